Source: an optimization exercise on an open RTL-to-GDS flow (aim: small area). Production flows keep margins and buffers that such runs may drop.
Function was checked by simulation only, so behaviour that the tests miss may differ from the original.
Runs are listed by start time; runs that overlapped did not see each other's results, and the first one shown may already differ from the original design.
The series may have gaps, and a smaller design here may also do less where the tests do not look.
Power figures rest on the tool's default switching activity, not on a simulated workload. No driver is modelled on the clock port, so clocking that relies on it looks cheaper here than on a real chip.

<file path="flow/design.v">
`default_nettype none
package rv_pkg;
    localparam int XLEN       = 32;
    localparam int REG_ADDR_W = 5;
    localparam int SLICE = 4;
    localparam int NPH   = XLEN / SLICE;
    localparam int PH_W  = 3;
    localparam logic [6:0] OPC_OP_IMM = 7'b0010011;
    localparam logic [6:0] OPC_STORE  = 7'b0100011;
    localparam logic [6:0] OPC_LOAD   = 7'b0000011;
    localparam logic [6:0] OPC_LUI    = 7'b0110111;
    localparam logic [6:0] OPC_AUIPC  = 7'b0010111;
    localparam logic [6:0] OPC_JAL    = 7'b1101111;
    localparam logic [6:0] OPC_JALR   = 7'b1100111;
    localparam logic [2:0] F3_ADDI = 3'b000;
    localparam logic [2:0] F3_SW   = 3'b010;
    localparam logic [2:0] F3_LW   = 3'b010;
    localparam logic [2:0] F3_JALR = 3'b000;
    localparam logic [7:0] WMASK_WORD = 8'b0000_1111;
endpackage
`default_nettype wire
`timescale 1ns/1ps
`default_nettype none
import rv_pkg::*;
module rv_pc_reg
(
    input  wire logic            clk_i,
    input  wire logic            load_i,
    input  wire logic [XLEN-1:0] pc_next_i,
    input  wire logic [PH_W-1:0] ph_i,
    output logic      [XLEN-1:0] pc_o,
    output logic     [SLICE-1:0] pc_slice_o
);
    logic [XLEN-1:1] pc_q;
    always_ff @(posedge clk_i) begin
        if (load_i) begin
            pc_q <= pc_next_i[XLEN-1:1];
        end
    end
    assign pc_o       = {pc_q, 1'b0};
    assign pc_slice_o = pc_o[ph_i*SLICE +: SLICE];
endmodule
`default_nettype wire
`timescale 1ns/1ps
`default_nettype none
import rv_pkg::*;
module rv_idu
(
    input  wire logic [XLEN-1:0] inst_i,
    input  wire logic [PH_W-1:0] ph_i,
    output logic                 addi_o,
    output logic                 lui_o,
    output logic                 auipc_o,
    output logic                 jal_o,
    output logic                 jalr_o,
    output logic                 lw_o,
    output logic                 sw_o,
    output logic    [SLICE-1:0]  imm_slice_o
);
    logic [6:0]      opcode;
    logic [2:0]      funct3;
    logic [XLEN-1:0] imm;
    assign opcode = inst_i[6:0];
    assign funct3 = inst_i[14:12];
    assign addi_o  = (opcode == OPC_OP_IMM) && (funct3 == F3_ADDI);
    assign lui_o   = (opcode == OPC_LUI);
    assign auipc_o = (opcode == OPC_AUIPC);
    assign jal_o   = (opcode == OPC_JAL);
    assign jalr_o  = (opcode == OPC_JALR) && (funct3 == F3_JALR);
    assign lw_o    = (opcode == OPC_LOAD) && (funct3 == F3_LW);
    assign sw_o    = (opcode == OPC_STORE) && (funct3 == F3_SW);
    always_comb begin
        if (lui_o || auipc_o) begin
            imm = {inst_i[31:12], 12'b0};
        end else if (jal_o) begin
            imm = {{(XLEN-20){inst_i[31]}}, inst_i[19:12], inst_i[20], inst_i[30:21], 1'b0};
        end else if (sw_o) begin
            imm = {{(XLEN-12){inst_i[31]}}, inst_i[31:25], inst_i[11:7]};
        end else begin
            imm = {{(XLEN-12){inst_i[31]}}, inst_i[31:20]};
        end
    end
    assign imm_slice_o = imm[ph_i*SLICE +: SLICE];
endmodule
`default_nettype wire
`timescale 1ns/1ps
`default_nettype none
import rv_pkg::*;
module rv_regfile
(
    input  wire logic                  clk_i,
    input  wire logic                  clr_i,
    input  wire logic [REG_ADDR_W-1:0] raddr1_i,
    input  wire logic [REG_ADDR_W-1:0] raddr2_i,
    output logic      [SLICE-1:0]      rdata1_o,
    output logic      [SLICE-1:0]      rdata2_o,
    input  wire logic                  wen_i,
    input  wire logic [REG_ADDR_W-1:0] waddr_i,
    input  wire logic [SLICE-1:0]      wdata_i
);
    localparam int NUM_REGS = 2 ** REG_ADDR_W;
    logic [SLICE-1:0] slice [NUM_REGS];
    assign slice[0] = '0;
    for (genvar r = 1; r < NUM_REGS; r++) begin : g_reg
        logic [XLEN-1:0] q;
        logic            we;
        assign we = clr_i | (wen_i & (waddr_i == REG_ADDR_W'(r)));
        always_ff @(posedge clk_i) begin
            q <= {we ? wdata_i : q[SLICE-1:0], q[XLEN-1:SLICE]};
        end
        assign slice[r] = q[SLICE-1:0];
    end
    assign rdata1_o = slice[raddr1_i];
    assign rdata2_o = slice[raddr2_i];
endmodule
`default_nettype wire
`timescale 1ns/1ps
`default_nettype none
import rv_pkg::*;
module rv_exu
(
    input  wire logic             clk_i,
    input  wire logic             first_i,
    input  wire logic [SLICE-1:0] a_i,
    input  wire logic [SLICE-1:0] b_i,
    input  wire logic [SLICE-1:0] pc_i,
    output logic      [SLICE-1:0] sum_o,
    output logic      [SLICE-1:0] link_o
);
    logic cy_q;
    logic lcy_q;
    logic cy;
    logic lcy;
    assign {cy, sum_o}   = a_i + b_i + SLICE'(first_i ? 1'b0 : cy_q);
    assign {lcy, link_o} = pc_i + (first_i ? SLICE'(4) : SLICE'(lcy_q));
    always_ff @(posedge clk_i) begin
        cy_q  <= cy;
        lcy_q <= lcy;
    end
endmodule
`default_nettype wire
`timescale 1ns/1ps
`default_nettype none
import rv_pkg::*;
module rv_core_top
(
    input  wire logic            clk_i,
    input  wire logic            rst_n_i,
    output logic      [XLEN-1:0] inst_addr_o,
    input  wire logic [XLEN-1:0] inst_i,
    output logic                 mem_wen_o,
    output logic      [XLEN-1:0] mem_waddr_o,
    output logic      [XLEN-1:0] mem_wdata_o,
    output logic      [7:0]      mem_wmask_o,
    output logic      [XLEN-1:0] mem_raddr_o,
    input  wire logic [XLEN-1:0] mem_rdata_i
);
    logic [PH_W-1:0]  ph_q;
    logic             clr_q;
    logic             p2_q;
    logic             wen_q;
    logic             first;
    logic             last;
    logic             addi, lui, auipc, jal, jalr, lw, sw;
    logic [SLICE-1:0] imm_slice;
    logic [SLICE-1:0] rs1_slice;
    logic [SLICE-1:0] rs2_slice;
    logic [SLICE-1:0] pc_slice;
    logic [SLICE-1:0] op1;
    logic [SLICE-1:0] sum;
    logic [SLICE-1:0] link;
    logic [XLEN-1:0]  pc;
    logic             rf_wen;
    logic [SLICE-1:0] rf_wdata;
    logic [XLEN-1:0]  addr_q;
    logic [XLEN-1:0]  addr_next;
    logic [SLICE-1:0] addr_in;
    logic [XLEN-1:0]  data_q;
    logic             pc_load;
    logic             mem_op;
    assign first  = (ph_q == '0);
    assign last   = (ph_q == PH_W'(NPH - 1));
    assign mem_op = lw | sw;
    always_ff @(posedge clk_i or negedge rst_n_i) begin
        if (!rst_n_i) begin
            ph_q  <= '0;
            clr_q <= 1'b1;
            p2_q  <= 1'b0;
            wen_q <= 1'b0;
        end else begin
            ph_q  <= ph_q + 1'b1;
            wen_q <= last & ~clr_q & ~p2_q & sw;
            if (last) begin
                clr_q <= 1'b0;
                p2_q  <= ~clr_q & ~p2_q & mem_op;
            end
        end
    end
    rv_idu i_rv_idu (
        .inst_i      (inst_i),
        .ph_i        (ph_q),
        .addi_o      (addi),
        .lui_o       (lui),
        .auipc_o     (auipc),
        .jal_o       (jal),
        .jalr_o      (jalr),
        .lw_o        (lw),
        .sw_o        (sw),
        .imm_slice_o (imm_slice)
    );
    rv_regfile i_rv_regfile (
        .clk_i    (clk_i),
        .clr_i    (clr_q),
        .raddr1_i (inst_i[19:15]),
        .raddr2_i (inst_i[24:20]),
        .rdata1_o (rs1_slice),
        .rdata2_o (rs2_slice),
        .wen_i    (rf_wen),
        .waddr_i  (inst_i[11:7]),
        .wdata_i  (rf_wdata)
    );
    rv_pc_reg i_rv_pc_reg (
        .clk_i      (clk_i),
        .load_i     (pc_load),
        .pc_next_i  (addr_next),
        .ph_i       (ph_q),
        .pc_o       (pc),
        .pc_slice_o (pc_slice)
    );
    assign op1 = lui ? '0 : ((auipc | jal) ? pc_slice : rs1_slice);
    rv_exu i_rv_exu (
        .clk_i   (clk_i),
        .first_i (first),
        .a_i     (op1),
        .b_i     (imm_slice),
        .pc_i    (pc_slice),
        .sum_o   (sum),
        .link_o  (link)
    );
    assign rf_wen = ~clr_q & (p2_q ? lw : (addi | lui | auipc | jal | jalr));
    always_comb begin
        if (clr_q) begin
            rf_wdata = '0;
        end else if (p2_q) begin
            rf_wdata = first ? mem_rdata_i[SLICE-1:0] : data_q[SLICE-1:0];
        end else if (jal | jalr) begin
            rf_wdata = link;
        end else begin
            rf_wdata = sum;
        end
    end
    always_comb begin
        if (clr_q) begin
            addr_in = '0;
        end else if (~p2_q & (jal | jalr | mem_op)) begin
            addr_in = sum;
        end else begin
            addr_in = link;
        end
    end
    assign addr_next = {addr_in, addr_q[XLEN-1:SLICE]};
    assign pc_load   = last & (clr_q | p2_q | ~mem_op);
    always_ff @(posedge clk_i) begin
        addr_q <= addr_next;
    end
    always_ff @(posedge clk_i) begin
        data_q[XLEN-1:XLEN-SLICE] <= rs2_slice;
        if (p2_q & first) begin
            data_q[XLEN-SLICE-1:0] <= mem_rdata_i[XLEN-1:SLICE];
        end else begin
            data_q[XLEN-SLICE-1:0] <= data_q[XLEN-1:SLICE];
        end
    end
    assign inst_addr_o = pc;
    assign mem_raddr_o = addr_q;
    assign mem_waddr_o = addr_q;
    assign mem_wdata_o = data_q;
    assign mem_wmask_o = WMASK_WORD;
    assign mem_wen_o   = wen_q;
endmodule
`default_nettype wire
</file>
<file path="flow/config.mk">
export PLATFORM = sky130hd
export DESIGN_NAME = rv_core_top
export DESIGN_NICKNAME = rv_core_top
export VERILOG_FILES = /design/flow/design.v
export SDC_FILE = /design/flow/constraint.sdc
export NUM_CORES = 8
export LEC_CHECK = 0
export CAP_MARGIN = 20
export CORE_MARGIN = 2
export CORE_UTILIZATION = 30
export SLEW_MARGIN = 20
</file>
<file path="flow/constraint.sdc">
create_clock -name core_clock -period 13.0 [get_ports {clk_i}]
set_input_delay 2.6000 -clock core_clock [delete_from_list [all_inputs] [get_ports {clk_i}]]
set_output_delay 2.6000 -clock core_clock [all_outputs]
set_load 0.01 [all_outputs]
</file>
<file path="flow/run.sh">
#!/bin/bash
# synth_recipe.tcl (not shown) runs the flow's synth.tcl, then flattens the netlist and writes it again
# the make line also repeats each setting of config.mk as NAME=value (left out here)
make -C /OpenROAD-flow-scripts/flow DESIGN_CONFIG=/design/flow/config.mk WORK_HOME=/design/flow/orfs CLKGATE_MAP_FILE= SYNTH_SCRIPT=/design/flow/synth_recipe.tcl finish
</file>
==> results of run 1 <==
-- worst register-to-register path, delay by kind of cell (launching register included) --
family | cells | cell delay [ps]
flops | 1 | 440
compound gates | 5 | 1980
simple gates | 1 | 140
mux | 4 | 750
fa+ha+maj | 2 | 830
buf+inv | 1 | 80
-- cells by family (layout without fill, tap and decap cells) --
group,count (synthesis),after routing
AO/OA/AOI/OAI,318,318
XOR/XNOR,3,3
adder cells (fa/ha/maj),11,11
buffers and inverters,155,405
flip-flops,1095,1095
multiplexers,136,136
other,2,9
AND/OR/NAND/NOR,397,397
-- cell usage in the layout (no fill, tap or decap), types with 10 or more instances in the layout --
| cell type | count |
|---|---|
| a221oi_1 | 14 |
| mux2_2 | 52 |
| mux2i_1 | 74 |
| nand2_1 | 69 |
| nand3_1 | 124 |
| clkbuf_1 | 20 |
| edfxtp_1 | 31 |
| a21oi_1 | 36 |
| nor3_1 | 11 |
| clkdlybuf4s50_1 | 184 |
| o21ai_0 | 96 |
| nor2b_1 | 30 |
| nand4_2 | 14 |
| nand2b_1 | 11 |
| nor2_1 | 65 |
| o31ai_1 | 32 |
| clkbuf_8 | 12 |
| a22o_1 | 11 |
| bufinv_16 | 11 |
| clkbuf_16 | 99 |
| buf_4 | 24 |
| a22oi_1 | 17 |
| dfxtp_1 | 1058 |
| and3_1 | 10 |
| o211ai_1 | 11 |
| clkinv_2 | 19 |
| a31oi_1 | 18 |
| inv_1 | 13 |
-- layout make-up --
| cell class | count | area, um2 | share of cell area, % |
|---|---|---|---|
| clock buffers | 131 | 2720 | 7.68 |
| clock inverters | 43 | 552 | 1.56 |
| inverters | 14 | 52.6 | 0.149 |
| multi-input cells | 874 | 6120 | 17.3 |
| flip-flops and latches | 1095 | 22300 | 63.0 |
| well taps | 1276 | 1600 | 4.51 |
| repair buffers | 217 | 2070 | 5.84 |
-- power breakdown --
part	switching [mW]	leakage, nW	internal (mW)	total, mW
Combinational	0.124	3.13	0.0635	0.187
Sequential	0.0104	8.90	3.39	3.40
Clock	1.19	1.61	1.69	2.88
-- metal layers --
metal,vias up,part of all wire (%)
li1,7686,-
met2,485,46
met1,8073,46
met5,-,0.017
met3,140,5.0
met4,2,2.8
-- sequential cells by signal, summed over array words and instances, names as in the netlist --
| register | flops |
|---|---|
| addr_q | 32 |
| clr_q | 1 |
| data_q | 32 |
| i_rv_exu.cy_q | 1 |
| i_rv_exu.lcy_q | 1 |
| i_rv_pc_reg.pc_q | 31 |
| i_rv_regfile.g.q | 992 |
| p2_q | 1 |
| ph_q | 3 |
| wen_q | 1 |
-- through the flow --
step                      util (%)  std cells
after floorplan                  -       2124
after global placement        33.3       3476
after detailed placement      33.3       3476
after CTS                     36.7       3650
after global routing          36.7       3650
final                         36.7       3650
-- worst min-delay path by stage --
stage,start,to,slack (ps),depth (start not counted)
6_report,i_rv_regfile.g_reg[15].q[6],i_rv_regfile.g_reg[15].q[2],310,0
3_5_place_dp,i_rv_regfile.g_reg[4].q[7],i_rv_regfile.g_reg[4].q[3],310,0
5_1_grt,i_rv_regfile.g_reg[3].q[18],i_rv_regfile.g_reg[3].q[14],310,0
4_1_cts,i_rv_regfile.g_reg[23].q[29],i_rv_regfile.g_reg[23].q[25],310,0
3_3_place_gp,i_rv_regfile.g_reg[19].q[18],i_rv_regfile.g_reg[19].q[14],310,0
2_1_floorplan,i_rv_regfile.g_reg[10].q[4],i_rv_regfile.g_reg[10].q[0],310,0
==> summary.txt, run 1 <==
Outcome: complete, no violations
Met3 usage: 2.67%
Min Hold Slack: 311 ps
Initial drt markers: 1320
Die Area: 99600 um2
Final Wtd Congestion: 0.916
Cell Rows: 114
Synth top area cells: dfxtp_1 (73%), edfxtp_1 (3.2%), mux2i_1 (2.5%), nand3_1 (2.1%), mux2_2 (2.0%)
Critical R2R Launch: i_rv_regfile.g_reg[13].q[0]
Skew final: 26.7 ps
VDD IR-drop max: 0.122 mV
Post-CTS Hold Buffers: 0
Post-synthesis simple-gate area fraction: 7.46%
Power Density: 183 nW/um2
M2 GR Usage: 23.6%
Post-synthesis compound-gate area fraction: 7.47%
Clock latency (worst-skew pair): 650 ps
PortBufs: 193
Setup_tns: 0 ps
Post-DP Area: 32100 um2
Post-synth ARST share: 0.548%
Vias per cell: 4.49
Cts repair resizes: 0
Period utilisation layout: 50.3%
Total gr overflow: 0
Synth top area share: 72.7%
Yosys cell types: 81
CP delay by family, top: simple AND/OR/NAND/NOR gates
Yosys reg bits: 1095
Post-synthesis mux area share: 5.30%
Slew headroom: 31.1%
WL per Instance: 20.7 um
Final min period: 6540 ps
Largest family of logic cells by synthesized area: compound AO/OA/AOI/OAI gates
Clock buffer count from CTS: 96
Cells on worst reg2reg path: 13
DRC Markers: 0
Post-synth top area cell: dfxtp_1
Max Slew Vio Count: 0
Unrepaired setup endpoints after global routing: no
Setup crit end kind: flop
# setup viols final: 0
Initial antenna violation count: 6
Pin count of the biggest net entering global routing: 56
Vias in the first global route: 16.1k
Mean Syn Cell Area: 13.8 um2
Setup Buffers After CTS: 0
Crit path kind: in2reg
Drt first pass iters: 6
Final Cell Area: 35400 um2
Crit path largest cell delay: 790 ps
Hold Crit Class: reg2reg
# fillers: 9160
Main flop type after synthesis: dfxtp_1
Post-synth EDFFs: 31
Cell Area, Synth: 29100 um2
Critical Path Fanout Max: 43
Grt met1 use: 20.5%
Post-synthesis sequential area ratio: 76.4%
Synthesized instance count: 2117
Area grow syn2layout: 21.4%
R2R setup slack: 8700 ps
IO Pins: 203
CTS max path bufs: 3
Proportion of layout cells with a drive suffix above 1: 12.0%
Top-count cell post-synth: dfxtp_1
CTS tree: built
Nets@finish: 2375
Setup WS pre-CTS: 5870 ps
CTS root buffer: clkbuf_16
Worst endpoint data arrival time: 7020 ps
CTS Sinks: 1095
Buf+Inv Stages, Crit Path: 3
Worst reg2reg endpoint: i_rv_regfile.g_reg[16].q[29]
Dpl hpwl: 53700 um
Area share of fa/ha/maj cells after synthesis: 0.524%
Die Wd: 316 um
H-tree Lvls: 3
Vias post-DR: 16.4k
Worst Setup SP: inst_i[16]
Setup crit end: i_rv_regfile.g_reg[5].q[29]
Setup WS post-layout: 6460 ps
Tightest Pin Transition: 1030 ps
P_leak: 13.6 nW
First-pass GRT wire length: 109000 um
Slowest CP cell: nor2b_1
MaxCap Viol Count: 0
Gr usage total: 14.9%
Diodes inserted: 0
Synth warn: 6
Crit path cell chain: buf_2, buf_4, nor2b_1, nand3_1, o31ai_1, a211oi_1, o21ai_0, o221ai_1, fa_1, inv_1, fa_1, mux2i_1, a21oi_1, nand2_1, o21ai_0
Post-synthesis xor/xnor area fraction: 0.0902%
Startpoint Class: input pin
Clk slew on worst S/H paths: 70 ps
Initial Utilization: 30.2%
Area of the core: 96400 um2
Vert. Die Dim: 316 um
Total Routed Length: 75500 um
Peak Freq: 153 MHz
Final Hold Fails: 0
Top cells by count, synth: dfxtp_1 (1058), nand3_1 (124), o21ai_0 (98)
Levels on crit path: 15
ANT nets after route: 0
GRT busiest layer: met2
Total power: 6.47 mW
CP Data Required Time: 13480 ps
==> inputs of run 2 (changes only) <==
--- a/flow/config.mk
+++ b/flow/config.mk
@@ -9,3 +9,4 @@
 export CORE_MARGIN = 2
-export CORE_UTILIZATION = 30
+export CORE_UTILIZATION = 60
+export CTS_BUF_LIST = sky130_fd_sc_hd__clkbuf_2 sky130_fd_sc_hd__clkbuf_4
 export SLEW_MARGIN = 20
==> run 2 against run 1 <==
Net effect:
- design area fell by 2.8%
- critical path depth fell by 1
- clock power fell by 9.7%
- critical path type unchanged
- largest cell class unchanged
==> summary.txt, run 2 <==
Critical Path Fanout Max: 41 (-4.7%)
Peak Freq: 157 MHz (+2.8%)
Crit path kind: in2reg
Max reg flops: 992 (unchanged)
Vias post-DR: 17.5k (+7.0%)
R2R setup slack: 8460 ps (-240 ps)
Hold Crit Class: reg2reg
Vert. Die Dim: 224 um (-29%)
Proportion of layout cells with a drive suffix above 1: 19.6% (+7.6 points)
Clock latency (worst-skew pair): 1090 ps (+440 ps)
Clk slew on worst S/H paths: 70 ps (about the same)
Internal Power: 4.81 mW (-6.5%)
Setup WS pre-CTS: 5710 ps (-157 ps)
Setup crit end kind: flop
CTS root buffer: clkbuf_4
Top-count cell post-synth: dfxtp_1
Final min period: 6360 ps (-175 ps)
Max Slew Vio Count: 0 (unchanged)
Cells on worst reg2reg path: 11 (-2)
Worst endpoint data arrival time: 7250 ps (+230 ps)
Top reg by flops: i_rv_regfile.g.q
Unrepaired setup endpoints after global routing: no
Post-synth ARST share: 0.548% (unchanged)
Cts repair resizes: 0 (unchanged)
Die Area: 50300 um2 (-49%)
Main flop type after synthesis: dfxtp_1
CTS tree: built
Sequential share of power: 54.9% (+2.4 points)
Vias in the first global route: 17.7k (+9.7%)
Setup WS post-layout: 6640 ps (+175 ps)
Initial antenna violation count: 3 (-3)
Hold Crit Depth: 0 (unchanged)
M2 GR Usage: 45.1% (+21 points)
WL per Instance: 23.0 um (+11%)
H-tree Lvls: 4 (+1)
Total gr overflow: 0 (unchanged)
Pin count of the biggest net entering global routing: 63 (+13%)
P_leak: 13.9 nW (+1.6%)
Post-CTS Hold Buffers: 0 (unchanged)
Worst reg2reg endpoint: i_rv_regfile.g_reg[17].q[29]
Cell Area, Synth: 29100 um2 (unchanged)
Synth warn: 6 (unchanged)
Synth top area share: 72.7% (unchanged)
PortBufs: 193 (unchanged)
Area grow syn2layout: 18.0%
Yosys cell types: 81 (unchanged)
Final Cell Area: 34400 um2 (-2.8%)
Startpoint Class: input pin
Critical R2R Launch: ph_q[0]
Switching Share: 22.2% (+1.7 points)
Setup Buffers After CTS: 0 (unchanged)
Post-synthesis sequential area ratio: 76.4% (unchanged)
Most frequent cells in the layout: dfxtp_1 (1058), clkbuf_4 (358), clkdlybuf4s50_1 (184)
Post-synth EDFFs: 31 (unchanged)
MaxCap Viol Count: 0 (unchanged)
IO Pins: 203 (unchanged)
CTS Sinks: 1095 (unchanged)
Clock buffer count from CTS: 234 (+140%)
Final Hold Fails: 0 (unchanged)
VDD IR-drop max: 0.206 mV (+69%)
Initial drt markers: 1366 (+3.5%)
Total Routed Length: 74300 um (-1.6%)
Skew final: 58.4 ps (+31.7 ps)
Power share of the combinational group: 2.9% (about the same)
Die Wd: 224 um (-29%)
Mean Syn Cell Area: 13.8 um2 (unchanged)
Area of the core: 47800 um2 (-50%)
Power Density: 180 nW/um2 (-1.7%)
Vias per cell: 5.43 (+21%)
Hold path startpoint: i_rv_regfile.g_reg[8].q[21]
Post-synth top area cell: dfxtp_1
Cell Rows: 80 (-30%)
Initial Utilization: 60.9% (+31 points)
Psw: 1.37 mW (+3.2%)
Final Wtd Congestion: 0.957 (+4.5%)
Synthesized instance count: 2117 (unchanged)
ANT nets after route: 0 (unchanged)
Top cells by count, synth: dfxtp_1 (1058), nand3_1 (124), o21ai_0 (98)
GRT busiest layer: met2
CP Data Required Time: 13890 ps (+410 ps)
Period utilisation layout: 49.0% (-1.3 points)
Synth top area cells: dfxtp_1 (73%), edfxtp_1 (3.2%), mux2i_1 (2.5%), nand3_1 (2.1%), mux2_2 (2.0%)
Gr usage total: 29.3% (+14 points)
Nets@finish: 2509 (+5.6%)
Setup_tns: 0 ps (unchanged)
Dpl hpwl: 49600 um (-7.6%)
Tightest Pin Transition: 999 ps (-30.7 ps)
Hold EP: i_rv_regfile.g_reg[8].q[17]
Drt first pass iters: 6 (unchanged)
Post-DP Area: 31200 um2 (-2.7%)
# setup viols final: 0 (unchanged)
Grt met1 use: 38.3% (+18 points)
Met3 usage: 8.11% (+5.4 points)
Outcome: complete, no violations
Most common cell after layout, fill and taps aside: dfxtp_1
Clock share of power: 42.1% (-2.5 points)
Yosys reg bits: 1095 (unchanged)
DRC Markers: 0 (unchanged)
CTS max path bufs: 3 (unchanged)
Slew headroom: 33.3% (+2.2 points)
Top Registers: i_rv_regfile.g.q (992), addr_q (32), data_q (32)
First-pass GRT wire length: 108000 um (-1.1%)
run 2: area by class of cell:
| type | count | area [um2] |
|---|---|---|
| sequential | 1095 | 22300 |
| fill | 3139 | 13500 |
| timing repair buffer | 213 | 2040 |
| inverter | 14 | 52.6 |
| clock buffer | 358 | 2690 |
| tap | 615 | 769 |
| antenna | 9 | 22.5 |
| multi-input combinational | 874 | 6120 |
| clock inverter | 52 | 414 |
run 2: cell families after synthesis:
group | after synthesis | synth area share [%]
AND/OR/NAND/NOR | 397 | 7.46
flip-flops | 1095 | 76.4
other | 2 | 0.0258
AO/OA/AOI/OAI | 318 | 7.47
adder cells (fa/ha/maj) | 11 | 0.524
multiplexers | 136 | 5.30
buffers and inverters | 155 | 2.72
XOR/XNOR | 3 | 0.0902
run 2: routing by layer:
layer | share of wire, % | vias up
li1 | - | 8114
met1 | 43 | 8499
met2 | 46 | 734
met3 | 6.9 | 177
met4 | 4.0 | 2
met5 | 0.015 | -
run 2: power groups by stage:
| stage | clock network (mW) | registers, mW | logic [mW] |
|---|---|---|---|
| detailed placement | 0 | 3.47 | 0.178 |
| global route | 2.84 | 3.39 | 0.190 |
| finish | 2.60 | 3.39 | 0.182 |
| floorplan | 0 | 3.47 | 0.0966 |
| CTS | 2.66 | 3.39 | 0.179 |
| global placement | 0 | 3.47 | 0.175 |
run 2: how the worst max path moves through the flow:
stage / start / to / cells past startpoint
finish: inst_i[15] / i_rv_regfile.g_reg[17].q[29] / 14
detailed placement: inst_i[15] / i_rv_regfile.g_reg[17].q[29] / 14
global route: inst_i[15] / i_rv_regfile.g_reg[28].q[29] / 14
global placement: inst_i[15] / i_rv_regfile.g_reg[2].q[29] / 14
CTS: inst_i[15] / i_rv_regfile.g_reg[17].q[29] / 14
floorplan: inst_i[17] / i_rv_regfile.g_reg[4].q[29] / 16
run 2: through the flow:
| stage | std cells | hold WS (ps) | total power [mW] | util [%] |
|---|---|---|---|---|
| after CTS | 3221 | 278 | 6.24 | 71.8 |
| after global placement | 2811 | 310 | 3.65 | 65.3 |
| after floorplan | 2124 | 310 | 3.57 | - |
| after detailed placement | 2811 | 312 | 3.65 | 65.3 |
| after global routing | 3225 | 280 | 6.42 | 71.8 |
| final | 3230 | 287 | 6.18 | 71.8 |
run 2: critical path, stage by stage:
cell and delay [ps]:
buf_2 680, mux2_2 410, a32oi_1 220, mux2i_1 100, a2111oi_0 410, o21ai_0 260
o221ai_1 320, fa_1 260, inv_1 80, fa_1 500, mux2i_1 260, a21oi_1 130
nand2_1 730, o21ai_0 280
==> inputs of run 3 (changes only) <==
--- a/flow/config.mk
+++ b/flow/config.mk
@@ -9,4 +9,4 @@
 export CORE_MARGIN = 2
-export CORE_UTILIZATION = 60
-export CTS_BUF_LIST = sky130_fd_sc_hd__clkbuf_2 sky130_fd_sc_hd__clkbuf_4
+export CORE_UTILIZATION = 30
+export CTS_BUF_LIST = sky130_fd_sc_hd__clkbuf_4 sky130_fd_sc_hd__clkbuf_8
 export SLEW_MARGIN = 20
==> run 3 against run 2 <==
Net effect:
- register-to-register slack better by 230 ps
- clock-buffer cell count decreased by 115
- first-iteration DRC count decreased by 11%
- worst hold slack improved by 12 ps
- die area rose by 98%
- combinational power up 3%
- highest routed layer unchanged
- still clean on timing, DRC and antenna
- area after synthesis did not move
- final cell count grew 16%
- wire length grew 2.3%
==> summary.txt, run 3 <==
VDD IR-drop max: 0.0799 mV (-61%)
Hold path startpoint: i_rv_regfile.g_reg[12].q[23]
Final Hold Fails: 0 (unchanged)
Slew headroom: 30.9% (-2.4 points)
Sequential share of power: 52.8% (-2.1 points)
Psw: 1.35 mW (-1.6%)
Critical Path Fanout Max: 43 (+4.9%)
Gr usage total: 15.1% (-14 points)
CTS tree: built
Post-CTS Hold Buffers: 0 (unchanged)
Crit path kind: in2reg
Switching Share: 20.9% (-1.3 points)
Power share of the combinational group: 2.9% (about the same)
# fillers: 9206 (+190%)
# setup viols final: 0 (unchanged)
Synthesized instance count: 2117 (unchanged)
Cell Rows: 114 (+43%)
Setup WS post-layout: 6600 ps (-38.6 ps)
Top reg by flops: i_rv_regfile.g.q
MaxCap Viol Count: 0 (unchanged)
CTS max path bufs: 3 (unchanged)
WL met2: 34700 um (+2.5%)
Proportion of layout cells with a drive suffix above 1: 16.3% (-3.3 points)
Clock latency (worst-skew pair): 800 ps (-290 ps)
Vias in the first global route: 16.7k (-5.8%)
Main flop type after synthesis: dfxtp_1
Vert. Die Dim: 316 um (+41%)
Post-synth EDFFs: 31 (unchanged)
Power Density: 181 nW/um2 (+0.83%)
Setup_tns: 0 ps (unchanged)
Most common cell after layout, fill and taps aside: dfxtp_1
Critical R2R Launch: i_rv_regfile.g_reg[13].q[0]
Final min period: 6400 ps (+38.6 ps)
Final Wtd Congestion: 0.916 (-4.3%)
ANT nets after route: 0 (unchanged)
Met3 wire len: 3980 um (-22%)
Max Slew Vio Count: 0 (unchanged)
Internal Power: 5.09 mW (+5.9%)
First-pass GRT wire length: 111000 um (+2.5%)
Startpoint Class: input pin
Top-count cell post-synth: dfxtp_1
Period utilisation layout: 49.3% (+0.30 points)
Setup Buffers After CTS: 0 (unchanged)
Final Cell Area: 35500 um2 (+3.4%)
Die Area: 99600 um2 (+98%)
CTS Sinks: 1095 (unchanged)
Clock share of power: 44.3% (+2.2 points)
Max Used Layer: met5
Dpl hpwl: 53700 um (+8.2%)
Hold Crit Depth: 0 (unchanged)
Fin util: 36.8% (-35 points)
Initial Utilization: 30.2% (-31 points)
DRC Markers: 0 (unchanged)
Synth top area share: 72.7% (unchanged)
Initial drt markers: 1222 (-11%)
Clock buffer count from CTS: 155 (-34%)
Hold EP: i_rv_regfile.g_reg[12].q[19]
Area grow syn2layout: 21.9%
Worst reg2reg endpoint: i_rv_regfile.g_reg[16].q[29]
Post-synth top area cell: dfxtp_1
Post-DP Area: 32100 um2 (+2.7%)
Post-synthesis sequential area ratio: 76.4% (unchanged)
Area of the core: 96400 um2 (+100%)
Setup crit end kind: flop
Mean Syn Cell Area: 13.8 um2 (unchanged)
Peak Freq: 156 MHz (-0.60%)
Outcome: complete, no violations
Met1 wire length: 34800 um (+7.8%)
Top cells by count, synth: dfxtp_1 (1058), nand3_1 (124), o21ai_0 (98)
Max reg flops: 992 (unchanged)
IO Pins: 203 (unchanged)
Total gr overflow: 0 (unchanged)
Vias post-DR: 16.7k (-4.8%)
WL per Instance: 20.3 um (-12%)
CTS root buffer: clkbuf_8
Drt first pass iters: 5 (-1)
P_leak: 13.8 nW (-0.16%)
Die Wd: 316 um (+41%)
Synth top area cells: dfxtp_1 (73%), edfxtp_1 (3.2%), mux2i_1 (2.5%), nand3_1 (2.1%), mux2_2 (2.0%)
R2R setup slack: 8690 ps (+230 ps)
H-tree Lvls: 4 (unchanged)
Post-synth ARST share: 0.548% (unchanged)
Yosys cell types: 81 (unchanged)
Total Routed Length: 76000 um (+2.3%)
Pin count of the biggest net entering global routing: 56 (-11%)
Vias per cell: 4.45 (-18%)
Cts repair resizes: 0 (unchanged)
Nets@finish: 2434 (-3.0%)
Synth warn: 6 (unchanged)
Setup WS pre-CTS: 5870 ps (+157 ps)
Clk slew on worst S/H paths: 60 ps (about the same)
Yosys reg bits: 1095 (unchanged)
Tightest Pin Transition: 1030 ps (+35.4 ps)
Unrepaired setup endpoints after global routing: no
Initial antenna violation count: 8 (+5)
Cell Area, Synth: 29100 um2 (unchanged)
PortBufs: 193 (unchanged)
Top Registers: i_rv_regfile.g.q (992), addr_q (32), data_q (32)
Most frequent cells in the layout: dfxtp_1 (1058), clkbuf_8 (191), clkdlybuf4s50_1 (184)
Worst endpoint data arrival time: 7010 ps (-240 ps)
Cells on worst reg2reg path: 13 (+2)
CP Data Required Time: 13610 ps (-280 ps)
Hold Crit Class: reg2reg
Skew final: 37.1 ps (-21.2 ps)
-- run 3: cell type report --
cell class                 count  area [um2]  share of cell area [%]
timing repair buffer         217        2070                    5.82
antenna                        1        2.50                 0.00704
multi-input combinational    874        6120                    17.2
tap                         1276        1600                    4.49
sequential                  1095       22300                    62.7
clock buffer                 243        3020                    8.50
inverter                      14        52.6                   0.148
clock inverter                29         413                    1.16
-- run 3: worst max path at each step --
stage	from	to	slack, ps
after global placement	inst_i[16]	i_rv_regfile.g_reg[22].q[29]	5970
after detailed placement	inst_i[16]	i_rv_regfile.g_reg[5].q[29]	5870
final	inst_i[16]	i_rv_regfile.g_reg[31].q[29]	6600
after CTS	inst_i[16]	i_rv_regfile.g_reg[31].q[29]	6690
after global routing	inst_i[16]	i_rv_regfile.g_reg[31].q[29]	6410
after floorplan	inst_i[17]	i_rv_regfile.g_reg[4].q[29]	7170
-- run 3: stage by stage --
step / hold slack (ps) / power (mW) / std cells
after floorplan: 310 / 3.57 / 2124
after global placement: 310 / 3.66 / 3476
after detailed placement: 312 / 3.66 / 3476
after CTS: 290 / 6.52 / 3748
after global routing: 292 / 6.69 / 3749
final: 299 / 6.44 / 3749
-- run 3: layer usage --
layer	vias to the layer above	track usage, %
met4	6	6.38
met1	8155	20.2
met5	-	0
met2	517	23.4
met3	161	3.60
li1	7841	-
-- run 3: worst max-delay path: stages --
cell and delay [ps]:
buf_2 80, buf_4 430, nor2b_1 830, nand3_1 180, o31ai_1 120, a211oi_1 110, o21ai_0 250, o221ai_1 190
fa_1 460, inv_1 100, fa_1 430, mux2i_1 250, a21oi_1 110, nand2_1 600, o21ai_0 230
-- run 3: cells by family (layout without fill, tap and decap cells) --
logic type | Yosys count | count (layout) | share of synthesized area, %
compound gates | 318 | 318 | 7.47
xor+xnor | 3 | 3 | 0.0902
fa+ha+maj | 11 | 11 | 0.524
buf+inv | 155 | 503 | 2.72
flops | 1095 | 1095 | 76.4
mux | 136 | 136 | 5.30
other cells | 2 | 10 | 0.0258
simple gates | 397 | 397 | 7.46
-- run 3: power by group through the flow --
stage | Combinational (mW) | Sequential [mW] | Clock (mW)
3_3_place_gp | 0.184 | 3.47 | 0
3_5_place_dp | 0.185 | 3.47 | 0
4_1_cts | 0.186 | 3.40 | 2.94
6_report | 0.188 | 3.40 | 2.85
5_1_grt | 0.197 | 3.40 | 3.09
2_1_floorplan | 0.0966 | 3.47 | 0
==> inputs of run 4 (changes only) <==
--- a/flow/config.mk
+++ b/flow/config.mk
@@ -9,4 +9,6 @@
 export CORE_MARGIN = 2
-export CORE_UTILIZATION = 30
-export CTS_BUF_LIST = sky130_fd_sc_hd__clkbuf_4 sky130_fd_sc_hd__clkbuf_8
+export CORE_UTILIZATION = 60
+export CTS_BUF_LIST = sky130_fd_sc_hd__clkbuf_16
+export CTS_CLUSTER_DIAMETER = 80
+export CTS_CLUSTER_SIZE = 35
 export SLEW_MARGIN = 20
==> run 4 against run 3 <==
Net effect:
- combinational power decreased by 4%
- power decreased by 19%
- wire length decreased by 6.9%
- first-iteration DRC count increased by 32%
- sequential cell count unchanged
- via count decreased by 3.1%
- worst hold slack got worse by 5.5 ps
- sequential power about the same
- clock skew increased by 3.0 ps
==> summary.txt, run 4 <==
Die Area: 50300 um2 (-49%)
Vias in the first global route: 15.6k (-6.5%)
Clock buffer count from CTS: 40 (-74%)
CP delay by family, top: compound AO/OA/AOI/OAI gates
VDD IR-drop max: 0.187 mV (+130%)
Pin count of the biggest net entering global routing: 63 (+13%)
Post-synthesis mux area share: 5.30% (unchanged)
Most common cell after layout, fill and taps aside: dfxtp_1
Final min period: 6750 ps (+349 ps)
Power Density: 160 nW/um2 (-12%)
Initial drt markers: 1616 (+32%)
ANT nets after route: 0 (unchanged)
Peak Freq: 148 MHz (-5.2%)
Yosys reg bits: 1095 (unchanged)
Crit path kind: in2reg
Total power: 5.21 mW (-19%)
Total Routed Length: 70700 um (-6.9%)
DRC Markers: 0 (unchanged)
Clock latency (worst-skew pair): 620 ps (-180 ps)
Area of the core: 47800 um2 (-50%)
Buf+Inv Stages, Crit Path: 2 (-1)
Proportion of layout cells with a drive suffix above 1: 8.18% (-8.1 points)
# fillers: 3309 (-64%)
Psw: 1.11 mW (-18%)
Max reg flops: 992 (unchanged)
Top-count cell post-synth: dfxtp_1
Hold Crit Class: reg2reg
Cell Area, Synth: 29100 um2 (unchanged)
Critical Path Fanout Max: 41 (-4.7%)
Top reg by flops: i_rv_regfile.g.q
Cts repair resizes: 0 (unchanged)
# setup viols final: 0 (unchanged)
Post-synthesis compound-gate area fraction: 7.47% (unchanged)
Yosys cell types: 81 (unchanged)
Most frequent cells in the layout: dfxtp_1 (1058), clkdlybuf4s50_1 (184), nand3_1 (124)
Post-synthesis simple-gate area fraction: 7.46% (unchanged)
Setup WS pre-CTS: 5710 ps (-157 ps)
Initial Utilization: 60.9% (+31 points)
Vias post-DR: 16.2k (-3.1%)
Post-synth EDFFs: 31 (unchanged)
R2R setup slack: 8550 ps (-140 ps)
PortBufs: 193 (unchanged)
P_leak: 12.6 nW (-8.7%)
Crit path cell chain: buf_2, mux2_2, a32oi_1, mux2i_1, a2111oi_0, o21ai_0, o221ai_1, fa_1, inv_1, fa_1, mux2i_1, a21oi_1, nand2_1, o21ai_0
Synth warn: 6 (unchanged)
Period utilisation layout: 51.9% (+2.7 points)
MaxCap Viol Count: 0 (unchanged)
Final Wtd Congestion: 0.957 (+4.5%)
Setup Buffers After CTS: 0 (unchanged)
Cell Rows: 80 (-30%)
Dpl hpwl: 49600 um (-7.6%)
CTS max path bufs: 3 (unchanged)
Crit path largest cell delay: 670 ps (-160 ps)
CTS tree: built
Skew final: 40.1 ps (+2.99 ps)
Outcome: complete, no violations
Post-synth ARST share: 0.548% (unchanged)
Mean Syn Cell Area: 13.8 um2 (unchanged)
Die Wd: 224 um (-29%)
Gr usage total: 27.6% (+12 points)
Slowest CP cell: buf_2
Final Hold Fails: 0 (unchanged)
Layout Cells excl Fill: 2867 (-24%)
IO Pins: 203 (unchanged)
Clk slew on worst S/H paths: 120 ps (+60 ps)
Unrepaired setup endpoints after global routing: no
Setup WS post-layout: 6250 ps (-349 ps)
Synth top area cells: dfxtp_1 (73%), edfxtp_1 (3.2%), mux2i_1 (2.5%), nand3_1 (2.1%), mux2_2 (2.0%)
H-tree Lvls: 2 (-2)
Post-CTS Hold Buffers: 0 (unchanged)
Vias per cell: 5.64 (+27%)
CTS Sinks: 1095 (unchanged)
Tightest Pin Transition: 989 ps (-45.4 ps)
Sequential share of power: 65.2% (+12 points)
Total gr overflow: 0 (unchanged)
Top cells by count, synth: dfxtp_1 (1058), nand3_1 (124), o21ai_0 (98)
Power share of the combinational group: 3.5% (+0.6 points)
Min Hold Slack: 294 ps (-5.53 ps)
Switching Share: 21.2% (+0.29 points)
WL per Instance: 24.7 um (+22%)
Drt first pass iters: 7 (+2)
First-pass GRT wire length: 102000 um (-8.1%)
Synth top area share: 72.7% (unchanged)
Top Registers: i_rv_regfile.g.q (992), addr_q (32), data_q (32)
Largest family of logic cells by synthesized area: compound AO/OA/AOI/OAI gates
Main flop type after synthesis: dfxtp_1
Internal Power: 4.11 mW (-19%)
Area share of fa/ha/maj cells after synthesis: 0.524% (unchanged)
Max Slew Vio Count: 0 (unchanged)
Nets@finish: 2315 (-4.9%)
CP Data Required Time: 13460 ps (-150 ps)
Post-synthesis xor/xnor area fraction: 0.0902% (unchanged)
Initial antenna violation count: 1 (-7)
Synthesized instance count: 2117 (unchanged)
Clock share of power: 31.3% (-13 points)
Setup_tns: 0 ps (unchanged)
Post-synth top area cell: dfxtp_1
Startpoint Class: input pin
CTS root buffer: clkbuf_16
FF+latch area: 22300 um2 (unchanged)
Post-synthesis sequential area ratio: 76.4% (unchanged)
Worst endpoint data arrival time: 7210 ps (+200 ps)
Slew headroom: 33.9% (+3.0 points)
Area grow syn2layout: 11.6%
Cell Count Post-Placement: 2811 (-19%)
Vert. Die Dim: 224 um (-29%)
Setup crit end kind: flop
Multi-input logic area: 6120 um2 (about the same)
[run 4: power by group through the flow]
stage               Combinational, mW  Sequential (mW)  Clock [mW]
finish                          0.181             3.40        1.63
global route                    0.190             3.40        1.76
CTS                             0.178             3.40        1.66
detailed placement              0.178             3.47           0
global placement                0.175             3.47           0
floorplan                      0.0966             3.47           0
[run 4: area by class of cell]
cell class	count	share of cell area, %
multi-input cells	874	18.8
clock inverters	12	0.689
diodes	2	0.0154
inverters	14	0.162
clock buffers	42	3.23
flip-flops and latches	1095	68.5
repair buffers	213	6.26
well taps	615	2.37
[run 4: path summary, 6_finish.rpt]
path | cells past startpoint | start | endpoint
setup / recovery | 14 | inst_i[15] | i_rv_regfile.g_reg[17].q[29]
hold / removal | 0 | i_rv_regfile.g_reg[18].q[13] | i_rv_regfile.g_reg[18].q[9]
setup reg to reg | 12 | ph_q[1] | i_rv_regfile.g_reg[17].q[29]
hold reg to reg | 0 | i_rv_regfile.g_reg[18].q[13] | i_rv_regfile.g_reg[18].q[9]
max in group asynchronous | 1 | rst_n_i | clr_q
min in group asynchronous | 1 | rst_n_i | ph_q[1]
[run 4: logic make-up after synthesis]
logic type / Yosys count
simple gates: 397
fa+ha+maj: 11
other cells: 2
flops: 1095
xor+xnor: 3
buf+inv: 155
compound gates: 318
mux: 136
[run 4: metrics by stage]
step	cell area, um2	utilization [%]
final	32500	68.0
after detailed placement	31200	65.3
after CTS	32500	68.0
after global placement	31200	65.3
after global routing	32500	68.0
after floorplan	29200	-
[run 4: layer usage]
layer / track usage, % / share of wire (%) / up-vias / wire [um]
li1: - / - / 7506 / -
met3: 5.15 / 7.2 / 141 / 5070
met2: 43.0 / 45 / 619 / 31800
met5: 0 / 0.0099 / - / 7
met4: 10.9 / 3.9 / 2 / 2790
met1: 38.5 / 44 / 7891 / 31100
==> inputs of run 5 (changes only) <==
--- a/flow/config.mk
+++ b/flow/config.mk
@@ -9,6 +9,6 @@
 export CORE_MARGIN = 2
-export CORE_UTILIZATION = 60
+export CORE_UTILIZATION = 70
 export CTS_BUF_LIST = sky130_fd_sc_hd__clkbuf_16
-export CTS_CLUSTER_DIAMETER = 80
-export CTS_CLUSTER_SIZE = 35
+export CTS_CLUSTER_DIAMETER = 60
+export CTS_CLUSTER_SIZE = 30
 export SLEW_MARGIN = 20
==> run 5 against run 4 <==
Net effect:
- clock power increased by 4%
- area after synthesis stayed put
- register-to-register slack worse by 70 ps
- sequential cell count stayed put
- still clean on timing, DRC and antenna
- sequential power about the same
- power is 1.2% higher
- global-route usage grew 7.8 points
- die area fell by 14%
==> summary.txt, run 5 <==
CTS Sinks: 1095 (unchanged)
Initial antenna violation count: 4 (+3)
CTS root buffer: clkbuf_16
Setup Buffers After CTS: 0 (unchanged)
Top cells by count, synth: dfxtp_1 (1058), nand3_1 (124), o21ai_0 (98)
Skew final: 47.1 ps (+6.96 ps)
Post-CTS Hold Buffers: 0 (unchanged)
Clock share of power: 32.1% (+0.8 points)
Startpoint Class: input pin
Final min period: 6730 ps (-18.7 ps)
Proportion of layout cells with a drive suffix above 1: 8.33% (+0.15 points)
PortBufs: 193 (unchanged)
Clock latency (worst-skew pair): 630 ps (about the same)
Dpl hpwl: 50200 um (+1.2%)
Critical Path Fanout Max: 41 (unchanged)
Min Hold Slack: 303 ps (+9.35 ps)
Peak Freq: 149 MHz (+0.28%)
Synth top area share: 72.7% (unchanged)
Yosys reg bits: 1095 (unchanged)
Area of the core: 40900 um2 (-14%)
Clk slew on worst S/H paths: 110 ps (about the same)
Max reg flops: 992 (unchanged)
Slew headroom: 28.8% (-5.1 points)
Gr usage total: 35.4% (+7.8 points)
Vias in the first global route: 17.2k (+10%)
Hold Crit Class: reg2reg
Outcome: complete, no violations
Power Density: 162 nW/um2 (+1.2%)
Psw: 1.13 mW (+2.1%)
Tightest Pin Transition: 1060 ps (+75.1 ps)
Cell Count Post-Placement: 2729 (-2.9%)
WL per Instance: 27.7 um (+12%)
# fillers: 2154 (-35%)
Total power: 5.27 mW (+1.2%)
H-tree Lvls: 2 (unchanged)
Yosys cell types: 81 (unchanged)
Period utilisation layout: 51.8% (-0.14 points)
Crit path kind: in2reg
Clock buffer count from CTS: 45 (+13%)
Post-synth EDFFs: 31 (unchanged)
Multi-input logic area: 6120 um2 (about the same)
CTS tree: built
Mean Syn Cell Area: 13.8 um2 (unchanged)
Top-count cell post-synth: dfxtp_1
Internal Power: 4.14 mW (+0.95%)
Area grow syn2layout: 11.6% (about the same)
Top Registers: i_rv_regfile.g.q (992), addr_q (32), data_q (32)
Top reg by flops: i_rv_regfile.g.q
Synthesized instance count: 2117 (unchanged)
Most frequent cells in the layout: dfxtp_1 (1058), clkdlybuf4s50_1 (186), nand3_1 (124)
Final Hold Fails: 0 (unchanged)
Layout Cells excl Fill: 2793 (-2.6%)
ANT nets after route: 0 (unchanged)
Switching Share: 21.4% (+0.19 points)
MaxCap Viol Count: 0 (unchanged)
Nets@finish: 2322 (+0.30%)
Main flop type after synthesis: dfxtp_1
Vert. Die Dim: 208 um (-7.3%)
Cts repair resizes: 0 (unchanged)
FF+latch area: 22300 um2 (unchanged)
Most common cell after layout, fill and taps aside: dfxtp_1
Initial Utilization: 71.2% (+10 points)
Synth warn: 6 (unchanged)
Max Slew Vio Count: 0 (unchanged)
First-pass GRT wire length: 113000 um (+11%)
Pin count of the biggest net entering global routing: 59 (-6.3%)
Vias per cell: 6.14 (+9.0%)
Post-synthesis sequential area ratio: 76.4% (unchanged)
Die Area: 43300 um2 (-14%)
Setup_tns: 0 ps (unchanged)
Initial drt markers: 2368 (+47%)
VDD IR-drop max: 0.169 mV (-9.9%)
Cell Area, Synth: 29100 um2 (unchanged)
DRC Markers: 0 (unchanged)
# setup viols final: 0 (unchanged)
Power share of the combinational group: 3.5% (about the same)
IO Pins: 203 (unchanged)
Setup crit end kind: flop
Cell Rows: 74 (-7.5%)
Vias post-DR: 17.2k (+6.1%)
CTS max path bufs: 3 (unchanged)
Synth top area cells: dfxtp_1 (73%), edfxtp_1 (3.2%), mux2i_1 (2.5%), nand3_1 (2.1%), mux2_2 (2.0%)
Die Wd: 208 um (-7.3%)
Worst endpoint data arrival time: 7250 ps (+40 ps)
Drt first pass iters: 6 (-1)
Total Routed Length: 77200 um (+9.2%)
Final Wtd Congestion: 0.984 (+2.8%)
P_leak: 12.7 nW (+0.37%)
Post-synth top area cell: dfxtp_1
Post-synth ARST share: 0.548% (unchanged)
Sequential share of power: 64.4% (-0.8 points)
Total gr overflow: 0 (unchanged)
CP Data Required Time: 13520 ps (+60 ps)
Unrepaired setup endpoints after global routing: no
-- run 5: through the flow --
| step | setup WS (ps) | utilization (%) | area (um2) |
|---|---|---|---|
| 3_3_place_gp | 5880 | 76.1 | 31200 |
| 4_1_cts | 6350 | 79.4 | 32500 |
| 3_5_place_dp | 5700 | 76.1 | 31200 |
| 6_report | 6270 | 79.4 | 32500 |
| 5_1_grt | 5910 | 79.4 | 32500 |
| 2_1_floorplan | 7170 | - | 29200 |
-- run 5: kinds of logic after synthesis --
family                   count (synthesis)  share of synthesized area [%]
AO/OA/AOI/OAI                          318                           7.47
flip-flops                            1095                           76.4
AND/OR/NAND/NOR                        397                           7.46
other                                    2                         0.0258
buffers and inverters                  155                           2.72
XOR/XNOR                                 3                         0.0902
multiplexers                           136                           5.30
adder cells (fa/ha/maj)                 11                          0.524
-- run 5: area by class of cell --
cell class / instances / share of cell area, %
diodes: 3 / 0.0231
clock buffers: 47 / 3.62
clock inverters: 13 / 0.504
inverters: 14 / 0.162
multi-input cells: 874 / 18.8
flip-flops and latches: 1095 / 68.5
well taps: 532 / 2.05
repair buffers: 215 / 6.34
-- run 5: worst paths after layout --
kind	startpoint	to	slack (ps)	depth (start not counted)
max in group asynchronous	rst_n_i	clr_q	10520	1
max reg2reg	ph_q[0]	i_rv_regfile.g_reg[20].q[31]	8480	14
min reg2reg	i_rv_regfile.g_reg[7].q[31]	i_rv_regfile.g_reg[7].q[27]	300	0
max	inst_i[15]	i_rv_regfile.g_reg[17].q[29]	6270	15
min	i_rv_regfile.g_reg[7].q[31]	i_rv_regfile.g_reg[7].q[27]	300	0
min in group asynchronous	rst_n_i	wen_q	2220	1
-- run 5: critical path, stage by stage --
cell and delay [ps]:
clkdlybuf4s50_1 460, buf_4 440, mux2_2 400, a32oi_1 210
mux2i_1 110, a2111oi_0 410, o21ai_0 250, o221ai_1 270
fa_1 240, inv_1 70, fa_1 560, mux2i_1 110
a21oi_1 160, nand2_1 480, o21ai_0 450
-- run 5: power groups by stage --
stage               registers (mW)  logic [mW]  clock network [mW]
detailed placement            3.47       0.174                   0
finish                        3.40       0.183                1.69
CTS                           3.40       0.177                1.70
global route                  3.40       0.190                1.80
global placement              3.47       0.171                   0
floorplan                     3.47      0.0966                   0
-- run 5: layer usage --
layer | GRT usage, % | vias to the layer above | wire length [um]
met2 | 57.4 | 1087 | 36100
li1 | - | 7524 | -
met1 | 45.4 | 8236 | 29600
met4 | 17.4 | 4 | 4320
met5 | 0 | - | 36
met3 | 7.88 | 300 | 7230
==> inputs of run 6 (changes only) <==
==> flow/flow/run.sh (new file) <==
#!/bin/bash
# Own layout flow: the standard ORFS flow (bash standard.sh), with port
# buffers of the smallest buffer cell and a clock tree of larger sink
# clusters. Each tool's output goes to a log file in the work folder.
set -euo pipefail
CTS="-sink_clustering_enable -repair_clock_nets -dont_use_dummy_load"
CTS="$CTS -buf_list sky130_fd_sc_hd__clkbuf_16 -sink_clustering_size 35 -sink_clustering_max_diameter 80"
bash standard.sh \
    "BUFFER_PORTS_ARGS=-buffer_cell sky130_fd_sc_hd__buf_1" \
    "CTS_ARGS=$CTS" \
    finish > standard.log 2>&1
==> flow/standard.sh (new file) <==
#!/bin/bash
# synth_recipe.tcl (not shown) runs the flow's synth.tcl, then flattens the netlist and writes it again
# the make line also repeats each setting of config.mk as NAME=value (left out here)
make -C /OpenROAD-flow-scripts/flow DESIGN_CONFIG=/design/flow/config.mk WORK_HOME=/design/flow/orfs CLKGATE_MAP_FILE= SYNTH_SCRIPT=/design/flow/synth_recipe.tcl "${@:-finish}"
--- a/flow/config.mk
+++ b/flow/config.mk
@@ -9,6 +9,3 @@
 export CORE_MARGIN = 2
-export CORE_UTILIZATION = 70
-export CTS_BUF_LIST = sky130_fd_sc_hd__clkbuf_16
-export CTS_CLUSTER_DIAMETER = 60
-export CTS_CLUSTER_SIZE = 30
+export CORE_UTILIZATION = 60
 export SLEW_MARGIN = 20
removed: flow/run.sh
==> run 6 against run 5 <==
Net effect:
- area after synthesis is the same
- register-to-register slack worse by 90 ps
- worst hold slack worse by 37 ps
- sequential power barely moved
- combinational power shrank 11%
- clock skew rose by 13 ps
- critical path depth fell by 2
- global-route usage is 8.5 points lower
- sequential cell count unchanged
- clock power is 15% lower
- final cell count is 2.1% higher
- via count is 6.9% lower
- largest cell class unchanged
==> summary.txt, run 6 <==
Hold Crit Depth: 0 (unchanged)
# fillers: 3534 (+64%)
WL per Instance: 24.0 um (-13%)
Vert. Die Dim: 224 um (+7.9%)
Hold Crit Class: reg2reg
Total gr overflow: 0 (unchanged)
Post-synth ARST share: 0.548% (unchanged)
Clock latency (worst-skew pair): 610 ps (-20 ps)
Hold EP: i_rv_regfile.g_reg[15].q[17]
Initial antenna violation count: 3 (-1)
Cells on worst reg2reg path: 12 (-2)
Startpoint Class: input pin
Drt first pass iters: 6 (unchanged)
Final Wtd Congestion: 0.931 (-5.4%)
Proportion of layout cells with a drive suffix above 1: 7.65% (-0.67 points)
Fin util: 65.0% (-14 points)
Initial Utilization: 60.9% (-10 points)
CTS tree: built
Area grow syn2layout: 6.67%
Crit path cell chain: clkbuf_2, buf_4, nor2b_1, a22oi_1, o21ai_0, o221ai_1, fa_1, inv_1, fa_1, mux2i_1, a21oi_1, nand2_1, o21ai_0
Top cells by count, synth: dfxtp_1 (1058), nand3_1 (124), o21ai_0 (98)
Synth top area cells: dfxtp_1 (73%), edfxtp_1 (3.2%), mux2i_1 (2.5%), nand3_1 (2.1%), mux2_2 (2.0%)
Yosys reg bits: 1095 (unchanged)
Most frequent cells in the layout: dfxtp_1 (1058), buf_1 (184), nand3_1 (124)
IO Pins: 203 (unchanged)
Synthesized instance count: 2117 (unchanged)
Top reg by flops: i_rv_regfile.g.q
CP Data Required Time: 13390 ps (-130 ps)
MaxCap Viol Count: 0 (unchanged)
# setup viols final: 0 (unchanged)
Total power: 5.00 mW (-5.2%)
Critical R2R Launch: ph_q[1]
Post-CTS Hold Buffers: 0 (unchanged)
Gr usage total: 27.0% (-8.5 points)
Period utilisation layout: 51.8% (about the same)
Hold path startpoint: i_rv_regfile.g_reg[15].q[21]
Setup crit end kind: flop
Initial drt markers: 1419 (-40%)
Vias per cell: 5.60 (-8.8%)
Final min period: 6730 ps (-1.94 ps)
Crit path largest cell delay: 750 ps (+190 ps)
Post-synth EDFFs: 31 (unchanged)
Cell Area, Synth: 29100 um2 (unchanged)
Max Slew Vio Count: 0 (unchanged)
Top Registers: i_rv_regfile.g.q (992), addr_q (32), data_q (32)
Skew final: 60.5 ps (+13.4 ps)
Power Density: 161 nW/um2 (-0.81%)
Worst endpoint data arrival time: 7120 ps (-130 ps)
Layout Cells excl Fill: 2851 (+2.1%)
Die Wd: 224 um (+7.9%)
P_leak: 12.0 nW (-5.3%)
Peak Freq: 149 MHz (about the same)
Nets@finish: 2314 (-0.34%)
Mean Syn Cell Area: 13.8 um2 (unchanged)
CTS root buffer: clkbuf_16
Synth warn: 6 (unchanged)
Area of the core: 47800 um2 (+17%)
Unrepaired setup endpoints after global routing: no
Post-synthesis sequential area ratio: 76.4% (unchanged)
Final Hold Fails: 0 (unchanged)
Main flop type after synthesis: dfxtp_1
FF+latch area: 22300 um2 (about the same)
Crit path kind: in2reg
Synth top area share: 72.7% (unchanged)
Slew headroom: 26.5% (-2.3 points)
Setup Buffers After CTS: 0 (unchanged)
First-pass GRT wire length: 98300 um (-13%)
Cell Rows: 80 (+8.1%)
PortBufs: 193 (unchanged)
VDD IR-drop max: 0.170 mV (+0.98%)
Multi-input logic area: 6130 um2 (+0.12%)
R2R setup slack: 8390 ps (-90 ps)
Vias post-DR: 16.0k (-6.9%)
Max reg flops: 992 (unchanged)
Most common cell after layout, fill and taps aside: dfxtp_1
Pin count of the biggest net entering global routing: 62 (+5.1%)
DRC Markers: 0 (unchanged)
H-tree Lvls: 2 (unchanged)
Cell Count Post-Placement: 2811 (+3.0%)
Outcome: complete, no violations
Final Cell Area: 31100 um2 (-4.4%)
Total Routed Length: 68600 um (-11%)
Worst reg2reg endpoint: i_rv_regfile.g_reg[9].q[29]
CTS max path bufs: 3 (unchanged)
Cts repair resizes: 0 (unchanged)
Setup_tns: 0 ps (unchanged)
Tightest Pin Transition: 1100 ps (+33.9 ps)
Clk slew on worst S/H paths: 120 ps (about the same)
Slowest CP cell: nand2_1
Post-DP Area: 30100 um2 (-3.4%)
Die Area: 50300 um2 (+16%)
Critical Path Fanout Max: 43 (+4.9%)
Yosys cell types: 81 (unchanged)
CTS Sinks: 1095 (unchanged)
Top-count cell post-synth: dfxtp_1
Vias in the first global route: 15.1k (-12%)
Dpl hpwl: 48100 um (-4.2%)
Clock buffer count from CTS: 39 (-13%)
ANT nets after route: 0 (unchanged)
Post-synth top area cell: dfxtp_1
## run 6: cell counts after synthesis
No cell type changed its count.
## run 6: worst max-delay path: cells and delay by family
kind | cells | cell delay, ps
AO/OA/AOI/OAI | 5 | 1340
buffers and inverters | 3 | 590
adder cells (fa/ha/maj) | 2 | 880
multiplexers | 1 | 270
AND/OR/NAND/NOR | 2 | 1410
## run 6: kinds of logic after synthesis
group	after synthesis	share of synthesized area, %
flip-flops	1095	76.4
AND/OR/NAND/NOR	397	7.46
AO/OA/AOI/OAI	318	7.47
buffers and inverters	155	2.72
multiplexers	136	5.30
adder cells (fa/ha/maj)	11	0.524
XOR/XNOR	3	0.0902
other	2	0.0258
## run 6: through the flow
step	setup slack (ps)	hold slack, ps
floorplan	7170	310
global placement	6130	310
detailed placement	5950	312
CTS	6570	271
global route	6030	266
finish	6270	267
## run 6: metal layers
metal / GRT usage [%] / up-vias / wire [um]
met5: 0 / - / 12
met4: 10.4 / 2 / 2450
met3: 3.89 / 110 / 4230
met2: 41.7 / 584 / 30500
met1: 38.7 / 7790 / 31400
li1: - / 7479 / -
## run 6: cell type report
type | count | share of cell area (%)
antenna | 1 | 0.00805
tap | 615 | 2.48
sequential | 1095 | 71.6
clock buffer | 39 | 3.14
multi-input combinational | 874 | 19.7
timing repair buffer | 213 | 2.85
inverter | 14 | 0.169
## run 6: how the worst max path moves through the flow
stage                     cells after the start  slack, ps                           to        from
after floorplan                              16       7170  i_rv_regfile.g_reg[4].q[29]  inst_i[17]
after global placement                       15       6130  i_rv_regfile.g_reg[5].q[29]  inst_i[15]
after detailed placement                     15       5950  i_rv_regfile.g_reg[6].q[29]  inst_i[16]
final                                        13       6270  i_rv_regfile.g_reg[9].q[29]  inst_i[16]
after CTS                                    15       6570  i_rv_regfile.g_reg[9].q[29]  inst_i[16]
after global routing                         15       6030  i_rv_regfile.g_reg[9].q[29]  inst_i[17]
## run 6: where the power goes
group / switching (mW) / internal, mW / total (mW)
Combinational: 0.120 / 0.0427 / 0.163
Sequential: 0.00908 / 3.39 / 3.40
Clock: 0.895 / 0.546 / 1.44
Total: 1.02 / 3.98 / 5.00
==> inputs of run 7 (changes only) <==
--- a/flow/design.v
+++ b/flow/design.v
@@ -61,3 +61,2 @@
     logic [2:0]      funct3;
-    logic [XLEN-1:0] imm;
     assign opcode = inst_i[6:0];
@@ -71,14 +70,23 @@
     assign sw_o    = (opcode == OPC_STORE) && (funct3 == F3_SW);
+    logic            fmt_s;
+    logic            fmt_u;
+    logic            fmt_j;
+    logic [SLICE-1:0] sgn;
+    assign fmt_s = sw_o;
+    assign fmt_u = lui_o | auipc_o;
+    assign fmt_j = jal_o;
+    assign sgn   = {SLICE{inst_i[31]}};
     always_comb begin
-        if (lui_o || auipc_o) begin
-            imm = {inst_i[31:12], 12'b0};
-        end else if (jal_o) begin
-            imm = {{(XLEN-20){inst_i[31]}}, inst_i[19:12], inst_i[20], inst_i[30:21], 1'b0};
-        end else if (sw_o) begin
-            imm = {{(XLEN-12){inst_i[31]}}, inst_i[31:25], inst_i[11:7]};
-        end else begin
-            imm = {{(XLEN-12){inst_i[31]}}, inst_i[31:20]};
-        end
-    end
-    assign imm_slice_o = imm[ph_i*SLICE +: SLICE];
+        case (ph_i)
+            3'd0: imm_slice_o = fmt_u ? '0 : fmt_s ? inst_i[10:7] :
+                                fmt_j ? {inst_i[23:21], 1'b0} : inst_i[23:20];
+            3'd1: imm_slice_o = fmt_u ? '0 : fmt_s ? {inst_i[27:25], inst_i[11]} : inst_i[27:24];
+            3'd2: imm_slice_o = fmt_u ? '0 : fmt_j ? {inst_i[20], inst_i[30:28]} : inst_i[31:28];
+            3'd3: imm_slice_o = (fmt_u | fmt_j) ? inst_i[15:12] : sgn;
+            3'd4: imm_slice_o = (fmt_u | fmt_j) ? inst_i[19:16] : sgn;
+            3'd5: imm_slice_o = fmt_u ? inst_i[23:20] : sgn;
+            3'd6: imm_slice_o = fmt_u ? inst_i[27:24] : sgn;
+            default: imm_slice_o = fmt_u ? inst_i[31:28] : sgn;
+        endcase
+    end
 endmodule
@@ -92,6 +100,4 @@
     input  wire logic                  clr_i,
-    input  wire logic [REG_ADDR_W-1:0] raddr1_i,
-    input  wire logic [REG_ADDR_W-1:0] raddr2_i,
-    output logic      [SLICE-1:0]      rdata1_o,
-    output logic      [SLICE-1:0]      rdata2_o,
+    input  wire logic [REG_ADDR_W-1:0] raddr_i,
+    output logic      [SLICE-1:0]      rdata_o,
     input  wire logic                  wen_i,
@@ -112,4 +118,3 @@
     end
-    assign rdata1_o = slice[raddr1_i];
-    assign rdata2_o = slice[raddr2_i];
+    assign rdata_o = slice[raddr_i];
 endmodule
@@ -159,4 +164,6 @@
     logic             clr_q;
-    logic             p2_q;
+    logic             lw2_q;
+    logic             sw2_q;
     logic             wen_q;
+    logic             p1;
     logic             first;
@@ -165,4 +172,3 @@
     logic [SLICE-1:0] imm_slice;
-    logic [SLICE-1:0] rs1_slice;
-    logic [SLICE-1:0] rs2_slice;
+    logic [SLICE-1:0] rs_slice;
     logic [SLICE-1:0] pc_slice;
@@ -172,2 +178,5 @@
     logic [XLEN-1:0]  pc;
+    logic [REG_ADDR_W-1:0] fld_q;
+    logic [REG_ADDR_W-1:0] rf_raddr;
+    logic [REG_ADDR_W-1:0] rf_waddr;
     logic             rf_wen;
@@ -175,10 +184,8 @@
     logic [XLEN-1:0]  addr_q;
-    logic [XLEN-1:0]  addr_next;
-    logic [SLICE-1:0] addr_in;
     logic [XLEN-1:0]  data_q;
-    logic             pc_load;
-    logic             mem_op;
-    assign first  = (ph_q == '0);
-    assign last   = (ph_q == PH_W'(NPH - 1));
-    assign mem_op = lw | sw;
+    logic [XLEN-1:0]  data_next;
+    logic [SLICE-1:0] data_in;
+    assign first = (ph_q == '0);
+    assign last  = (ph_q == PH_W'(NPH - 1));
+    assign p1    = ~clr_q & ~lw2_q & ~sw2_q;
     always_ff @(posedge clk_i or negedge rst_n_i) begin
@@ -187,3 +194,4 @@
             clr_q <= 1'b1;
-            p2_q  <= 1'b0;
+            lw2_q <= 1'b0;
+            sw2_q <= 1'b0;
             wen_q <= 1'b0;
@@ -191,7 +199,13 @@
             ph_q  <= ph_q + 1'b1;
-            wen_q <= last & ~clr_q & ~p2_q & sw;
+            wen_q <= last & sw2_q;
             if (last) begin
                 clr_q <= 1'b0;
-                p2_q  <= ~clr_q & ~p2_q & mem_op;
+                lw2_q <= p1 & lw;
+                sw2_q <= p1 & sw;
             end
+        end
+    end
+    always_ff @(posedge clk_i) begin
+        if (p1) begin
+            fld_q <= sw ? inst_i[24:20] : inst_i[11:7];
         end
@@ -210,2 +224,4 @@
     );
+    assign rf_raddr = sw2_q ? fld_q : inst_i[19:15];
+    assign rf_waddr = lw2_q ? fld_q : inst_i[11:7];
     rv_regfile i_rv_regfile (
@@ -213,8 +229,6 @@
         .clr_i    (clr_q),
-        .raddr1_i (inst_i[19:15]),
-        .raddr2_i (inst_i[24:20]),
-        .rdata1_o (rs1_slice),
-        .rdata2_o (rs2_slice),
+        .raddr_i  (rf_raddr),
+        .rdata_o  (rs_slice),
         .wen_i    (rf_wen),
-        .waddr_i  (inst_i[11:7]),
+        .waddr_i  (rf_waddr),
         .wdata_i  (rf_wdata)
@@ -223,4 +237,4 @@
         .clk_i      (clk_i),
-        .load_i     (pc_load),
-        .pc_next_i  (addr_next),
+        .load_i     (last & (clr_q | p1)),
+        .pc_next_i  (data_next),
         .ph_i       (ph_q),
@@ -229,3 +243,3 @@
     );
-    assign op1 = lui ? '0 : ((auipc | jal) ? pc_slice : rs1_slice);
+    assign op1 = lui ? '0 : ((auipc | jal) ? pc_slice : rs_slice);
     rv_exu i_rv_exu (
@@ -239,3 +253,3 @@
     );
-    assign rf_wen = ~clr_q & (p2_q ? lw : (addi | lui | auipc | jal | jalr));
+    assign rf_wen = lw2_q | (p1 & (addi | lui | auipc | jal | jalr));
     always_comb begin
@@ -243,3 +257,3 @@
             rf_wdata = '0;
-        end else if (p2_q) begin
+        end else if (lw2_q) begin
             rf_wdata = first ? mem_rdata_i[SLICE-1:0] : data_q[SLICE-1:0];
@@ -251,19 +265,20 @@
     end
+    always_ff @(posedge clk_i) begin
+        addr_q <= {sw2_q ? addr_q[SLICE-1:0] : sum, addr_q[XLEN-1:SLICE]};
+    end
     always_comb begin
         if (clr_q) begin
-            addr_in = '0;
-        end else if (~p2_q & (jal | jalr | mem_op)) begin
-            addr_in = sum;
-        end else begin
-            addr_in = link;
-        end
-    end
-    assign addr_next = {addr_in, addr_q[XLEN-1:SLICE]};
-    assign pc_load   = last & (clr_q | p2_q | ~mem_op);
-    always_ff @(posedge clk_i) begin
-        addr_q <= addr_next;
-    end
-    always_ff @(posedge clk_i) begin
-        data_q[XLEN-1:XLEN-SLICE] <= rs2_slice;
-        if (p2_q & first) begin
+            data_in = '0;
+        end else if (sw2_q) begin
+            data_in = rs_slice;
+        end else if (jal | jalr) begin
+            data_in = sum;
+        end else begin
+            data_in = link;
+        end
+    end
+    assign data_next = {data_in, data_q[XLEN-1:SLICE]};
+    always_ff @(posedge clk_i) begin
+        data_q[XLEN-1:XLEN-SLICE] <= data_in;
+        if (lw2_q & first) begin
             data_q[XLEN-SLICE-1:0] <= mem_rdata_i[XLEN-1:SLICE];
--- a/flow/flow/run.sh
+++ b/flow/flow/run.sh
@@ -6,3 +6,3 @@
 CTS="-sink_clustering_enable -repair_clock_nets -dont_use_dummy_load"
-CTS="$CTS -buf_list sky130_fd_sc_hd__clkbuf_16 -sink_clustering_size 35 -sink_clustering_max_diameter 80"
+CTS="$CTS -buf_list sky130_fd_sc_hd__clkbuf_16 -sink_clustering_size 40 -sink_clustering_max_diameter 60"
 bash standard.sh \
==> run 7 against run 6 <==
Net effect:
- wire length decreased by 14%
- utilization grew 0.71 points
- clock power increased by 8%
- sequential share of layout area up 1.5 points
- clock-buffer cell count rose by 7
- non-clock buffer count shrank 10
- sequential cell count up 6
==> summary.txt, run 7 <==
Clock latency (worst-skew pair): 630 ps (+20 ps)
Initial drt markers: 1119 (-21%)
Unrepaired setup endpoints after global routing: no
# setup viols final: 0 (unchanged)
Mean Syn Cell Area: 14.6 um2 (+6.3%)
Post-DP Area: 29500 um2 (-1.8%)
PortBufs: 193 (unchanged)
Hold Crit Depth: 0 (unchanged)
Clk slew on worst S/H paths: 110 ps (about the same)
VDD IR-drop max: 0.173 mV (+1.8%)
Total gr overflow: 0 (unchanged)
Top-count cell post-synth: dfxtp_1
Nets@finish: 2187 (-5.5%)
Hold EP: i_rv_regfile.g_reg[2].q[24]
IO Pins: 203 (unchanged)
Vias in the first global route: 13.9k (-8.3%)
First-pass GRT wire length: 87100 um (-11%)
Hold path startpoint: i_rv_regfile.g_reg[2].q[28]
Final Wtd Congestion: 0.909 (-2.4%)
Vias per cell: 5.15 (-8.0%)
Dpl hpwl: 40500 um (-16%)
Hold Crit Class: reg2reg
Yosys cell types: 87 (+7.4%)
Critical R2R Launch: sw2_q
Setup crit end kind: flop
Area grow syn2layout: 7.41%
Yosys reg bits: 1101 (+0.55%)
P_leak: 11.9 nW (-1.0%)
Initial antenna violation count: 2 (-1)
Post-synthesis sequential area ratio: 78.5% (+2.1 points)
H-tree Lvls: 2 (unchanged)
Pin count of the biggest net entering global routing: 87 (+40%)
Power Density: 167 nW/um2 (+4.1%)
WL per Instance: 21.6 um (-10%)
Top reg by flops: i_rv_regfile.g.q
CTS tree: built
Synth top area cells: dfxtp_1 (74%), mux2i_1 (4.7%), edfxtp_1 (3.8%), nand2b_1 (2.8%), mux2_2 (1.7%)
Vert. Die Dim: 222 um (-0.94%)
Cell Area, Synth: 28600 um2 (-1.9%)
Proportion of layout cells with a drive suffix above 1: 6.03% (-1.6 points)
Startpoint Class: input pin
Max reg flops: 992 (unchanged)
Crit path kind: in2reg
Worst endpoint data arrival time: 7310 ps (+190 ps)
MaxCap Viol Count: 0 (unchanged)
Total Routed Length: 58700 um (-14%)
Total power: 5.14 mW (+2.8%)
Peak Freq: 146 MHz (-1.6%)
Drt first pass iters: 6 (unchanged)
Post-CTS Hold Buffers: 0 (unchanged)
Final Cell Area: 30700 um2 (-1.2%)
Main flop type after synthesis: dfxtp_1
Top cells by count, synth: dfxtp_1 (1058), mux2i_1 (133), nand2b_1 (126)
Worst reg2reg endpoint: i_rv_regfile.g_reg[17].q[29]
# fillers: 3383 (-4.3%)
Most frequent cells in the layout: dfxtp_1 (1058), buf_1 (193), mux2i_1 (133)
Tightest Pin Transition: 1040 ps (-61.9 ps)
Clock buffer count from CTS: 46 (+18%)
FF+latch area: 22400 um2 (+0.80%)
Cells on worst reg2reg path: 14 (+2)
CTS Sinks: 1101 (+0.55%)
Cell Rows: 79 (-1.3%)
Post-synth top area cell: dfxtp_1
Post-synth ARST share: 0.636% (+0.088 points)
Setup Buffers After CTS: 0 (unchanged)
Outcome: complete, no violations
CP Data Required Time: 13470 ps (+80 ps)
R2R setup slack: 7840 ps (-550 ps)
Die Wd: 222 um (-0.94%)
ANT nets after route: 0 (unchanged)
Setup_tns: 0 ps (unchanged)
DRC Markers: 0 (unchanged)
Gr usage total: 23.8% (-3.2 points)
CTS max path bufs: 3 (unchanged)
Slew headroom: 30.9% (+4.4 points)
CTS root buffer: clkbuf_16
Skew final: 81.8 ps (+21.2 ps)
Synth top area share: 74.1% (+1.4 points)
Critical Path Fanout Max: 19 (-56%)
Area of the core: 46800 um2 (-2.3%)
Die Area: 49400 um2 (-1.9%)
Multi-input logic area: 5470 um2 (-11%)
Top Registers: i_rv_regfile.g.q (992), addr_q (32), data_q (32)
Most common cell after layout, fill and taps aside: dfxtp_1
Setup WS post-layout: 6160 ps (-110 ps)
Post-synth EDFFs: 36 (+16%)
Cts repair resizes: 0 (unchanged)
Synthesized instance count: 1954 (-7.7%)
Initial Utilization: 61.1% (+0.24 points)
Setup WS pre-CTS: 5560 ps (-390 ps)
Synth warn: 6 (unchanged)
Final min period: 6840 ps (+110 ps)
Final Hold Fails: 0 (unchanged)
Vias post-DR: 14.0k (-12%)
Max Slew Vio Count: 0 (unchanged)
Period utilisation layout: 52.6% (+0.85 points)
[run 7: metrics by stage]
step,hold slack (ps),std cells,util (%)
after floorplan,310,1961,-
after global placement,310,2665,63.2
after detailed placement,312,2665,63.2
after CTS,294,2711,65.6
after global routing,288,2712,65.7
final,290,2713,65.7
[run 7: layout make-up]
cell class              count  share of cell area [%]
inverters                  19                   0.232
diodes                      1                 0.00815
multi-input cells         736                    17.8
repair buffers            203                    2.60
clock buffers              46                    3.75
flip-flops and latches   1101                    73.1
well taps                 607                    2.47
[run 7: worst max-delay path, stage by stage]
cell,delay [ps]
buf_1,330
nor3b_1,570
or2_1,710
a2111oi_0,320
nand4_1,270
nor2_1,60
nor2_1,140
fa_1,220
inv_1,60
fa_1,590
a211oi_1,100
o21bai_2,760
buf_4,410
mux2i_1,130
[run 7: routing by layer]
layer	vias up	GRT usage [%]	share of wire, %
li1	6768	-	-
met1	6701	33.4	47
met2	408	37.5	45
met3	93	4.42	5.3
met4	2	7.72	2.8
met5	-	0	0.022
[run 7: worst max path at each step]
stage	start	end	slack, ps
2_1_floorplan	inst_i[18]	i_rv_regfile.g_reg[10].q[30]	7140
3_5_place_dp	inst_i[15]	i_rv_regfile.g_reg[5].q[29]	5560
5_1_grt	inst_i[15]	i_rv_regfile.g_reg[17].q[29]	5940
4_1_cts	inst_i[15]	i_rv_regfile.g_reg[17].q[29]	6200
6_report	inst_i[15]	i_rv_regfile.g_reg[17].q[29]	6160
3_3_place_gp	inst_i[17]	i_rv_regfile.g_reg[5].q[29]	5660
[run 7: kinds of logic (layout without fill, tap and decap cells)]
family	count (synthesis)	in the layout	share of synthesized area [%]
DFF	1101	1101	78.5
and+or+nand+nor	350	350	6.86
muxes	182	182	6.86
AOI/OAI and AO/OA	177	177	4.49
buffers and inverters	124	268	2.46
adders and majority gates	14	14	0.665
xor gates and xnor gates	4	4	0.123
other	2	10	0.0263
[run 7: report_power, final]
group | switching [mW] | internal [mW] | leakage (nW)
clock network | 0.922 | 0.637 | 0.567
logic | 0.0907 | 0.0369 | 2.16
registers | 0.0251 | 3.43 | 9.15
total | 1.04 | 4.10 | 11.9
==> inputs of run 8 (changes only) <==
--- a/flow/flow/run.sh
+++ b/flow/flow/run.sh
@@ -6,3 +6,3 @@
 CTS="-sink_clustering_enable -repair_clock_nets -dont_use_dummy_load"
-CTS="$CTS -buf_list sky130_fd_sc_hd__clkbuf_16 -sink_clustering_size 40 -sink_clustering_max_diameter 60"
+CTS="$CTS -buf_list sky130_fd_sc_hd__clkbuf_16 -sink_clustering_size 35 -sink_clustering_max_diameter 80"
 bash standard.sh \
==> run 8 against run 7 <==
Net effect:
- utilization is 0.38 points lower
- via count is 0.50% higher
- critical endpoint is now i_rv_regfile.g_reg[5].q[29]
- still clean
- first-iteration DRC count is 0.63% lower
- clock skew is 0.60 ps lower
- highest routed layer is now met4
- critical path type unchanged
- register-to-register slack better by 30 ps
- fmax is 0.32% higher
- clock-buffer cell count is 7 lower
- global-route usage is 0.22 points lower
==> summary.txt, run 8 <==
Internal Power: 4.01 mW (-2.2%)
Clock buffer count from CTS: 39 (-15%)
Vias per cell: 5.19 (+0.80%)
# setup viols final: 0 (unchanged)
MaxCap Viol Count: 0 (unchanged)
WL per Instance: 21.5 um (-0.51%)
Area of the core: 46800 um2 (unchanged)
Setup_tns: 0 ps (unchanged)
Drt first pass iters: 8 (+2)
Top cells by count, synth: dfxtp_1 (1058), mux2i_1 (133), nand2b_1 (126)
Worst endpoint data arrival time: 7300 ps (about the same)
First-pass GRT wire length: 86300 um (-0.90%)
CP delay by family, top: simple AND/OR/NAND/NOR gates
Unrepaired setup endpoints after global routing: no
Gr usage total: 23.5% (-0.22 points)
Most common cell after layout, fill and taps aside: dfxtp_1
P_leak: 11.8 nW (-0.73%)
Skew final: 81.2 ps (-0.602 ps)
CTS tree: built
Yosys cell types: 87 (unchanged)
Crit path cell chain: buf_1, nor3b_1, or2_1, a2111oi_0, nand4_1, nor2_1, nor2_1, fa_1, inv_1, fa_1, a211oi_1, o21bai_2, buf_4, mux2i_1
Critical R2R Launch: sw2_q
Die Wd: 222 um (unchanged)
Clock latency (worst-skew pair): 620 ps (about the same)
Post-synth top area cell: dfxtp_1
Hold path startpoint: i_rv_regfile.g_reg[3].q[16]
ANT nets after route: 0 (unchanged)
Area grow syn2layout: 6.79%
Sequential share of power: 68.7% (+1.5 points)
Top-count cell post-synth: dfxtp_1
Initial Utilization: 61.1% (unchanged)
Final Wtd Congestion: 0.909 (unchanged)
VDD IR-drop max: 0.145 mV (-17%)
Final Hold Fails: 0 (unchanged)
Synth top area cells: dfxtp_1 (74%), mux2i_1 (4.7%), edfxtp_1 (3.8%), nand2b_1 (2.8%), mux2_2 (1.7%)
Tightest Pin Transition: 1050 ps (+19.1 ps)
Crit path kind: in2reg
Slew headroom: 28.9% (-2.0 points)
Slowest CP cell: o21bai_2
Diodes inserted: 0 (-1)
Most frequent cells in the layout: dfxtp_1 (1058), buf_1 (193), mux2i_1 (133)
Top reg by flops: i_rv_regfile.g.q
Main flop type after synthesis: dfxtp_1
Hold Crit Class: reg2reg
H-tree Lvls: 2 (unchanged)
Yosys reg bits: 1101 (unchanged)
CTS Sinks: 1101 (unchanged)
Initial drt markers: 1112 (-0.63%)
Synthesized instance count: 1954 (unchanged)
CTS max path bufs: 3 (unchanged)
Cell Rows: 79 (unchanged)
Cell Area, Synth: 28600 um2 (unchanged)
Setup WS post-layout: 6180 ps (+21.5 ps)
Die Area: 49400 um2 (unchanged)
CP Data Required Time: 13480 ps (about the same)
Final min period: 6820 ps (-21.5 ps)
Cells on worst reg2reg path: 15 (+1)
Max reg flops: 992 (unchanged)
Vias in the first global route: 13.7k (-0.88%)
Post-CTS Hold Buffers: 0 (unchanged)
Post-synth EDFFs: 36 (unchanged)
Outcome: complete, no violations
Buf+Inv Stages, Crit Path: 3 (unchanged)
IO Pins: 203 (unchanged)
DRC Markers: 0 (unchanged)
Post-DP Area: 29500 um2 (unchanged)
Vias post-DR: 14.0k (+0.50%)
Critical Path Fanout Max: 19 (unchanged)
Synth warn: 6 (unchanged)
Mean Syn Cell Area: 14.6 um2 (unchanged)
Cts repair resizes: 0 (unchanged)
Crit path largest cell delay: 750 ps (about the same)
Hold Crit Depth: 0 (unchanged)
Setup Buffers After CTS: 0 (unchanged)
Startpoint Class: input pin
Switching Share: 20.2% (-0.029 points)
Nets@finish: 2180 (-0.32%)
Initial antenna violation count: 0 (-2)
Worst Setup SP: inst_i[15]
Period utilisation layout: 52.5% (-0.17 points)
Proportion of layout cells with a drive suffix above 1: 5.72% (-0.31 points)
Psw: 1.01 mW (-2.4%)
Setup WS pre-CTS: 5560 ps (unchanged)
Max Slew Vio Count: 0 (unchanged)
Post-synth ARST share: 0.636% (unchanged)
PortBufs: 193 (unchanged)
Clock share of power: 28.7% (-1.6 points)
Synth top area share: 74.1% (unchanged)
Top Registers: i_rv_regfile.g.q (992), addr_q (32), data_q (32)
Levels on crit path: 14 (unchanged)
Pin count of the biggest net entering global routing: 87 (unchanged)
Vert. Die Dim: 222 um (unchanged)
Setup crit end kind: flop
Power Density: 165 nW/um2 (-1.7%)
Fin util: 65.3% (-0.38 points)
Post-synthesis sequential area ratio: 78.5% (unchanged)
Total Routed Length: 58300 um (-0.81%)
CTS root buffer: clkbuf_16
Power share of the combinational group: 2.5% (about the same)
Dpl hpwl: 40500 um (unchanged)
Peak Freq: 147 MHz (+0.32%)
Clk slew on worst S/H paths: 120 ps (about the same)
Final Cell Area: 30500 um2 (-0.58%)
Total gr overflow: 0 (unchanged)
[run 8: cell types whose count changed in the layout (fill, tap and decap cells not counted)]
cell,change
diode_2,-1
clkbuf_16,-7
[run 8: cell families (layout without fill, tap and decap cells)]
kind of cell | count (synthesis) | after routing | synth area share, %
flops | 1101 | 1101 | 78.5
compound gates | 177 | 177 | 4.49
mux | 182 | 182 | 6.86
fa+ha+maj | 14 | 14 | 0.665
xor+xnor | 4 | 4 | 0.123
simple gates | 350 | 350 | 6.86
buf+inv | 124 | 261 | 2.46
other cells | 2 | 9 | 0.0263
[run 8: metrics by stage]
step | hold WS, ps | cells | power (mW)
finish | 267 | 2705 | 5.03
global route | 259 | 2705 | 5.19
CTS | 263 | 2704 | 5.07
detailed placement | 312 | 2665 | 3.66
global placement | 310 | 2665 | 3.66
floorplan | 310 | 1961 | 3.61
[run 8: worst paths after layout]
kind                                               end  slack, ps
min in group asynchronous                        wen_q       1960
max in group asynchronous                        clr_q      10650
max reg2reg                i_rv_regfile.g_reg[5].q[29]       7870
min                        i_rv_regfile.g_reg[3].q[12]        270
min reg2reg                i_rv_regfile.g_reg[3].q[12]        270
max                        i_rv_regfile.g_reg[5].q[29]       6180
[run 8: layer usage]
layer	routed length (um)	GRT usage [%]	vias up	share of wire, %
met1	27100	33.3	6776	46
met4	1640	7.37	0	2.8
met3	3190	4.01	81	5.5
li1	-	-	6745	-
met2	26300	37.4	440	45
met5	0	0	-	0
[run 8: worst reg2reg max path, delay by kind of cell (launching register included)]
family,cells,cell delay (ps)
compound gates,4,1620
mux,1,150
buf+inv,3,940
simple gates,5,1380
fa+ha+maj,2,640
flops,1,340
[run 8: cell type report]
type	count	area (um2)
flip-flops and latches	1101	22400
repair buffers	203	800
well taps	607	759
clock buffers	39	976
multi-input cells	736	5470
inverters	19	71.3
fillers	3404	16200
[run 8: power by group through the flow]
| stage | Combinational, mW | Clock, mW | Sequential (mW) |
|---|---|---|---|
| final | 0.128 | 1.44 | 3.46 |
| after global routing | 0.135 | 1.59 | 3.46 |
| after CTS | 0.127 | 1.48 | 3.46 |
| after detailed placement | 0.127 | 0 | 3.53 |
| after global placement | 0.127 | 0 | 3.53 |
| after floorplan | 0.0819 | 0 | 3.53 |
==> inputs of run 9 (changes only) <==
==> flow/flow/run.sh (replaced) <==
#!/bin/bash
set -euo pipefail
CTS="-sink_clustering_enable -repair_clock_nets -dont_use_dummy_load -buf_list sky130_fd_sc_hd__clkbuf_8 -sink_clustering_size 20 -sink_clustering_max_diameter 50"
bash standard.sh \
    "BUFFER_PORTS_ARGS=-buffer_cell sky130_fd_sc_hd__buf_1" \
    "CTS_ARGS=$CTS" \
    finish > standard.log 2>&1
==> run 9 against run 8 <==
Net effect:
- wire length shrank 0.28%
- sequential power is essentially flat
- combinational power is essentially flat
==> summary.txt, run 9 <==
Outcome: complete, no violations
Peak Freq: 146 MHz (-0.19%)
Vias post-DR: 14.2k (+1.3%)
Top cells by count, synth: dfxtp_1 (1058), mux2i_1 (133), nand2b_1 (126)
Fin util: 65.3% (about the same)
Cell Rows: 79 (unchanged)
Area of the core: 46800 um2 (unchanged)
Cts repair resizes: 0 (unchanged)
Period utilisation layout: 52.6% (+0.10 points)
Crit path cell chain: buf_1, nor3b_1, or2_1, a2111oi_0, nand4_1, nor2_1, nor2_1, fa_1, inv_1, fa_1, a211oi_1, o21bai_2, buf_4, mux2i_1
Clock latency (worst-skew pair): 680 ps (+60 ps)
R2R setup slack: 7780 ps (-90 ps)
Mean Syn Cell Area: 14.6 um2 (unchanged)
Post-synthesis sequential area ratio: 78.5% (unchanged)
Max Slew Vio Count: 0 (unchanged)
Cell Count Post-Placement: 2665 (unchanged)
Top-count cell post-synth: dfxtp_1
Final min period: 6830 ps (+12.9 ps)
Max reg flops: 992 (unchanged)
Yosys cell types: 87 (unchanged)
Skew final: 82.1 ps (+0.915 ps)
Worst endpoint data arrival time: 7360 ps (+60 ps)
Synth warn: 6 (unchanged)
Nets@finish: 2211 (+1.4%)
Post-synthesis mux area share: 6.86% (unchanged)
IO Pins: 203 (unchanged)
Post-synth EDFFs: 36 (unchanged)
Post-CTS Hold Buffers: 0 (unchanged)
Synthesized instance count: 1954 (unchanged)
Startpoint Class: input pin
Dpl hpwl: 40500 um (unchanged)
Initial drt markers: 1170 (+5.2%)
Min Hold Slack: 289 ps (+22.2 ps)
Clock buffer count from CTS: 70 (+79%)
Most common cell after layout, fill and taps aside: dfxtp_1
Tightest Pin Transition: 1020 ps (-32.2 ps)
Pin count of the biggest net entering global routing: 87 (unchanged)
Top Registers: i_rv_regfile.g.q (992), addr_q (32), data_q (32)
P_leak: 11.8 nW (+0.19%)
Post-synthesis simple-gate area fraction: 6.86% (unchanged)
Initial antenna violation count: 1 (+1)
Crit path largest cell delay: 790 ps (+40 ps)
DRC Markers: 0 (unchanged)
Gr usage total: 23.6% (+0.075 points)
Vert. Die Dim: 222 um (unchanged)
PortBufs: 193 (unchanged)
CTS Sinks: 1101 (unchanged)
WL per Instance: 21.2 um (-1.4%)
Setup_tns: 0 ps (unchanged)
Slowest CP cell: o21bai_2
Post-synthesis compound-gate area fraction: 4.49% (unchanged)
Yosys reg bits: 1101 (unchanged)
Synth top area cells: dfxtp_1 (74%), mux2i_1 (4.7%), edfxtp_1 (3.8%), nand2b_1 (2.8%), mux2_2 (1.7%)
Area grow syn2layout: 6.76% (about the same)
CP delay by family, top: simple AND/OR/NAND/NOR gates
Hold Crit Class: reg2reg
Power Density: 163 nW/um2 (-1.0%)
Crit path kind: in2reg
Final Wtd Congestion: 0.909 (unchanged)
Total power: 4.97 mW (-1.1%)
CTS tree: built
Slew headroom: 31.1% (+2.2 points)
Largest family of logic cells by synthesized area: simple AND/OR/NAND/NOR gates
Setup Buffers After CTS: 0 (unchanged)
# setup viols final: 0 (unchanged)
Post-synth ARST share: 0.636% (unchanged)
Vias in the first global route: 13.9k (+1.0%)
Post-synthesis xor/xnor area fraction: 0.123% (unchanged)
Unrepaired setup endpoints after global routing: no
Initial Utilization: 61.1% (unchanged)
Critical Path Fanout Max: 19 (unchanged)
Cell Area, Synth: 28600 um2 (unchanged)
Top reg by flops: i_rv_regfile.g.q
Final Hold Fails: 0 (unchanged)
Main flop type after synthesis: dfxtp_1
Most frequent cells in the layout: dfxtp_1 (1058), buf_1 (193), mux2i_1 (133)
H-tree Lvls: 3 (+1)
Vias per cell: 5.20 (+0.14%)
CTS max path bufs: 3 (unchanged)
Total Routed Length: 58100 um (-0.28%)
ANT nets after route: 0 (unchanged)
Drt first pass iters: 5 (-3)
First-pass GRT wire length: 86100 um (-0.21%)
VDD IR-drop max: 0.142 mV (-2.3%)
Setup crit end kind: flop
Layout Cells excl Fill: 2737 (+1.2%)
Total gr overflow: 0 (unchanged)
Post-synth top area cell: dfxtp_1
CP Data Required Time: 13530 ps (+50 ps)
Proportion of layout cells with a drive suffix above 1: 7.09% (+1.4 points)
Area share of fa/ha/maj cells after synthesis: 0.665% (unchanged)
Die Wd: 222 um (unchanged)
MaxCap Viol Count: 0 (unchanged)
Buf+Inv Stages, Crit Path: 3 (unchanged)
Die Area: 49400 um2 (unchanged)
Clk slew on worst S/H paths: 110 ps (about the same)
CTS root buffer: clkbuf_8
Synth top area share: 74.1% (unchanged)
==> run 9: cell types whose count changed in the layout (fill, tap and decap cells not counted), sizes merged <==
cell    change
clkbuf     +31
diode       +1
==> run 9: report_power, final <==
part           total [mW]  internal, mW  switching [mW]
combinational       0.128        0.0369          0.0908
clock                1.39         0.488           0.904
sequential           3.45          3.43          0.0248
==> run 9: path summary, 6_finish.rpt <==
| check | start | end | cells after the start |
|---|---|---|---|
| max | inst_i[15] | i_rv_regfile.g_reg[5].q[29] | 14 |
| min | i_rv_regfile.g_reg[4].q[18] | i_rv_regfile.g_reg[4].q[14] | 0 |
| max reg2reg | sw2_q | i_rv_regfile.g_reg[23].q[31] | 16 |
| min reg2reg | i_rv_regfile.g_reg[4].q[18] | i_rv_regfile.g_reg[4].q[14] | 0 |
| max in group asynchronous | rst_n_i | ph_q[2] | 1 |
| min in group asynchronous | rst_n_i | ph_q[1] | 1 |
==> run 9: cell families (layout without fill, tap and decap cells) <==
group,Yosys count,count (layout)
multiplexers,182,182
buffers and inverters,124,292
flip-flops,1101,1101
AND/OR/NAND/NOR,350,350
adder cells (fa/ha/maj),14,14
XOR/XNOR,4,4
other,2,10
AO/OA/AOI/OAI,177,177
==> run 9: worst reg2reg max path, delay by kind of cell, from the launching register on <==
kind	cells	cell delay, ps
AND/OR/NAND/NOR	4	1790
XOR/XNOR	1	130
AO/OA/AOI/OAI	6	1120
flip-flops	1	340
adder cells (fa/ha/maj)	1	320
buffers and inverters	2	880
multiplexers	2	520
==> run 9: per-stage QoR <==
step           setup WS [ps]  instance area, um2
2_1_floorplan           7140               28600
3_3_place_gp            5660               29500
3_5_place_dp            5560               29500
4_1_cts                 6290               30500
5_1_grt                 6040               30500
6_report                6170               30500
==> run 9: final cells by class <==
type / instances / area [um2]
diodes: 1 / 2.50
multi-input cells: 736 / 5470
fillers: 3397 / 16200
well taps: 607 / 759
flip-flops and latches: 1101 / 22400
repair buffers: 203 / 800
clock buffers: 70 / 963
inverters: 19 / 71.3
==> run 9: layer usage <==
metal / global-route usage [%] / up-vias / share of wire [%] / routed length [um]
met5: 0 / - / 0 / 0
met4: 8.44 / 0 / 3.1 / 1810
met3: 4.96 / 102 / 5.4 / 3110
met2: 36.6 / 427 / 45 / 26000
met1: 33.1 / 6902 / 47 / 27200
li1: - / 6797 / - / -
==> inputs of run 10 (changes only) <==
==> flow/flow/run.sh (replaced) <==
#!/bin/bash
# Own layout flow: the standard ORFS flow (bash standard.sh) with
#  - an area-oriented ABC mapping script (a private copy of the ORFS scripts
#    folder in which only abc_area.script differs, used with ABC_AREA=1),
#  - port buffers of the smallest buffer cell,
#  - a clock tree of larger sink clusters and no dummy loads.
# Each tool's output goes to a log file in the work folder.
set -euo pipefail
rm -rf scripts
cp -r "$FLOW_HOME/scripts" scripts
printf '%s\n' strash '&get -n' '&st' '&dch' '&nf -R 1000' '&st' '&dch' '&nf -R 1000' '&put' \
    > scripts/abc_area.script
CTS="-sink_clustering_enable -repair_clock_nets -dont_use_dummy_load"
CTS="$CTS -buf_list sky130_fd_sc_hd__clkbuf_16 -sink_clustering_size 35 -sink_clustering_max_diameter 80"
bash standard.sh \
    "SCRIPTS_DIR=$PWD/scripts" \
    "ABC_AREA=1" \
    "BUFFER_PORTS_ARGS=-buffer_cell sky130_fd_sc_hd__buf_1" \
    "CTS_ARGS=$CTS" \
    finish > standard.log 2>&1
==> run 10 against run 9 <==
Net effect:
- design area is 4.5% lower
- setup slack got worse by 470 ps
- area after synthesis fell by 6.1%
- register-to-register slack lost 620 ps
- highest routed layer unchanged
- critical path depth is 6 higher
- synthesized cell count down 9.8%
- final cell count shrank 6.4%
- non-clock buffer count shrank 1
- clock skew up 34 ps
- fmax shrank 6.5%
==> summary.txt, run 10 <==
Outcome: complete, no violations
Mean Syn Cell Area: 15.2 um2 (+4.2%)
# setup viols final: 0 (unchanged)
Total Routed Length: 57800 um (-0.45%)
Vias per cell: 5.23 (+0.62%)
Most frequent cells in the layout: dfxtp_1 (1058), buf_1 (193), nor2_1 (145)
Power share of the combinational group: 2.1% (-0.5 points)
Slew headroom: 35.2% (+4.1 points)
Drt first pass iters: 5 (unchanged)
Final Wtd Congestion: 0.918 (+1.0%)
Setup crit end kind: flop
Skew final: 116 ps (+33.6 ps)
Synth top area cells: dfxtp_1 (79%), a22o_1 (4.4%), edfxtp_1 (4.0%), nor2_1 (2.0%), mux2_1 (1.6%)
Crit path kind: in2reg
IO Pins: 203 (unchanged)
VDD IR-drop max: 0.169 mV (+19%)
Psw: 0.998 mW (-2.1%)
Top-count cell post-synth: dfxtp_1
Vert. Die Dim: 216 um (-3.0%)
DRC Markers: 0 (unchanged)
Gr usage total: 24.8% (+1.1 points)
Post-synth top area cell: dfxtp_1
CTS root buffer: clkbuf_16
Clock share of power: 29.0% (+1.0 points)
Hold path startpoint: i_rv_regfile.g_reg[23].q[14]
First-pass GRT wire length: 84500 um (-1.9%)
Post-synthesis simple-gate area fraction: 4.18% (-2.7 points)
Post-synthesis mux area share: 2.29% (-4.6 points)
Largest family of logic cells by synthesized area: compound AO/OA/AOI/OAI gates
MaxCap Viol Count: 0 (unchanged)
Clock buffer count from CTS: 39 (-44%)
Post-synth EDFFs: 36 (unchanged)
Power Density: 172 nW/um2 (+5.2%)
Final Cell Area: 29100 um2 (-4.5%)
Synth top area share: 78.9% (+4.8 points)
Critical Path Fanout Max: 31 (+12)
Die Wd: 216 um (-3.0%)
Post-synthesis compound-gate area fraction: 7.74% (+3.2 points)
Critical R2R Launch: sw2_q
Layout Cells excl Fill: 2561 (-6.4%)
CP Data Required Time: 13500 ps (-30 ps)
Worst Setup SP: inst_i[18]
Period utilisation layout: 56.2% (+3.6 points)
CTS max path bufs: 3 (unchanged)
Startpoint Class: input pin
Initial Utilization: 60.7% (-0.41 points)
Post-synthesis xor/xnor area fraction: 0.130% (+0.0079 points)
Peak Freq: 137 MHz (-6.5%)
Synth warn: 6 (unchanged)
Max reg flops: 992 (unchanged)
Proportion of layout cells with a drive suffix above 1: 3.00% (-4.1 points)
Switching Share: 20.0% (-0.52 points)
Nets@finish: 2051 (-7.2%)
CTS Sinks: 1101 (unchanged)
R2R setup slack: 7160 ps (-620 ps)
Initial antenna violation count: 0 (-1)
CTS tree: built
Top reg by flops: i_rv_regfile.g.q
Total gr overflow: 0 (unchanged)
Tightest Pin Transition: 968 ps (-54.8 ps)
Max Slew Vio Count: 0 (unchanged)
Clk slew on worst S/H paths: 120 ps (about the same)
Post-CTS Hold Buffers: 0 (unchanged)
Vias in the first global route: 13.2k (-5.0%)
Cell Count Post-Placement: 2522 (-5.4%)
Post-synth ARST share: 0.636% (unchanged)
Top Registers: i_rv_regfile.g.q (992), addr_q (32), data_q (32)
Vias post-DR: 13.4k (-5.9%)
Sequential share of power: 68.9% (-0.6 points)
Top cells by count, synth: dfxtp_1 (1058), nor2_1 (145), a22o_1 (134)
Final Hold Fails: 0 (unchanged)
Initial drt markers: 984 (-16%)
PortBufs: 193 (unchanged)
P_leak: 11.2 nW (-5.0%)
H-tree Lvls: 2 (-1)
Setup_tns: 0 ps (unchanged)
Area grow syn2layout: 8.48%
ANT nets after route: 0 (unchanged)
Clock latency (worst-skew pair): 630 ps (-50 ps)
WL per Instance: 22.6 um (+6.4%)
Area share of fa/ha/maj cells after synthesis: 0.708% (+0.043 points)
Yosys cell types: 47 (-46%)
Post-synthesis sequential area ratio: 83.6% (+5.1 points)
Diodes inserted: 0 (-1)
Internal Power: 4.00 mW (+1.1%)
Unrepaired setup endpoints after global routing: no
Die Area: 46500 um2 (-5.9%)
Post-DP Area: 28100 um2 (-4.7%)
Cts repair resizes: 0 (unchanged)
Yosys reg bits: 1101 (unchanged)
Pin count of the biggest net entering global routing: 43 (-51%)
Dpl hpwl: 40400 um (-0.31%)
Cell Area, Synth: 26800 um2 (-6.1%)
Cell Rows: 77 (-2.5%)
# fillers: 3115 (-8.3%)
Hold Crit Class: reg2reg
Final min period: 7310 ps (+474 ps)
Setup Buffers After CTS: 0 (unchanged)
Worst endpoint data arrival time: 7810 ps (+450 ps)
Most common cell after layout, fill and taps aside: dfxtp_1
Synthesized instance count: 1762 (-9.8%)
Main flop type after synthesis: dfxtp_1
Area of the core: 44200 um2 (-5.4%)
-- run 10: power groups by stage --
stage          clock, mW  sequential, mW  combinational (mW)
2_1_floorplan          0            3.52              0.0579
3_3_place_gp           0            3.52               0.104
3_5_place_dp           0            3.52               0.104
4_1_cts             1.47            3.44               0.104
5_1_grt             1.58            3.45               0.112
6_report            1.45            3.44               0.105
-- run 10: final timing paths --
kind	endpoint	cells after the start
worst min register to register	i_rv_regfile.g_reg[23].q[10]	0
max in group asynchronous	clr_q	1
min in group asynchronous	ph_q[0]	1
worst max register to register	i_rv_regfile.g_reg[17].q[31]	20
worst min-delay path	i_rv_regfile.g_reg[23].q[10]	0
worst max-delay path	i_rv_regfile.g_reg[17].q[31]	20
-- run 10: critical path, cell delays in order --
cell       delay, ps
buf_1            150
mux2_1           330
nand2_1          310
nor2_1           190
a222oi_1         420
nand3_1          200
a2111oi_0        700
nand4_1          320
or2_0            280
o211ai_1         150
clkinv_1         120
ha_1             290
a21o_1           180
a21oi_1          170
xor2_1           260
clkinv_1         100
a211oi_1         410
a211oi_4          50
buf_4            280
a22o_1           250
-- run 10: layout make-up --
class | count | area [um2] | share of cell area [%]
Clock buffer | 39 | 976 | 3.35
Inverter | 15 | 56.3 | 0.193
Multi-Input combinational cell | 612 | 4120 | 14.2
Sequential cell | 1101 | 22400 | 77.0
Tap cell | 592 | 741 | 2.54
Timing Repair Buffer | 202 | 792 | 2.72
-- run 10: routing by layer --
| metal | part of all wire, % | GRT usage (%) | wire length [um] | vias to the layer above |
|---|---|---|---|---|
| met2 | 47 | 40.9 | 27300 | 367 |
| met3 | 4.6 | 3.45 | 2650 | 62 |
| met5 | 0 | 0 | 0 | - |
| li1 | - | - | - | 6368 |
| met1 | 46 | 34.9 | 26800 | 6598 |
| met4 | 1.9 | 5.98 | 1080 | 0 |
-- run 10: stage by stage --
step / utilization, % / worst slack (ps) / hold slack, ps / total power [mW]
floorplan: - / 5610 / 310 / 3.57
global placement: 63.6 / 5210 / 309 / 3.62
detailed placement: 63.6 / 5210 / 312 / 3.62
CTS: 65.9 / 5820 / 263 / 5.02
global route: 65.9 / 5440 / 270 / 5.13
finish: 65.9 / 5690 / 264 / 5.00
-- run 10: cells by family after synthesis --
kind of cell             count (synthesis)
AO/OA/AOI/OAI                          268
XOR/XNOR                                 4
adder cells (fa/ha/maj)                 14
buffers and inverters                   56
flip-flops                            1101
multiplexers                            53
other                                    2
AND/OR/NAND/NOR                        264
==> inputs of run 11 (changes only) <==
--- a/flow/design.v
+++ b/flow/design.v
@@ -28,15 +28,10 @@
     input  wire logic            load_i,
-    input  wire logic [XLEN-1:0] pc_next_i,
-    input  wire logic [PH_W-1:0] ph_i,
-    output logic      [XLEN-1:0] pc_o,
-    output logic     [SLICE-1:0] pc_slice_o
-);
-    logic [XLEN-1:1] pc_q;
+    input  wire logic [XLEN-1:0] addr_next_i,
+    output logic      [XLEN-1:0] addr_o
+);
     always_ff @(posedge clk_i) begin
         if (load_i) begin
-            pc_q <= pc_next_i[XLEN-1:1];
-        end
-    end
-    assign pc_o       = {pc_q, 1'b0};
-    assign pc_slice_o = pc_o[ph_i*SLICE +: SLICE];
+            addr_o <= addr_next_i;
+        end
+    end
 endmodule
@@ -173,3 +168,3 @@
     logic [SLICE-1:0] rs_slice;
-    logic [SLICE-1:0] pc_slice;
+    logic [SLICE-1:0] ld_slice;
     logic [SLICE-1:0] op1;
@@ -177,3 +172,3 @@
     logic [SLICE-1:0] link;
-    logic [XLEN-1:0]  pc;
+    logic [XLEN-1:0]  addr;
     logic [REG_ADDR_W-1:0] fld_q;
@@ -183,6 +178,7 @@
     logic [SLICE-1:0] rf_wdata;
-    logic [XLEN-1:0]  addr_q;
-    logic [XLEN-1:0]  data_q;
-    logic [XLEN-1:0]  data_next;
-    logic [SLICE-1:0] data_in;
+    logic [XLEN-1:0]  x_q;
+    logic [XLEN-1:0]  x_next;
+    logic [SLICE-1:0] x_in;
+    logic [XLEN-1:0]  y_q;
+    logic [SLICE-1:0] y_in;
     assign first = (ph_q == '0);
@@ -199,3 +195,3 @@
             ph_q  <= ph_q + 1'b1;
-            wen_q <= last & sw2_q;
+            wen_q <= sw2_q & (ph_q == PH_W'(NPH - 2));
             if (last) begin
@@ -236,10 +232,8 @@
     rv_pc_reg i_rv_pc_reg (
-        .clk_i      (clk_i),
-        .load_i     (last & (clr_q | p1)),
-        .pc_next_i  (data_next),
-        .ph_i       (ph_q),
-        .pc_o       (pc),
-        .pc_slice_o (pc_slice)
-    );
-    assign op1 = lui ? '0 : ((auipc | jal) ? pc_slice : rs_slice);
+        .clk_i       (clk_i),
+        .load_i      (last),
+        .addr_next_i (x_next),
+        .addr_o      (addr)
+    );
+    assign op1 = lui ? '0 : ((auipc | jal) ? x_q[SLICE-1:0] : rs_slice);
     rv_exu i_rv_exu (
@@ -249,3 +243,3 @@
         .b_i     (imm_slice),
-        .pc_i    (pc_slice),
+        .pc_i    (x_q[SLICE-1:0]),
         .sum_o   (sum),
@@ -253,3 +247,4 @@
     );
-    assign rf_wen = lw2_q | (p1 & (addi | lui | auipc | jal | jalr));
+    assign rf_wen   = lw2_q | (p1 & (addi | lui | auipc | jal | jalr));
+    assign ld_slice = mem_rdata_i[ph_q*SLICE +: SLICE];
     always_comb begin
@@ -258,3 +253,3 @@
         end else if (lw2_q) begin
-            rf_wdata = first ? mem_rdata_i[SLICE-1:0] : data_q[SLICE-1:0];
+            rf_wdata = ld_slice;
         end else if (jal | jalr) begin
@@ -265,29 +260,23 @@
     end
-    always_ff @(posedge clk_i) begin
-        addr_q <= {sw2_q ? addr_q[SLICE-1:0] : sum, addr_q[XLEN-1:SLICE]};
-    end
     always_comb begin
         if (clr_q) begin
-            data_in = '0;
-        end else if (sw2_q) begin
-            data_in = rs_slice;
-        end else if (jal | jalr) begin
-            data_in = sum;
+            x_in = '0;
+        end else if (lw2_q | sw2_q) begin
+            x_in = y_q[SLICE-1:0];
+        end else if (jal | jalr | lw | sw) begin
+            x_in = {sum[SLICE-1:1], sum[0] & ~(jalr & first)};
         end else begin
-            data_in = link;
-        end
-    end
-    assign data_next = {data_in, data_q[XLEN-1:SLICE]};
-    always_ff @(posedge clk_i) begin
-        data_q[XLEN-1:XLEN-SLICE] <= data_in;
-        if (lw2_q & first) begin
-            data_q[XLEN-SLICE-1:0] <= mem_rdata_i[XLEN-1:SLICE];
-        end else begin
-            data_q[XLEN-SLICE-1:0] <= data_q[XLEN-1:SLICE];
-        end
-    end
-    assign inst_addr_o = pc;
-    assign mem_raddr_o = addr_q;
-    assign mem_waddr_o = addr_q;
-    assign mem_wdata_o = data_q;
+            x_in = link;
+        end
+    end
+    assign x_next = {x_in, x_q[XLEN-1:SLICE]};
+    assign y_in   = sw2_q ? rs_slice : link;
+    always_ff @(posedge clk_i) begin
+        x_q <= x_next;
+        y_q <= {y_in, y_q[XLEN-1:SLICE]};
+    end
+    assign inst_addr_o = addr;
+    assign mem_raddr_o = addr;
+    assign mem_waddr_o = addr;
+    assign mem_wdata_o = {rs_slice, y_q[XLEN-1:SLICE]};
     assign mem_wmask_o = WMASK_WORD;
==> run 11 against run 10 <==
Net effect:
- still clean on timing, DRC and antenna
- utilization down 0.75 points
- die area grew 0.82%
- final cell count up 3.7%
- combinational power down 17%
- sequential power about the same
- critical path depth is 12 lower
- non-clock buffer count up 2
- wire length down 4.4%
- via count grew 1.9%
- area after synthesis grew 0.84%
- setup slack got worse by 390 ps
- clock-buffer cell count grew 1
==> summary.txt, run 11 <==
Outcome: complete, no violations
MaxCap Viol Count: 0 (unchanged)
Cell Area, Synth: 27100 um2 (+0.84%)
P_leak: 11.0 nW (-2.2%)
Cell Rows: 77 (unchanged)
Synth top area share: 78.2% (-0.66 points)
Drt first pass iters: 6 (+1)
Post-CTS Hold Buffers: 0 (unchanged)
Yosys cell types: 44 (-6.4%)
Pin count of the biggest net entering global routing: 41 (-4.7%)
Tightest Pin Transition: 1130 ps (+158 ps)
Area of the core: 44400 um2 (+0.44%)
PortBufs: 194 (+0.52%)
Final Wtd Congestion: 0.924 (+0.64%)
Synth top area cells: dfxtp_1 (78%), edfxtp_1 (4.1%), nand2_1 (3.1%), o21ai_0 (2.9%), buf_4 (2.8%)
CTS root buffer: clkbuf_16
Initial drt markers: 912 (-7.3%)
Final Cell Area: 28900 um2 (-0.70%)
Critical Path Fanout Max: 11 (-65%)
Total gr overflow: 0 (unchanged)
Period utilisation layout: 59.2% (+3.0 points)
Vias in the first global route: 13.0k (-1.1%)
VDD IR-drop max: 0.145 mV (-14%)
Internal Power: 4.00 mW (about the same)
H-tree Lvls: 2 (unchanged)
Setup WS post-layout: 5310 ps (-385 ps)
Startpoint Class: input pin
Sequential share of power: 68.9% (about the same)
Gr usage total: 23.4% (-1.3 points)
Post-synth ARST share: 0.635% (about the same)
Most common cell after layout, fill and taps aside: dfxtp_1
Post-synth EDFFs: 37 (+2.8%)
Final Hold Fails: 0 (unchanged)
IO Pins: 203 (unchanged)
Initial Utilization: 61.0% (+0.24 points)
Main flop type after synthesis: dfxtp_1
Crit path largest cell delay: 710 ps (about the same)
Nets@finish: 2143 (+4.5%)
Vias post-DR: 13.7k (+1.9%)
Most frequent cells in the layout: dfxtp_1 (1058), nand2_1 (226), buf_1 (194)
Clock latency (worst-skew pair): 620 ps (about the same)
Die Wd: 216 um (+0.41%)
Yosys reg bits: 1102 (+0.091%)
Proportion of layout cells with a drive suffix above 1: 2.91% (-0.085 points)
Peak Freq: 130 MHz (-5.0%)
First-pass GRT wire length: 80200 um (-5.1%)
Setup Buffers After CTS: 0 (unchanged)
Unrepaired setup endpoints after global routing: no
Switching Share: 19.6% (-0.35 points)
Clock share of power: 29.3% (+0.3 points)
Dpl hpwl: 38900 um (-3.8%)
DRC Markers: 0 (unchanged)
CTS Sinks: 1102 (+0.091%)
CP Data Required Time: 10400 ps (-3100 ps)
Setup WS pre-CTS: 5360 ps (+155 ps)
Synthesized instance count: 1911 (+8.5%)
Cts repair resizes: 0 (unchanged)
Mean Syn Cell Area: 14.2 um2 (-7.0%)
Layout Cells excl Fill: 2655 (+3.7%)
Top-count cell post-synth: dfxtp_1
Slew headroom: 24.4% (-11 points)
Worst endpoint data arrival time: 5090 ps (-2720 ps)
Vias per cell: 5.14 (-1.7%)
Skew final: 101 ps (-15.2 ps)
Top reg by flops: i_rv_regfile.g.q
Setup_tns: 0 ps (unchanged)
Setup crit end kind: primary output
Psw: 0.976 mW (-2.2%)
Slowest CP cell: mux2i_1
Crit path cell chain: buf_1, mux2i_1, nor3_1, a22o_1, a221oi_1, nand4_1, or3_1, buf_1
Total Routed Length: 55300 um (-4.4%)
Die Area: 46800 um2 (+0.82%)
Initial antenna violation count: 4 (+4)
Power Density: 172 nW/um2 (+0.29%)
Post-synthesis sequential area ratio: 83.0% (-0.58 points)
WL per Instance: 20.8 um (-7.7%)
Power share of the combinational group: 1.8% (-0.3 points)
CTS max path bufs: 3 (unchanged)
Top cells by count, synth: dfxtp_1 (1058), nand2_1 (226), o21ai_0 (155)
# setup viols final: 0 (unchanged)
Hold Crit Class: reg2reg
Most frequent cell on the critical path: buf_1
Post-synth top area cell: dfxtp_1
Cell Count Post-Placement: 2613 (+3.6%)
Max Slew Vio Count: 0 (unchanged)
Vert. Die Dim: 216 um (+0.41%)
CTS tree: built
Area grow syn2layout: 6.82%
ANT nets after route: 0 (unchanged)
Total power: 4.97 mW (-0.42%)
Clk slew on worst S/H paths: 110 ps (about the same)
Clock buffer count from CTS: 40 (+2.6%)
Max reg flops: 992 (unchanged)
Post-DP Area: 27900 um2 (-0.83%)
Crit path kind: in2out
Final min period: 7690 ps (+385 ps)
Synth warn: 6 (unchanged)
[run 11: cell count changes after synthesis, sizes merged, moves of 17 or more]
cell   before  now
nand2      48  226
a22o      134   12
o21ai      34  155
nor2      145   49
buf        41  100
a21oi      21   56
mux2       37    9
nor3       24   41
[run 11: per-layer routing]
layer | part of all wire [%] | track usage [%] | vias to the layer above
li1 | - | - | 6548
met1 | 44 | 31.4 | 6458
met2 | 44 | 36.8 | 507
met3 | 6.2 | 4.32 | 138
met4 | 5.1 | 12.0 | 4
met5 | 0.042 | 0 | -
[run 11: power groups by stage]
stage          Sequential (mW)  Combinational, mW  Clock (mW)
2_1_floorplan             3.50             0.0448           0
3_3_place_gp              3.51             0.0858           0
3_5_place_dp              3.51             0.0858           0
4_1_cts                   3.43             0.0861        1.49
5_1_grt                   3.43             0.0920        1.61
6_report                  3.43             0.0873        1.46
[run 11: kinds of logic after synthesis]
logic type	share of synthesized area, %
AND/OR/NAND/NOR	5.58
other	0.0277
multiplexers	1.26
buffers and inverters	2.87
flip-flops	83.0
adder cells (fa/ha/maj)	0.702
AO/OA/AOI/OAI	6.45
XOR/XNOR	0.129
[run 11: path summary, 6_finish.rpt]
check                                       startpoint                      endpoint  slack, ps  cells past startpoint
min                        i_rv_regfile.g_reg[8].q[17]   i_rv_regfile.g_reg[8].q[13]        260                      0
min in group asynchronous                      rst_n_i                       ph_q[0]       1930                      1
max in group asynchronous                      rst_n_i                         clr_q      10710                      1
min reg2reg                i_rv_regfile.g_reg[8].q[17]   i_rv_regfile.g_reg[8].q[13]        260                      0
max reg2reg                                      sw2_q  i_rv_regfile.g_reg[14].q[30]       7320                     16
max                                         inst_i[19]               mem_wdata_o[31]       5310                      8
[run 11: critical path: cells and delay by family]
family / cells / cell delay [ps]
compound gates: 2 / 560
buf+inv: 2 / 370
mux: 1 / 710
simple gates: 3 / 860
[run 11: final cells by class]
type	instances	area, um2
fill	3299	15500
tap	592	741
antenna	2	5.00
multi-input combinational	708	3880
clock buffer	40	1000
sequential	1102	22500
timing repair buffer	204	803
inverter	7	26.3
[run 11: metrics by stage]
step	util [%]	hold slack (ps)
after floorplan	-	310
after global placement	62.8	309
after detailed placement	62.8	312
after CTS	65.1	259
after global routing	65.1	259
final	65.1	258
==> inputs of run 12 (changes only) <==
--- a/flow/config.mk
+++ b/flow/config.mk
@@ -7,5 +7,5 @@
 export LEC_CHECK = 0
-export CAP_MARGIN = 20
+export CAP_MARGIN = 0
 export CORE_MARGIN = 2
 export CORE_UTILIZATION = 60
-export SLEW_MARGIN = 20
+export SLEW_MARGIN = 0
==> run 12 against run 11 <==
Net effect:
- still clean
- largest cell class unchanged
- setup slack lost 1.6 ps
- area after synthesis is the same
- clock skew grew 1.4 ps
- critical path type unchanged
- synthesized cell count is the same
- final cell count is the same
==> summary.txt, run 12 <==
Outcome: complete, no violations
Tightest Pin Transition: 1240 ps (+117 ps)
R2R setup slack: 7350 ps (+30 ps)
Cell Area, Synth: 27100 um2 (unchanged)
Gr usage total: 23.4% (unchanged)
CP Data Required Time: 10400 ps (about the same)
Synthesized instance count: 1911 (unchanged)
Min Hold Slack: 258 ps (+0.00100 ps)
Clock buffer count from CTS: 40 (unchanged)
Worst endpoint data arrival time: 5090 ps (about the same)
Post-synthesis simple-gate area fraction: 5.58% (unchanged)
Peak Freq: 130 MHz (about the same)
ANT nets after route: 0 (unchanged)
Initial drt markers: 951 (+4.3%)
Area grow syn2layout: 6.80% (about the same)
CTS tree: built
Post-synthesis compound-gate area fraction: 6.45% (unchanged)
Slew headroom: 17.2% (-7.2 points)
Vias post-DR: 13.6k (-0.32%)
Synth top area cells: dfxtp_1 (78%), edfxtp_1 (4.1%), nand2_1 (3.1%), o21ai_0 (2.9%), buf_4 (2.8%)
Most frequent cells in the layout: dfxtp_1 (1058), nand2_1 (226), buf_1 (194)
CTS Sinks: 1102 (unchanged)
Nets@finish: 2143 (unchanged)
Worst Setup SP: inst_i[19]
Total gr overflow: 0 (unchanged)
Post-synth EDFFs: 37 (unchanged)
Vias per cell: 5.13 (-0.32%)
Most common cell after layout, fill and taps aside: dfxtp_1
PortBufs: 194 (unchanged)
DRC Markers: 0 (unchanged)
Cell Count Post-Placement: 2613 (unchanged)
Final Wtd Congestion: 0.924 (unchanged)
VDD IR-drop max: 0.145 mV (about the same)
Layout Cells excl Fill: 2655 (unchanged)
Area of the core: 44400 um2 (unchanged)
Post-synthesis xor/xnor area fraction: 0.129% (unchanged)
Crit path kind: in2out
Cts repair resizes: 0 (unchanged)
Power Density: 172 nW/um2 (about the same)
Clock latency (worst-skew pair): 620 ps (about the same)
Most frequent cell on the critical path: buf_1
Mean Syn Cell Area: 14.2 um2 (unchanged)
Post-synthesis sequential area ratio: 83.0% (unchanged)
Total Routed Length: 55400 um (about the same)
Skew final: 102 ps (+1.38 ps)
Yosys reg bits: 1102 (unchanged)
Buf+Inv Stages, Crit Path: 2 (unchanged)
Period utilisation layout: 59.2% (about the same)
CTS root buffer: clkbuf_16
Slowest CP cell: mux2i_1
First-pass GRT wire length: 80200 um (unchanged)
Synth top area share: 78.2% (unchanged)
Top cells by count, synth: dfxtp_1 (1058), nand2_1 (226), o21ai_0 (155)
Post-synthesis mux area share: 1.26% (unchanged)
Crit path largest cell delay: 710 ps (about the same)
Cell Rows: 77 (unchanged)
Initial Utilization: 61.0% (unchanged)
Setup crit end kind: primary output
IO Pins: 203 (unchanged)
Startpoint Class: input pin
Levels on crit path: 8 (unchanged)
MaxCap Viol Count: 0 (unchanged)
Unrepaired setup endpoints after global routing: no
Pin count of the biggest net entering global routing: 41 (unchanged)
WL per Instance: 20.9 um (about the same)
Final min period: 7690 ps (+1.65 ps)
Die Wd: 216 um (unchanged)
Setup Buffers After CTS: 0 (unchanged)
Final Hold Fails: 0 (unchanged)
Initial antenna violation count: 4 (unchanged)
Largest family of logic cells by synthesized area: compound AO/OA/AOI/OAI gates
Main flop type after synthesis: dfxtp_1
# setup viols final: 0 (unchanged)
CTS max path bufs: 3 (unchanged)
H-tree Lvls: 2 (unchanged)
Post-CTS Hold Buffers: 0 (unchanged)
Clk slew on worst S/H paths: 110 ps (about the same)
Vias in the first global route: 13.0k (unchanged)
Vert. Die Dim: 216 um (unchanged)
Die Area: 46800 um2 (unchanged)
Drt first pass iters: 6 (unchanged)
Crit path cell chain: buf_1, mux2i_1, nor3_1, a22o_1, a221oi_1, nand4_1, or3_1, buf_1
Post-synth top area cell: dfxtp_1
Cells on worst reg2reg path: 16 (unchanged)
Worst reg2reg endpoint: i_rv_regfile.g_reg[14].q[30]
Max reg flops: 992 (unchanged)
Yosys cell types: 44 (unchanged)
Area share of fa/ha/maj cells after synthesis: 0.702% (unchanged)
Dpl hpwl: 38900 um (unchanged)
Synth warn: 6 (unchanged)
Post-synth ARST share: 0.635% (unchanged)
Top reg by flops: i_rv_regfile.g.q
Setup crit end: mem_wdata_o[31]
Critical Path Fanout Max: 11 (unchanged)
CP delay by family, top: simple AND/OR/NAND/NOR gates
Setup_tns: 0 ps (unchanged)
# fillers: 3299 (unchanged)
Max Slew Vio Count: 0 (unchanged)
Hold Crit Class: reg2reg
Top-count cell post-synth: dfxtp_1
Proportion of layout cells with a drive suffix above 1: 2.86% (-0.049 points)
P_leak: 11.0 nW (about the same)
Critical R2R Launch: sw2_q
==> run 12: how the worst min path moves through the flow <==
stage	from	endpoint	slack, ps	cells past startpoint
2_1_floorplan	i_rv_regfile.g_reg[10].q[4]	i_rv_regfile.g_reg[10].q[0]	310	0
3_3_place_gp	i_rv_regfile.g_reg[8].q[17]	i_rv_regfile.g_reg[8].q[13]	310	0
3_5_place_dp	i_rv_regfile.g_reg[12].q[4]	i_rv_regfile.g_reg[12].q[0]	310	0
4_1_cts	i_rv_regfile.g_reg[8].q[17]	i_rv_regfile.g_reg[8].q[13]	260	0
5_1_grt	i_rv_regfile.g_reg[8].q[17]	i_rv_regfile.g_reg[8].q[13]	260	0
6_report	i_rv_regfile.g_reg[8].q[17]	i_rv_regfile.g_reg[8].q[13]	260	0
==> run 12: cell families after synthesis <==
logic type,Yosys count
AO/OA/AOI/OAI,295
XOR/XNOR,4
adder cells (fa/ha/maj),14
buffers and inverters,107
flip-flops,1102
multiplexers,28
other,2
AND/OR/NAND/NOR,359
==> run 12: metrics by stage <==
stage | cell area [um2] | setup WS [ps] | power [mW] | utilization (%)
after floorplan | 27100 | 5800 | 3.54 | -
after global placement | 27900 | 5420 | 3.59 | 62.8
after detailed placement | 27900 | 5360 | 3.59 | 62.8
after CTS | 28900 | 5360 | 5.01 | 65.1
after global routing | 28900 | 5180 | 5.13 | 65.1
final | 28900 | 5310 | 4.98 | 65.1
==> run 12: per-layer routing <==
metal | vias up | track usage, % | share of wire [%]
met5 | - | 0 | 0.058
met4 | 4 | 12.0 | 5.2
met3 | 138 | 4.32 | 5.9
met2 | 489 | 36.8 | 44
met1 | 6430 | 31.4 | 45
li1 | 6550 | - | -
==> run 12: final cells by class <==
cell class	instances	area [um2]	area share [%]
Tap cell	592	741	2.56
Timing Repair Buffer	204	803	2.78
Inverter	7	26.3	0.0909
Antenna cell	2	5.00	0.0173
Sequential cell	1102	22500	77.7
Clock buffer	40	1000	3.46
Multi-Input combinational cell	708	3870	13.4
==> run 12: power by group <==
part	leakage, nW	switching (mW)	internal [mW]
Clock	0.493	0.901	0.559
Sequential	8.95	0.0115	3.42
Combinational	1.54	0.0657	0.0215
Total	11.0	0.978	4.00
==> inputs of run 13 (changes only) <==
--- a/flow/config.mk
+++ b/flow/config.mk
@@ -7,5 +7,5 @@
 export LEC_CHECK = 0
-export CAP_MARGIN = 0
+export CAP_MARGIN = 20
 export CORE_MARGIN = 2
-export CORE_UTILIZATION = 60
-export SLEW_MARGIN = 0
+export CORE_UTILIZATION = 70
+export SLEW_MARGIN = 20
==> run 13 against run 12 <==
Net effect:
- fmax increased by 0.58%
- combinational power decreased by 2.4%
- wire length increased by 4.7%
- utilization increased by 9.9 points
- synthesized cell count unchanged
- clock power about the same
- power decreased by 0.25%
- via count increased by 3.0%
- die area decreased by 14%
- critical endpoint unchanged
- highest routed layer is now met4
==> summary.txt, run 13 <==
Initial Utilization: 70.5% (+9.6 points)
Layout Cells excl Fill: 2576 (-3.0%)
Drt first pass iters: 6 (unchanged)
Main flop type after synthesis: dfxtp_1
Power Density: 173 nW/um2 (+0.24%)
Yosys reg bits: 1102 (unchanged)
Clock latency (worst-skew pair): 610 ps (about the same)
Total gr overflow: 0 (unchanged)
PortBufs: 194 (unchanged)
Setup_tns: 0 ps (unchanged)
Synth top area share: 78.2% (unchanged)
H-tree Lvls: 2 (unchanged)
Outcome: complete, no violations
Gr usage total: 28.8% (+5.4 points)
Crit path kind: in2out
Post-synthesis sequential area ratio: 83.0% (unchanged)
Hold Crit Class: reg2reg
Clock share of power: 29.2% (about the same)
WL per Instance: 22.5 um (+7.9%)
Setup Buffers After CTS: 0 (unchanged)
Pin count of the biggest net entering global routing: 41 (unchanged)
Initial drt markers: 965 (+1.5%)
MaxCap Viol Count: 0 (unchanged)
Cell Area, Synth: 27100 um2 (unchanged)
Proportion of layout cells with a drive suffix above 1: 3.01% (+0.15 points)
DRC Markers: 0 (unchanged)
Clk slew on worst S/H paths: 120 ps (about the same)
Startpoint Class: input pin
VDD IR-drop max: 0.167 mV (+15%)
Top-count cell post-synth: dfxtp_1
Synth top area cells: dfxtp_1 (78%), edfxtp_1 (4.1%), nand2_1 (3.1%), o21ai_0 (2.9%), buf_4 (2.8%)
# setup viols final: 0 (unchanged)
Post-synth ARST share: 0.635% (unchanged)
Initial antenna violation count: 0 (-4)
Final Cell Area: 28800 um2 (-0.49%)
Worst endpoint data arrival time: 5050 ps (-40 ps)
Cell Count Post-Placement: 2537 (-2.9%)
IO Pins: 203 (unchanged)
Cell Rows: 72 (-6.5%)
Critical Path Fanout Max: 11 (unchanged)
Psw: 0.990 mW (+1.3%)
Cts repair resizes: 0 (unchanged)
Fin util: 75.0% (+9.9 points)
Most common cell after layout, fill and taps aside: dfxtp_1
Post-DP Area: 27800 um2 (-0.41%)
Mean Syn Cell Area: 14.2 um2 (unchanged)
Die Area: 40300 um2 (-14%)
Dpl hpwl: 38000 um (-2.2%)
Sequential share of power: 69.1% (+0.2 points)
Synth warn: 6 (unchanged)
ANT nets after route: 0 (unchanged)
Switching Share: 20.0% (+0.30 points)
Slew headroom: 26.1% (+8.9 points)
CP Data Required Time: 10400 ps (about the same)
Vias post-DR: 14.0k (+3.0%)
Period utilisation layout: 58.8% (-0.34 points)
Vert. Die Dim: 201 um (-7.3%)
Internal Power: 3.97 mW (-0.63%)
Max reg flops: 992 (unchanged)
Die Wd: 201 um (-7.3%)
Synthesized instance count: 1911 (unchanged)
Top reg by flops: i_rv_regfile.g.q
Power share of the combinational group: 1.7% (about the same)
CTS tree: built
Post-synth top area cell: dfxtp_1
Max Slew Vio Count: 0 (unchanged)
Setup crit end kind: primary output
Setup WS pre-CTS: 5410 ps (+42.2 ps)
Total Routed Length: 57900 um (+4.7%)
Post-CTS Hold Buffers: 0 (unchanged)
Nets@finish: 2140 (-0.14%)
Slowest CP cell: mux2i_1
Peak Freq: 131 MHz (+0.58%)
Final Hold Fails: 0 (unchanged)
CTS root buffer: clkbuf_16
Most frequent cell on the critical path: buf_1
Most frequent cells in the layout: dfxtp_1 (1058), nand2_1 (226), buf_1 (194)
Tightest Pin Transition: 1100 ps (-142 ps)
Unrepaired setup endpoints after global routing: no
Area of the core: 38400 um2 (-14%)
Yosys cell types: 44 (unchanged)
Total power: 4.96 mW (-0.25%)
Diodes inserted: 0 (-2)
Crit path cell chain: buf_1, mux2i_1, nor3_1, a22o_1, a221oi_1, nand4_1, or3_1, buf_1
Final min period: 7650 ps (-44.7 ps)
First-pass GRT wire length: 85700 um (+6.8%)
Setup WS post-layout: 5350 ps (+44.7 ps)
Post-synth EDFFs: 37 (unchanged)
P_leak: 11.0 nW (-0.25%)
Top cells by count, synth: dfxtp_1 (1058), nand2_1 (226), o21ai_0 (155)
Final Wtd Congestion: 0.957 (+3.6%)
Min Hold Slack: 294 ps (+35.7 ps)
Crit path largest cell delay: 680 ps (-30 ps)
Area grow syn2layout: 6.28%
CTS Sinks: 1102 (unchanged)
Vias in the first global route: 14.1k (+8.2%)
Skew final: 55.1 ps (-46.8 ps)
CTS max path bufs: 3 (unchanged)
Vias per cell: 5.44 (+6.2%)
Clock buffer count from CTS: 38 (-5.0%)
[run 13: cell counts after synthesis]
No cell type changed its count.
[run 13: layer usage]
metal / GRT usage [%] / part of all wire, % / vias up
li1: - / - / 6529
met1: 37.6 / 42 / 6761
met2: 47.5 / 47 / 586
met3: 5.18 / 6.2 / 147
met4: 13.1 / 4.7 / 0
met5: 0 / 0 / -
[run 13: power by group through the flow]
stage               Sequential [mW]  Clock (mW)  Combinational, mW
global route                   3.43        1.56             0.0906
detailed placement             3.51           0             0.0824
finish                         3.43        1.45             0.0851
global placement               3.50           0             0.0814
CTS                            3.43        1.46             0.0837
floorplan                      3.50           0             0.0448
[run 13: critical path, delay by kind of cell]
kind | cells | cell delay (ps)
AND/OR/NAND/NOR | 3 | 950
multiplexers | 1 | 680
AO/OA/AOI/OAI | 2 | 500
buffers and inverters | 2 | 310
[run 13: worst paths after layout]
check / from / endpoint / slack (ps) / cells after the start
worst min-delay path: i_rv_regfile.g_reg[17].q[12] / i_rv_regfile.g_reg[17].q[8] / 290 / 0
min in group asynchronous: rst_n_i / wen_q / 1960 / 1
worst min register to register: i_rv_regfile.g_reg[17].q[12] / i_rv_regfile.g_reg[17].q[8] / 290 / 0
max in group asynchronous: rst_n_i / ph_q[1] / 10670 / 1
worst max register to register: sw2_q / i_rv_regfile.g_reg[25].q[29] / 7270 / 13
worst max-delay path: inst_i[19] / mem_wdata_o[31] / 5350 / 8
[run 13: final cells by class]
cell class | instances | area (um2)
Multi-Input combinational cell | 708 | 3880
Fill cell | 2225 | 9600
Sequential cell | 1102 | 22500
Tap cell | 518 | 648
Timing Repair Buffer | 203 | 796
Inverter | 7 | 26.3
Clock buffer | 38 | 951
[run 13: cells by family (layout without fill, tap and decap cells)]
kind of cell	count (synthesis)	after routing	synth area share, %
fa+ha+maj	14	14	0.702
buf+inv	107	248	2.87
compound gates	295	295	6.45
flops	1102	1102	83.0
mux	28	28	1.26
xor+xnor	4	4	0.129
simple gates	359	359	5.58
other cells	2	8	0.0277
==> inputs of run 14 (changes only) <==
--- a/flow/config.mk
+++ b/flow/config.mk
@@ -9,3 +9,3 @@
 export CORE_MARGIN = 2
-export CORE_UTILIZATION = 70
+export CORE_UTILIZATION = 50
 export SLEW_MARGIN = 20
==> run 14 against run 13 <==
Net effect:
- clock skew grew 3.9 ps
- synthesized cell count did not move
- power down 0.15%
- critical endpoint is now mem_wdata_o[30]
- largest power group unchanged
- critical path type unchanged
- combinational power rose by 3.2%
==> summary.txt, run 14 <==
H-tree Lvls: 2 (unchanged)
Synth top area cells: dfxtp_1 (78%), edfxtp_1 (4.1%), nand2_1 (3.1%), o21ai_0 (2.9%), buf_4 (2.8%)
PortBufs: 194 (unchanged)
VDD IR-drop max: 0.151 mV (-10%)
Outcome: complete, no violations
Post-synth EDFFs: 37 (unchanged)
Setup WS pre-CTS: 5380 ps (-26.8 ps)
Cell Count Post-Placement: 2716 (+7.1%)
Dpl hpwl: 37800 um (-0.42%)
Setup WS post-layout: 5320 ps (-29.4 ps)
Initial Utilization: 50.4% (-20 points)
P_leak: 11.0 nW (+0.10%)
Final min period: 7680 ps (+29.4 ps)
Initial antenna violation count: 0 (unchanged)
Pin count of the biggest net entering global routing: 41 (unchanged)
Most common cell after layout, fill and taps aside: dfxtp_1
Setup crit end kind: primary output
Final Wtd Congestion: 0.881 (-7.9%)
Clock latency (worst-skew pair): 600 ps (about the same)
Crit path kind: in2out
Met3 wire len: 2910 um (-19%)
Slew headroom: 26.0% (-0.056 points)
Synth warn: 6 (unchanged)
Power Density: 171 nW/um2 (-0.99%)
Vert. Die Dim: 237 um (+18%)
Mean Syn Cell Area: 14.2 um2 (unchanged)
Hold Crit Class: reg2reg
Fin util: 54.0% (-21 points)
Area grow syn2layout: 7.18%
Most frequent cell on the critical path: buf_1
Post-CTS Hold Buffers: 0 (unchanged)
Max reg flops: 992 (unchanged)
Post-synth top area cell: dfxtp_1
Cell Area, Synth: 27100 um2 (unchanged)
CTS Sinks: 1102 (unchanged)
Total Routed Length: 54700 um (-5.5%)
Die Area: 56000 um2 (+39%)
Top-count cell post-synth: dfxtp_1
Cts repair resizes: 0 (unchanged)
Clock buffer count from CTS: 39 (+2.6%)
Vias per cell: 4.91 (-9.7%)
Layout Cells excl Fill: 2755 (+6.9%)
Unrepaired setup endpoints after global routing: no
Synthesized instance count: 1911 (unchanged)
Total power: 4.96 mW (-0.15%)
Gr usage total: 19.4% (-9.4 points)
Cell Rows: 85 (+18%)
Clk slew on worst S/H paths: 110 ps (about the same)
# setup viols final: 0 (unchanged)
Crit path largest cell delay: 680 ps (about the same)
Die Wd: 237 um (+18%)
Initial drt markers: 1034 (+7.2%)
Crit path cell chain: buf_1, mux2i_1, nor3_1, a22o_1, a221oi_1, nand4_1, or3_1, buf_1
Post-synth ARST share: 0.635% (unchanged)
Met1 wire length: 25300 um (+3.6%)
MaxCap Viol Count: 0 (unchanged)
Setup Buffers After CTS: 0 (unchanged)
Worst endpoint data arrival time: 5080 ps (+30 ps)
Tightest Pin Transition: 1100 ps (+0.834 ps)
Critical Path Fanout Max: 11 (unchanged)
Vias in the first global route: 12.9k (-8.6%)
Setup_tns: 0 ps (unchanged)
CTS root buffer: clkbuf_16
CTS max path bufs: 3 (unchanged)
Proportion of layout cells with a drive suffix above 1: 2.91% (-0.099 points)
Synth top area share: 78.2% (unchanged)
Peak Freq: 130 MHz (-0.38%)
IO Pins: 203 (unchanged)
Startpoint Class: input pin
DRC Markers: 0 (unchanged)
First-pass GRT wire length: 80500 um (-6.1%)
Max Used Layer: met4
Max Slew Vio Count: 0 (unchanged)
Skew final: 59.0 ps (+3.86 ps)
CP Data Required Time: 10400 ps (about the same)
Yosys cell types: 44 (unchanged)
Final Hold Fails: 0 (unchanged)
R2R setup slack: 7290 ps (+20 ps)
Main flop type after synthesis: dfxtp_1
WL met2: 24600 um (-9.4%)
CTS tree: built
Total gr overflow: 0 (unchanged)
Vias post-DR: 13.5k (-3.4%)
Area of the core: 53700 um2 (+40%)
Top cells by count, synth: dfxtp_1 (1058), nand2_1 (226), o21ai_0 (155)
Drt first pass iters: 6 (unchanged)
Post-synthesis sequential area ratio: 83.0% (unchanged)
ANT nets after route: 0 (unchanged)
Most frequent cells in the layout: dfxtp_1 (1058), nand2_1 (226), buf_1 (194)
WL per Instance: 19.9 um (-12%)
Diodes inserted: 0 (unchanged)
Top reg by flops: i_rv_regfile.g.q
Yosys reg bits: 1102 (unchanged)
Period utilisation layout: 59.1% (+0.23 points)
Slowest CP cell: mux2i_1
Nets@finish: 2141 (+0.047%)
-- run 14: cell types whose count changed in the layout (fill, tap and decap cells not counted), sizes merged --
| cell | delta |
|---|---|
| buf | +1 |
-- run 14: critical path, delay by kind of cell --
family / cells / cell delay, ps
muxes: 1 / 680
and+or+nand+nor: 3 / 900
buffers and inverters: 2 / 360
AOI/OAI and AO/OA: 2 / 540
-- run 14: final timing paths --
kind | to | depth (start not counted) | start
max in group asynchronous | sw2_q | 1 | rst_n_i
min in group asynchronous | ph_q[2] | 1 | rst_n_i
max | mem_wdata_o[30] | 8 | inst_i[19]
min | i_rv_regfile.g_reg[26].q[13] | 0 | i_rv_regfile.g_reg[26].q[17]
min reg2reg | i_rv_regfile.g_reg[26].q[13] | 0 | i_rv_regfile.g_reg[26].q[17]
max reg2reg | i_rv_regfile.g_reg[18].q[31] | 15 | sw2_q
-- run 14: area by class of cell --
class | count | area (um2)
repair buffers | 203 | 796
inverters | 7 | 26.3
multi-input cells | 708 | 3880
well taps | 696 | 871
fillers | 4417 | 24700
flip-flops and latches | 1102 | 22500
clock buffers | 39 | 976
-- run 14: power by group --
part	switching (mW)	internal [mW]
sequential	0.0110	3.42
clock	0.894	0.546
combinational	0.0665	0.0213
total	0.971	3.99
-- run 14: metrics by stage --
stage	area [um2]	hold slack, ps
after floorplan	27100	310
after global placement	28000	310
after detailed placement	28000	312
after CTS	29000	271
after global routing	29000	268
final	29000	272
-- run 14: logic make-up after synthesis --
| logic type | count (synthesis) | share of synthesized area (%) |
|---|---|---|
| simple gates | 359 | 5.58 |
| mux | 28 | 1.26 |
| compound gates | 295 | 6.45 |
| xor+xnor | 4 | 0.129 |
| flops | 1102 | 83.0 |
| fa+ha+maj | 14 | 0.702 |
| buf+inv | 107 | 2.87 |
| other cells | 2 | 0.0277 |
-- run 14: metal layers --
layer,global-route usage (%),up-vias
met5,0,-
met4,7.48,0
met3,3.38,96
met2,31.7,428
met1,26.1,6486
li1,-,6530
==> inputs of run 15 (changes only) <==
--- a/flow/config.mk
+++ b/flow/config.mk
@@ -9,3 +9,5 @@
 export CORE_MARGIN = 2
-export CORE_UTILIZATION = 50
+export CORE_UTILIZATION = 60
+export GPL_ROUTABILITY_DRIVEN = 0
+export GPL_TIMING_DRIVEN = 0
 export SLEW_MARGIN = 20
==> run 15 against run 14 <==
Net effect:
- still clean
- fmax is 7.5% lower
- area after synthesis stayed put
- via count is 2.7% higher
- worst hold slack better by 29 ps
- clock skew is 0.88 ps lower
- largest cell class unchanged
- highest routed layer unchanged
==> summary.txt, run 15 <==
Hold Crit Class: reg2reg
P_leak: 11.5 nW (+4.7%)
Power share of the combinational group: 2.1% (+0.3 points)
Worst reg2reg endpoint: i_rv_regfile.g_reg[6].q[29]
ANT nets after route: 0 (unchanged)
VDD IR-drop max: 0.125 mV (-17%)
Area of the core: 44400 um2 (-17%)
Power Density: 167 nW/um2 (-2.3%)
Synth top area cells: dfxtp_1 (78%), edfxtp_1 (4.1%), nand2_1 (3.1%), o21ai_0 (2.9%), buf_4 (2.8%)
DRC Markers: 0 (unchanged)
Proportion of layout cells with a drive suffix above 1: 7.46% (+4.6 points)
H-tree Lvls: 2 (unchanged)
Cell Rows: 77 (-9.4%)
Worst endpoint data arrival time: 5700 ps (+620 ps)
Post-CTS Hold Buffers: 0 (unchanged)
Synth warn: 6 (unchanged)
Drt first pass iters: 6 (unchanged)
CTS tree: built
Synthesized instance count: 1911 (unchanged)
Outcome: complete, no violations
Clock buffer count from CTS: 39 (unchanged)
Post-synth EDFFs: 37 (unchanged)
Total power: 4.97 mW (+0.20%)
Yosys reg bits: 1102 (unchanged)
Internal Power: 4.00 mW (+0.32%)
Hold path startpoint: i_rv_regfile.g_reg[15].q[9]
FF+latch area: 22500 um2 (about the same)
CP Data Required Time: 10400 ps (about the same)
Clk slew on worst S/H paths: 110 ps (about the same)
Initial antenna violation count: 0 (unchanged)
Hold EP: i_rv_regfile.g_reg[15].q[5]
Main flop type after synthesis: dfxtp_1
Total gr overflow: 0 (unchanged)
Dpl hpwl: 34900 um (-7.8%)
Critical Path Fanout Max: 8 (-3)
First-pass GRT wire length: 75100 um (-6.7%)
Psw: 0.969 mW (-0.26%)
Setup Buffers After CTS: 0 (unchanged)
Final Cell Area: 29800 um2 (+2.6%)
Most common cell after layout, fill and taps aside: dfxtp_1
Gr usage total: 21.3% (+1.9 points)
Top reg by flops: i_rv_regfile.g.q
Max Slew Vio Count: 0 (unchanged)
Setup_tns: 0 ps (unchanged)
# fillers: 3251 (-26%)
Period utilisation layout: 63.9% (+4.8 points)
Initial drt markers: 1202 (+16%)
Vias in the first global route: 13.2k (+2.6%)
Die Wd: 216 um (-8.6%)
Top-count cell post-synth: dfxtp_1
Most frequent cells in the layout: dfxtp_1 (1058), nand2_1 (226), buf_1 (194)
IO Pins: 203 (unchanged)
Initial Utilization: 61.0% (+11 points)
Post-synth top area cell: dfxtp_1
Die Area: 46800 um2 (-16%)
Mean Syn Cell Area: 14.2 um2 (unchanged)
MaxCap Viol Count: 0 (unchanged)
Skew final: 58.1 ps (-0.879 ps)
Layout Cells excl Fill: 2750 (-0.18%)
Multi-input logic area: 3890 um2 (+0.35%)
Cts repair resizes: 0 (unchanged)
Vias per cell: 5.05 (+2.8%)
Clock latency (worst-skew pair): 610 ps (about the same)
Post-synth ARST share: 0.635% (unchanged)
Area grow syn2layout: 9.95%
Crit path kind: in2out
Sequential share of power: 69.0% (-0.2 points)
Hold Crit Depth: 0 (unchanged)
CTS root buffer: clkbuf_16
Fin util: 67.0% (+13 points)
Cell Count Post-Placement: 2710 (-0.22%)
Nets@finish: 2239 (+4.6%)
Cells on worst reg2reg path: 14 (-1)
Post-synthesis sequential area ratio: 83.0% (unchanged)
Setup crit end kind: primary output
WL per Instance: 18.2 um (-8.6%)
CTS Sinks: 1102 (unchanged)
# setup viols final: 0 (unchanged)
Tightest Pin Transition: 1090 ps (-6.90 ps)
Pin count of the biggest net entering global routing: 42 (+2.4%)
Final min period: 8300 ps (+623 ps)
Total Routed Length: 50000 um (-8.7%)
Clock share of power: 28.9% (-0.2 points)
Switching Share: 19.5% (-0.090 points)
Peak Freq: 120 MHz (-7.5%)
Final Hold Fails: 0 (unchanged)
Slew headroom: 26.5% (+0.46 points)
Unrepaired setup endpoints after global routing: no
Cell Area, Synth: 27100 um2 (unchanged)
Vert. Die Dim: 216 um (-8.6%)
R2R setup slack: 6840 ps (-450 ps)
Max reg flops: 992 (unchanged)
Top cells by count, synth: dfxtp_1 (1058), nand2_1 (226), o21ai_0 (155)
Synth top area share: 78.2% (unchanged)
PortBufs: 194 (unchanged)
Vias post-DR: 13.9k (+2.7%)
Critical R2R Launch: sw2_q
Post-DP Area: 28800 um2 (+2.7%)
Worst Setup SP: inst_i[17]
CTS max path bufs: 3 (unchanged)
Startpoint Class: input pin
Yosys cell types: 44 (unchanged)
[run 15: cell counts after synthesis]
Identical to the previous run, type by type.
[run 15: final cells by class]
cell class / instances / share of cell area, %
sequential: 1102 / 75.5
inverter: 7 / 0.0883
antenna: 1 / 0.00841
clock buffer: 39 / 3.28
multi-input combinational: 708 / 13.1
tap: 592 / 2.49
timing repair buffer: 201 / 3.04
buffer: 100 / 2.52
[run 15: per-layer routing]
| metal | vias to the layer above | share of wire [%] | global-route usage [%] |
|---|---|---|---|
| li1 | 6735 | - | - |
| met1 | 6513 | 46 | 29.8 |
| met2 | 529 | 43 | 33.1 |
| met3 | 122 | 6.4 | 3.47 |
| met4 | 0 | 4.2 | 9.66 |
| met5 | - | 0 | 0 |
[run 15: worst max-delay path: stages]
cell and delay (ps):
buf_1 180, mux2_1 410, nand2b_1 480, nor3_1 250, a22o_1 330, a221oi_1 420, nand4_1 310, or3_1 530
buf_1 180
[run 15: worst max-delay path by stage]
stage | end | slack [ps] | cells after the start
floorplan | i_rv_regfile.g_reg[10].q[30] | 5800 | 15
detailed placement | mem_wdata_o[31] | 4890 | 9
CTS | mem_wdata_o[31] | 4890 | 9
global route | mem_wdata_o[30] | 4870 | 9
finish | mem_wdata_o[31] | 4700 | 9
global placement | i_rv_regfile.g_reg[29].q[30] | 630 | 15
[run 15: logic make-up after synthesis]
kind of cell / share of synthesized area (%)
AND/OR/NAND/NOR: 5.58
AO/OA/AOI/OAI: 6.45
buffers and inverters: 2.87
adder cells (fa/ha/maj): 0.702
flip-flops: 83.0
XOR/XNOR: 0.129
other: 0.0277
multiplexers: 1.26
[run 15: metrics by stage]
| stage | worst slack, ps | hold WS, ps |
|---|---|---|
| 2_1_floorplan | 5800 | 310 |
| 3_3_place_gp | 626 | 310 |
| 3_5_place_dp | 4890 | 312 |
| 4_1_cts | 4890 | 303 |
| 5_1_grt | 4870 | 300 |
| 6_report | 4700 | 300 |
[run 15: power by group through the flow]
stage               combinational (mW)  clock, mW  sequential [mW]
global placement                0.0886          0             3.50
CTS                              0.102       1.48             3.43
global route                     0.109       1.60             3.43
floorplan                       0.0448          0             3.50
detailed placement               0.101          0             3.50
finish                           0.104       1.44             3.43
==> inputs of run 16 (changes only) <==
--- a/flow/design.v
+++ b/flow/design.v
@@ -161,3 +161,2 @@
     logic             sw2_q;
-    logic             wen_q;
     logic             p1;
@@ -192,6 +191,4 @@
             sw2_q <= 1'b0;
-            wen_q <= 1'b0;
         end else begin
             ph_q  <= ph_q + 1'b1;
-            wen_q <= sw2_q & (ph_q == PH_W'(NPH - 2));
             if (last) begin
@@ -282,4 +279,4 @@
     assign mem_wmask_o = WMASK_WORD;
-    assign mem_wen_o   = wen_q;
-endmodule
-`default_nettype wire
+    assign mem_wen_o   = sw2_q & last;
+endmodule
+`default_nettype wire
--- a/flow/flow/run.sh
+++ b/flow/flow/run.sh
@@ -13,3 +13,3 @@
 CTS="-sink_clustering_enable -repair_clock_nets -dont_use_dummy_load"
-CTS="$CTS -buf_list sky130_fd_sc_hd__clkbuf_16 -sink_clustering_size 35 -sink_clustering_max_diameter 80"
+CTS="$CTS -buf_list sky130_fd_sc_hd__clkbuf_16 sky130_fd_sc_hd__clkbuf_8 -sink_clustering_size 35 -sink_clustering_max_diameter 80"
 bash standard.sh \
--- a/flow/config.mk
+++ b/flow/config.mk
@@ -10,4 +10,2 @@
 export CORE_UTILIZATION = 60
-export GPL_ROUTABILITY_DRIVEN = 0
-export GPL_TIMING_DRIVEN = 0
 export SLEW_MARGIN = 20
==> run 16 against run 15 <==
Net effect:
- area after synthesis barely moved
- synthesized cell count barely moved
- the flow now stops in clock tree synthesis
==> summary.txt, run 16 <==
Outcome: stopped before the end
Cell Count Post-Placement: 2612 (-3.6%)
Post-DP Area: 27900 um2 (-3.1%)
Post-synth ARST share: 0.545% (-0.090 points)
PortBufs: 194 (unchanged)
Synth warn: 6 (unchanged)
Initial Utilization: 61.0% (+0.079 points)
Top cells by count, synth: dfxtp_1 (1058), nand2_1 (226), o21ai_0 (160)
Post-synth EDFFs: 37 (unchanged)
Vert. Die Dim: 216 um (about the same)
Setup WS pre-CTS: 5260 ps (+371 ps)
Stopping stage: clock tree synthesis
Final Wtd Congestion: 0.972
Post-synthesis sequential area ratio: 83.0% (about the same)
Cell Rows: 77 (unchanged)
Synth top area cells: dfxtp_1 (78%), edfxtp_1 (4.1%), nand2_1 (3.1%), o21ai_0 (3.0%), buf_4 (2.8%)
Mean Syn Cell Area: 14.1 um2 (-0.14%)
Top-count cell post-synth: dfxtp_1
IO Pins: 203 (unchanged)
Err: [ERROR STA-0564] clock_tree_synthesis positional arguments not supported.
Synthesized instance count: 1912 (+0.052%)
Cell Area, Synth: 27100 um2 (about the same)
Die Wd: 216 um (about the same)
Synth top area share: 78.3% (about the same)
Main flop type after synthesis: dfxtp_1
Dpl hpwl: 38700 um (+11%)
Yosys cell types: 44 (unchanged)
Post-synth top area cell: dfxtp_1
Yosys reg bits: 1101 (-0.091%)
run 16: changes by cell type after synthesis, sizes merged, moves of 3 or more:
cell,previous run,this run
nor2,49,42
o21ai,155,160
o211ai,4,0
nand4,12,15
run 16: power groups by stage:
stage	clock (mW)	sequential, mW	combinational [mW]
after floorplan	0	3.50	0.0447
after global placement	0	3.50	0.0852
after detailed placement	0	3.50	0.0864
run 16: through the flow:
step | hold slack, ps | utilization (%)
after floorplan | 310 | -
after detailed placement | 312 | 62.9
after global placement | 309 | 62.9
run 16: logic make-up after synthesis:
group | share of synthesized area, %
compound gates | 6.42
xor+xnor | 0.130
fa+ha+maj | 0.703
buf+inv | 2.90
flops | 83.0
mux | 1.19
other cells | 0.0278
simple gates | 5.67
run 16: worst max-delay path by stage:
stage                     cells past startpoint                      endpoint  slack, ps
after detailed placement                      8               mem_wdata_o[29]       5260
after global placement                        8               mem_wdata_o[29]       5390
after floorplan                              15  i_rv_regfile.g_reg[10].q[30]       5810
==> inputs of run 17 (changes only) <==
--- a/flow/flow/run.sh
+++ b/flow/flow/run.sh
@@ -13,3 +13,3 @@
 CTS="-sink_clustering_enable -repair_clock_nets -dont_use_dummy_load"
-CTS="$CTS -buf_list sky130_fd_sc_hd__clkbuf_16 sky130_fd_sc_hd__clkbuf_8 -sink_clustering_size 35 -sink_clustering_max_diameter 80"
+CTS="$CTS -buf_list sky130_fd_sc_hd__clkbuf_16 -sink_clustering_size 37 -sink_clustering_max_diameter 60"
 bash standard.sh \
--- a/flow/config.mk
+++ b/flow/config.mk
@@ -9,3 +9,3 @@
 export CORE_MARGIN = 2
-export CORE_UTILIZATION = 60
+export CORE_UTILIZATION = 65
 export SLEW_MARGIN = 20
==> run 17 against run 16 <==
Net effect:
- now clean on timing, DRC and antenna
- synthesized cell count is the same
- area after synthesis is the same
==> summary.txt, run 17 <==
Slew headroom: 20.0%
ANT nets after route: 0
Dpl hpwl: 37400 um (-3.3%)
Initial Utilization: 66.1% (+5.1 points)
Vias post-DR: 13.7k
Vert. Die Dim: 208 um (-3.9%)
Yosys cell types: 44 (unchanged)
Mean Syn Cell Area: 14.1 um2 (unchanged)
Cell Rows: 74 (-3.9%)
MaxCap Viol Count: 0
Setup crit end kind: primary output
Skew final: 92.1 ps
Post-synth top area cell: dfxtp_1
Drt first pass iters: 5
Cell Area, Synth: 27100 um2 (unchanged)
Crit path largest cell delay: 770 ps
Diodes inserted: 0
Proportion of layout cells with a drive suffix above 1: 3.05%
Total gr overflow: 0
Area grow syn2layout: 6.80%
Total Routed Length: 53400 um
Cts repair resizes: 0
Post-CTS Hold Buffers: 0
Top-count cell post-synth: dfxtp_1
Worst Setup SP: inst_i[19]
P_leak: 11.0 nW
Setup Buffers After CTS: 0
Post-synth ARST share: 0.545% (unchanged)
Final Hold Fails: 0
DRC Markers: 0
Synth top area share: 78.3% (unchanged)
Clk slew on worst S/H paths: 120 ps
Nets@finish: 2145
CP delay by family, top: simple AND/OR/NAND/NOR gates
Vias per cell: 5.29
Hold path startpoint: i_rv_regfile.g_reg[6].q[26]
Buf+Inv Stages, Crit Path: 2
WL per Instance: 20.6 um
Final min period: 7800 ps
PortBufs: 194 (unchanged)
CTS root buffer: clkbuf_16
Pin count of the biggest net entering global routing: 42
Yosys reg bits: 1101 (unchanged)
Outcome: complete, no violations
Die Area: 43300 um2
CTS max path bufs: 3
Synthesized instance count: 1912 (unchanged)
Startpoint Class: input pin
CTS Sinks: 1101
Vias in the first global route: 13.2k
Die Wd: 208 um (-3.9%)
Max reg flops: 992
First-pass GRT wire length: 79500 um
Initial drt markers: 1035
Critical Path Fanout Max: 11
Post-synth EDFFs: 37 (unchanged)
Final Wtd Congestion: 0.980 (+0.87%)
Crit path cell chain: buf_1, mux2i_1, nor3_1, a22o_1, a221oi_1, nand4_1, or3_1, buf_1
Area of the core: 40900 um2
Crit path kind: in2out
# fillers: 2771
CTS tree: built
Post-synthesis sequential area ratio: 83.0% (unchanged)
VDD IR-drop max: 0.167 mV
Clock latency (worst-skew pair): 620 ps
IO Pins: 203 (unchanged)
Peak Freq: 128 MHz
Unrepaired setup endpoints after global routing: no
Most common cell after layout, fill and taps aside: dfxtp_1
# setup viols final: 0
Clock buffer count from CTS: 43
Synth top area cells: dfxtp_1 (78%), edfxtp_1 (4.1%), nand2_1 (3.1%), o21ai_0 (3.0%), buf_4 (2.8%)
Max Slew Vio Count: 0
Fin util: 70.6%
Worst endpoint data arrival time: 5200 ps
Top cells by count, synth: dfxtp_1 (1058), nand2_1 (226), o21ai_0 (160)
Initial antenna violation count: 0
Main flop type after synthesis: dfxtp_1
Most frequent cells in the layout: dfxtp_1 (1058), nand2_1 (226), buf_1 (194)
Critical R2R Launch: sw2_q
Period utilisation layout: 60.0%
Slowest CP cell: mux2i_1
Tightest Pin Transition: 1190 ps
Most frequent cell on the critical path: buf_1
Power Density: 173 nW/um2
Hold Crit Class: reg2reg
Setup_tns: 0 ps
Gr usage total: 24.7%
CP Data Required Time: 10400 ps
Top reg by flops: i_rv_regfile.g.q
H-tree Lvls: 2
Synth warn: 6 (unchanged)
[run 17: cell counts after synthesis]
Identical to the previous run, type by type.
[run 17: kinds of logic after synthesis]
group	after synthesis	share of synthesized area (%)
flip-flops	1101	83.0
AND/OR/NAND/NOR	360	5.67
AO/OA/AOI/OAI	296	6.42
buffers and inverters	109	2.90
multiplexers	26	1.19
adder cells (fa/ha/maj)	14	0.703
XOR/XNOR	4	0.130
other	2	0.0278
[run 17: worst paths after layout]
check                                         endpoint  slack (ps)  cells after the start
max                                    mem_wdata_o[28]        5200                      8
min                        i_rv_regfile.g_reg[6].q[22]         290                      0
max reg2reg                i_rv_regfile.g_reg[8].q[30]        7300                     16
min reg2reg                i_rv_regfile.g_reg[6].q[22]         290                      0
max in group asynchronous                        lw2_q       10610                      1
min in group asynchronous                      ph_q[0]        1950                      1
[run 17: layer usage]
metal	up-vias	track usage (%)	wire length, um
met2	498	39.3	23900
met3	140	3.83	2880
li1	6551	-	-
met1	6542	32.9	23800
met4	0	12.9	2860
met5	-	0	0
[run 17: cell type report]
class | instances | area, um2 | area share, %
flip-flops and latches | 1101 | 22400 | 77.7
multi-input cells | 708 | 3880 | 13.4
clock buffers | 43 | 1080 | 3.72
repair buffers | 202 | 788 | 2.73
well taps | 532 | 666 | 2.30
inverters | 9 | 33.8 | 0.117
[run 17: stage by stage]
stage	area [um2]	hold WS [ps]	total power [mW]	setup slack, ps	instances
4_1_cts	28900	291	5.04	5260	2595
5_1_grt	28900	295	5.16	5130	2595
3_5_place_dp	27800	312	3.59	5270	2552
2_1_floorplan	27100	310	3.54	5810	1918
6_report	28900	292	5.01	5200	2595
3_3_place_gp	27800	310	3.59	5380	2551
[run 17: where the power goes]
part	internal [mW]	switching [mW]	leakage [nW]
logic	0.0217	0.0649	1.52
registers	3.41	0.0115	8.94
clock network	0.597	0.897	0.530
==> inputs of run 18 (changes only) <==
--- a/flow/flow/run.sh
+++ b/flow/flow/run.sh
@@ -13,3 +13,3 @@
 CTS="-sink_clustering_enable -repair_clock_nets -dont_use_dummy_load"
-CTS="$CTS -buf_list sky130_fd_sc_hd__clkbuf_16 -sink_clustering_size 37 -sink_clustering_max_diameter 60"
+CTS="$CTS -buf_list sky130_fd_sc_hd__clkbuf_16 -sink_clustering_size 35 -sink_clustering_max_diameter 80"
 bash standard.sh \
--- a/flow/config.mk
+++ b/flow/config.mk
@@ -9,3 +9,3 @@
 export CORE_MARGIN = 2
-export CORE_UTILIZATION = 65
+export CORE_UTILIZATION = 60
 export SLEW_MARGIN = 20
==> run 18 against run 17 <==
Net effect:
- highest routed layer is now met5
- first-iteration DRC count down 0.68%
- non-clock buffer count stayed put
- design area is essentially flat
- sequential power about the same
- setup slack improved by 63 ps
- wire length increased by 3.2%
- still clean
- area after synthesis did not move
- synthesized cell count stayed put
- largest cell class unchanged
==> summary.txt, run 18 <==
Final min period: 7740 ps (-63.1 ps)
Vias post-DR: 13.6k (-1.1%)
MaxCap Viol Count: 0 (unchanged)
Max Slew Vio Count: 0 (unchanged)
Power Density: 172 nW/um2 (-0.84%)
Post-synth top area cell: dfxtp_1
Gr usage total: 23.5% (-1.1 points)
Layout Cells excl Fill: 2655 (+2.3%)
P_leak: 11.0 nW (-0.34%)
Top cells by count, synth: dfxtp_1 (1058), nand2_1 (226), o21ai_0 (160)
Skew final: 114 ps (+21.6 ps)
Proportion of layout cells with a drive suffix above 1: 2.96% (-0.093 points)
Setup crit end kind: primary output
# setup viols final: 0 (unchanged)
Total power: 4.97 mW (-0.81%)
Outcome: complete, no violations
Main flop type after synthesis: dfxtp_1
Area of the core: 44300 um2 (+8.3%)
CTS tree: built
Critical Path Fanout Max: 11 (unchanged)
Most common cell after layout, fill and taps aside: dfxtp_1
Top-count cell post-synth: dfxtp_1
Yosys cell types: 44 (unchanged)
Psw: 0.971 mW (-0.26%)
Crit path cell chain: buf_1, mux2i_1, nor3_1, a22o_1, a221oi_1, nand4_1, or3_1, buf_1
Cts repair resizes: 0 (unchanged)
CP Data Required Time: 10400 ps (about the same)
Post-synth EDFFs: 37 (unchanged)
Dpl hpwl: 38700 um (+3.4%)
Total gr overflow: 0 (unchanged)
Top reg by flops: i_rv_regfile.g.q
Final Hold Fails: 0 (unchanged)
PortBufs: 194 (unchanged)
Hold EP: i_rv_regfile.g_reg[16].q[4]
Synth top area share: 78.3% (unchanged)
Post-synth ARST share: 0.545% (unchanged)
Clk slew on worst S/H paths: 110 ps (about the same)
DRC Markers: 0 (unchanged)
CTS root buffer: clkbuf_16
Yosys reg bits: 1101 (unchanged)
H-tree Lvls: 2 (unchanged)
Pin count of the biggest net entering global routing: 42 (unchanged)
Period utilisation layout: 59.5% (-0.49 points)
R2R setup slack: 7290 ps (about the same)
Post-synthesis sequential area ratio: 83.0% (unchanged)
Slew headroom: 21.5% (+1.6 points)
Slowest CP cell: mux2i_1
Synthesized instance count: 1912 (unchanged)
WL per Instance: 20.7 um (+0.86%)
Most frequent cell on the critical path: buf_1
Peak Freq: 129 MHz (+0.82%)
Sequential share of power: 69.0% (+0.6 points)
Setup_tns: 0 ps (unchanged)
Total Routed Length: 55100 um (+3.2%)
Mean Syn Cell Area: 14.1 um2 (unchanged)
Vert. Die Dim: 216 um (+4.0%)
Vias per cell: 5.11 (-3.3%)
IO Pins: 203 (unchanged)
Initial antenna violation count: 3 (+3)
Internal Power: 3.99 mW (-0.95%)
Initial Utilization: 61.0% (-5.1 points)
CTS max path bufs: 3 (unchanged)
Drt first pass iters: 5 (unchanged)
Setup Buffers After CTS: 0 (unchanged)
Cell Rows: 77 (+4.1%)
Crit path largest cell delay: 730 ps (-40 ps)
Cells on worst reg2reg path: 16 (unchanged)
Synth warn: 6 (unchanged)
Vias in the first global route: 12.9k (-1.8%)
Nets@finish: 2142 (-0.14%)
Clock latency (worst-skew pair): 610 ps (about the same)
Most frequent cells in the layout: dfxtp_1 (1058), nand2_1 (226), buf_1 (194)
Switching Share: 19.6% (+0.11 points)
First-pass GRT wire length: 80200 um (+0.83%)
Unrepaired setup endpoints after global routing: no
ANT nets after route: 0 (unchanged)
Die Wd: 216 um (+4.0%)
Tightest Pin Transition: 1170 ps (-23.6 ps)
Clock share of power: 29.2% (-0.7 points)
Cell Count Post-Placement: 2612 (+2.4%)
Hold path startpoint: i_rv_regfile.g_reg[16].q[8]
Hold Crit Depth: 0 (unchanged)
Worst Setup SP: inst_i[19]
Initial drt markers: 1028 (-0.68%)
Crit path kind: in2out
Critical R2R Launch: sw2_q
Max reg flops: 992 (unchanged)
Worst endpoint data arrival time: 5140 ps (-60 ps)
Clock buffer count from CTS: 40 (-7.0%)
Area grow syn2layout: 6.83% (about the same)
Hold Crit Class: reg2reg
Cell Area, Synth: 27100 um2 (unchanged)
CTS Sinks: 1101 (unchanged)
Synth top area cells: dfxtp_1 (78%), edfxtp_1 (4.1%), nand2_1 (3.1%), o21ai_0 (3.0%), buf_4 (2.8%)
Final Wtd Congestion: 0.972 (-0.87%)
Worst reg2reg endpoint: i_rv_regfile.g_reg[8].q[30]
Post-CTS Hold Buffers: 0 (unchanged)
Startpoint Class: input pin
VDD IR-drop max: 0.130 mV (-22%)
Die Area: 46800 um2 (+8.2%)
Power share of the combinational group: 1.8% (about the same)
## run 18: cell counts after synthesis
Identical to the previous run, type by type.
## run 18: logic make-up (layout without fill, tap and decap cells)
| family | count (synthesis) | in the layout | synth area share, % |
|---|---|---|---|
| xor+xnor | 4 | 4 | 0.130 |
| fa+ha+maj | 14 | 14 | 0.703 |
| other cells | 2 | 11 | 0.0278 |
| mux | 26 | 26 | 1.19 |
| flops | 1101 | 1101 | 83.0 |
| simple gates | 360 | 360 | 5.67 |
| compound gates | 296 | 296 | 6.42 |
| buf+inv | 109 | 251 | 2.90 |
## run 18: worst max-delay path, delay by kind of cell
family / cells / cell delay (ps)
buffers and inverters: 2 / 350
multiplexers: 1 / 730
AO/OA/AOI/OAI: 2 / 550
AND/OR/NAND/NOR: 3 / 890
## run 18: area by class of cell
cell class              count  area, um2
clock buffers              40       1000
well taps                 592        741
fillers                  3322      15400
inverters                   9       33.8
repair buffers            202        788
multi-input cells         708       3880
diodes                      3       7.51
flip-flops and latches   1101      22400
## run 18: how the worst max path moves through the flow
stage	endpoint
floorplan	i_rv_regfile.g_reg[10].q[30]
detailed placement	mem_wdata_o[29]
finish	mem_wdata_o[29]
CTS	mem_wdata_o[29]
global placement	mem_wdata_o[29]
global route	mem_wdata_o[29]
## run 18: metrics by stage
step | area, um2 | hold slack (ps) | utilization [%] | setup WS [ps]
after detailed placement | 27900 | 312 | 62.9 | 5260
after global placement | 27900 | 309 | 62.9 | 5390
after CTS | 28900 | 272 | 65.2 | 5260
after global routing | 28900 | 268 | 65.2 | 5150
after floorplan | 27100 | 310 | - | 5810
final | 28900 | 272 | 65.2 | 5260
## run 18: power by group through the flow
stage                     Sequential [mW]  Clock, mW  Combinational, mW
final                                3.43       1.45             0.0876
after detailed placement             3.50          0             0.0864
after CTS                            3.43       1.49             0.0868
after floorplan                      3.50          0             0.0447
after global routing                 3.43       1.60             0.0935
after global placement               3.50          0             0.0852
## run 18: per-layer routing
metal / wire length (um) / global-route usage [%] / up-vias
met4: 2770 / 12.2 / 2
met1: 24400 / 31.4 / 6437
met3: 3120 / 3.75 / 126
li1: - / - / 6547
met5: 13 / 0 / -
met2: 24800 / 37.4 / 466
==> inputs of run 19 (changes only) <==
--- a/flow/config.mk
+++ b/flow/config.mk
@@ -9,3 +9,3 @@
 export CORE_MARGIN = 2
-export CORE_UTILIZATION = 60
+export CORE_UTILIZATION = 70
 export SLEW_MARGIN = 20
==> run 19 against run 18 <==
Net effect:
- die area shrank 14%
- area after synthesis did not move
- global-route usage grew 5.6 points
- critical endpoint is now mem_wdata_o[31]
- highest routed layer is now met4
==> summary.txt, run 19 <==
Synth warn: 6 (unchanged)
Vert. Die Dim: 201 um (-7.3%)
Hold Crit Depth: 0 (unchanged)
Cell Area, Synth: 27100 um2 (unchanged)
Crit path kind: in2out
Die Area: 40200 um2 (-14%)
Setup Buffers After CTS: 0 (unchanged)
Clock buffer count from CTS: 38 (-5.0%)
Cell Rows: 72 (-6.5%)
Nets@finish: 2140 (-0.093%)
Main flop type after synthesis: dfxtp_1
Min Hold Slack: 285 ps (+12.5 ps)
Worst endpoint data arrival time: 5250 ps (+110 ps)
Post-synth top area cell: dfxtp_1
CP Data Required Time: 10400 ps (about the same)
Post-CTS Hold Buffers: 0 (unchanged)
Yosys reg bits: 1101 (unchanged)
Cells on worst reg2reg path: 16 (unchanged)
Outcome: complete, no violations
Total power: 4.95 mW (-0.26%)
Worst reg2reg endpoint: i_rv_regfile.g_reg[10].q[30]
Skew final: 128 ps (+14.1 ps)
Mean Syn Cell Area: 14.1 um2 (unchanged)
Post-synthesis sequential area ratio: 83.0% (unchanged)
Unrepaired setup endpoints after global routing: no
IO Pins: 203 (unchanged)
ANT nets after route: 0 (unchanged)
Top cells by count, synth: dfxtp_1 (1058), nand2_1 (226), o21ai_0 (160)
CTS max path bufs: 3 (unchanged)
CTS Sinks: 1101 (unchanged)
CTS root buffer: clkbuf_16
Setup crit end kind: primary output
Vias in the first global route: 14.0k (+8.2%)
Max reg flops: 992 (unchanged)
Power Density: 172 nW/um2 (+0.27%)
Cts repair resizes: 0 (unchanged)
Area of the core: 38400 um2 (-13%)
DRC Markers: 0 (unchanged)
# fillers: 2333 (-30%)
Multi-input logic area: 3880 um2 (about the same)
Vias per cell: 5.46 (+6.8%)
Diodes inserted: 0 (-3)
Drt first pass iters: 5 (unchanged)
Top-count cell post-synth: dfxtp_1
Gr usage total: 29.1% (+5.6 points)
MaxCap Viol Count: 0 (unchanged)
Die Wd: 201 um (-7.3%)
Vias post-DR: 14.1k (+3.7%)
Area grow syn2layout: 6.27%
Post-synth ARST share: 0.545% (unchanged)
Dpl hpwl: 39500 um (+2.2%)
Synthesized instance count: 1912 (unchanged)
Synth top area share: 78.3% (unchanged)
Period utilisation layout: 60.4% (+0.84 points)
Setup WS post-layout: 5150 ps (-110 ps)
# setup viols final: 0 (unchanged)
Total gr overflow: 0 (unchanged)
Proportion of layout cells with a drive suffix above 1: 2.87% (-0.094 points)
FF+latch area: 22400 um2 (unchanged)
Yosys cell types: 44 (unchanged)
Post-synth EDFFs: 37 (unchanged)
VDD IR-drop max: 0.177 mV (+36%)
Clock latency (worst-skew pair): 620 ps (about the same)
Final min period: 7850 ps (+110 ps)
Setup WS pre-CTS: 5290 ps (+29.7 ps)
Most frequent cells in the layout: dfxtp_1 (1058), nand2_1 (226), buf_1 (194)
Final Wtd Congestion: 1.01 (+4.0%)
WL per Instance: 22.7 um (+9.6%)
Tightest Pin Transition: 1200 ps (+27.8 ps)
Final Hold Fails: 0 (unchanged)
Hold EP: i_rv_regfile.g_reg[16].q[26]
First-pass GRT wire length: 86400 um (+7.7%)
Initial Utilization: 70.5% (+9.4 points)
Most common cell after layout, fill and taps aside: dfxtp_1
Critical R2R Launch: sw2_q
Top reg by flops: i_rv_regfile.g.q
Critical Path Fanout Max: 11 (unchanged)
H-tree Lvls: 2 (unchanged)
Max Slew Vio Count: 0 (unchanged)
P_leak: 10.9 nW (-0.25%)
Peak Freq: 127 MHz (-1.4%)
Total Routed Length: 58600 um (+6.4%)
Hold Crit Class: reg2reg
Slew headroom: 19.7% (-1.9 points)
Initial drt markers: 1078 (+4.9%)
R2R setup slack: 7320 ps (+30 ps)
Initial antenna violation count: 0 (-3)
CTS tree: built
Hold path startpoint: i_rv_regfile.g_reg[16].q[30]
Pin count of the biggest net entering global routing: 42 (unchanged)
Startpoint Class: input pin
Synth top area cells: dfxtp_1 (78%), edfxtp_1 (4.1%), nand2_1 (3.1%), o21ai_0 (3.0%), buf_4 (2.8%)
Clk slew on worst S/H paths: 120 ps (about the same)
Setup_tns: 0 ps (unchanged)
PortBufs: 194 (unchanged)
==> run 19: cell counts after synthesis <==
No cell type changed its count.
==> run 19: stage by stage <==
step,instance area [um2],utilization (%),cells
6_report,28700,74.9,2576
5_1_grt,28700,74.9,2576
4_1_cts,28700,74.9,2576
3_5_place_dp,27800,72.4,2538
3_3_place_gp,27800,72.4,2538
2_1_floorplan,27100,-,1918
==> run 19: how the worst max path moves through the flow <==
| stage | start | to | slack, ps | depth (start not counted) |
|---|---|---|---|---|
| floorplan | inst_i[19] | i_rv_regfile.g_reg[10].q[30] | 5810 | 15 |
| global placement | inst_i[19] | mem_wdata_o[31] | 5430 | 8 |
| CTS | inst_i[19] | mem_wdata_o[31] | 5290 | 8 |
| detailed placement | inst_i[19] | mem_wdata_o[31] | 5290 | 8 |
| finish | inst_i[19] | mem_wdata_o[31] | 5150 | 8 |
| global route | inst_i[19] | mem_wdata_o[31] | 5010 | 8 |
==> run 19: logic make-up (layout without fill, tap and decap cells) <==
logic type / count (synthesis) / in the layout / synth area share, %
buffers and inverters: 109 / 249 / 2.90
AO/OA/AOI/OAI: 296 / 296 / 6.42
XOR/XNOR: 4 / 4 / 0.130
other: 2 / 8 / 0.0278
adder cells (fa/ha/maj): 14 / 14 / 0.703
flip-flops: 1101 / 1101 / 83.0
multiplexers: 26 / 26 / 1.19
AND/OR/NAND/NOR: 360 / 360 / 5.67
==> run 19: final cells by class <==
cell class / count / area share, %
tap: 518 / 2.25
clock buffer: 38 / 3.31
sequential: 1101 / 78.1
timing repair buffer: 202 / 2.74
inverter: 9 / 0.118
multi-input combinational: 708 / 13.5
==> run 19: critical path, cell delays in order <==
cell and delay, ps:
buf_1 170, mux2i_1 750, nor3_1 250, a22o_1 300, a221oi_1 270, nand4_1 230
or3_1 460, buf_1 200
==> run 19: metal layers <==
layer	global-route usage, %	up-vias	part of all wire [%]
met2	49.5	598	48
met3	4.56	143	5.9
li1	-	6536	-
met4	14.6	0	5.0
met5	0	-	0
met1	36.5	6798	41
==> run 19: where the power goes <==
group / total, mW / internal [mW] / switching [mW]
sequential: 3.43 / 3.41 / 0.0126
clock: 1.44 / 0.533 / 0.906
combinational: 0.0853 / 0.0210 / 0.0644
==> inputs of run 20 (changes only) <==
--- a/flow/flow/run.sh
+++ b/flow/flow/run.sh
@@ -13,3 +13,3 @@
 CTS="-sink_clustering_enable -repair_clock_nets -dont_use_dummy_load"
-CTS="$CTS -buf_list sky130_fd_sc_hd__clkbuf_16 -sink_clustering_size 35 -sink_clustering_max_diameter 80"
+CTS="$CTS -buf_list sky130_fd_sc_hd__clkbuf_16 -sink_clustering_size 36 -sink_clustering_max_diameter 90"
 bash standard.sh \
--- a/flow/config.mk
+++ b/flow/config.mk
@@ -9,3 +9,3 @@
 export CORE_MARGIN = 2
-export CORE_UTILIZATION = 70
+export CORE_UTILIZATION = 60
 export SLEW_MARGIN = 20
==> run 20 against run 19 <==
Net effect:
- wire length fell by 6.3%
- sequential cell count did not move
- worst hold slack got worse by 11 ps
- setup slack improved by 110 ps
- die area rose by 16%
- sequential power barely moved
- combinational power rose by 2.6%
- critical path type unchanged
==> summary.txt, run 20 <==
MaxCap Viol Count: 0 (unchanged)
# setup viols final: 0 (unchanged)
Cts repair resizes: 0 (unchanged)
Setup crit end kind: primary output
Critical Path Fanout Max: 11 (unchanged)
Dpl hpwl: 38700 um (-2.1%)
Area grow syn2layout: 6.54%
Synth top area share: 78.3% (unchanged)
Power Density: 170 nW/um2 (-1.0%)
Final Wtd Congestion: 0.972 (-3.9%)
Initial Utilization: 61.0% (-9.4 points)
Crit path cell chain: buf_1, mux2i_1, nor3_1, a22o_1, a221oi_1, nand4_1, or3_1, buf_1
Slew headroom: 24.8% (+5.2 points)
Power share of the combinational group: 1.8% (about the same)
Vert. Die Dim: 216 um (+7.9%)
Vias in the first global route: 13.1k (-6.7%)
DRC Markers: 0 (unchanged)
CP delay by family, top: simple AND/OR/NAND/NOR gates
Post-synth EDFFs: 37 (unchanged)
FF+latch area: 22400 um2 (unchanged)
# fillers: 3335 (+43%)
Crit path kind: in2out
Setup WS post-layout: 5260 ps (+107 ps)
Unrepaired setup endpoints after global routing: no
Crit path largest cell delay: 740 ps (about the same)
Startpoint Class: input pin
CTS Sinks: 1101 (unchanged)
Nets@finish: 2139 (-0.047%)
Cell Area, Synth: 27100 um2 (unchanged)
Drt first pass iters: 5 (unchanged)
WL per Instance: 20.7 um (-9.0%)
Max reg flops: 992 (unchanged)
Yosys cell types: 44 (unchanged)
Clock share of power: 28.5% (-0.6 points)
Post-synth top area cell: dfxtp_1
Tightest Pin Transition: 1120 ps (-77.0 ps)
Final min period: 7740 ps (-107 ps)
Die Area: 46800 um2 (+16%)
Total Routed Length: 54900 um (-6.3%)
Hold path startpoint: i_rv_regfile.g_reg[8].q[9]
IO Pins: 203 (unchanged)
Post-synth ARST share: 0.545% (unchanged)
Die Wd: 216 um (+7.9%)
Clock buffer count from CTS: 37 (-2.6%)
Area of the core: 44300 um2 (+15%)
Skew final: 95.9 ps (-31.9 ps)
Worst reg2reg endpoint: i_rv_pc_reg.addr_o[30]
Multi-input logic area: 3880 um2 (about the same)
Total power: 4.91 mW (-0.78%)
Most frequent cell on the critical path: buf_1
Psw: 0.957 mW (-2.6%)
CTS max path bufs: 3 (unchanged)
Max Slew Vio Count: 0 (unchanged)
VDD IR-drop max: 0.164 mV (-7.6%)
Cell Rows: 77 (+6.9%)
Setup_tns: 0 ps (unchanged)
Synth top area cells: dfxtp_1 (78%), edfxtp_1 (4.1%), nand2_1 (3.1%), o21ai_0 (3.0%), buf_4 (2.8%)
R2R setup slack: 7240 ps (-80 ps)
Mean Syn Cell Area: 14.1 um2 (unchanged)
First-pass GRT wire length: 79600 um (-7.8%)
Synth warn: 6 (unchanged)
Worst endpoint data arrival time: 5140 ps (-110 ps)
Proportion of layout cells with a drive suffix above 1: 2.82% (-0.047 points)
Top reg by flops: i_rv_regfile.g.q
Pin count of the biggest net entering global routing: 42 (unchanged)
Gr usage total: 23.4% (-5.7 points)
Peak Freq: 129 MHz (+1.4%)
ANT nets after route: 0 (unchanged)
Most frequent cells in the layout: dfxtp_1 (1058), nand2_1 (226), buf_1 (194)
Period utilisation layout: 59.5% (-0.82 points)
Yosys reg bits: 1101 (unchanged)
Cells on worst reg2reg path: 13 (-3)
CTS tree: built
Top-count cell post-synth: dfxtp_1
Initial antenna violation count: 3 (+3)
Slowest CP cell: mux2i_1
H-tree Lvls: 2 (unchanged)
Initial drt markers: 997 (-7.5%)
Main flop type after synthesis: dfxtp_1
Hold Crit Class: reg2reg
P_leak: 10.9 nW (about the same)
Clock latency (worst-skew pair): 610 ps (about the same)
CP Data Required Time: 10400 ps (about the same)
Post-CTS Hold Buffers: 0 (unchanged)
Hold Crit Depth: 0 (unchanged)
PortBufs: 194 (unchanged)
Critical R2R Launch: sw2_q
Vias per cell: 5.11 (-6.4%)
Top cells by count, synth: dfxtp_1 (1058), nand2_1 (226), o21ai_0 (160)
Most common cell after layout, fill and taps aside: dfxtp_1
Setup WS pre-CTS: 5260 ps (-29.7 ps)
CTS root buffer: clkbuf_16
Buf+Inv Stages, Crit Path: 2 (unchanged)
Post-synthesis sequential area ratio: 83.0% (unchanged)
Sequential share of power: 69.7% (+0.5 points)
Final Hold Fails: 0 (unchanged)
Setup Buffers After CTS: 0 (unchanged)
Fin util: 65.0% (-9.9 points)
Hold EP: i_rv_regfile.g_reg[8].q[5]
Total gr overflow: 0 (unchanged)
Internal Power: 3.96 mW (-0.32%)
Synthesized instance count: 1912 (unchanged)
Switching Share: 19.5% (-0.37 points)
Vias post-DR: 13.6k (-3.7%)
Clk slew on worst S/H paths: 110 ps (about the same)
Outcome: complete, no violations
[run 20: cell counts after synthesis]
Identical to the previous run, type by type.
[run 20: metrics by stage]
stage	instances	hold WS [ps]	area, um2
after floorplan	1918	310	27100
after detailed placement	2612	312	27900
after CTS	2649	273	28800
final	2651	273	28800
after global routing	2651	264	28800
after global placement	2612	309	27900
[run 20: kinds of logic (layout without fill, tap and decap cells)]
group / Yosys count / in the layout / synth area share, %
AO/OA/AOI/OAI: 296 / 296 / 6.42
XOR/XNOR: 4 / 4 / 0.130
adder cells (fa/ha/maj): 14 / 14 / 0.703
buffers and inverters: 109 / 248 / 2.90
flip-flops: 1101 / 1101 / 83.0
multiplexers: 26 / 26 / 1.19
other: 2 / 10 / 0.0278
AND/OR/NAND/NOR: 360 / 360 / 5.67
[run 20: how the worst max path moves through the flow]
stage,startpoint,cells past startpoint,to,slack (ps)
floorplan,inst_i[19],15,i_rv_regfile.g_reg[10].q[30],5810
global placement,inst_i[19],8,mem_wdata_o[29],5390
detailed placement,inst_i[19],8,mem_wdata_o[29],5260
CTS,inst_i[19],8,mem_wdata_o[29],5260
global route,inst_i[19],8,mem_wdata_o[29],5150
finish,inst_i[19],8,mem_wdata_o[29],5260
[run 20: layout make-up]
| class | count | share of cell area [%] |
|---|---|---|
| diodes | 2 | 0.0174 |
| well taps | 592 | 2.57 |
| repair buffers | 202 | 2.73 |
| multi-input cells | 708 | 13.5 |
| clock buffers | 37 | 3.21 |
| flip-flops and latches | 1101 | 77.9 |
| inverters | 9 | 0.117 |
[run 20: power by group through the flow]
stage	sequential, mW	combinational, mW	clock (mW)
final	3.43	0.0875	1.40
after global routing	3.43	0.0935	1.55
after CTS	3.43	0.0867	1.44
after detailed placement	3.50	0.0864	0
after global placement	3.50	0.0852	0
after floorplan	3.50	0.0447	0
[run 20: routing by layer]
metal	part of all wire [%]	GRT usage [%]	up-vias
li1	-	-	6541
met1	44	30.8	6435
met2	45	37.6	455
met3	5.5	3.45	118
met4	5.2	12.4	2
met5	0.024	0	-
==> inputs of run 21 (changes only) <==
--- a/flow/design.v
+++ b/flow/design.v
@@ -73,14 +73,37 @@
     assign sgn   = {SLICE{inst_i[31]}};
+    logic p0, p1, p2, p3, p4, p5, p6, p7;
+    logic sel_a, sel_b, sel_c, sel_d, sel_e, sel_sg, sel_s0, sel_s1;
+    logic [SLICE-1:0] fld_s1;
+    assign p0 = (ph_i == 3'd0);
+    assign p1 = (ph_i == 3'd1);
+    assign p2 = (ph_i == 3'd2);
+    assign p3 = (ph_i == 3'd3);
+    assign p4 = (ph_i == 3'd4);
+    assign p5 = (ph_i == 3'd5);
+    assign p6 = (ph_i == 3'd6);
+    assign p7 = (ph_i == 3'd7);
+    assign sel_a  = (p0 & ~fmt_u & ~fmt_s) | (p5 & fmt_u);
+    assign sel_b  = (p1 & ~fmt_u & ~fmt_s) | (p6 & fmt_u);
+    assign sel_c  = (p2 & ~fmt_u) | (p7 & fmt_u);
+    assign sel_d  = p3 & (fmt_u | fmt_j);
+    assign sel_e  = p4 & (fmt_u | fmt_j);
+    assign sel_sg = (~fmt_u & ~fmt_j & (p3 | p4 | p5 | p6 | p7)) | (fmt_j & (p5 | p6 | p7));
+    assign sel_s0 = p0 & fmt_s;
+    assign sel_s1 = p1 & fmt_s;
+    assign fld_s1 = {inst_i[27:25], inst_i[11]};
     always_comb begin
-        case (ph_i)
-            3'd0: imm_slice_o = fmt_u ? '0 : fmt_s ? inst_i[10:7] :
-                                fmt_j ? {inst_i[23:21], 1'b0} : inst_i[23:20];
-            3'd1: imm_slice_o = fmt_u ? '0 : fmt_s ? {inst_i[27:25], inst_i[11]} : inst_i[27:24];
-            3'd2: imm_slice_o = fmt_u ? '0 : fmt_j ? {inst_i[20], inst_i[30:28]} : inst_i[31:28];
-            3'd3: imm_slice_o = (fmt_u | fmt_j) ? inst_i[15:12] : sgn;
-            3'd4: imm_slice_o = (fmt_u | fmt_j) ? inst_i[19:16] : sgn;
-            3'd5: imm_slice_o = fmt_u ? inst_i[23:20] : sgn;
-            3'd6: imm_slice_o = fmt_u ? inst_i[27:24] : sgn;
-            default: imm_slice_o = fmt_u ? inst_i[31:28] : sgn;
-        endcase
+        imm_slice_o = ({SLICE{sel_a}}  & inst_i[23:20])
+                    | ({SLICE{sel_b}}  & inst_i[27:24])
+                    | ({SLICE{sel_c}}  & inst_i[31:28])
+                    | ({SLICE{sel_d}}  & inst_i[15:12])
+                    | ({SLICE{sel_e}}  & inst_i[19:16])
+                    | ({SLICE{sel_sg}} & sgn)
+                    | ({SLICE{sel_s0}} & inst_i[10:7])
+                    | ({SLICE{sel_s1}} & fld_s1);
+        if (fmt_j & p0) begin
+            imm_slice_o[0] = 1'b0;
+        end
+        if (fmt_j & p2) begin
+            imm_slice_o[3] = inst_i[20];
+        end
     end
@@ -104,2 +127,10 @@
     assign slice[0] = '0;
+    logic [3:0] dec_lo;
+    logic [7:0] dec_hi;
+    for (genvar i = 0; i < 4; i++) begin : g_dlo
+        assign dec_lo[i] = clr_i | (wen_i & (waddr_i[1:0] == 2'(i)));
+    end
+    for (genvar j = 0; j < 8; j++) begin : g_dhi
+        assign dec_hi[j] = clr_i | (waddr_i[4:2] == 3'(j));
+    end
     for (genvar r = 1; r < NUM_REGS; r++) begin : g_reg
@@ -107,3 +138,3 @@
         logic            we;
-        assign we = clr_i | (wen_i & (waddr_i == REG_ADDR_W'(r)));
+        assign we = dec_lo[r % 4] & dec_hi[r / 4];
         always_ff @(posedge clk_i) begin
==> run 21 against run 20 <==
Net effect:
- still clean on timing, DRC and antenna
- wire length rose by 4.7%
- sequential power about the same
- critical path depth rose by 2
- sequential cell count stayed put
- setup slack got worse by 21 ps
- design area fell by 1.1%
- sequential share of layout area increased by 0.86 points
- global-route usage up 1.4 points
- critical path type unchanged
- largest cell class unchanged
- largest power group unchanged
==> summary.txt, run 21 <==
Outcome: complete, no violations
Unrepaired setup endpoints after global routing: no
Initial Utilization: 60.6% (-0.42 points)
Gr usage total: 24.7% (+1.4 points)
P_leak: 11.0 nW (+1.1%)
Area share of fa/ha/maj cells after synthesis: 0.711% (+0.0079 points)
Post-synth EDFFs: 37 (unchanged)
Yosys cell types: 45 (+2.3%)
Post-synthesis compound-gate area fraction: 6.11% (-0.31 points)
Max reg flops: 992 (unchanged)
Proportion of layout cells with a drive suffix above 1: 2.72% (-0.099 points)
Largest family of logic cells by synthesized area: compound AO/OA/AOI/OAI gates
Yosys reg bits: 1101 (unchanged)
Mean Syn Cell Area: 14.5 um2 (+2.8%)
Cell Rows: 77 (unchanged)
Clk slew on worst S/H paths: 120 ps (about the same)
Power share of the combinational group: 1.9% (about the same)
Initial antenna violation count: 0 (-3)
# setup viols final: 0 (unchanged)
Post-CTS Hold Buffers: 0 (unchanged)
CTS Sinks: 1101 (unchanged)
Synth top area cells: dfxtp_1 (79%), edfxtp_1 (4.2%), a21oi_1 (3.0%), nor2_1 (2.8%), buf_4 (2.8%)
Internal Power: 3.97 mW (+0.29%)
Peak Freq: 129 MHz (-0.27%)
Slew headroom: 28.5% (+3.7 points)
Vias post-DR: 12.9k (-5.1%)
Clock buffer count from CTS: 37 (unchanged)
VDD IR-drop max: 0.145 mV (-11%)
Startpoint Class: input pin
Period utilisation layout: 59.7% (+0.16 points)
Most common cell after layout, fill and taps aside: dfxtp_1
Synthesized instance count: 1840 (-3.8%)
CTS max path bufs: 3 (unchanged)
Final Cell Area: 28500 um2 (-1.1%)
Vias per cell: 4.99 (-2.4%)
Top-count cell post-synth: dfxtp_1
Top reg by flops: i_rv_regfile.g.q
MaxCap Viol Count: 0 (unchanged)
CP Data Required Time: 10400 ps (about the same)
Clock latency (worst-skew pair): 610 ps (about the same)
Post-synthesis sequential area ratio: 83.9% (+0.94 points)
Setup Buffers After CTS: 0 (unchanged)
Total gr overflow: 0 (unchanged)
Cell Area, Synth: 26700 um2 (-1.1%)
Synth warn: 6 (unchanged)
Die Wd: 215 um (-0.55%)
Hold Crit Depth: 0 (unchanged)
Die Area: 46300 um2 (-1.1%)
Setup_tns: 0 ps (unchanged)
Post-synthesis simple-gate area fraction: 4.86% (-0.81 points)
Setup crit end kind: primary output
Final min period: 7760 ps (+20.9 ps)
First-pass GRT wire length: 82800 um (+4.0%)
Clock share of power: 28.6% (about the same)
H-tree Lvls: 2 (unchanged)
Hold Crit Class: reg2reg
Max Slew Vio Count: 0 (unchanged)
Pin count of the biggest net entering global routing: 40 (-4.8%)
Drt first pass iters: 5 (unchanged)
Critical R2R Launch: sw2_q
Diodes inserted: 0 (-2)
Switching Share: 19.8% (+0.33 points)
Hold path startpoint: i_rv_regfile.g_reg[10].q[14]
Synth top area share: 79.2% (+0.88 points)
Final Hold Fails: 0 (unchanged)
Psw: 0.980 mW (+2.4%)
Cts repair resizes: 0 (unchanged)
Final Wtd Congestion: 0.885 (-8.9%)
PortBufs: 194 (unchanged)
# fillers: 3220 (-3.4%)
Power Density: 174 nW/um2 (+1.8%)
Initial drt markers: 846 (-15%)
Post-DP Area: 27600 um2 (-1.1%)
Nets@finish: 2067 (-3.4%)
Worst endpoint data arrival time: 5160 ps (+20 ps)
CTS root buffer: clkbuf_16
Vert. Die Dim: 215 um (-0.55%)
Post-synth top area cell: dfxtp_1
Most frequent cells in the layout: dfxtp_1 (1058), nor2_1 (203), buf_1 (194)
Worst reg2reg endpoint: i_rv_regfile.g_reg[22].q[30]
Total Routed Length: 57400 um (+4.7%)
Sequential share of power: 69.5% (-0.2 points)
Top cells by count, synth: dfxtp_1 (1058), nor2_1 (203), a21oi_1 (161)
Post-synth ARST share: 0.545% (unchanged)
R2R setup slack: 7530 ps (+290 ps)
Area of the core: 44100 um2 (-0.43%)
Tightest Pin Transition: 1070 ps (-50.2 ps)
Area grow syn2layout: 6.56% (about the same)
IO Pins: 203 (unchanged)
Main flop type after synthesis: dfxtp_1
Critical Path Fanout Max: 7 (-4)
Hold EP: i_rv_regfile.g_reg[10].q[10]
Cells on worst reg2reg path: 17 (+4)
Post-synthesis xor/xnor area fraction: 0.131% (+0.0015 points)
Skew final: 86.2 ps (-9.65 ps)
Crit path kind: in2out
WL per Instance: 22.3 um (+7.7%)
Vias in the first global route: 12.7k (-2.5%)
ANT nets after route: 0 (unchanged)
Post-synthesis mux area share: 1.31% (+0.13 points)
Dpl hpwl: 39900 um (+3.2%)
CTS tree: built
DRC Markers: 0 (unchanged)
==> run 21: power groups by stage <==
stage | clock, mW | sequential [mW] | combinational (mW)
6_report | 1.42 | 3.44 | 0.0948
3_3_place_gp | 0 | 3.51 | 0.0936
3_5_place_dp | 0 | 3.51 | 0.0933
5_1_grt | 1.55 | 3.44 | 0.100
4_1_cts | 1.44 | 3.44 | 0.0941
2_1_floorplan | 0 | 3.50 | 0.0483
==> run 21: worst max-delay path by stage <==
stage	startpoint	end	slack (ps)
5_1_grt	inst_i[18]	mem_wdata_o[30]	5160
3_5_place_dp	inst_i[17]	mem_wdata_o[30]	5320
2_1_floorplan	inst_i[19]	i_rv_regfile.g_reg[1].q[30]	5450
3_3_place_gp	inst_i[17]	mem_wdata_o[30]	5250
6_report	inst_i[17]	mem_wdata_o[30]	5240
4_1_cts	inst_i[17]	mem_wdata_o[30]	5300
==> run 21: cell type report <==
| cell class | count | area (um2) | share of cell area [%] |
|---|---|---|---|
| sequential | 1101 | 22400 | 78.7 |
| multi-input combinational | 635 | 3570 | 12.5 |
| inverter | 10 | 37.5 | 0.132 |
| tap | 592 | 741 | 2.60 |
| clock buffer | 37 | 926 | 3.25 |
| timing repair buffer | 202 | 788 | 2.77 |
==> run 21: cell families (layout without fill, tap and decap cells) <==
group                      after synthesis  in the layout
AOI/OAI and AO/OA                      269            269
xor gates and xnor gates                 4              4
adders and majority gates               14             14
buffers and inverters                  110            249
DFF                                   1101           1101
muxes                                   31             31
other                                    2              8
and+or+nand+nor                        309            309
==> run 21: worst max-delay path, cell delays in order <==
cell	delay, ps
buf_1	110
mux2_1	370
clkinv_1	70
nand2_1	210
nor3_1	840
a22o_1	240
a221oi_1	60
nand4_1	170
or3_1	280
buf_1	210
==> run 21: routing by layer <==
metal	GRT usage, %	vias up	wire length, um
met1	33.6	6163	26500
met4	8.78	0	2090
li1	-	6288	-
met2	40.7	317	26500
met5	0	-	0
met3	3.77	91	2370
==> run 21: stage by stage <==
| stage | setup WS (ps) | total power [mW] | hold slack [ps] | instances | utilization, % |
|---|---|---|---|---|---|
| floorplan | 5450 | 3.55 | 310 | 1846 | - |
| global placement | 5250 | 3.60 | 310 | 2540 | 62.5 |
| detailed placement | 5320 | 3.61 | 312 | 2540 | 62.5 |
| CTS | 5300 | 4.97 | 306 | 2577 | 64.6 |
| global route | 5160 | 5.09 | 310 | 2577 | 64.6 |
| finish | 5240 | 4.95 | 302 | 2577 | 64.6 |
==> inputs of run 22 (changes only) <==
--- a/flow/design.v
+++ b/flow/design.v
@@ -276,3 +276,8 @@
     assign rf_wen   = lw2_q | (p1 & (addi | lui | auipc | jal | jalr));
-    assign ld_slice = mem_rdata_i[ph_q*SLICE +: SLICE];
+    always_comb begin
+        ld_slice = '0;
+        for (int i = 0; i < NPH; i++) begin
+            ld_slice = ld_slice | (mem_rdata_i[i*SLICE +: SLICE] & {SLICE{ph_q == PH_W'(i)}});
+        end
+    end
     always_comb begin
==> run 22 against run 21 <==
Net effect:
- setup slack worse by 280 ps
- combinational power down 6.1%
- register-to-register slack worse by 120 ps
- clock-buffer cell count unchanged
- clock skew down 12 ps
- clock power about the same
- die area down 0.26%
- final cell count down 0.43%
- area after synthesis down 0.27%
- sequential share of layout area up 0.20 points
- power down 0.11%
- global-route usage down 0.30 points
- critical path type unchanged
==> summary.txt, run 22 <==
H-tree Lvls: 2 (unchanged)
Proportion of layout cells with a drive suffix above 1: 2.68% (-0.035 points)
CTS root buffer: clkbuf_16
Worst endpoint data arrival time: 5440 ps (+280 ps)
Period utilisation layout: 61.8% (+2.1 points)
CTS tree: built
WL per Instance: 22.0 um (-1.2%)
Sequential share of power: 69.5% (about the same)
Yosys cell types: 49 (+8.9%)
Drt first pass iters: 5 (unchanged)
Clock buffer count from CTS: 37 (unchanged)
Hold Crit Class: reg2reg
# setup viols final: 0 (unchanged)
Yosys reg bits: 1101 (unchanged)
MaxCap Viol Count: 0 (unchanged)
Total Routed Length: 56500 um (-1.6%)
ANT nets after route: 0 (unchanged)
Power share of the combinational group: 1.8% (about the same)
Post-synth EDFFs: 37 (unchanged)
Power Density: 174 nW/um2 (+0.15%)
CP Data Required Time: 10400 ps (about the same)
Nets@finish: 2056 (-0.53%)
# fillers: 3158 (-1.9%)
Final Hold Fails: 0 (unchanged)
Clock share of power: 28.7% (about the same)
Most frequent cells in the layout: dfxtp_1 (1058), nor2_1 (216), buf_1 (194)
Post-synthesis sequential area ratio: 84.1% (+0.23 points)
Switching Share: 19.8% (-0.031 points)
Initial Utilization: 60.6% (about the same)
Final Wtd Congestion: 0.966 (+9.2%)
Psw: 0.978 mW (-0.26%)
Cell Rows: 77 (unchanged)
Synth top area cells: dfxtp_1 (79%), edfxtp_1 (4.2%), nor2_1 (3.0%), buf_4 (2.8%), a21oi_1 (2.6%)
Slew headroom: 25.7% (-2.8 points)
Final min period: 8040 ps (+277 ps)
Area of the core: 44000 um2 (-0.22%)
P_leak: 10.9 nW (-0.84%)
Crit path cell chain: buf_1, mux2_1, nand3_1, nor2_1, a22o_1, a221oi_1, nand4_1, a2111oi_0, nand4_1, buf_1
Crit path kind: in2out
Setup WS post-layout: 4960 ps (-277 ps)
Cell Area, Synth: 26700 um2 (-0.27%)
Gr usage total: 24.4% (-0.30 points)
CTS Sinks: 1101 (unchanged)
CTS max path bufs: 3 (unchanged)
Clock latency (worst-skew pair): 610 ps (about the same)
Top-count cell post-synth: dfxtp_1
Area grow syn2layout: 6.58% (about the same)
Total gr overflow: 0 (unchanged)
Slowest CP cell: a2111oi_0
Top cells by count, synth: dfxtp_1 (1058), nor2_1 (216), a21oi_1 (140)
Diodes inserted: 0 (unchanged)
Cts repair resizes: 0 (unchanged)
Die Area: 46200 um2 (-0.26%)
PortBufs: 194 (unchanged)
Outcome: complete, no violations
Die Wd: 215 um (-0.13%)
Vias post-DR: 12.9k (+0.42%)
Critical Path Fanout Max: 8 (+1)
Startpoint Class: input pin
Synth top area share: 79.4% (+0.22 points)
Vert. Die Dim: 215 um (-0.13%)
Synthesized instance count: 1830 (-0.54%)
Max reg flops: 992 (unchanged)
Peak Freq: 124 MHz (-3.4%)
Crit path largest cell delay: 590 ps (-250 ps)
Initial drt markers: 985 (+16%)
Vias per cell: 5.03 (+0.85%)
Internal Power: 3.96 mW (about the same)
Unrepaired setup endpoints after global routing: no
Max Slew Vio Count: 0 (unchanged)
VDD IR-drop max: 0.165 mV (+14%)
Skew final: 74.1 ps (-12.2 ps)
Vias in the first global route: 12.8k (+0.055%)
DRC Markers: 0 (unchanged)
FF+latch area: 22400 um2 (unchanged)
Mean Syn Cell Area: 14.6 um2 (+0.27%)
Most common cell after layout, fill and taps aside: dfxtp_1
Dpl hpwl: 39800 um (-0.36%)
Synth warn: 6 (unchanged)
Initial antenna violation count: 0 (unchanged)
Setup WS pre-CTS: 4990 ps (-337 ps)
Setup crit end kind: primary output
Pin count of the biggest net entering global routing: 44 (+10%)
First-pass GRT wire length: 82100 um (-0.80%)
Setup_tns: 0 ps (unchanged)
Main flop type after synthesis: dfxtp_1
Post-CTS Hold Buffers: 0 (unchanged)
Tightest Pin Transition: 1110 ps (+41.8 ps)
Clk slew on worst S/H paths: 120 ps (about the same)
Post-synth ARST share: 0.545% (unchanged)
Top reg by flops: i_rv_regfile.g.q
Post-synth top area cell: dfxtp_1
IO Pins: 203 (unchanged)
Multi-input logic area: 3510 um2 (-1.6%)
Setup Buffers After CTS: 0 (unchanged)
==> run 22: cell count changes after synthesis, sizes merged, moves of 4 or more <==
| cell | delta |
|---|---|
| or3 | -4 |
| nand3 | +4 |
| nand2 | +9 |
| nor2 | +13 |
| a21oi | -21 |
| nor3 | -15 |
| a22oi | -8 |
| a221oi | +6 |
| mux2i | -6 |
==> run 22: kinds of logic after synthesis <==
kind of cell | share of synthesized area, %
other | 0.0282
AO/OA/AOI/OAI | 6.16
XOR/XNOR | 0.131
adder cells (fa/ha/maj) | 0.713
AND/OR/NAND/NOR | 4.86
buffers and inverters | 2.93
multiplexers | 1.05
flip-flops | 84.1
==> run 22: layout make-up <==
cell class                      instances  share of cell area, %
Sequential cell                      1101                   78.9
Multi-Input combinational cell        627                   12.4
Inverter                                8                  0.106
Clock buffer                           37                   3.26
Timing Repair Buffer                  201                   2.75
Tap cell                              592                   2.61
==> run 22: per-stage QoR <==
step / cells / cell area [um2] / utilization, % / hold slack [ps] / power [mW]
final: 2566 / 28400 / 64.6 / 303 / 4.94
after global routing: 2566 / 28400 / 64.6 / 304 / 5.09
after CTS: 2566 / 28400 / 64.6 / 303 / 4.97
after detailed placement: 2529 / 27500 / 62.5 / 312 / 3.60
after global placement: 2529 / 27500 / 62.5 / 310 / 3.60
after floorplan: 1836 / 26700 / - / 310 / 3.55
==> run 22: power by group through the flow <==
stage	registers (mW)	clock network, mW	logic (mW)
floorplan	3.50	0	0.0444
global placement	3.51	0	0.0883
detailed placement	3.51	0	0.0882
CTS	3.44	1.45	0.0886
global route	3.44	1.55	0.0940
finish	3.44	1.42	0.0890
==> run 22: final timing paths <==
| check | start | endpoint | slack (ps) | cells after the start |
|---|---|---|---|---|
| max in group asynchronous | rst_n_i | lw2_q | 10690 | 1 |
| max | inst_i[19] | mem_wdata_o[29] | 4960 | 10 |
| max reg2reg | sw2_q | i_rv_regfile.g_reg[11].q[31] | 7410 | 18 |
| min | i_rv_regfile.g_reg[29].q[11] | i_rv_regfile.g_reg[29].q[7] | 300 | 0 |
| min reg2reg | i_rv_regfile.g_reg[29].q[11] | i_rv_regfile.g_reg[29].q[7] | 300 | 0 |
| min in group asynchronous | rst_n_i | ph_q[1] | 1920 | 1 |
==> run 22: critical path: cells and delay by family <==
kind                   cells  cell delay (ps)
and+or+nand+nor            4              920
buffers and inverters      2              380
AOI/OAI and AO/OA          3             1090
muxes                      1              430
==> run 22: metal layers <==
| metal | vias to the layer above | track usage (%) | share of wire (%) |
|---|---|---|---|
| li1 | 6248 | - | - |
| met1 | 6234 | 32.8 | 45 |
| met2 | 353 | 41.6 | 48 |
| met3 | 78 | 2.85 | 4.2 |
| met4 | 0 | 8.36 | 3.0 |
| met5 | - | 0 | 0 |
==> inputs of run 23 (changes only) <==
--- a/flow/flow/run.sh
+++ b/flow/flow/run.sh
@@ -13,3 +13,3 @@
 CTS="-sink_clustering_enable -repair_clock_nets -dont_use_dummy_load"
-CTS="$CTS -buf_list sky130_fd_sc_hd__clkbuf_16 -sink_clustering_size 36 -sink_clustering_max_diameter 90"
+CTS="$CTS -buf_list sky130_fd_sc_hd__clkbuf_16 -sink_clustering_size 34 -sink_clustering_max_diameter 100"
 bash standard.sh \
==> run 23 against run 22 <==
Net effect:
- still clean on timing, DRC and antenna
- wire length down 0.66%
- clock power about the same
- critical path depth unchanged
- power up 0.23%
- utilization up 0.057 points
- register-to-register slack worse by 50 ps
- sequential power about the same
- clock skew down 4.7 ps
- global-route usage down 0.093 points
- highest routed layer unchanged
==> summary.txt, run 23 <==
ANT nets after route: 0 (unchanged)
Cell Area, Synth: 26700 um2 (unchanged)
Post-synth EDFFs: 37 (unchanged)
Setup WS post-layout: 4960 ps (-2.72 ps)
Max Slew Vio Count: 0 (unchanged)
Vias post-DR: 12.9k (-0.47%)
Initial drt markers: 885 (-10%)
Slew headroom: 25.8% (about the same)
Initial antenna violation count: 0 (unchanged)
WL met2: 26600 um (-2.4%)
P_leak: 11.0 nW (+0.11%)
Sequential share of power: 69.4% (about the same)
Synthesized instance count: 1830 (unchanged)
Worst endpoint data arrival time: 5440 ps (about the same)
Clock latency (worst-skew pair): 600 ps (about the same)
Crit path cell chain: buf_1, mux2_1, nand3_1, nor2_1, a22o_1, a221oi_1, nand4_1, a2111oi_0, nand4_1, buf_1
Critical R2R Launch: sw2_q
R2R setup slack: 7360 ps (-50 ps)
Total power: 4.95 mW (+0.23%)
Yosys cell types: 49 (unchanged)
Period utilisation layout: 61.9% (about the same)
Max Used Layer: met4
H-tree Lvls: 2 (unchanged)
Cell Rows: 77 (unchanged)
Final Wtd Congestion: 0.966 (unchanged)
Post-DP Area: 27500 um2 (unchanged)
Slowest CP cell: a2111oi_0
Nets@finish: 2057 (+0.049%)
Fin util: 64.6% (about the same)
Top reg by flops: i_rv_regfile.g.q
CTS max path bufs: 3 (unchanged)
Total gr overflow: 0 (unchanged)
Top cells by count, synth: dfxtp_1 (1058), nor2_1 (216), a21oi_1 (140)
Power share of the combinational group: 1.8% (about the same)
Hold EP: y_q[3]
Pin count of the biggest net entering global routing: 44 (unchanged)
Met1 wire length: 25400 um (+0.78%)
Main flop type after synthesis: dfxtp_1
DRC Markers: 0 (unchanged)
Critical Path Fanout Max: 8 (unchanged)
Outcome: complete, no violations
Die Area: 46200 um2 (unchanged)
Dpl hpwl: 39800 um (unchanged)
Vias per cell: 5.01 (-0.51%)
Power Density: 174 nW/um2 (+0.15%)
Vias in the first global route: 12.8k (+0.047%)
MaxCap Viol Count: 0 (unchanged)
Hold Crit Depth: 0 (unchanged)
Final Hold Fails: 0 (unchanged)
Post-CTS Hold Buffers: 0 (unchanged)
# fillers: 3163 (+0.16%)
Post-synth ARST share: 0.545% (unchanged)
Most frequent cells in the layout: dfxtp_1 (1058), nor2_1 (216), buf_1 (194)
Drt first pass iters: 5 (unchanged)
Post-synth top area cell: dfxtp_1
Clock buffer count from CTS: 38 (+2.7%)
Area of the core: 44000 um2 (unchanged)
CTS tree: built
Worst Setup SP: inst_i[19]
Diodes inserted: 0 (unchanged)
Cells on worst reg2reg path: 18 (unchanged)
Setup WS pre-CTS: 4990 ps (unchanged)
Post-synthesis sequential area ratio: 84.1% (unchanged)
Cts repair resizes: 0 (unchanged)
Proportion of layout cells with a drive suffix above 1: 2.73% (+0.049 points)
WL per Instance: 21.9 um (-0.70%)
Clock share of power: 28.8% (about the same)
Clk slew on worst S/H paths: 120 ps (about the same)
Total Routed Length: 56100 um (-0.66%)
Met3 wire len: 2390 um (+0.59%)
Worst reg2reg endpoint: i_rv_regfile.g_reg[11].q[31]
Final Cell Area: 28500 um2 (about the same)
CP Data Required Time: 10400 ps (about the same)
Hold Crit Class: reg2reg
Max reg flops: 992 (unchanged)
Switching Share: 19.7% (-0.054 points)
Crit path largest cell delay: 590 ps (about the same)
Setup Buffers After CTS: 0 (unchanged)
Crit path kind: in2out
Peak Freq: 124 MHz (about the same)
Mean Syn Cell Area: 14.6 um2 (unchanged)
PortBufs: 194 (unchanged)
CTS root buffer: clkbuf_16
Most common cell after layout, fill and taps aside: dfxtp_1
IO Pins: 203 (unchanged)
Unrepaired setup endpoints after global routing: no
Tightest Pin Transition: 1110 ps (+3.29 ps)
Setup_tns: 0 ps (unchanged)
Internal Power: 3.98 mW (+0.30%)
Initial Utilization: 60.6% (unchanged)
VDD IR-drop max: 0.184 mV (+11%)
Psw: 0.977 mW (about the same)
# setup viols final: 0 (unchanged)
Startpoint Class: input pin
Synth top area share: 79.4% (unchanged)
Final min period: 8040 ps (+2.72 ps)
CTS Sinks: 1101 (unchanged)
Hold path startpoint: y_q[7]
First-pass GRT wire length: 82000 um (-0.11%)
Skew final: 69.3 ps (-4.74 ps)
Yosys reg bits: 1101 (unchanged)
Vert. Die Dim: 215 um (unchanged)
Synth top area cells: dfxtp_1 (79%), edfxtp_1 (4.2%), nor2_1 (3.0%), buf_4 (2.8%), a21oi_1 (2.6%)
Gr usage total: 24.3% (-0.093 points)
Top-count cell post-synth: dfxtp_1
Area grow syn2layout: 6.67% (about the same)
Setup crit end kind: primary output
Die Wd: 215 um (unchanged)
Synth warn: 6 (unchanged)
## run 23: cell counts after synthesis
No cell type changed its count.
## run 23: critical path, delay by kind of cell
kind	cells	cell delay (ps)
and+or+nand+nor	4	930
buffers and inverters	2	380
muxes	1	430
AOI/OAI and AO/OA	3	1100
## run 23: how the worst max path moves through the flow
stage	slack (ps)	depth (start not counted)	end
after floorplan	5510	17	i_rv_regfile.g_reg[10].q[31]
after global placement	5100	10	mem_wdata_o[29]
after detailed placement	4990	10	mem_wdata_o[29]
after CTS	4960	10	mem_wdata_o[29]
after global routing	4850	10	mem_wdata_o[29]
final	4960	10	mem_wdata_o[29]
## run 23: per-layer routing
layer	track usage [%]	vias up
li1	-	6260
met1	32.7	6158
met2	41.1	353
met3	3.43	81
met4	7.94	0
met5	0	-
## run 23: area by class of cell
type / count / area, um2 / share of cell area (%)
clock buffer: 38 / 951 / 3.34
inverter: 8 / 30.0 / 0.106
multi-input combinational: 627 / 3510 / 12.3
sequential: 1101 / 22400 / 78.9
tap: 592 / 741 / 2.60
timing repair buffer: 201 / 781 / 2.74
## run 23: power groups by stage
stage | combinational [mW] | sequential, mW | clock [mW]
final | 0.0896 | 3.44 | 1.43
after global routing | 0.0941 | 3.44 | 1.58
after CTS | 0.0888 | 3.44 | 1.46
after detailed placement | 0.0882 | 3.51 | 0
after global placement | 0.0883 | 3.51 | 0
after floorplan | 0.0444 | 3.50 | 0
## run 23: stage by stage
stage               hold slack [ps]  std cells
CTS                             302       2567
global placement                310       2529
floorplan                       310       1836
detailed placement              312       2529
global route                    306       2567
finish                          308       2567
## run 23: cell families (layout without fill, tap and decap cells)
| logic type | Yosys count | in the layout | synth area share (%) |
|---|---|---|---|
| and+or+nand+nor | 315 | 315 | 4.86 |
| DFF | 1101 | 1101 | 84.1 |
| AOI/OAI and AO/OA | 260 | 260 | 6.16 |
| muxes | 26 | 26 | 1.05 |
| adders and majority gates | 14 | 14 | 0.713 |
| xor gates and xnor gates | 4 | 4 | 0.131 |
| buffers and inverters | 108 | 247 | 2.93 |
| other | 2 | 8 | 0.0282 |
==> inputs of run 24 (changes only) <==
--- a/flow/flow/run.sh
+++ b/flow/flow/run.sh
@@ -13,3 +13,3 @@
 CTS="-sink_clustering_enable -repair_clock_nets -dont_use_dummy_load"
-CTS="$CTS -buf_list sky130_fd_sc_hd__clkbuf_16 -sink_clustering_size 34 -sink_clustering_max_diameter 100"
+CTS="$CTS -buf_list sky130_fd_sc_hd__clkbuf_16 -sink_clustering_size 36 -sink_clustering_max_diameter 120"
 bash standard.sh \
==> run 24 against run 23 <==
Net effect:
- clock-buffer cell count down 2
- non-clock buffer count is the same
- via count grew 0.64%
- global-route usage is essentially flat
- clock skew decreased by 16 ps
- synthesized cell count stayed put
- critical path depth unchanged
- first-iteration DRC count rose by 13%
- still clean
- clock power is essentially flat
- register-to-register slack is essentially flat
- design area decreased by 0.18%
==> summary.txt, run 24 <==
Setup crit end kind: primary output
Diodes inserted: 0 (unchanged)
Power share of the combinational group: 1.8% (about the same)
DRC Markers: 0 (unchanged)
Pin count of the biggest net entering global routing: 44 (unchanged)
P_leak: 10.9 nW (-0.22%)
Clock share of power: 28.4% (-0.4 points)
Peak Freq: 125 MHz (+0.24%)
MaxCap Viol Count: 0 (unchanged)
Worst endpoint data arrival time: 5420 ps (-20 ps)
Period utilisation layout: 61.7% (-0.15 points)
Vias per cell: 5.04 (+0.72%)
Gr usage total: 24.3% (about the same)
Setup Buffers After CTS: 0 (unchanged)
Top cells by count, synth: dfxtp_1 (1058), nor2_1 (216), a21oi_1 (140)
Clock buffer count from CTS: 36 (-5.3%)
IO Pins: 203 (unchanged)
Critical Path Fanout Max: 8 (unchanged)
Cell Count Post-Placement: 2529 (unchanged)
Final Wtd Congestion: 0.966 (unchanged)
Synth top area share: 79.4% (unchanged)
CP Data Required Time: 10400 ps (about the same)
WL per Instance: 22.0 um (+0.63%)
Hold Crit Class: reg2reg
Total power: 4.92 mW (-0.65%)
Final Hold Fails: 0 (unchanged)
Max reg flops: 992 (unchanged)
Unrepaired setup endpoints after global routing: no
Power Density: 173 nW/um2 (-0.48%)
CP delay by family, top: compound AO/OA/AOI/OAI gates
Setup_tns: 0 ps (unchanged)
Main flop type after synthesis: dfxtp_1
Top reg by flops: i_rv_regfile.g.q
Slew headroom: 22.1% (-3.7 points)
Yosys cell types: 49 (unchanged)
Vias in the first global route: 12.7k (-0.32%)
H-tree Lvls: 2 (unchanged)
Post-synthesis sequential area ratio: 84.1% (unchanged)
Cell Area, Synth: 26700 um2 (unchanged)
Nets@finish: 2055 (-0.097%)
Sequential share of power: 69.8% (+0.4 points)
Post-synth EDFFs: 37 (unchanged)
Clock latency (worst-skew pair): 600 ps (about the same)
Final min period: 8020 ps (-19.1 ps)
Critical R2R Launch: sw2_q
Synth warn: 6 (unchanged)
Post-synth ARST share: 0.545% (unchanged)
CTS Sinks: 1101 (unchanged)
Slowest CP cell: a2111oi_0
VDD IR-drop max: 0.165 mV (-10%)
Internal Power: 3.95 mW (-0.63%)
Total Routed Length: 56400 um (+0.55%)
Proportion of layout cells with a drive suffix above 1: 2.64% (-0.099 points)
Most frequent cells in the layout: dfxtp_1 (1058), nor2_1 (216), buf_1 (194)
Initial drt markers: 997 (+13%)
Synthesized instance count: 1830 (unchanged)
Skew final: 53.8 ps (-15.6 ps)
Cell Rows: 77 (unchanged)
Synth top area cells: dfxtp_1 (79%), edfxtp_1 (4.2%), nor2_1 (3.0%), buf_4 (2.8%), a21oi_1 (2.6%)
Switching Share: 19.7% (about the same)
Clk slew on worst S/H paths: 120 ps (about the same)
Top-count cell post-synth: dfxtp_1
CTS root buffer: clkbuf_16
ANT nets after route: 0 (unchanged)
# setup viols final: 0 (unchanged)
Crit path kind: in2out
Die Wd: 215 um (unchanged)
Psw: 0.970 mW (-0.74%)
Outcome: complete, no violations
First-pass GRT wire length: 81900 um (about the same)
Initial antenna violation count: 0 (unchanged)
Buf+Inv Stages, Crit Path: 2 (unchanged)
Crit path largest cell delay: 580 ps (about the same)
Crit path cell chain: buf_1, mux2_1, nand3_1, nor2_1, a22o_1, a221oi_1, nand4_1, a2111oi_0, nand4_1, buf_1
Startpoint Class: input pin
Drt first pass iters: 6 (+1)
Tightest Pin Transition: 1170 ps (+51.5 ps)
CTS max path bufs: 3 (unchanged)
Cts repair resizes: 0 (unchanged)
Die Area: 46200 um2 (unchanged)
Hold path startpoint: i_rv_regfile.g_reg[28].q[6]
Initial Utilization: 60.6% (unchanged)
Max Slew Vio Count: 0 (unchanged)
Most common cell after layout, fill and taps aside: dfxtp_1
# fillers: 3155 (-0.25%)
Dpl hpwl: 39800 um (unchanged)
Post-synth top area cell: dfxtp_1
Worst Setup SP: inst_i[19]
Total gr overflow: 0 (unchanged)
Yosys reg bits: 1101 (unchanged)
Area grow syn2layout: 6.49%
PortBufs: 194 (unchanged)
CTS tree: built
Area of the core: 44000 um2 (unchanged)
Vias post-DR: 12.9k (+0.64%)
Layout Cells excl Fill: 2565 (-0.078%)
Mean Syn Cell Area: 14.6 um2 (unchanged)
Post-CTS Hold Buffers: 0 (unchanged)
Vert. Die Dim: 215 um (unchanged)
[run 24: cell type report]
cell class | count | area [um2] | area share [%]
clock buffers | 36 | 901 | 3.17
inverters | 8 | 30.0 | 0.106
multi-input cells | 627 | 3510 | 12.4
flip-flops and latches | 1101 | 22400 | 79.0
well taps | 592 | 741 | 2.61
repair buffers | 201 | 781 | 2.75
[run 24: worst reg2reg max path, delay by kind of cell (launching register included)]
kind | cells | cell delay, ps
buffers and inverters | 1 | 440
and+or+nand+nor | 7 | 1310
adders and majority gates | 1 | 290
AOI/OAI and AO/OA | 6 | 1620
xor gates and xnor gates | 1 | 110
DFF | 1 | 840
muxes | 2 | 890
[run 24: kinds of logic (layout without fill, tap and decap cells)]
family,Yosys count,after routing,share of synthesized area (%)
flops,1101,1101,84.1
compound gates,260,260,6.16
fa+ha+maj,14,14,0.713
buf+inv,108,245,2.93
other cells,2,8,0.0282
mux,26,26,1.05
simple gates,315,315,4.86
xor+xnor,4,4,0.131
[run 24: per-stage QoR]
stage          instance area, um2  hold WS [ps]  worst slack, ps  utilization [%]
2_1_floorplan               26700           310             5510                -
3_3_place_gp                27500           310             5100             62.5
3_5_place_dp                27500           312             4990             62.5
4_1_cts                     28400           316             4960             64.5
5_1_grt                     28400           323             4850             64.5
6_report                    28400           310             4980             64.5
[run 24: worst paths after layout]
check | end | slack (ps) | cells past startpoint
max in group asynchronous | sw2_q | 10720 | 1
worst max register to register | i_rv_regfile.g_reg[11].q[31] | 7370 | 18
worst min register to register | i_rv_regfile.g_reg[28].q[2] | 310 | 0
worst min-delay path | i_rv_regfile.g_reg[28].q[2] | 310 | 0
min in group asynchronous | ph_q[1] | 1930 | 1
worst max-delay path | mem_wdata_o[29] | 4980 | 10
[run 24: power groups by stage]
stage                     clock [mW]  sequential, mW  combinational [mW]
after floorplan                    0            3.50              0.0444
after global placement             0            3.51              0.0883
after detailed placement           0            3.51              0.0882
after CTS                       1.43            3.44              0.0886
after global routing            1.54            3.44              0.0939
final                           1.40            3.44              0.0892
[run 24: per-layer routing]
layer / share of wire, % / track usage (%) / up-vias
met3: 4.4 / 3.20 / 79
met5: 0 / 0 / -
li1: - / - / 6237
met2: 48 / 41.5 / 363
met4: 2.9 / 7.45 / 0
met1: 45 / 32.7 / 6255
==> inputs of run 25 (changes only) <==
--- a/flow/config.mk
+++ b/flow/config.mk
@@ -10,2 +10,3 @@
 export CORE_UTILIZATION = 60
+export PLACE_DENSITY = 0.8
 export SLEW_MARGIN = 20
==> run 25 against run 24 <==
Net effect:
- die area unchanged
- critical endpoint unchanged
- power about the same
- clock power about the same
- final cell count about the same
- sequential power about the same
- fmax decreased by 0.91%
- setup slack got worse by 74 ps
- first-iteration DRC count decreased by 10%
- critical path depth unchanged
==> summary.txt, run 25 <==
Setup WS post-layout: 4900 ps (-73.7 ps)
Crit path cell chain: buf_1, mux2_1, nand2_1, nor2_1, a22o_1, a221oi_1, nand4_1, a2111oi_0, nand4_1, buf_1
Post-synthesis compound-gate area fraction: 6.16% (unchanged)
Top reg by flops: i_rv_regfile.g.q
Final Hold Fails: 0 (unchanged)
PortBufs: 194 (unchanged)
Most common cell after layout, fill and taps aside: dfxtp_1
Total gr overflow: 0 (unchanged)
Clock buffer count from CTS: 36 (unchanged)
Hold EP: i_rv_regfile.g_reg[15].q[16]
Synthesized instance count: 1830 (unchanged)
Startpoint Class: input pin
Final min period: 8100 ps (+73.7 ps)
Min Hold Slack: 298 ps (-11.6 ps)
CP Data Required Time: 10400 ps (about the same)
M2 GR Usage: 40.4% (-1.1 points)
# setup viols final: 0 (unchanged)
Slowest CP cell: a2111oi_0
Total Routed Length: 54900 um (-2.8%)
P_leak: 10.9 nW (about the same)
Area share of fa/ha/maj cells after synthesis: 0.713% (unchanged)
# fillers: 3156 (+0.032%)
Top-count cell post-synth: dfxtp_1
Fin util: 64.5% (about the same)
Area of the core: 44000 um2 (unchanged)
Pin count of the biggest net entering global routing: 44 (unchanged)
Worst endpoint data arrival time: 5500 ps (+80 ps)
Post-synth EDFFs: 37 (unchanged)
CTS max path bufs: 3 (unchanged)
Nets@finish: 2055 (unchanged)
Post-synthesis sequential area ratio: 84.1% (unchanged)
Setup WS pre-CTS: 5050 ps (+61.8 ps)
DRC Markers: 0 (unchanged)
Largest family of logic cells by synthesized area: compound AO/OA/AOI/OAI gates
Top cells by count, synth: dfxtp_1 (1058), nor2_1 (216), a21oi_1 (140)
R2R setup slack: 7210 ps (-160 ps)
Power Density: 173 nW/um2 (about the same)
Yosys reg bits: 1101 (unchanged)
H-tree Lvls: 2 (unchanged)
Period utilisation layout: 62.3% (+0.57 points)
Vias in the first global route: 12.9k (+1.5%)
Grt met1 use: 30.7% (-2.1 points)
Synth warn: 6 (unchanged)
Tightest Pin Transition: 1060 ps (-105 ps)
Yosys cell types: 49 (unchanged)
Skew final: 60.4 ps (+6.63 ps)
Main flop type after synthesis: dfxtp_1
Hold Crit Class: reg2reg
Setup crit end kind: primary output
IO Pins: 203 (unchanged)
Hold path startpoint: i_rv_regfile.g_reg[15].q[20]
Max Slew Vio Count: 0 (unchanged)
Proportion of layout cells with a drive suffix above 1: 2.64% (unchanged)
Initial antenna violation count: 1 (+1)
First-pass GRT wire length: 80100 um (-2.3%)
Critical R2R Launch: sw2_q
Vert. Die Dim: 215 um (unchanged)
Die Wd: 215 um (unchanged)
Synth top area share: 79.4% (unchanged)
Crit path largest cell delay: 520 ps (-60 ps)
Most frequent cells in the layout: dfxtp_1 (1058), nor2_1 (216), buf_1 (194)
Unrepaired setup endpoints after global routing: no
WL per Instance: 21.4 um (-2.9%)
Slew headroom: 29.3% (+7.2 points)
Die Area: 46200 um2 (unchanged)
Max reg flops: 992 (unchanged)
Cell Area, Synth: 26700 um2 (unchanged)
Post-synth top area cell: dfxtp_1
Setup Buffers After CTS: 0 (unchanged)
Cts repair resizes: 0 (unchanged)
Setup_tns: 0 ps (unchanged)
VDD IR-drop max: 0.136 mV (-18%)
Cells on worst reg2reg path: 18 (unchanged)
Post-synth ARST share: 0.545% (unchanged)
Post-CTS Hold Buffers: 0 (unchanged)
Initial drt markers: 896 (-10%)
Area grow syn2layout: 6.50% (about the same)
GRT busiest layer: met2
Final Wtd Congestion: 0.965 (-0.17%)
ANT nets after route: 0 (unchanged)
Crit path kind: in2out
Vias post-DR: 13.1k (+1.3%)
Clock latency (worst-skew pair): 600 ps (about the same)
Met3 usage: 3.17% (-0.028 points)
Drt first pass iters: 5 (-1)
Post-synthesis simple-gate area fraction: 4.86% (unchanged)
Gr usage total: 23.6% (-0.72 points)
CTS tree: built
Total power: 4.92 mW (about the same)
Cell Rows: 77 (unchanged)
CTS root buffer: clkbuf_16
Clk slew on worst S/H paths: 110 ps (about the same)
Post-synthesis xor/xnor area fraction: 0.131% (unchanged)
Worst reg2reg endpoint: i_rv_regfile.g_reg[11].q[31]
Dpl hpwl: 39400 um (-0.93%)
Peak Freq: 124 MHz (-0.91%)
Vias per cell: 5.11 (+1.3%)
Post-synthesis mux area share: 1.05% (unchanged)
Critical Path Fanout Max: 8 (unchanged)
CTS Sinks: 1101 (unchanged)
MaxCap Viol Count: 0 (unchanged)
Hold Crit Depth: 0 (unchanged)
Outcome: complete, no violations
Mean Syn Cell Area: 14.6 um2 (unchanged)
Synth top area cells: dfxtp_1 (79%), edfxtp_1 (4.2%), nor2_1 (3.0%), buf_4 (2.8%), a21oi_1 (2.6%)
Initial Utilization: 60.6% (unchanged)
[run 25: cell types whose count changed in the layout (fill, tap and decap cells not counted)]
cell	change
a31oi_1	+1
a31oi_2	-1
diode_2	+1
nor4b_1	-1
nor4b_2	+1
[run 25: kinds of logic after synthesis]
group	count (synthesis)
flops	1101
simple gates	315
compound gates	260
buf+inv	108
mux	26
fa+ha+maj	14
xor+xnor	4
other cells	2
[run 25: through the flow]
| stage | area [um2] | instances |
|---|---|---|
| floorplan | 26700 | 1836 |
| global placement | 27500 | 2529 |
| detailed placement | 27500 | 2529 |
| CTS | 28400 | 2565 |
| global route | 28400 | 2566 |
| finish | 28400 | 2566 |
[run 25: worst max path at each step]
stage,startpoint,end,slack (ps),cells after the start
CTS,inst_i[16],mem_wdata_o[29],5020,10
detailed placement,inst_i[16],mem_wdata_o[29],5050,10
global placement,inst_i[16],mem_wdata_o[29],5180,10
floorplan,inst_i[19],i_rv_regfile.g_reg[10].q[31],5510,17
finish,inst_i[16],mem_wdata_o[29],4900,10
global route,inst_i[19],mem_wdata_o[29],4870,10
[run 25: worst max-delay path, delay by kind of cell]
| kind | cells | cell delay (ps) |
|---|---|---|
| AOI/OAI and AO/OA | 3 | 1120 |
| buffers and inverters | 2 | 400 |
| and+or+nand+nor | 4 | 1050 |
| muxes | 1 | 320 |
[run 25: layout make-up]
cell class	instances	area, um2	share of cell area, %
antenna	1	2.50	0.00881
clock buffer	36	901	3.17
inverter	8	30.0	0.106
multi-input combinational	627	3510	12.4
sequential	1101	22400	79.0
tap	592	741	2.61
timing repair buffer	201	781	2.75
[run 25: metal layers]
layer / share of wire (%) / vias to the layer above
li1: - / 6244
met1: 43 / 6344
met2: 48 / 426
met3: 4.7 / 91
met4: 3.6 / 0
met5: 0 / -
[run 25: report_power, final]
part | switching, mW | internal [mW]
sequential | 0.0146 | 3.42
clock | 0.887 | 0.508
combinational | 0.0646 | 0.0216

afterwards: timing with drivers on the ports:
The flow's constraints put no driver on any port. The routed layouts listed below were extracted and timed again, unchanged, in two steps.
Step 1: set_driving_cell puts a clkbuf_16 on clk_i and a buf_2 on each other input, an assumption about the parent block.
Step 2 also shifts input and output timing later by t, the mid clock arrival at the registers, as if the neighbouring blocks saw the same clock.
Three values: no drivers, after step 1, after step 2; two values: the first two.
run	t (ns)	setup slack, ns	clock arrival spread, ns	cell pins on the clock port's net
run 1	0.700	6.460 / 6.430 / 5.730	0.029 / 0.028	1
run 2	1.119	6.636 / 6.624 / 5.505	0.063 / 0.063	1
run 3	0.841	6.597 / 6.557 / 5.716	0.040 / 0.041	1
run 4	0.652	6.248 / 6.240 / 5.588	0.040 / 0.040	1
run 5	0.661	6.267 / 6.303 / 5.642	0.047 / 0.047	1
run 6	0.633	6.268 / 6.261 / 5.627	0.061 / 0.061	1
run 7	0.650	6.158 / 6.177 / 5.527	0.082 / 0.082	1
run 8	0.637	6.180 / 6.198 / 5.561	0.082 / 0.082	1
run 9	0.689	6.167 / 6.180 / 5.491	0.082 / 0.082	1
run 10	0.626	5.693 / 5.728 / 5.102	0.116 / 0.116	1
run 11	0.629	5.307 / 5.278 / 5.278	0.101 / 0.100	1
run 12	0.629	5.306 / 5.276 / 5.276	0.103 / 0.103	1
run 13	0.637	5.350 / 5.296 / 5.296	0.057 / 0.057	1
run 14	0.625	5.321 / 5.257 / 5.257	0.060 / 0.059	1
run 15	0.635	4.698 / 4.671 / 4.671	0.059 / 0.059	1
run 17	0.627	5.199 / 5.174 / 5.174	0.094 / 0.094	1
run 18	0.615	5.262 / 5.191 / 5.191	0.114 / 0.114	1
run 19	0.620	5.152 / 5.128 / 5.128	0.128 / 0.129	1
run 20	0.619	5.259 / 5.187 / 5.187	0.096 / 0.096	1
run 21	0.624	5.238 / 5.206 / 5.206	0.087 / 0.086	1
run 22	0.629	4.961 / 4.937 / 4.937	0.075 / 0.074	1
run 23	0.626	4.958 / 4.934 / 4.934	0.070 / 0.070	1
run 24	0.631	4.977 / 4.953 / 4.953	0.055 / 0.055	1
run 25	0.625	4.904 / 4.878 / 4.878	0.061 / 0.062	1
After both steps every run listed still meets setup and hold. The setup slack of run 2, which loses most, moves by -0.012 ns with the drivers and by -1.131 ns with both steps.
